This is an optimization exercise on Yosys and OpenROAD, whose aim is small area, not a production implementation.
Where RTL was checked, it was by simulation tests only, not by an equivalence proof against the original.
Runs are listed by start time; runs that overlapped did not see each other's results, and the first one shown may already differ from the original design.
Not every run is shown, and edits may drop behaviour that the tests do not exercise.
For runs 10, 11 and 26, only the layout was checked, not whether the RTL still works.
Power figures rest on the tool's default switching activity, not on a simulated workload.

## design/flow/config.mk

```make
export PLATFORM = sky130hd
export DESIGN_NAME = ocr_sample_window
export DESIGN_NICKNAME = ocr_sample_window
export VERILOG_FILES = /design/flow/design.v
export SDC_FILE = /design/flow/constraint.sdc
export NUM_CORES = 4
export LEC_CHECK = 0
export CAP_MARGIN = 20
export CORE_MARGIN = 2
export CORE_UTILIZATION = 40
export SLEW_MARGIN = 20
```

## design/flow/constraint.sdc

```tcl
create_clock -name core_clock -period 10.0 [get_ports {clk_master}]
set_input_delay 2.0000 -clock core_clock [delete_from_list [all_inputs] [get_ports {clk_master}]]
set_output_delay 2.0000 -clock core_clock [all_outputs]
set_load 0.01 [all_outputs]
```

## design/flow/design.v

```verilog
package ocr_pkg;
    localparam int DATA_W             = 16;
    localparam int WIN_LOG2           = 4;
    localparam int WIN                = 1 << WIN_LOG2;
    localparam int SQ_W               = 32;
    localparam int ACC_W              = 36;
    localparam int DEFAULT_SAMPLE_DIV = 125000;
    typedef enum logic {
        FILL = 1'b0,
        RUN  = 1'b1
    } ocr_state_t;
endpackage
module ocr_sample_strobe_gen
#(
    parameter int SAMPLE_DIV = ocr_pkg::DEFAULT_SAMPLE_DIV
) (
    input  logic clk_master,
    input  logic reset_n,
    output logic sample_stb
);
    localparam int              CNT_W    = $clog2(SAMPLE_DIV);
    localparam logic [CNT_W-1:0] CNT_LAST = CNT_W'(SAMPLE_DIV - 1);
    logic [CNT_W-1:0] cnt;
    always_ff @(posedge clk_master or negedge reset_n) begin
        if (!reset_n) begin
            cnt <= '0;
        end else if (cnt == CNT_LAST) begin
            cnt <= '0;
        end else begin
            cnt <= cnt + CNT_W'(1);
        end
    end
    assign sample_stb = (cnt == CNT_LAST);
endmodule
module ocr_sample_window
#(
    parameter int SAMPLE_DIV = ocr_pkg::DEFAULT_SAMPLE_DIV
) (
    input  logic              clk_master,
    input  logic              reset_n,
    input  logic [ocr_pkg::DATA_W-1:0] adc_data_in,
    input  logic [ocr_pkg::DATA_W-1:0] I_p,
    output logic              sample_stb,
    output logic              ms_valid,
    output logic [ocr_pkg::SQ_W-1:0]   ms_out,
    output logic              over_pickup,
    output logic              window_full
    ,
    output logic [ocr_pkg::DATA_W-1:0] peak_out
);
    localparam int DATA_W   = ocr_pkg::DATA_W;
    localparam int WIN_LOG2 = ocr_pkg::WIN_LOG2;
    localparam int WIN      = ocr_pkg::WIN;
    localparam int SQ_W     = ocr_pkg::SQ_W;
    localparam int ACC_W    = ocr_pkg::ACC_W;
    localparam logic [WIN_LOG2-1:0] LAST_SLOT = WIN_LOG2'(WIN - 1);
    function automatic logic [SQ_W-1:0] square(input logic [DATA_W-1:0] v);
        square = SQ_W'(v) * SQ_W'(v);
    endfunction
    function automatic logic [SQ_W-1:0] mean_sq(input logic [ACC_W-1:0] acc);
        mean_sq = acc[ACC_W-1:WIN_LOG2];
    endfunction
    ocr_sample_strobe_gen #(
        .SAMPLE_DIV (SAMPLE_DIV)
    ) u_strobe_gen (
        .clk_master (clk_master),
        .reset_n    (reset_n),
        .sample_stb (sample_stb)
    );
    logic [DATA_W-1:0]   win_buf [WIN];
    logic [WIN_LOG2-1:0] wr_ptr;
    logic [DATA_W-1:0]   x_p0, old_p0;
    logic                vld_p0;
    logic [SQ_W-1:0]     sq_new_p1, sq_old_p1;
    logic                vld_p1;
    logic [ACC_W-1:0]    sum_sq;
    logic [ACC_W-1:0]    sum_next;
    logic [SQ_W-1:0]     ms_next;
    logic [SQ_W-1:0]     ip_sq;
    logic                over_next;
    logic                emit;
    ocr_pkg::ocr_state_t state;
    logic [WIN_LOG2-1:0] fill_cnt;
    always_ff @(posedge clk_master or negedge reset_n) begin
        if (!reset_n) begin
            vld_p0 <= 1'b0;
            x_p0   <= '0;
            old_p0 <= '0;
            wr_ptr <= '0;
            for (int i = 0; i < WIN; i++) begin
                win_buf[i] <= '0;
            end
        end else begin
            vld_p0 <= sample_stb;
            if (sample_stb) begin
                x_p0            <= adc_data_in;
                old_p0          <= win_buf[wr_ptr];
                win_buf[wr_ptr] <= adc_data_in;
                wr_ptr          <= wr_ptr + WIN_LOG2'(1);
            end
        end
    end
    always_ff @(posedge clk_master or negedge reset_n) begin
        if (!reset_n) begin
            vld_p1    <= 1'b0;
            sq_new_p1 <= '0;
            sq_old_p1 <= '0;
        end else begin
            vld_p1 <= vld_p0;
            if (vld_p0) begin
                sq_new_p1 <= square(x_p0);
                sq_old_p1 <= square(old_p0);
            end
        end
    end
    assign sum_next  = sum_sq + ACC_W'(sq_new_p1) - ACC_W'(sq_old_p1);
    assign ms_next   = mean_sq(sum_next);
    assign ip_sq     = square(I_p);
    assign over_next = (ms_next > ip_sq);
    assign emit      = vld_p1 && ((state == ocr_pkg::RUN) || (fill_cnt == LAST_SLOT));
    always_ff @(posedge clk_master or negedge reset_n) begin
        if (!reset_n) begin
            state       <= ocr_pkg::FILL;
            fill_cnt    <= '0;
            sum_sq      <= '0;
            ms_valid    <= 1'b0;
            ms_out      <= '0;
            over_pickup <= 1'b0;
            window_full <= 1'b0;
        end else begin
            ms_valid <= emit;
            if (vld_p1) begin
                sum_sq <= sum_next;
                if (state == ocr_pkg::FILL) begin
                    if (fill_cnt == LAST_SLOT) begin
                        state       <= ocr_pkg::RUN;
                        window_full <= 1'b1;
                    end else begin
                        fill_cnt <= fill_cnt + WIN_LOG2'(1);
                    end
                end
            end
            if (emit) begin
                ms_out      <= ms_next;
                over_pickup <= over_next;
            end
        end
    end
    function automatic logic [DATA_W-1:0] max_u(input logic [DATA_W-1:0] a,
                                                input logic [DATA_W-1:0] b);
        max_u = (a > b) ? a : b;
    endfunction
    logic [DATA_W-1:0] run_max, peak_hold;
    logic              pend_p0, pend_p1;
    always_ff @(posedge clk_master or negedge reset_n) begin
        if (!reset_n) begin
            run_max   <= '0;
            peak_hold <= '0;
            pend_p0   <= 1'b0;
            pend_p1   <= 1'b0;
            peak_out  <= '0;
        end else begin
            pend_p0 <= sample_stb && (wr_ptr == LAST_SLOT);
            pend_p1 <= pend_p0;
            if (sample_stb) begin
                if (wr_ptr == LAST_SLOT) begin
                    peak_hold <= max_u(run_max, adc_data_in);
                    run_max   <= '0;
                end else begin
                    run_max <= max_u(run_max, adc_data_in);
                end
            end
            if (pend_p1) begin
                peak_out <= peak_hold;
            end
        end
    end
endmodule
```

## design/flow/run.sh

```bash
#!/bin/bash
# synth_recipe.tcl (not shown) runs the flow's synth.tcl, then flattens the netlist and writes it again
# the make line also repeats each setting of config.mk as NAME=value (left out here)
make -C /OpenROAD-flow-scripts/flow DESIGN_CONFIG=/design/flow/config.mk WORK_HOME=/design/flow/orfs CLKGATE_MAP_FILE= SYNTH_SCRIPT=/design/flow/synth_recipe.tcl finish
```

==> results of run 1 <==
[metal layers]
layer	vias to the layer above	routed length [µm]
met4	0	2817
met1	16400	54390
met3	179	5679
met2	761	51520
met5	-	0
li1	15460	-
[registers in the layout (all words and copies together), names as in the netlist, 17 cells and up]
register	count
win_buf	256
u_strobe_gen.cnt	17
sq_old_p1	31
sum_sq	36
sq_new_p1	31
ms_out	32
[per-stage QoR]
step / hold WS [ns] / util (%) / setup WS, ns / cell area (µm²) / cells
floorplan: 0.3312 / - / 0.9807 / 45420 / 4838
global placement: 0.3376 / 42.57 / 0.1061 / 47890 / 6281
detailed placement: 0.3372 / 42.57 / 0.02116 / 47890 / 6281
CTS: 0.3515 / 44.24 / 0.6968 / 49770 / 6383
global route: 0.3541 / 44.24 / 0.1375 / 49770 / 6383
finish: 0.3516 / 44.24 / 0.5418 / 49770 / 6383
[worst reg2reg max path, stage by stage (launching register included)]
cell and delay [ns]:
sky130_fd_sc_hd__dfrtp_1 0.69, sky130_fd_sc_hd__inv_1 0.38, sky130_fd_sc_hd__nor2_1 0.30, sky130_fd_sc_hd__fa_1 0.45, sky130_fd_sc_hd__inv_1 0.08, sky130_fd_sc_hd__fa_1 0.43, sky130_fd_sc_hd__fa_1 0.52, sky130_fd_sc_hd__inv_1 0.06
sky130_fd_sc_hd__fa_1 0.52, sky130_fd_sc_hd__inv_1 0.05, sky130_fd_sc_hd__fa_1 0.45, sky130_fd_sc_hd__fa_1 0.49, sky130_fd_sc_hd__inv_1 0.05, sky130_fd_sc_hd__ha_1 0.35, sky130_fd_sc_hd__nand2_1 0.09, sky130_fd_sc_hd__o21ai_0 0.22
sky130_fd_sc_hd__a31oi_1 0.13, sky130_fd_sc_hd__a2111oi_0 0.80, sky130_fd_sc_hd__o21ai_1 0.29, sky130_fd_sc_hd__o221ai_1 0.35, sky130_fd_sc_hd__a221oi_1 0.16, sky130_fd_sc_hd__xnor2_1 0.19, sky130_fd_sc_hd__mux2_2 0.29
[worst max path at each step]
stage | slack, ns | endpoint | from | depth (start not counted)
floorplan | 0.98 | over_pickup | I_p[14] | 31
global placement | 0.11 | over_pickup | I_p[10] | 32
detailed placement | 0.02 | over_pickup | I_p[10] | 32
CTS | 0.70 | over_pickup | I_p[10] | 32
global route | 0.14 | over_pickup | I_p[10] | 32
finish | 0.54 | over_pickup | I_p[10] | 32
[layout make-up]
type                    instances  area (µm²)  area share (%)
repair buffers                157        1421           2.856
flip-flops and latches        499       12490           25.10
well taps                    1500        1877           3.771
inverters                     887        3329           6.689
multi-input cells            3238       28770           57.80
clock buffers                  79        1555           3.125
clock inverters                23       327.8          0.6586
[placed cells by master (no fill, tap or decap), types with 14 or more instances in the layout]
master                            synthesis  routed
sky130_fd_sc_hd__nor2_1                 158     158
sky130_fd_sc_hd__nand2_1                659     659
sky130_fd_sc_hd__xor2_1                  53      53
sky130_fd_sc_hd__o21bai_1                23      23
sky130_fd_sc_hd__dfrtp_1                499     497
sky130_fd_sc_hd__clkbuf_1               188      14
sky130_fd_sc_hd__nor2b_1                 21      21
sky130_fd_sc_hd__o21ai_0                333     333
sky130_fd_sc_hd__a22oi_1                 29      29
sky130_fd_sc_hd__mux2_2                 107     107
sky130_fd_sc_hd__nor3_1                  35      35
sky130_fd_sc_hd__nand3_1                 61      61
sky130_fd_sc_hd__inv_1                  884     884
sky130_fd_sc_hd__nand4_1                 38      38
sky130_fd_sc_hd__a22o_1                  48      48
sky130_fd_sc_hd__xnor2_1                105     105
sky130_fd_sc_hd__fa_1                   518     518
sky130_fd_sc_hd__clkbuf_16                0      54
sky130_fd_sc_hd__o21a_1                  15      15
sky130_fd_sc_hd__a21o_1                  82      82
sky130_fd_sc_hd__a21oi_1                161     161
sky130_fd_sc_hd__and2_1                 147     147
sky130_fd_sc_hd__and3_1                  24      24
sky130_fd_sc_hd__a221oi_1                36      36
sky130_fd_sc_hd__buf_4                    2      70
sky130_fd_sc_hd__ha_1                   393     393
sky130_fd_sc_hd__a31oi_1                 21      21
sky130_fd_sc_hd__clkdlybuf4s50_1          0      84
sky130_fd_sc_hd__nand2b_1                19      19
[cells by family (layout without fill, tap and decap cells)]
kind of cell | count (synthesis) | count (layout)
AO/OA/AOI/OAI | 850 | 850
XOR/XNOR | 158 | 158
adder cells (fa/ha/maj) | 911 | 911
buffers and inverters | 1101 | 1146
flip-flops | 499 | 499
multiplexers | 116 | 116
AND/OR/NAND/NOR | 1203 | 1203
[where the power goes]
part | internal, mW | leakage (nW) | switching [mW]
clock network | 1.22 | 0.918 | 0.909
logic | 1.59 | 19.3 | 2.16
registers | 2.03 | 5.57 | 0.00442
==> results.json, run 1 <==
{
  "run_status": "no timing/DRC/antenna violations",
  "path_max_fanout": 12,
  "crit_type": "primary input to register",
  "floorplan.io_pins": 86,
  "cpPeakStageDelay_ns": 0.83,
  "grt.met2_usage_pct": 32.00,
  "synthesized_area_fraction_occupied_by_and_or_nand_nor_cells_pct": 11.93,
  "finalHoldViolations": 0,
  "drt-total-wl_mm": 114.4,
  "hpwl_mm": 85.96,
  "worst-slew-pin-transition_ns": 0.9647,
  "synth.area.mux_share_pct": 2.851,
  "clkSinkCount": 499,
  "post_cts.repair.setup_buffers": 0,
  "crit-reg2reg-capture": "sq_old_p1[30]",
  "cts_repair_resize_count": 0,
  "main_flop_type_after_synthesis": "sky130_fd_sc_hd__dfrtp_1",
  "wire_per_inst_um": 17.92,
  "cts.hold.buffers_added": 0,
  "netlist_instances": 4838,
  "n_antenna_cell": 0,
  "antenna_found_initial": 1,
  "power-per-cell-area_nw_per_um2": 158.9,
  "worst_hold_path_type": "register to register",
  "synth_xor_area_share_pct": 3.047,
  "layout-area-overhead-vs-synth_pct": 9.593,
  "clock_tree_from_tritoncts": "done",
  "min_to": "pend_p1",
  "floorplan.die.width_um": 341.0,
  "start_kind": "primary input",
  "clk_root_buffer_cell": "sky130_fd_sc_hd__clkbuf_16",
  "fin_nets": 5782,
  "grt_pass1_wl_mm": 188.7,
  "min_period_over_period_pct": 94.58,
  "synth_comb_area_leader": "adder cells",
  "unrepaired_setup_endpoints_after_global_routing": "false",
  "pin_count_of_the_biggest_net_entering_global_routing": 156,
  "slew_headroom_pct": 34.02,
  "reg2regPathDepth": 22,
  "clock.fmax_mhz": 105.7,
  "cp_capture_type": "register",
  "dr_total_vias": 32800,
  "critical_path_arrival_ns": 10.01,
  "setup-violations-final": 0,
  "r2r_setup_slack_ns": 2.54,
  "synth_area_per_cell_um2": 9.388,
  "netlist-cell-type-count": 80,
  "synth-adder-area-share_pct": 33.66,
  "grt_most_used_layer": "met2",
  "synth_compound_area_share_pct": 11.82,
  "total_power_mw": 7.909,
  "fin_worst_skew_ns": 0.08528,
  "synthArstFlopShare_pct": 100.0,
  "number_of_global_route_vias_before_repair": 33850,
  "maxCapViolCount": 0,
  "clockBufferDepth": 3,
  "cts-buffers-inserted": 54,
  "netlist.area_leader.share_pct": 27.49,
  "whs_path_depth": 0,
  "vias_per_cell": 5.138,
  "hold_path.startpoint": "pend_p0",
  "count_of_antenna_violating_nets_left_after_detailed_routing": 0,
  "grt_remaining_overflow": 0,
  "final-max-slew-violation-count": 0,
  "routabilityCongestion": 0.8800,
  "synth_area_um2": 45420,
  "critical_path.slowest_cell": "sky130_fd_sc_hd__clkdlybuf4s50_1",
  "synth_area_leader_cell": "sky130_fd_sc_hd__dfrtp_1",
  "cpMostUsedCell": "sky130_fd_sc_hd__fa_1",
  "yosys.cell_count.top_type": "sky130_fd_sc_hd__inv_1",
  "final.fill_count": 10900,
  "netlist_top_cells_area": "sky130_fd_sc_hd__dfrtp_1, sky130_fd_sc_hd__fa_1, sky130_fd_sc_hd__ha_1",
  "clock_transition_at_the_registers_of_the_reported_paths_ns": 0.07,
  "die_y_um": 341.0,
  "floorplan.die_area_um2": 116300,
  "synth_seq_cells": 499,
  "initial_core_util_pct": 40.37,
  "rr_startpoint": "old_p0[8]",
  "static-leakage-power_nw": 25.76,
  "timing.critical_path.buf_inv": 5,
  "worst_path_dominant_cell_family": "adder cells",
  "synth-seq-area-share_pct": 27.49,
  "ctsHtreeMaxLevel": 2,
  "met1_usage_pct": 29.80,
  "layout-drive-gt1-share_pct": 6.390,
  "clock_insertion_delay_worst_skew_ns": 0.67,
  "drt-initial-drc-count": 1975,
  "peakVddDrop_mv": 0.3421,
  "yosys-top-cells-count": "sky130_fd_sc_hd__inv_1, sky130_fd_sc_hd__nand2_1, sky130_fd_sc_hd__fa_1",
  "groute.layer.met3.usage_pct": 2.167,
  "synth_warnings": 3,
  "coreArea_um2": 112500,
  "drtPass1Iterations": 6,
  "grtUsageTotal_pct": 20.27,
  "period_minus_slack_ns": 9.458,
  "critical_path_required_ns": 10.55,
  "setup-tns-final_ns": 0,
  "port-buffer-count": 85,
  "postSynthNetCount": 5783,
  "drc_errors": 0,
  "site_row_count": 123,
  "number_of_enable_flip_flop_cells_after_synthesis": 0
}
==> run 2, diff against run 1 <==
==> design/flow/design.v (replaced) <==
package ocr_pkg;
    localparam int DATA_W             = 16;
    localparam int WIN_LOG2           = 4;
    localparam int WIN                = 1 << WIN_LOG2;
    localparam int SQ_W               = 32;
    localparam int ACC_W              = 36;
    localparam int DEFAULT_SAMPLE_DIV = 125000;
    typedef enum logic {
        FILL = 1'b0,
        RUN  = 1'b1
    } ocr_state_t;
endpackage
module ocr_sample_strobe_gen
#(
    parameter int SAMPLE_DIV = ocr_pkg::DEFAULT_SAMPLE_DIV,
    parameter int CNT_W      = $clog2(SAMPLE_DIV)
) (
    input  logic             clk_master,
    input  logic             reset_n,
    output logic             sample_stb,
    output logic [CNT_W-1:0] cnt
);
    localparam logic [CNT_W-1:0] CNT_LAST = CNT_W'(SAMPLE_DIV - 1);
    always_ff @(posedge clk_master or negedge reset_n) begin
        if (!reset_n) begin
            cnt <= '0;
        end else if (cnt == CNT_LAST) begin
            cnt <= '0;
        end else begin
            cnt <= cnt + CNT_W'(1);
        end
    end
    assign sample_stb = (cnt == CNT_LAST);
endmodule
module ocr_sample_window
#(
    parameter int SAMPLE_DIV = ocr_pkg::DEFAULT_SAMPLE_DIV
) (
    input  logic              clk_master,
    input  logic              reset_n,
    input  logic [ocr_pkg::DATA_W-1:0] adc_data_in,
    input  logic [ocr_pkg::DATA_W-1:0] I_p,
    output logic              sample_stb,
    output logic              ms_valid,
    output logic [ocr_pkg::SQ_W-1:0]   ms_out,
    output logic              over_pickup,
    output logic              window_full
    ,
    output logic [ocr_pkg::DATA_W-1:0] peak_out
);
    localparam int DATA_W = ocr_pkg::DATA_W;
    localparam int CNT_W  = $clog2(SAMPLE_DIV);
    localparam int RING   = 17;    
    localparam int ACC_N  = 40;    
    localparam int C_LDNEW  = 0;    
    localparam int C_ROW0   = 1;    
    localparam int C_IP0    = 6;    
    localparam int C_WF     = 40;   
    localparam int C_VALID  = 41;   
    localparam int C_INV0   = 41;   
    localparam int C_PK0    = 51;   
    localparam int C_LDOLD  = 66;   
    localparam int C_SUB0   = 81;   
    localparam int C_PKNEW  = 34;   
    logic [CNT_W-1:0] cnt;
    ocr_sample_strobe_gen #(
        .SAMPLE_DIV (SAMPLE_DIV),
        .CNT_W      (CNT_W)
    ) u_strobe_gen (
        .clk_master (clk_master),
        .reset_n    (reset_n),
        .sample_stb (sample_stb),
        .cnt        (cnt)
    );
    logic [3:0] fc;      
    logic       seen;    
    logic       wf;      
    always_ff @(posedge clk_master or negedge reset_n) begin
        if (!reset_n) begin
            fc   <= '0;
            seen <= 1'b0;
            wf   <= 1'b0;
        end else begin
            if (sample_stb) begin
                fc   <= fc + 4'd1;
                seen <= 1'b1;
            end
            if (cnt == CNT_W'(C_WF) && seen && fc == 4'd0) begin
                wf <= 1'b1;
            end
        end
    end
    assign window_full = wf;
    assign ms_valid    = wf && (cnt == CNT_W'(C_VALID));
    logic [DATA_W-1:0] ring [RING];
    always_ff @(posedge clk_master) begin
        ring[0] <= sample_stb ? adc_data_in : ring[RING-1];
        for (int i = 1; i < RING; i++) begin
            ring[i] <= ring[i-1];
        end
    end
    logic [DATA_W-1:0] xr;
    always_ff @(posedge clk_master) begin
        if (cnt == CNT_W'(C_LDNEW) || cnt == CNT_W'(C_LDOLD)) begin
            xr <= ring[0];
        end
    end
    logic [ACC_N-1:0] acc;
    logic             creg;
    logic             row_new, row_old, row_en, mbit;
    logic             inv, clr;
    logic [16:0]      add_b, add_s;
    logic [17:0]      add_c;
    logic             wrap;
    assign row_new = (cnt >= CNT_W'(C_ROW0)) && (cnt < CNT_W'(C_ROW0 + 16));
    assign row_old = wf && (cnt >= CNT_W'(C_SUB0)) && (cnt < CNT_W'(C_SUB0 + 16));
    assign row_en  = row_new || row_old;
    assign mbit    = xr[4'(cnt[3:0] - 4'd1)];
    assign inv     = wf && (cnt >= CNT_W'(C_INV0)) && (cnt < CNT_W'(C_INV0 + 2 * ACC_N));
    assign clr     = !seen && (cnt >= CNT_W'(C_INV0)) && (cnt < CNT_W'(C_INV0 + ACC_N));
    always_comb begin
        add_b[15:0] = xr & {DATA_W{row_en && mbit}};
        add_b[16]   = creg;
        add_c[0]    = 1'b0;
        for (int i = 0; i < 17; i++) begin
            add_s[i]   = acc[i] ^ add_b[i] ^ add_c[i];
            add_c[i+1] = (acc[i] & add_b[i]) | (acc[i] & add_c[i]) | (add_b[i] & add_c[i]);
        end
    end
    assign wrap = (add_s[0] ^ inv) & ~clr;
    always_ff @(posedge clk_master) begin
        acc[15:0]        <= add_s[16:1];
        acc[ACC_N-2:16]  <= acc[ACC_N-1:17];
        acc[ACC_N-1]     <= wrap;
        creg             <= add_c[17] & ~clr;
    end
    assign ms_out = acc[35:4];
    logic [DATA_W-1:0] rb;
    logic [DATA_W-1:0] rb_b, rb_s;
    logic [DATA_W:0]   rb_c;
    logic              ip_row, ip_bit, gt, gt_upd, gt_in, sum_bit, prod_bit;
    assign ip_row = (cnt >= CNT_W'(C_IP0)) && (cnt < CNT_W'(C_IP0 + 16));
    assign ip_bit = I_p[4'(cnt[3:0] - 4'(C_IP0))];
    always_comb begin
        rb_b    = I_p & {DATA_W{ip_row && ip_bit}};
        rb_c[0] = 1'b0;
        for (int i = 0; i < DATA_W; i++) begin
            rb_s[i]   = rb[i] ^ rb_b[i] ^ rb_c[i];
            rb_c[i+1] = (rb[i] & rb_b[i]) | (rb[i] & rb_c[i]) | (rb_b[i] & rb_c[i]);
        end
    end
    always_ff @(posedge clk_master) begin
        rb <= {rb_c[DATA_W], rb_s[DATA_W-1:1]};
    end
    assign prod_bit = rb_s[0];
    assign sum_bit  = acc[ACC_N-1];
    assign gt_upd   = (cnt >= CNT_W'(C_IP0)) && (cnt < CNT_W'(C_IP0 + 32));
    assign gt_in    = gt && (cnt != CNT_W'(C_IP0));
    always_ff @(posedge clk_master) begin
        if (gt_upd) begin
            gt <= (sum_bit & ~prod_bit) | (~(sum_bit ^ prod_bit) & gt_in);
        end
    end
    assign over_pickup = gt;
    logic pk_en, pk_force;
    assign pk_en    = ((fc == 4'd15) && (cnt >= CNT_W'(C_PK0)) && (cnt < CNT_W'(C_PK0 + 15)))
                   || ((fc == 4'd0) && (cnt == CNT_W'(C_PKNEW)));
    assign pk_force = (cnt == CNT_W'(C_PK0));
    always_ff @(posedge clk_master) begin
        if (pk_en && (pk_force || ring[0] > peak_out)) begin
            peak_out <= ring[0];
        end
    end
endmodule
==> run 2 against run 1 <==
Critical path type unchanged. Final area fell by 73%. Sequential share of layout area rose by 35 points. Area after synthesis fell by 75%. Die area fell by 75%.
==> results.json, run 2 <==
{
  "run_status": "no timing/DRC/antenna violations",
  "number_of_global_route_vias_before_repair": 5248,
  "met1_usage_pct": 17.08,
  "postLayoutCoreUtil_pct": 49.02,
  "crit_type": "primary input to register",
  "layout-area-overhead-vs-synth_pct": 20.94,
  "max_flop_register": "ring",
  "grt_remaining_overflow": 0,
  "finalHoldViolations": 0,
  "die_y_um": 171.6,
  "coreArea_um2": 27710,
  "floorplan.die_area_um2": 29430,
  "clock_tree_from_tritoncts": "done",
  "final.fill_count": 2382,
  "netlist_instances": 738,
  "port-buffer-count": 85,
  "postSynthNetCount": 832,
  "netlist.area_leader.share_pct": 58.65,
  "clkSinkCount": 385,
  "path_max_fanout": 6,
  "synth_area_um2": 11230,
  "synth-seq-area-share_pct": 72.60,
  "whs_path_depth": 0,
  "site_row_count": 61,
  "synth_seq_cells": 385,
  "synth_area_per_cell_um2": 15.22,
  "start_kind": "primary input",
  "unrepaired_setup_endpoints_after_global_routing": "false",
  "floorplan.io_pins": 86,
  "antenna_found_initial": 0,
  "cp_capture_type": "register",
  "critical_path_required_ns": 10.46,
  "final_common_cell": "sky130_fd_sc_hd__dfxtp_1",
  "fin_worst_skew_ns": 0.01598,
  "grt_pass1_wl_mm": 28.17,
  "rr_startpoint": "u_strobe_gen.cnt[0]",
  "worst_hold_path_type": "register to register",
  "cts_repair_resize_count": 0,
  "layout_common_cells": "sky130_fd_sc_hd__dfxtp_1, sky130_fd_sc_hd__clkdlybuf4s50_1, sky130_fd_sc_hd__clkbuf_16, sky130_fd_sc_hd__inv_1, sky130_fd_sc_hd__edfxtp_1",
  "synthArstFlopShare_pct": 5.974,
  "r2r_setup_slack_ns": 0.88,
  "synth_area_leader_cell": "sky130_fd_sc_hd__dfxtp_1",
  "layout-drive-gt1-share_pct": 10.58,
  "reg_top3": "ring: 272 flops, acc: 40 flops, u_strobe_gen.cnt: 17 flops",
  "crit-reg2reg-capture": "acc[15]",
  "netlist_top_cells_area": "sky130_fd_sc_hd__dfxtp_1, sky130_fd_sc_hd__edfxtp_1, sky130_fd_sc_hd__fa_1",
  "clk_root_buffer_cell": "sky130_fd_sc_hd__clkbuf_16",
  "synth_warnings": 3,
  "clock_transition_at_the_registers_of_the_reported_paths_ns": 0.06,
  "final-max-slew-violation-count": 0,
  "vias_per_cell": 4.286,
  "grt_most_used_layer": "met2",
  "max_ffs_per_register": 272,
  "drt-initial-drc-count": 228,
  "pin_count_of_the_biggest_net_entering_global_routing": 29,
  "slew_headroom_pct": 57.52,
  "reg2regPathDepth": 26,
  "drt-total-wl_mm": 17.45,
  "grtUsageTotal_pct": 12.44,
  "min_period_over_period_pct": 95.08,
  "floorplan.die.width_um": 171.6,
  "cts.hold.buffers_added": 0,
  "routabilityCongestion": 0.7674,
  "dr_total_vias": 5268,
  "clock_insertion_delay_worst_skew_ns": 0.52,
  "grt.met2_usage_pct": 18.72,
  "number_of_enable_flip_flop_cells_after_synthesis": 33,
  "netlist-cell-type-count": 53,
  "n_antenna_cell": 0,
  "main_flop_type_after_synthesis": "sky130_fd_sc_hd__dfxtp_1",
  "hold_path.startpoint": "ring[11][5]",
  "post_cts.repair.setup_buffers": 0,
  "wire_per_inst_um": 14.20,
  "initial_core_util_pct": 40.53,
  "ctsHtreeMaxLevel": 2,
  "period_minus_slack_ns": 9.508,
  "clock.fmax_mhz": 105.2,
  "groute.layer.met3.usage_pct": 3.497,
  "fin_nets": 916,
  "worst-slew-pin-transition_ns": 0.6319,
  "setup-violations-final": 0,
  "yosys-top-cells-count": "sky130_fd_sc_hd__dfxtp_1, sky130_fd_sc_hd__buf_4, sky130_fd_sc_hd__edfxtp_1, sky130_fd_sc_hd__inv_1, sky130_fd_sc_hd__fa_1",
  "count_of_antenna_violating_nets_left_after_detailed_routing": 0,
  "yosys.cell_count.top_type": "sky130_fd_sc_hd__dfxtp_1",
  "drtPass1Iterations": 4,
  "cts-buffers-inserted": 39,
  "clockBufferDepth": 3,
  "hpwl_mm": 11.73,
  "min_to": "ring[12][5]",
  "drc_errors": 0,
  "maxCapViolCount": 0,
  "critical_path_arrival_ns": 9.97
}
## run 2: cell types whose count changed in the layout (fill, tap and decap cells not counted), moves of 141 or more
| cell | previous run | this run |
|---|---|---|
| sky130_fd_sc_hd__a21oi_1 | 161 | 11 |
| sky130_fd_sc_hd__dfrtp_1 | 497 | 23 |
| sky130_fd_sc_hd__dfxtp_1 | 0 | 329 |
| sky130_fd_sc_hd__fa_1 | 518 | 31 |
| sky130_fd_sc_hd__ha_1 | 393 | 29 |
| sky130_fd_sc_hd__inv_1 | 884 | 33 |
| sky130_fd_sc_hd__nand2_1 | 659 | 13 |
| sky130_fd_sc_hd__nor2_1 | 158 | 17 |
| sky130_fd_sc_hd__o21ai_0 | 333 | 3 |
## run 2: final cells by class
type                    instances  area (µm²)  share of cell area [%]
clock buffers                  57        1146                   8.439
clock inverters                13       153.9                   1.133
inverters                      34       127.6                  0.9397
multi-input cells             272        2644                   19.47
flip-flops and latches        385        8153                   60.03
well taps                     378       473.0                   3.483
repair buffers                 90       883.3                   6.505
## run 2: cell families (layout without fill, tap and decap cells)
kind of cell / after synthesis / after routing / synth area share [%]
DFF: 385 / 385 / 72.60
and+or+nand+nor: 124 / 124 / 7.031
buffers and inverters: 81 / 194 / 3.911
adders and majority gates: 60 / 60 / 8.758
muxes: 34 / 34 / 4.056
AOI/OAI and AO/OA: 33 / 33 / 1.839
xor gates and xnor gates: 21 / 21 / 1.805
## run 2: worst max-delay path, stage by stage
cell	delay (ns)
sky130_fd_sc_hd__clkdlybuf4s50_1	0.42
sky130_fd_sc_hd__mux4_2	0.50
sky130_fd_sc_hd__mux4_2	0.47
sky130_fd_sc_hd__nand3b_1	0.09
sky130_fd_sc_hd__a31oi_1	0.16
sky130_fd_sc_hd__and2_1	0.20
sky130_fd_sc_hd__ha_1	0.19
sky130_fd_sc_hd__fa_1	0.38
sky130_fd_sc_hd__fa_1	0.39
sky130_fd_sc_hd__fa_1	0.40
sky130_fd_sc_hd__fa_1	0.39
sky130_fd_sc_hd__fa_1	0.38
sky130_fd_sc_hd__fa_1	0.38
sky130_fd_sc_hd__fa_1	0.38
sky130_fd_sc_hd__fa_1	0.40
sky130_fd_sc_hd__fa_1	0.40
sky130_fd_sc_hd__fa_1	0.39
sky130_fd_sc_hd__fa_1	0.39
sky130_fd_sc_hd__fa_1	0.38
sky130_fd_sc_hd__fa_1	0.38
sky130_fd_sc_hd__fa_1	0.36
sky130_fd_sc_hd__inv_1	0.07
sky130_fd_sc_hd__fa_1	0.40
sky130_fd_sc_hd__inv_1	0.06
## run 2: worst max-delay path by stage
| stage | slack, ns | to | from | cells after the start |
|---|---|---|---|---|
| after CTS | 0.47 | rb[14] | I_p[4] | 24 |
| after global routing | 0.23 | rb[14] | I_p[15] | 24 |
| after global placement | 0.05 | rb[14] | I_p[13] | 24 |
| after floorplan | 0.66 | rb[14] | I_p[13] | 23 |
| after detailed placement | -0.07 | rb[14] | I_p[4] | 24 |
| final | 0.49 | rb[14] | I_p[4] | 24 |
## run 2: metrics by stage
| step | std cells | setup WS (ns) | TNS, ns | hold WS (ns) | cell area (µm²) |
|---|---|---|---|---|---|
| floorplan | 738 | 0.6635 | 0 | 0.3096 | 11230 |
| global placement | 1159 | 0.05303 | 0 | 0.3098 | 12290 |
| detailed placement | 1159 | -0.06942 | -0.06942 | 0.3121 | 12290 |
| CTS | 1229 | 0.4747 | 0 | 0.3171 | 13590 |
| global route | 1229 | 0.2272 | 0 | 0.3213 | 13580 |
| finish | 1229 | 0.4920 | 0 | 0.3178 | 13580 |
## run 2: metal layers
layer	routed length (µm)	vias to the layer above
li1	-	2608
met1	8434	2517
met2	7538	107
met3	1029	36
met4	448	0
met5	0	-
Power of run 2 is not shown: the default activity estimate is doubtful for this run.
==> run 3, diff against run 2 <==
--- a/design/flow/config.mk
+++ b/design/flow/config.mk
@@ -6,6 +6,8 @@
 export NUM_CORES = 4
 export LEC_CHECK = 0
+export ABC_AREA = 1
 export CAP_MARGIN = 20
 export CORE_MARGIN = 2
-export CORE_UTILIZATION = 40
+export CORE_UTILIZATION = 60
+export CTS_BUF_LIST = sky130_fd_sc_hd__clkbuf_4
 export SLEW_MARGIN = 20
==> run 3 against run 2 <==
Register-to-register slack lost 0.05 ns. Sequential cell count unchanged. Core utilization rose by 22 points. Setup slack better by 0.34 ns. Synthesized cell count rose by 29%. Still clean on timing, DRC and antenna. First-iteration DRC count rose by 17%. Global-route usage is 8.8 points higher. Wire length increased by 19%. Critical path type is now register to register.
==> results.json, run 3 <==
{
  "final-max-slew-violation-count": 0,
  "min_period_over_period_pct": 91.68,
  "period_minus_slack_ns": 9.168,
  "setup_slack_ns": 0.8322,
  "clk_root_buffer_cell": "sky130_fd_sc_hd__clkbuf_4",
  "dpl-instance-area_um2": 12650,
  "drt-initial-drc-count": 266,
  "clockBufferDepth": 3,
  "max_ffs_per_register": 272,
  "grtUsageTotal_pct": 21.23,
  "clock_transition_at_the_registers_of_the_reported_paths_ns": 0.08,
  "critical_path_required_ns": 10.63,
  "clkSinkCount": 385,
  "synth_area_um2": 11810,
  "antenna_found_initial": 1,
  "die_y_um": 144.3,
  "r2r_setup_slack_ns": 0.83,
  "worst_hold_path_type": "register to register",
  "cpPeakStageDelay_ns": 0.58,
  "worstSetupStartpoint": "u_strobe_gen.cnt[1]",
  "site_row_count": 51,
  "main_flop_type_after_synthesis": "sky130_fd_sc_hd__dfxtp_1",
  "number_of_enable_flip_flop_cells_after_synthesis": 33,
  "worst-slew-pin-transition_ns": 0.7283,
  "netlist_top_cells_area": "sky130_fd_sc_hd__dfxtp_1, sky130_fd_sc_hd__edfxtp_1, sky130_fd_sc_hd__fa_1",
  "start_kind": "register",
  "netlist-cell-type-count": 41,
  "crit_type": "register to register",
  "floorplan.die.width_um": 144.3,
  "fin_area_um2": 13750,
  "whs_path_depth": 0,
  "slew_headroom_pct": 51.33,
  "drc_errors": 0,
  "unrepaired_setup_endpoints_after_global_routing": "false",
  "setup-tns-final_ns": 0,
  "layout_common_cells": "sky130_fd_sc_hd__dfxtp_1, sky130_fd_sc_hd__clkbuf_4, sky130_fd_sc_hd__nand2_1, sky130_fd_sc_hd__inv_1, sky130_fd_sc_hd__clkdlybuf4s50_1",
  "postSynthNetCount": 1048,
  "path_max_fanout": 16,
  "final_common_cell": "sky130_fd_sc_hd__dfxtp_1",
  "rr_startpoint": "u_strobe_gen.cnt[1]",
  "crit-reg2reg-capture": "acc[15]",
  "reg2regPathDepth": 30,
  "finalHoldViolations": 0,
  "critical_path.slowest_cell": "sky130_fd_sc_hd__dfrtp_1",
  "dr_total_vias": 6604,
  "max_flop_register": "ring",
  "floorplan.io_pins": 86,
  "clock.fmax_mhz": 109.1,
  "number_of_global_route_vias_before_repair": 6915,
  "hold_path.startpoint": "ring[13][5]",
  "grt_pass1_wl_mm": 33.64,
  "synth_area_leader_cell": "sky130_fd_sc_hd__dfxtp_1",
  "wire_per_inst_um": 14.66,
  "reg_top3": "ring: 272 flops, acc: 40 flops, u_strobe_gen.cnt: 17 flops",
  "critical_path_arrival_ns": 9.80,
  "layout-area-overhead-vs-synth_pct": 16.43,
  "cpMostUsedCell": "sky130_fd_sc_hd__fa_1",
  "routabilityCongestion": 0.7997,
  "initial_core_util_pct": 60.89,
  "netlist.area_leader.share_pct": 55.76,
  "port-buffer-count": 85,
  "pin_count_of_the_biggest_net_entering_global_routing": 40,
  "yosys-top-cells-count": "sky130_fd_sc_hd__dfxtp_1, sky130_fd_sc_hd__nand2_1, sky130_fd_sc_hd__inv_1",
  "post_layout_nonfiller_instances": 1417,
  "netlist_instances": 954,
  "post_cts.repair.setup_buffers": 0,
  "ctsHtreeMaxLevel": 3,
  "cp_capture_type": "register",
  "dp.cells": 1260,
  "layout-drive-gt1-share_pct": 16.33,
  "synth_area_per_cell_um2": 12.38,
  "maxCapViolCount": 0,
  "synth_seq_cells": 385,
  "yosys.cell_count.top_type": "sky130_fd_sc_hd__dfxtp_1",
  "setup-violations-final": 0,
  "synth_warnings": 3,
  "drt-total-wl_mm": 20.77,
  "vias_per_cell": 4.661,
  "hpwl_mm": 13.96,
  "fin_nets": 1180,
  "cts-buffers-inserted": 89,
  "coreArea_um2": 19400,
  "fin_worst_skew_ns": 0.05449,
  "run_status": "no timing/DRC/antenna violations",
  "floorplan.die_area_um2": 20830,
  "drtPass1Iterations": 7,
  "cts_repair_resize_count": 0,
  "clock_insertion_delay_worst_skew_ns": 0.71,
  "clock_tree_from_tritoncts": "done",
  "synthArstFlopShare_pct": 5.974,
  "grt_remaining_overflow": 0,
  "min_to": "ring[14][5]",
  "cts.hold.buffers_added": 0,
  "dp_slack_ns": 0.4005,
  "synth-seq-area-share_pct": 69.02,
  "count_of_antenna_violating_nets_left_after_detailed_routing": 0
}
[run 3: cell count changes after synthesis, moves of 18 or more]
cell	before	now
sky130_fd_sc_hd__nor2_4	0	23
sky130_fd_sc_hd__nand2_1	13	117
sky130_fd_sc_hd__o21ai_0	3	23
sky130_fd_sc_hd__nand3_1	10	31
sky130_fd_sc_hd__mux2_1	18	0
sky130_fd_sc_hd__inv_1	33	104
sky130_fd_sc_hd__a21oi_1	11	30
sky130_fd_sc_hd__nor2_1	17	60
[run 3: layout make-up]
class                      instances  area (µm²)
sequential                       385        8153
clock inverter                    30       155.1
multi-input combinational        412        2883
fill                            1424        5645
timing repair buffer              88       868.3
clock buffer                     126       945.9
inverter                         110       414.1
antenna                            1       2.502
tap                              265       331.6
[run 3: worst max-delay path by stage]
stage / end / slack (ns) / depth (start not counted)
2_1_floorplan: rb[14] / 1.39 / 24
3_3_place_gp: rb[14] / 0.63 / 25
3_5_place_dp: rb[14] / 0.40 / 25
4_1_cts: acc[15] / 0.82 / 30
5_1_grt: acc[15] / 0.37 / 30
6_report: acc[15] / 0.83 / 30
[run 3: per-layer routing]
| layer | GRT usage (%) | vias up | wire length, µm |
|---|---|---|---|
| met4 | 9.249 | 0 | 430 |
| li1 | - | 3271 | - |
| met2 | 34.52 | 164 | 10250 |
| met3 | 6.126 | 32 | 1049 |
| met5 | 0 | - | 0 |
| met1 | 26.59 | 3137 | 9041 |
[run 3: cell families after synthesis]
logic type / count (synthesis) / synth area share (%)
AOI/OAI and AO/OA: 63 / 2.775
xor gates and xnor gates: 12 / 0.8897
adders and majority gates: 60 / 8.325
buffers and inverters: 157 / 6.578
DFF: 385 / 69.02
and+or+nand+nor: 277 / 12.41
[run 3: critical path: cells and delay by family (launching register included)]
family	cells	cell delay, ns
adder cells (fa/ha/maj)	18	7.03
AND/OR/NAND/NOR	5	0.64
buffers and inverters	5	0.63
flip-flops	1	0.58
AO/OA/AOI/OAI	2	0.21
[run 3: stage by stage]
stage	util (%)	hold WS (ns)
final	70.90	0.2986
after global routing	70.90	0.3125
after CTS	70.91	0.2943
after detailed placement	65.23	0.3121
after global placement	65.23	0.3095
after floorplan	-	0.3096
Power of run 3 is not shown: the default activity estimate is doubtful for this run.
==> run 4, diff against run 3 <==
--- a/design/flow/config.mk
+++ b/design/flow/config.mk
@@ -9,5 +9,4 @@
 export CAP_MARGIN = 20
 export CORE_MARGIN = 2
-export CORE_UTILIZATION = 60
-export CTS_BUF_LIST = sky130_fd_sc_hd__clkbuf_4
+export CORE_UTILIZATION = 40
 export SLEW_MARGIN = 20
==> run 4 against run 3 <==
Hold slack gained 0.0080 ns. Fmax shrank 0.62%. Final area grew 1.9%. First-iteration DRC count grew 5.3%. Critical path depth is the same. Clock skew shrank 0.028 ns. Highest routed layer unchanged.
==> results.json, run 4 <==
{
  "fin_nets": 1127,
  "maxCapViolCount": 0,
  "worst-slew-pin-transition_ns": 0.9354,
  "critical_path_arrival_ns": 9.71,
  "crit_type": "register to register",
  "post_layout_nonfiller_instances": 1443,
  "final_common_cell": "sky130_fd_sc_hd__dfxtp_1",
  "fin_area_um2": 14020,
  "die_y_um": 175.8,
  "unrepaired_setup_endpoints_after_global_routing": "false",
  "worstSetupStartpoint": "u_strobe_gen.cnt[1]",
  "clock_insertion_delay_worst_skew_ns": 0.54,
  "netlist-cell-type-count": 41,
  "drt-total-wl_mm": 19.48,
  "cts_repair_resize_count": 0,
  "coreArea_um2": 28860,
  "worst_hold_path_type": "register to register",
  "critical_path.slowest_cell": "sky130_fd_sc_hd__dfrtp_1",
  "clk_root_buffer_cell": "sky130_fd_sc_hd__clkbuf_16",
  "min_period_over_period_pct": 92.25,
  "yosys.cell_count.top_type": "sky130_fd_sc_hd__dfxtp_1",
  "cts-buffers-inserted": 37,
  "postSynthNetCount": 1048,
  "pin_count_of_the_biggest_net_entering_global_routing": 40,
  "synthArstFlopShare_pct": 5.974,
  "floorplan.die.width_um": 175.8,
  "setup-violations-final": 0,
  "run_status": "no timing/DRC/antenna violations",
  "finalHoldViolations": 0,
  "antenna_found_initial": 0,
  "main_flop_type_after_synthesis": "sky130_fd_sc_hd__dfxtp_1",
  "site_row_count": 62,
  "dpl-instance-area_um2": 12800,
  "floorplan.die_area_um2": 30920,
  "post_cts.repair.setup_buffers": 0,
  "worst_path_dominant_cell_family": "adder cells",
  "yosys-top-cells-count": "sky130_fd_sc_hd__dfxtp_1, sky130_fd_sc_hd__nand2_1, sky130_fd_sc_hd__inv_1",
  "slew_headroom_pct": 37.49,
  "netlist.area_leader.share_pct": 55.76,
  "critical_path_required_ns": 10.48,
  "period_minus_slack_ns": 9.225,
  "number_of_enable_flip_flop_cells_after_synthesis": 33,
  "wire_per_inst_um": 13.50,
  "layout_common_cells": "sky130_fd_sc_hd__dfxtp_1, sky130_fd_sc_hd__nand2_1, sky130_fd_sc_hd__inv_1, sky130_fd_sc_hd__clkdlybuf4s50_1, sky130_fd_sc_hd__nor2_1",
  "dp.cells": 1378,
  "grt_pass1_wl_mm": 31.57,
  "path_max_fanout": 16,
  "drc_errors": 0,
  "hpwl_mm": 13.16,
  "max_flop_register": "ring",
  "timing.critical_path.buf_inv": 5,
  "rr_startpoint": "u_strobe_gen.cnt[1]",
  "drtPass1Iterations": 7,
  "start_kind": "register",
  "synth_seq_cells": 385,
  "n_antenna_cell": 0,
  "clock.fmax_mhz": 108.4,
  "synth_area_per_cell_um2": 12.38,
  "fin_worst_skew_ns": 0.02688,
  "clock_tree_from_tritoncts": "done",
  "max_ffs_per_register": 272,
  "setup-tns-final_ns": 0,
  "port-buffer-count": 85,
  "final-max-slew-violation-count": 0,
  "synth_area_leader_cell": "sky130_fd_sc_hd__dfxtp_1",
  "synth-seq-area-share_pct": 69.02,
  "reg_top3": "ring: 272 flops, acc: 40 flops, u_strobe_gen.cnt: 17 flops",
  "drt-initial-drc-count": 280,
  "synth_warnings": 3,
  "count_of_antenna_violating_nets_left_after_detailed_routing": 0,
  "grt_remaining_overflow": 0,
  "clock_transition_at_the_registers_of_the_reported_paths_ns": 0.06,
  "initial_core_util_pct": 40.93,
  "clockBufferDepth": 3,
  "synth_area_um2": 11810,
  "cpPeakStageDelay_ns": 0.59,
  "floorplan.io_pins": 86,
  "grtUsageTotal_pct": 13.03,
  "clkSinkCount": 385,
  "ctsHtreeMaxLevel": 2,
  "cp_capture_type": "register",
  "hold_path.startpoint": "ring[8][15]",
  "postLayoutCoreUtil_pct": 48.57,
  "netlist_top_cells_area": "sky130_fd_sc_hd__dfxtp_1, sky130_fd_sc_hd__edfxtp_1, sky130_fd_sc_hd__fa_1",
  "cpMostUsedCell": "sky130_fd_sc_hd__fa_1",
  "vias_per_cell": 4.284,
  "cts.hold.buffers_added": 0,
  "layout-area-overhead-vs-synth_pct": 18.65,
  "layout-drive-gt1-share_pct": 10.39,
  "dr_total_vias": 6182,
  "routabilityCongestion": 0.8329,
  "netlist_instances": 954,
  "number_of_global_route_vias_before_repair": 6181
}
run 4: routing by layer:
metal | track usage [%] | share of wire [%] | up-vias
met3 | 3.723 | 5.9 | 29
li1 | - | - | 3121
met1 | 17.80 | 49 | 2888
met4 | 4.063 | 1.9 | 0
met2 | 20.11 | 43 | 144
met5 | 0 | 0 | -
run 4: stage by stage:
stage	hold WS, ns	worst slack, ns
floorplan	0.3096	1.387
finish	0.3066	0.7746
global route	0.3233	0.2852
detailed placement	0.3121	0.6071
CTS	0.3118	0.7646
global placement	0.3095	0.7065
run 4: area by class of cell:
cell class                 count  area [µm²]
tap                          384       480.5
clock buffer                  51        1070
sequential                   385        8153
fill                        2606       14840
multi-input combinational    412        2883
inverter                     110       414.1
timing repair buffer          87       860.8
clock inverter                14       155.1
run 4: logic make-up (layout without fill, tap and decap cells):
kind of cell | count (synthesis) | in the layout | share of synthesized area, %
compound gates | 63 | 63 | 2.775
xor+xnor | 12 | 12 | 0.8897
fa+ha+maj | 60 | 60 | 8.325
buf+inv | 157 | 262 | 6.578
flops | 385 | 385 | 69.02
simple gates | 277 | 277 | 12.41
run 4: path summary, 6_finish.rpt:
kind	to	slack, ns	cells after the start
max	acc[15]	0.77	30
min	ring[9][15]	0.31	0
max reg2reg	acc[15]	0.77	30
min reg2reg	ring[9][15]	0.31	0
max in group asynchronous	fc[2]	8.17	1
min in group asynchronous	u_strobe_gen.cnt[5]	1.45	1
run 4: worst reg2reg max path: cells and delay by family (launching register included):
kind	cells	cell delay, ns
compound gates	2	0.24
simple gates	5	0.63
buf+inv	5	0.65
flops	1	0.59
fa+ha+maj	18	7.07
Power of run 4 is not shown: the default activity estimate is doubtful for this run.
==> run 5, diff against run 4 <==
--- a/design/flow/design.v
+++ b/design/flow/design.v
@@ -51,16 +51,7 @@
     localparam int DATA_W = ocr_pkg::DATA_W;
     localparam int CNT_W  = $clog2(SAMPLE_DIV);
-    localparam int RING   = 17;    
     localparam int ACC_N  = 40;    
-    localparam int C_LDNEW  = 0;    
-    localparam int C_ROW0   = 1;    
-    localparam int C_IP0    = 6;    
-    localparam int C_WF     = 40;   
-    localparam int C_VALID  = 41;   
-    localparam int C_INV0   = 41;   
-    localparam int C_PK0    = 51;   
-    localparam int C_LDOLD  = 66;   
-    localparam int C_SUB0   = 81;   
-    localparam int C_PKNEW  = 34;   
+    localparam int C_IP0   = 5;
+    localparam int C_VALID = 40;
     logic [CNT_W-1:0] cnt;
     ocr_sample_strobe_gen #(
@@ -73,4 +64,8 @@
         .cnt        (cnt)
     );
+    logic       early;           
+    logic [6:0] lo;
+    assign early = (cnt[CNT_W-1:7] == '0);
+    assign lo    = cnt[6:0];
     logic [3:0] fc;      
     logic       seen;    
@@ -86,5 +81,5 @@
                 seen <= 1'b1;
             end
-            if (cnt == CNT_W'(C_WF) && seen && fc == 4'd0) begin
+            if (early && lo == 7'(C_VALID - 1) && seen && fc == 4'd0) begin
                 wf <= 1'b1;
             end
@@ -92,31 +87,34 @@
     end
     assign window_full = wf;
-    assign ms_valid    = wf && (cnt == CNT_W'(C_VALID));
-    logic [DATA_W-1:0] ring [RING];
+    assign ms_valid    = wf && early && (lo == 7'(C_VALID));
+    logic [DATA_W-1:0] ring [16];
+    logic [DATA_W-1:0] xr;
+    logic [3:0]        wslot;    
+    logic              ins, ld_old;
+    assign wslot  = {fc[3] ^ fc[0], fc[2:0]};
+    assign ins    = early && (lo[6:4] == 3'd0) && (lo[3:0] == wslot);
+    assign ld_old = early && (lo[6:4] == 3'd1) && (lo[3:0] == wslot + 4'd1);
     always_ff @(posedge clk_master) begin
-        ring[0] <= sample_stb ? adc_data_in : ring[RING-1];
-        for (int i = 1; i < RING; i++) begin
+        ring[0] <= ins ? xr : ring[15];
+        for (int i = 1; i < 16; i++) begin
             ring[i] <= ring[i-1];
         end
-    end
-    logic [DATA_W-1:0] xr;
-    always_ff @(posedge clk_master) begin
-        if (cnt == CNT_W'(C_LDNEW) || cnt == CNT_W'(C_LDOLD)) begin
-            xr <= ring[0];
+        if (sample_stb) begin
+            xr <= adc_data_in;
+        end else if (ld_old) begin
+            xr <= ring[15];
         end
     end
     logic [ACC_N-1:0] acc;
     logic             creg;
-    logic             row_new, row_old, row_en, mbit;
+    logic             row_en, mbit;
     logic             inv, clr;
     logic [16:0]      add_b, add_s;
     logic [17:0]      add_c;
     logic             wrap;
-    assign row_new = (cnt >= CNT_W'(C_ROW0)) && (cnt < CNT_W'(C_ROW0 + 16));
-    assign row_old = wf && (cnt >= CNT_W'(C_SUB0)) && (cnt < CNT_W'(C_SUB0 + 16));
-    assign row_en  = row_new || row_old;
-    assign mbit    = xr[4'(cnt[3:0] - 4'd1)];
-    assign inv     = wf && (cnt >= CNT_W'(C_INV0)) && (cnt < CNT_W'(C_INV0 + 2 * ACC_N));
-    assign clr     = !seen && (cnt >= CNT_W'(C_INV0)) && (cnt < CNT_W'(C_INV0 + ACC_N));
+    assign row_en = early && ((lo[6:4] == 3'd0) || (wf && lo[6:4] == 3'd5));
+    assign mbit   = xr[lo[3:0]];
+    assign inv    = wf && early && (lo >= 7'd40) && (lo < 7'd120);
+    assign clr    = !seen && early && (lo >= 7'd40) && (lo < 7'd80);
     always_comb begin
         add_b[15:0] = xr & {DATA_W{row_en && mbit}};
@@ -130,8 +128,8 @@
     assign wrap = (add_s[0] ^ inv) & ~clr;
     always_ff @(posedge clk_master) begin
-        acc[15:0]        <= add_s[16:1];
-        acc[ACC_N-2:16]  <= acc[ACC_N-1:17];
-        acc[ACC_N-1]     <= wrap;
-        creg             <= add_c[17] & ~clr;
+        acc[15:0]       <= add_s[16:1];
+        acc[ACC_N-2:16] <= acc[ACC_N-1:17];
+        acc[ACC_N-1]    <= wrap;
+        creg            <= add_c[17] & ~clr;
     end
     assign ms_out = acc[35:4];
@@ -140,6 +138,6 @@
     logic [DATA_W:0]   rb_c;
     logic              ip_row, ip_bit, gt, gt_upd, gt_in, sum_bit, prod_bit;
-    assign ip_row = (cnt >= CNT_W'(C_IP0)) && (cnt < CNT_W'(C_IP0 + 16));
-    assign ip_bit = I_p[4'(cnt[3:0] - 4'(C_IP0))];
+    assign ip_row = early && (lo >= 7'(C_IP0)) && (lo < 7'(C_IP0 + 16));
+    assign ip_bit = I_p[4'(lo[3:0] - 4'(C_IP0))];
     always_comb begin
         rb_b    = I_p & {DATA_W{ip_row && ip_bit}};
@@ -155,6 +153,6 @@
     assign prod_bit = rb_s[0];
     assign sum_bit  = acc[ACC_N-1];
-    assign gt_upd   = (cnt >= CNT_W'(C_IP0)) && (cnt < CNT_W'(C_IP0 + 32));
-    assign gt_in    = gt && (cnt != CNT_W'(C_IP0));
+    assign gt_upd   = early && (lo >= 7'(C_IP0)) && (lo < 7'(C_IP0 + 32));
+    assign gt_in    = gt && (lo != 7'(C_IP0));
     always_ff @(posedge clk_master) begin
         if (gt_upd) begin
@@ -164,10 +162,9 @@
     assign over_pickup = gt;
     logic pk_en, pk_force;
-    assign pk_en    = ((fc == 4'd15) && (cnt >= CNT_W'(C_PK0)) && (cnt < CNT_W'(C_PK0 + 15)))
-                   || ((fc == 4'd0) && (cnt == CNT_W'(C_PKNEW)));
-    assign pk_force = (cnt == CNT_W'(C_PK0));
+    assign pk_en    = early && (lo[6:4] == 3'd1) && (fc == 4'd0);
+    assign pk_force = (lo[3:0] == 4'd0);
     always_ff @(posedge clk_master) begin
-        if (pk_en && (pk_force || ring[0] > peak_out)) begin
-            peak_out <= ring[0];
+        if (pk_en && (pk_force || ring[15] > peak_out)) begin
+            peak_out <= ring[15];
         end
     end
--- a/design/flow/config.mk
+++ b/design/flow/config.mk
@@ -6,7 +6,9 @@
 export NUM_CORES = 4
 export LEC_CHECK = 0
-export ABC_AREA = 1
 export CAP_MARGIN = 20
 export CORE_MARGIN = 2
-export CORE_UTILIZATION = 40
+export CORE_UTILIZATION = 55
+export CTS_BUF_LIST = sky130_fd_sc_hd__clkbuf_8 sky130_fd_sc_hd__clkbuf_16
+export CTS_CLUSTER_DIAMETER = 60
+export CTS_CLUSTER_SIZE = 30
 export SLEW_MARGIN = 20
==> run 5 against run 4 <==
Via count down 13%. Final area down 8.3%. Wire length down 9.4%. Register-to-register slack better by 0.65 ns. Final cell count down 24%. First-iteration DRC count down 31%. Sequential share of layout area up 2.7 points. Count of clock-buffer cells in the layout down 27. Clock skew down 0.0054 ns. Area after synthesis down 5.8%. Synthesized cell count down 21%. Die area down 31%.
==> results.json, run 5 <==
{
  "synth_area_um2": 11130,
  "layout_common_cells": "sky130_fd_sc_hd__dfxtp_1, sky130_fd_sc_hd__clkdlybuf4s50_1, sky130_fd_sc_hd__inv_1, sky130_fd_sc_hd__edfxtp_1, sky130_fd_sc_hd__fa_1",
  "cts.hold.buffers_added": 0,
  "antenna_found_initial": 0,
  "crit_path_cell_trace": "clkdlybuf4s50_1 -> mux4_2 -> mux4_2 -> and3_1 -> ha_1 -> fa_1 -> fa_1 -> fa_1 -> fa_1 -> fa_1 -> fa_1 -> fa_1 -> fa_1 -> fa_1 -> fa_1 -> fa_1 -> fa_1 -> fa_1 -> fa_1 -> inv_1 -> fa_1 -> inv_1",
  "worst_path_dominant_cell_family": "adder cells",
  "setup-violations-final": 0,
  "site_row_count": 52,
  "floorplan.io_pins": 86,
  "netlist-cell-type-count": 54,
  "drt-initial-drc-count": 193,
  "critical_path.slowest_cell": "sky130_fd_sc_hd__mux4_2",
  "dr_total_vias": 5406,
  "worst_hold_path_type": "register to register",
  "count_of_antenna_violating_nets_left_after_detailed_routing": 0,
  "timing.critical_path.buf_inv": 3,
  "drc_errors": 0,
  "crit_type": "primary input to register",
  "hpwl_mm": 12.22,
  "max_flop_register": "ring",
  "yosys.cell_count.top_type": "sky130_fd_sc_hd__dfxtp_1",
  "synth_area_leader_cell": "sky130_fd_sc_hd__dfxtp_1",
  "floorplan.die.width_um": 146.3,
  "main_flop_type_after_synthesis": "sky130_fd_sc_hd__dfxtp_1",
  "cpPeakStageDelay_ns": 0.51,
  "final-max-slew-violation-count": 0,
  "period_minus_slack_ns": 9.283,
  "cp_capture_type": "register",
  "cpMostUsedCell": "sky130_fd_sc_hd__fa_1",
  "yosys-top-cells-count": "sky130_fd_sc_hd__dfxtp_1, sky130_fd_sc_hd__inv_1, sky130_fd_sc_hd__edfxtp_1",
  "die_y_um": 146.3,
  "worst-slew-pin-transition_ns": 0.9845,
  "wire_per_inst_um": 16.05,
  "start_kind": "primary input",
  "coreArea_um2": 20040,
  "final_common_cell": "sky130_fd_sc_hd__dfxtp_1",
  "routabilityCongestion": 0.8005,
  "layout-area-overhead-vs-synth_pct": 15.52,
  "synth_seq_cells": 369,
  "unrepaired_setup_endpoints_after_global_routing": "false",
  "max_ffs_per_register": 256,
  "floorplan.die_area_um2": 21390,
  "pin_count_of_the_biggest_net_entering_global_routing": 31,
  "min_period_over_period_pct": 92.83,
  "synthArstFlopShare_pct": 6.233,
  "netlist.area_leader.share_pct": 56.29,
  "path_max_fanout": 3,
  "netlist_instances": 756,
  "fin_nets": 906,
  "drt-total-wl_mm": 17.66,
  "clk_root_buffer_cell": "sky130_fd_sc_hd__clkbuf_16",
  "fin_worst_skew_ns": 0.02145,
  "n_antenna_cell": 0,
  "reg_top3": "ring: 256 flops, acc: 40 flops, u_strobe_gen.cnt: 17 flops",
  "synth_warnings": 3,
  "port-buffer-count": 85,
  "drtPass1Iterations": 4,
  "critical_path_required_ns": 10.48,
  "synth-seq-area-share_pct": 70.37,
  "finalHoldViolations": 0,
  "clock_insertion_delay_worst_skew_ns": 0.53,
  "slew_headroom_pct": 34.37,
  "layout-drive-gt1-share_pct": 11.57,
  "grtUsageTotal_pct": 16.84,
  "clock_tree_from_tritoncts": "done",
  "vias_per_cell": 4.915,
  "grt_pass1_wl_mm": 28.87,
  "clock.fmax_mhz": 107.7,
  "clock_transition_at_the_registers_of_the_reported_paths_ns": 0.10,
  "cts-buffers-inserted": 22,
  "run_status": "no timing/DRC/antenna violations",
  "ctsHtreeMaxLevel": 1,
  "clockBufferDepth": 3,
  "critical_path_arrival_ns": 9.76,
  "grt_remaining_overflow": 0,
  "cts_repair_resize_count": 0,
  "initial_core_util_pct": 55.54,
  "post_cts.repair.setup_buffers": 0,
  "maxCapViolCount": 0,
  "netlist_top_cells_area": "sky130_fd_sc_hd__dfxtp_1, sky130_fd_sc_hd__edfxtp_1, sky130_fd_sc_hd__fa_1",
  "number_of_global_route_vias_before_repair": 5465,
  "setup-tns-final_ns": 0,
  "number_of_enable_flip_flop_cells_after_synthesis": 33,
  "postSynthNetCount": 846,
  "clkSinkCount": 369,
  "synth_area_per_cell_um2": 14.72
}
==> run 5: final cells by class <==
cell class | instances | area (µm²)
Tap cell | 270 | 337.8
Sequential cell | 369 | 7833
Inverter | 39 | 146.4
Clock buffer | 24 | 600.6
Timing Repair Buffer | 90 | 883.3
Fill cell | 1551 | 7181
Multi-Input combinational cell | 294 | 2825
Clock inverter | 14 | 232.7
==> run 5: per-stage QoR <==
stage,utilization [%],setup slack [ns],hold slack [ns],instances,area [µm²]
floorplan,-,0.8329,0.3096,756,11130
global placement,60.03,0.3064,0.3105,1062,12030
detailed placement,60.03,0.1534,0.3121,1062,12030
CTS,64.19,0.6855,0.3199,1100,12860
global route,64.17,0.5139,0.3293,1100,12860
finish,64.17,0.7173,0.3189,1100,12860
==> run 5: routing by layer <==
layer | routed length (µm) | vias up | track usage [%]
met2 | 7810 | 104 | 25.61
met4 | 353 | 0 | 4.563
met1 | 8777 | 2632 | 25.38
li1 | - | 2640 | -
met5 | 0 | - | 0
met3 | 719 | 30 | 2.781
==> run 5: worst register-to-register path: stages, from the launching register on <==
cell	delay, ns
sky130_fd_sc_hd__dfrtp_1	0.70
sky130_fd_sc_hd__inv_1	0.17
sky130_fd_sc_hd__ha_1	0.46
sky130_fd_sc_hd__mux4_2	0.35
sky130_fd_sc_hd__mux4_2	0.51
sky130_fd_sc_hd__and3_1	0.19
sky130_fd_sc_hd__ha_1	0.19
sky130_fd_sc_hd__fa_1	0.38
sky130_fd_sc_hd__fa_1	0.39
sky130_fd_sc_hd__fa_1	0.39
sky130_fd_sc_hd__fa_1	0.39
sky130_fd_sc_hd__fa_1	0.39
sky130_fd_sc_hd__fa_1	0.40
sky130_fd_sc_hd__fa_1	0.41
sky130_fd_sc_hd__fa_1	0.39
sky130_fd_sc_hd__fa_1	0.38
sky130_fd_sc_hd__fa_1	0.39
sky130_fd_sc_hd__fa_1	0.39
sky130_fd_sc_hd__fa_1	0.39
sky130_fd_sc_hd__fa_1	0.38
sky130_fd_sc_hd__fa_1	0.36
sky130_fd_sc_hd__inv_1	0.07
sky130_fd_sc_hd__fa_1	0.40
sky130_fd_sc_hd__inv_1	0.06
==> run 5: cell families (layout without fill, tap and decap cells) <==
logic type	count (synthesis)	after routing	synth area share (%)
adder cells (fa/ha/maj)	56	56	8.386
XOR/XNOR	22	22	1.731
buffers and inverters	93	167	4.305
multiplexers	47	47	5.958
flip-flops	369	369	70.37
AO/OA/AOI/OAI	36	36	2.305
AND/OR/NAND/NOR	133	133	6.947
==> run 5: final timing paths <==
kind | from | endpoint | slack, ns | cells after the start
setup / recovery | I_p[0] | rb[14] | 0.72 | 22
hold / removal | ring[13][4] | ring[14][4] | 0.32 | 0
setup reg to reg | u_strobe_gen.cnt[1] | rb[14] | 1.42 | 23
hold reg to reg | ring[13][4] | ring[14][4] | 0.32 | 0
max in group asynchronous | reset_n | fc[1] | 8.20 | 1
min in group asynchronous | reset_n | u_strobe_gen.cnt[1] | 1.44 | 1
Power of run 5 is not shown: the default activity estimate is doubtful for this run.
==> run 6, diff against run 5 <==
==> design/flow/flow/run.sh (new file) <==
#!/bin/bash
# Standard layout with single-drive port buffers.
export BUFFER_PORTS_ARGS="-buffer_cell sky130_fd_sc_hd__buf_1"
bash standard.sh > standard.log 2>&1
==> design/flow/standard.sh (new file) <==
#!/bin/bash
# synth_recipe.tcl (not shown) runs the flow's synth.tcl, then flattens the netlist and writes it again
# the make line also repeats each setting of config.mk as NAME=value (left out here)
make -C /OpenROAD-flow-scripts/flow DESIGN_CONFIG=/design/flow/config.mk WORK_HOME=/design/flow/orfs CLKGATE_MAP_FILE= SYNTH_SCRIPT=/design/flow/synth_recipe.tcl "${@:-finish}"
--- a/design/flow/config.mk
+++ b/design/flow/config.mk
@@ -8,7 +8,6 @@
 export CAP_MARGIN = 20
 export CORE_MARGIN = 2
-export CORE_UTILIZATION = 55
-export CTS_BUF_LIST = sky130_fd_sc_hd__clkbuf_8 sky130_fd_sc_hd__clkbuf_16
-export CTS_CLUSTER_DIAMETER = 60
+export CORE_UTILIZATION = 40
+export CTS_CLUSTER_DIAMETER = 100
 export CTS_CLUSTER_SIZE = 30
 export SLEW_MARGIN = 20
removed: design/flow/run.sh
==> run 6 against run 5 <==
Sequential cell count is the same. Die area grew 36%. Global-route usage shrank 4.6 points. Non-clock buffer count is the same. Hold slack gained 0.0017 ns. Setup slack gained 0.24 ns. Wire length shrank 1.7%. Final cell count grew 8.8%. First-iteration DRC count grew 63%. Register-to-register slack lost 0.12 ns. Synthesized cell count is the same. Critical endpoint unchanged. Largest cell class unchanged.
==> results.json, run 6 <==
{
  "netlist_top_cells_area": "sky130_fd_sc_hd__dfxtp_1, sky130_fd_sc_hd__edfxtp_1, sky130_fd_sc_hd__fa_1",
  "fin_nets": 901,
  "main_flop_type_after_synthesis": "sky130_fd_sc_hd__dfxtp_1",
  "dp_slack_ns": 0.3743,
  "number_of_global_route_vias_before_repair": 5124,
  "dp.cells": 1170,
  "layout-area-overhead-vs-synth_pct": 9.274,
  "clock_transition_at_the_registers_of_the_reported_paths_ns": 0.10,
  "grtUsageTotal_pct": 12.23,
  "crit-reg2reg-capture": "rb[14]",
  "clk_root_buffer_cell": "sky130_fd_sc_hd__clkbuf_16",
  "reg_top3": "ring: 256 flops, acc: 40 flops, u_strobe_gen.cnt: 17 flops",
  "ctsHtreeMaxLevel": 1,
  "port-buffer-count": 85,
  "coreArea_um2": 27550,
  "netlist-cell-type-count": 54,
  "grt_pass1_wl_mm": 27.79,
  "post_cts.repair.setup_buffers": 0,
  "layout-drive-gt1-share_pct": 9.646,
  "clock.fmax_mhz": 110.6,
  "yosys-top-cells-count": "sky130_fd_sc_hd__dfxtp_1, sky130_fd_sc_hd__inv_1, sky130_fd_sc_hd__edfxtp_1",
  "critical_path_required_ns": 10.47,
  "drt-initial-drc-count": 315,
  "fin_area_um2": 12160,
  "final.fill_count": 2502,
  "run_status": "no timing/DRC/antenna violations",
  "maxCapViolCount": 0,
  "layout_common_cells": "sky130_fd_sc_hd__dfxtp_1, sky130_fd_sc_hd__buf_1, sky130_fd_sc_hd__inv_1, sky130_fd_sc_hd__edfxtp_1, sky130_fd_sc_hd__fa_1",
  "clock_insertion_delay_worst_skew_ns": 0.52,
  "multi_input_comb_area_um2": 2825,
  "final_common_cell": "sky130_fd_sc_hd__dfxtp_1",
  "yosys.cell_count.top_type": "sky130_fd_sc_hd__dfxtp_1",
  "fin_worst_skew_ns": 0.02577,
  "reg2regPathDepth": 23,
  "floorplan.io_pins": 86,
  "synth_warnings": 3,
  "drtPass1Iterations": 4,
  "initial_core_util_pct": 40.40,
  "slew_headroom_pct": 29.89,
  "hpwl_mm": 12.10,
  "clkSinkCount": 369,
  "netlist_instances": 756,
  "period_minus_slack_ns": 9.045,
  "number_of_enable_flip_flop_cells_after_synthesis": 33,
  "rr_startpoint": "u_strobe_gen.cnt[1]",
  "worst-slew-pin-transition_ns": 1.052,
  "vias_per_cell": 4.383,
  "cts.hold.buffers_added": 0,
  "path_max_fanout": 16,
  "finalHoldViolations": 0,
  "count_of_antenna_violating_nets_left_after_detailed_routing": 0,
  "worst_hold_path_type": "register to register",
  "synth-seq-area-share_pct": 70.37,
  "r2r_setup_slack_ns": 1.30,
  "unrepaired_setup_endpoints_after_global_routing": "false",
  "hold_path.startpoint": "ring[7][12]",
  "cp_capture_type": "register",
  "netlist.area_leader.share_pct": 56.29,
  "cts-buffers-inserted": 17,
  "synthArstFlopShare_pct": 6.233,
  "cts_repair_resize_count": 0,
  "min_period_over_period_pct": 90.45,
  "min_to": "ring[8][12]",
  "start_kind": "primary input",
  "max_ffs_per_register": 256,
  "postSynthNetCount": 846,
  "whs_path_depth": 0,
  "grt_remaining_overflow": 0,
  "wire_per_inst_um": 14.50,
  "dr_total_vias": 5247,
  "drt-total-wl_mm": 17.35,
  "die_y_um": 170.8,
  "setup-tns-final_ns": 0,
  "setup-violations-final": 0,
  "post_layout_nonfiller_instances": 1197,
  "n_antenna_cell": 0,
  "synth_seq_cells": 369,
  "final-max-slew-violation-count": 0,
  "critical_path_arrival_ns": 9.52,
  "routabilityCongestion": 0.7964,
  "setup_slack_ns": 0.9554,
  "clock_tree_from_tritoncts": "done",
  "floorplan.die.width_um": 170.8,
  "antenna_found_initial": 0,
  "synth_area_per_cell_um2": 14.72,
  "dpl-instance-area_um2": 11630,
  "pin_count_of_the_biggest_net_entering_global_routing": 32,
  "drc_errors": 0,
  "synth_area_leader_cell": "sky130_fd_sc_hd__dfxtp_1",
  "synth_area_um2": 11130,
  "register_area_um2": 7833,
  "crit_type": "primary input to register",
  "site_row_count": 61,
  "floorplan.die_area_um2": 29180,
  "clockBufferDepth": 3,
  "max_flop_register": "ring"
}
==> run 6: cell count changes in the layout (fill, tap and decap cells not counted), sizes merged <==
cell	previous run	this run
buf	6	90
clkbuf	24	23
clkdlybuf4s50	84	0
clkinv	3	1
clkinvlp	1	0
inv	49	42
==> run 6: worst max path at each step <==
stage	startpoint	end	slack (ns)
finish	I_p[1]	rb[14]	0.96
global route	I_p[3]	rb[14]	0.67
CTS	I_p[1]	rb[14]	0.93
detailed placement	I_p[1]	rb[14]	0.37
global placement	I_p[0]	rb[14]	0.53
floorplan	I_p[0]	rb[14]	0.83
==> run 6: area by class of cell <==
class                   instances  share of cell area [%]
clock buffers                  23                   3.765
clock inverters                 4                  0.5864
inverters                      39                   1.204
multi-input cells             294                   23.23
flip-flops and latches        369                   64.40
well taps                     378                   3.888
repair buffers                 90                   2.932
==> run 6: cell families after synthesis <==
group	synth area share [%]
and+or+nand+nor	6.947
AOI/OAI and AO/OA	2.305
xor gates and xnor gates	1.731
muxes	5.958
adders and majority gates	8.386
DFF	70.37
buffers and inverters	4.305
==> run 6: stage by stage <==
step / hold WS [ns] / utilization [%]
2_1_floorplan: 0.3096 / -
3_3_place_gp: 0.3096 / 42.22
3_5_place_dp: 0.3121 / 42.22
4_1_cts: 0.3221 / 44.14
5_1_grt: 0.3222 / 44.14
6_report: 0.3206 / 44.14
==> run 6: worst max-delay path, stage by stage <==
cell                     delay [ns]
sky130_fd_sc_hd__buf_1         0.09
sky130_fd_sc_hd__mux4_2        0.47
sky130_fd_sc_hd__mux4_2        0.61
sky130_fd_sc_hd__and3_1        0.22
sky130_fd_sc_hd__ha_1          0.18
sky130_fd_sc_hd__fa_1          0.38
sky130_fd_sc_hd__fa_1          0.39
sky130_fd_sc_hd__fa_1          0.39
sky130_fd_sc_hd__fa_1          0.39
sky130_fd_sc_hd__fa_1          0.39
sky130_fd_sc_hd__fa_1          0.39
sky130_fd_sc_hd__fa_1          0.40
sky130_fd_sc_hd__fa_1          0.39
sky130_fd_sc_hd__fa_1          0.38
sky130_fd_sc_hd__fa_1          0.39
sky130_fd_sc_hd__fa_1          0.39
sky130_fd_sc_hd__fa_1          0.39
sky130_fd_sc_hd__fa_1          0.39
sky130_fd_sc_hd__fa_1          0.37
sky130_fd_sc_hd__inv_1         0.07
sky130_fd_sc_hd__fa_1          0.40
sky130_fd_sc_hd__inv_1         0.05
==> run 6: metal layers <==
metal  track usage (%)  routed length [µm]  share of wire, %  vias up
met5                 0                   0                 0        -
met4             3.832                 494               2.8        0
met3             2.591                 733               4.2       28
met2             18.38                7373                42       74
met1             17.73                8749                50     2533
li1                  -                   -                 -     2612
Power of run 6 is not shown: the default activity estimate is doubtful for this run.
==> run 7, diff against run 6 <==
==> design/flow/flow/run.sh (replaced) <==
#!/bin/bash
# Standard layout with single-drive port buffers and a leaner clock tree.
export BUFFER_PORTS_ARGS="-buffer_cell sky130_fd_sc_hd__buf_1"
export CTS_ARGS="-sink_clustering_enable -repair_clock_nets -sink_clustering_size 35 -sink_clustering_max_diameter 100 -dont_use_dummy_load"
bash standard.sh > standard.log 2>&1
--- a/design/flow/config.mk
+++ b/design/flow/config.mk
@@ -9,5 +9,3 @@
 export CORE_MARGIN = 2
 export CORE_UTILIZATION = 40
-export CTS_CLUSTER_DIAMETER = 100
-export CTS_CLUSTER_SIZE = 30
 export SLEW_MARGIN = 20
==> run 7 against run 6 <==
Still clean. Critical path depth stayed put. Synthesized cell count unchanged. Sequential share of layout area up 0.83 points. Via count shrank 0.36%. Hold slack got worse by 0.032 ns. Register-to-register slack about the same. Final area down 1.3%. Non-clock buffer count is the same. Critical path type unchanged. Critical endpoint unchanged. Highest routed layer unchanged.
==> results.json, run 7 <==
{
  "run_status": "no timing/DRC/antenna violations",
  "count_of_antenna_violating_nets_left_after_detailed_routing": 0,
  "max_flop_register": "ring",
  "port-buffer-count": 85,
  "final-max-slew-violation-count": 0,
  "layout-drive-gt1-share_pct": 8.922,
  "drtPass1Iterations": 4,
  "clk_root_buffer_cell": "sky130_fd_sc_hd__clkbuf_16",
  "netlist.area_leader.share_pct": 56.29,
  "coreArea_um2": 27550,
  "main_flop_type_after_synthesis": "sky130_fd_sc_hd__dfxtp_1",
  "pin_count_of_the_biggest_net_entering_global_routing": 36,
  "grt_remaining_overflow": 0,
  "clockBufferDepth": 3,
  "site_row_count": 61,
  "fin_worst_skew_ns": 0.06947,
  "reg_top3": "ring: 256 flops, acc: 40 flops, u_strobe_gen.cnt: 17 flops",
  "synth_area_per_cell_um2": 14.72,
  "period_minus_slack_ns": 9.082,
  "initial_core_util_pct": 40.40,
  "maxCapViolCount": 0,
  "synth_area_leader_cell": "sky130_fd_sc_hd__dfxtp_1",
  "clkSinkCount": 369,
  "yosys-top-cells-count": "sky130_fd_sc_hd__dfxtp_1, sky130_fd_sc_hd__inv_1, sky130_fd_sc_hd__edfxtp_1",
  "synth_seq_cells": 369,
  "max_ffs_per_register": 256,
  "vias_per_cell": 4.412,
  "worst_hold_path_type": "register to register",
  "layout_common_cells": "sky130_fd_sc_hd__dfxtp_1, sky130_fd_sc_hd__buf_1, sky130_fd_sc_hd__inv_1, sky130_fd_sc_hd__edfxtp_1, sky130_fd_sc_hd__fa_1",
  "clock_insertion_delay_worst_skew_ns": 0.52,
  "number_of_global_route_vias_before_repair": 5108,
  "critical_path_required_ns": 10.44,
  "grt_pass1_wl_mm": 27.63,
  "number_of_enable_flip_flop_cells_after_synthesis": 33,
  "routabilityCongestion": 0.7964,
  "drt-initial-drc-count": 300,
  "synth_warnings": 3,
  "worst-slew-pin-transition_ns": 1.031,
  "slew_headroom_pct": 31.23,
  "netlist_instances": 756,
  "floorplan.io_pins": 86,
  "drc_errors": 0,
  "critical_path_arrival_ns": 9.52,
  "final.fill_count": 2517,
  "cts-buffers-inserted": 15,
  "start_kind": "primary input",
  "post_cts.repair.setup_buffers": 0,
  "unrepaired_setup_endpoints_after_global_routing": "false",
  "postSynthNetCount": 846,
  "clock.fmax_mhz": 110.1,
  "die_y_um": 170.8,
  "fin_nets": 899,
  "final_common_cell": "sky130_fd_sc_hd__dfxtp_1",
  "wire_per_inst_um": 14.48,
  "antenna_found_initial": 0,
  "cp_capture_type": "register",
  "dr_total_vias": 5228,
  "synthArstFlopShare_pct": 6.233,
  "netlist-cell-type-count": 54,
  "yosys.cell_count.top_type": "sky130_fd_sc_hd__dfxtp_1",
  "setup-violations-final": 0,
  "crit_type": "primary input to register",
  "ctsHtreeMaxLevel": 1,
  "clock_transition_at_the_registers_of_the_reported_paths_ns": 0.12,
  "cts_repair_resize_count": 0,
  "layout-area-overhead-vs-synth_pct": 7.891,
  "synth-seq-area-share_pct": 70.37,
  "cts.hold.buffers_added": 0,
  "path_max_fanout": 16,
  "synth_area_um2": 11130,
  "grtUsageTotal_pct": 12.15,
  "floorplan.die.width_um": 170.8,
  "min_period_over_period_pct": 90.82,
  "setup-tns-final_ns": 0,
  "netlist_top_cells_area": "sky130_fd_sc_hd__dfxtp_1, sky130_fd_sc_hd__edfxtp_1, sky130_fd_sc_hd__fa_1",
  "drt-total-wl_mm": 17.16,
  "clock_tree_from_tritoncts": "done",
  "finalHoldViolations": 0,
  "hpwl_mm": 12.10,
  "n_antenna_cell": 0,
  "floorplan.die_area_um2": 29180
}
run 7: cell counts after synthesis:
No cell type changed its count.
run 7: kinds of logic (layout without fill, tap and decap cells):
kind of cell	Yosys count	after routing	share of synthesized area, %
xor gates and xnor gates	22	22	1.731
AOI/OAI and AO/OA	36	36	2.305
buffers and inverters	93	144	4.305
and+or+nand+nor	133	133	6.947
adders and majority gates	56	56	8.386
muxes	47	47	5.958
DFF	369	369	70.37
run 7: final cells by class:
type / instances / area, µm² / area share (%)
tap: 378 / 473.0 / 3.938
multi-input combinational: 294 / 2825 / 23.53
timing repair buffer: 90 / 356.6 / 2.969
inverter: 39 / 146.4 / 1.219
sequential: 369 / 7833 / 65.22
clock buffer: 15 / 375.4 / 3.126
run 7: per-layer routing:
layer	up-vias	wire length, µm	GRT usage [%]
met3	20	774	2.683
met5	-	0	0
met2	78	7438	18.68
met1	2531	8611	17.52
met4	0	339	2.985
li1	2599	-	-
run 7: path summary, 6_finish.rpt:
check / slack, ns / from / cells after the start / endpoint
max: 0.92 / I_p[1] / 22 / rb[14]
min: 0.29 / ring[3][4] / 0 / ring[4][4]
max reg2reg: 1.31 / u_strobe_gen.cnt[1] / 23 / rb[14]
min reg2reg: 0.29 / ring[3][4] / 0 / ring[4][4]
max in group asynchronous: 8.25 / reset_n / 2 / seen
min in group asynchronous: 1.44 / reset_n / 2 / u_strobe_gen.cnt[14]
run 7: stage by stage:
step | util (%) | worst slack, ns | hold WS, ns | area [µm²] | std cells
final | 43.59 | 0.9182 | 0.2888 | 12010 | 1185
after global routing | 43.59 | 0.6520 | 0.2863 | 12010 | 1185
after CTS | 43.59 | 0.8981 | 0.2870 | 12010 | 1185
after detailed placement | 42.22 | 0.3743 | 0.3121 | 11630 | 1170
after global placement | 42.22 | 0.5278 | 0.3096 | 11630 | 1170
after floorplan | - | 0.8329 | 0.3096 | 11130 | 756
run 7: critical path, cell delays in order:
cell and delay, ns:
sky130_fd_sc_hd__buf_1 0.09, sky130_fd_sc_hd__mux4_2 0.47, sky130_fd_sc_hd__mux4_2 0.62, sky130_fd_sc_hd__and3_1 0.22, sky130_fd_sc_hd__ha_1 0.18, sky130_fd_sc_hd__fa_1 0.38, sky130_fd_sc_hd__fa_1 0.39, sky130_fd_sc_hd__fa_1 0.39
sky130_fd_sc_hd__fa_1 0.39, sky130_fd_sc_hd__fa_1 0.39, sky130_fd_sc_hd__fa_1 0.39, sky130_fd_sc_hd__fa_1 0.40, sky130_fd_sc_hd__fa_1 0.39, sky130_fd_sc_hd__fa_1 0.38, sky130_fd_sc_hd__fa_1 0.39, sky130_fd_sc_hd__fa_1 0.39
sky130_fd_sc_hd__fa_1 0.39, sky130_fd_sc_hd__fa_1 0.39, sky130_fd_sc_hd__fa_1 0.37, sky130_fd_sc_hd__inv_1 0.07, sky130_fd_sc_hd__fa_1 0.40, sky130_fd_sc_hd__inv_1 0.05
Power of run 7 is not shown: the default activity estimate is doubtful for this run.
==> run 8, diff against run 7 <==
==> design/flow/flow/run.sh (replaced) <==
#!/bin/bash
# Standard layout with single-drive port buffers and a leaner clock tree.
export BUFFER_PORTS_ARGS="-buffer_cell sky130_fd_sc_hd__buf_1"
export CTS_ARGS="-sink_clustering_enable -repair_clock_nets -buf_list sky130_fd_sc_hd__clkbuf_8 -sink_clustering_size 18 -sink_clustering_max_diameter 70 -dont_use_dummy_load"
bash standard.sh > standard.log 2>&1
==> run 8 against run 7 <==
Area after synthesis unchanged. Wire length up 1.0%. Register-to-register slack improved by 0.02 ns. Critical path depth unchanged. Non-clock buffer count did not move. Clock skew down 0.025 ns. First-iteration DRC count is 27% lower. Largest cell class unchanged. Synthesized cell count stayed put. Global-route usage rose by 0.12 points. Hold slack got worse by 0.0044 ns.
==> results.json, run 8 <==
{
  "fin_area_um2": 11980,
  "cpMostUsedCell": "sky130_fd_sc_hd__fa_1",
  "path_max_fanout": 16,
  "synth_area_per_cell_um2": 14.72,
  "yosys-top-cells-count": "sky130_fd_sc_hd__dfxtp_1, sky130_fd_sc_hd__inv_1, sky130_fd_sc_hd__edfxtp_1",
  "routabilityCongestion": 0.7964,
  "critical_path_required_ns": 10.51,
  "clock.fmax_mhz": 111.0,
  "worst_hold_path_type": "register to register",
  "drtPass1Iterations": 4,
  "site_row_count": 61,
  "post_layout_nonfiller_instances": 1195,
  "crit_type": "primary input to register",
  "synth_warnings": 3,
  "main_flop_type_after_synthesis": "sky130_fd_sc_hd__dfxtp_1",
  "antenna_found_initial": 0,
  "cts-buffers-inserted": 25,
  "maxCapViolCount": 0,
  "clk_root_buffer_cell": "sky130_fd_sc_hd__clkbuf_8",
  "cpPeakStageDelay_ns": 0.62,
  "max_ffs_per_register": 256,
  "clkSinkCount": 369,
  "port-buffer-count": 85,
  "yosys.cell_count.top_type": "sky130_fd_sc_hd__dfxtp_1",
  "netlist_instances": 756,
  "setup-tns-final_ns": 0,
  "dr_total_vias": 5279,
  "cts_repair_resize_count": 0,
  "critical_path.slowest_cell": "sky130_fd_sc_hd__mux4_2",
  "setup_slack_ns": 0.9945,
  "coreArea_um2": 27550,
  "grtUsageTotal_pct": 12.27,
  "synth-seq-area-share_pct": 70.37,
  "fin_worst_skew_ns": 0.04407,
  "final-max-slew-violation-count": 0,
  "synth_seq_cells": 369,
  "postSynthNetCount": 846,
  "number_of_enable_flip_flop_cells_after_synthesis": 33,
  "max_flop_register": "ring",
  "layout-area-overhead-vs-synth_pct": 7.610,
  "worst-slew-pin-transition_ns": 1.039,
  "ctsHtreeMaxLevel": 1,
  "number_of_global_route_vias_before_repair": 5193,
  "start_kind": "primary input",
  "grt_remaining_overflow": 0,
  "floorplan.io_pins": 86,
  "synth_area_um2": 11130,
  "vias_per_cell": 4.418,
  "drt-total-wl_mm": 17.34,
  "clock_tree_from_tritoncts": "done",
  "netlist_top_cells_area": "sky130_fd_sc_hd__dfxtp_1, sky130_fd_sc_hd__edfxtp_1, sky130_fd_sc_hd__fa_1",
  "layout_common_cells": "sky130_fd_sc_hd__dfxtp_1, sky130_fd_sc_hd__buf_1, sky130_fd_sc_hd__inv_1, sky130_fd_sc_hd__edfxtp_1, sky130_fd_sc_hd__fa_1",
  "dp.cells": 1170,
  "netlist.area_leader.share_pct": 56.29,
  "floorplan.die_area_um2": 29180,
  "post_cts.repair.setup_buffers": 0,
  "drc_errors": 0,
  "cp_capture_type": "register",
  "reg_top3": "ring: 256 flops, acc: 40 flops, u_strobe_gen.cnt: 17 flops",
  "die_y_um": 170.8,
  "initial_core_util_pct": 40.40,
  "n_antenna_cell": 0,
  "critical_path_arrival_ns": 9.52,
  "synth_area_leader_cell": "sky130_fd_sc_hd__dfxtp_1",
  "hpwl_mm": 12.10,
  "final.fill_count": 2525,
  "period_minus_slack_ns": 9.006,
  "grt_pass1_wl_mm": 27.91,
  "setup-violations-final": 0,
  "fin_nets": 909,
  "netlist-cell-type-count": 54,
  "run_status": "no timing/DRC/antenna violations",
  "clock_transition_at_the_registers_of_the_reported_paths_ns": 0.10,
  "clock_insertion_delay_worst_skew_ns": 0.57,
  "dpl-instance-area_um2": 11630,
  "finalHoldViolations": 0,
  "unrepaired_setup_endpoints_after_global_routing": "false",
  "slew_headroom_pct": 30.76,
  "count_of_antenna_violating_nets_left_after_detailed_routing": 0,
  "floorplan.die.width_um": 170.8,
  "min_period_over_period_pct": 90.06,
  "cts.hold.buffers_added": 0,
  "wire_per_inst_um": 14.51,
  "pin_count_of_the_biggest_net_entering_global_routing": 29,
  "final_common_cell": "sky130_fd_sc_hd__dfxtp_1",
  "layout-drive-gt1-share_pct": 10.04,
  "dp_slack_ns": 0.3743,
  "synthArstFlopShare_pct": 6.233,
  "clockBufferDepth": 3,
  "crit_path_cell_trace": "buf_1 -> mux4_2 -> mux4_2 -> and3_1 -> ha_1 -> fa_1 -> fa_1 -> fa_1 -> fa_1 -> fa_1 -> fa_1 -> fa_1 -> fa_1 -> fa_1 -> fa_1 -> fa_1 -> fa_1 -> fa_1 -> fa_1 -> inv_1 -> fa_1 -> inv_1",
  "drt-initial-drc-count": 219
}
-- run 8: cell counts after synthesis --
Identical to the previous run, type by type.
-- run 8: final cells by class --
| cell class | count | area (µm²) | area share (%) |
|---|---|---|---|
| multi-input combinational | 294 | 2825 | 23.59 |
| inverter | 39 | 146.4 | 1.222 |
| timing repair buffer | 90 | 356.6 | 2.977 |
| sequential | 369 | 7833 | 65.39 |
| tap | 378 | 473.0 | 3.949 |
| clock buffer | 25 | 344.1 | 2.873 |
-- run 8: metrics by stage --
stage          utilization (%)  hold slack, ns
2_1_floorplan                -          0.3096
3_3_place_gp             42.22          0.3096
3_5_place_dp             42.22          0.3121
4_1_cts                  43.47          0.2784
5_1_grt                  43.47          0.2821
6_report                 43.47          0.2844
-- run 8: logic make-up after synthesis --
kind of cell    Yosys count  synth area share (%)
buf+inv                  93                 4.305
flops                   369                 70.37
mux                      47                 5.958
compound gates           36                 2.305
xor+xnor                 22                 1.731
fa+ha+maj                56                 8.386
simple gates            133                 6.947
-- run 8: worst paths after layout --
kind,startpoint,end,slack [ns],depth (start not counted)
setup / recovery,I_p[1],rb[14],0.99,22
hold / removal,ring[5][12],ring[6][12],0.28,0
setup reg to reg,u_strobe_gen.cnt[1],rb[14],1.33,23
hold reg to reg,ring[5][12],ring[6][12],0.28,0
max in group asynchronous,reset_n,fc[0],8.32,2
min in group asynchronous,reset_n,u_strobe_gen.cnt[0],1.40,2
-- run 8: worst max-delay path: cells and delay by family --
kind / cells / cell delay (ns)
fa+ha+maj: 16 / 6.01
mux: 2 / 1.09
buf+inv: 3 / 0.21
simple gates: 1 / 0.22
-- run 8: routing by layer --
| metal | track usage [%] | part of all wire (%) | vias up |
|---|---|---|---|
| met5 | 0 | 0 | - |
| met3 | 2.915 | 5.8 | 33 |
| li1 | - | - | 2625 |
| met2 | 18.27 | 42 | 96 |
| met4 | 4.053 | 2.6 | 0 |
| met1 | 17.64 | 49 | 2525 |
Power of run 8 is not shown: the default activity estimate is doubtful for this run.
==> run 9, diff against run 8 <==
==> design/flow/flow/run.sh (replaced) <==
#!/bin/bash
# Standard layout with single-drive port buffers and a leaner clock tree.
export BUFFER_PORTS_ARGS="-buffer_cell sky130_fd_sc_hd__buf_1"
export CTS_ARGS="-sink_clustering_enable -repair_clock_nets -sink_clustering_size 25 -sink_clustering_max_diameter 80 -dont_use_dummy_load"
bash standard.sh > standard.log 2>&1
==> run 9 against run 8 <==
Wire length down 0.45%. Largest cell class unchanged. Hold slack improved by 0.025 ns. Register-to-register slack got worse by 0.03 ns. Critical path depth did not move. Via count down 0.97%. Count of clock-buffer cells in the layout fell by 6. Final area rose by 1.1%. Global-route usage barely moved. Still clean. Fmax shrank 0.55%.
==> results.json, run 9 <==
{
  "run_status": "no timing/DRC/antenna violations",
  "clkSinkCount": 369,
  "drt-total-wl_mm": 17.26,
  "fin_nets": 903,
  "clock_transition_at_the_registers_of_the_reported_paths_ns": 0.09,
  "initial_core_util_pct": 40.40,
  "max_flop_register": "ring",
  "site_row_count": 61,
  "multi_input_comb_area_um2": 2825,
  "layout_common_cells": "sky130_fd_sc_hd__dfxtp_1, sky130_fd_sc_hd__buf_1, sky130_fd_sc_hd__inv_1, sky130_fd_sc_hd__edfxtp_1, sky130_fd_sc_hd__fa_1",
  "worst-slew-pin-transition_ns": 1.045,
  "ctsHtreeMaxLevel": 1,
  "min_period_over_period_pct": 90.55,
  "start_kind": "primary input",
  "layout-drive-gt1-share_pct": 9.371,
  "port-buffer-count": 85,
  "hpwl_mm": 12.10,
  "synth_warnings": 3,
  "main_flop_type_after_synthesis": "sky130_fd_sc_hd__dfxtp_1",
  "grt_remaining_overflow": 0,
  "cp_capture_type": "register",
  "n_antenna_cell": 0,
  "cpMostUsedCell": "sky130_fd_sc_hd__fa_1",
  "post_cts.repair.setup_buffers": 0,
  "maxCapViolCount": 0,
  "dr_total_vias": 5228,
  "setup-violations-final": 0,
  "netlist_instances": 756,
  "crit_path_cell_trace": "buf_1 -> mux4_2 -> mux4_2 -> and3_1 -> ha_1 -> fa_1 -> fa_1 -> fa_1 -> fa_1 -> fa_1 -> fa_1 -> fa_1 -> fa_1 -> fa_1 -> fa_1 -> fa_1 -> fa_1 -> fa_1 -> fa_1 -> inv_1 -> fa_1 -> inv_1",
  "worst_hold_path_type": "register to register",
  "netlist-cell-type-count": 54,
  "cts-buffers-inserted": 19,
  "netlist.area_leader.share_pct": 56.29,
  "clock.fmax_mhz": 110.4,
  "floorplan.io_pins": 86,
  "critical_path.slowest_cell": "sky130_fd_sc_hd__mux4_2",
  "final-max-slew-violation-count": 0,
  "clock_tree_from_tritoncts": "done",
  "pin_count_of_the_biggest_net_entering_global_routing": 29,
  "floorplan.die.width_um": 170.8,
  "die_y_um": 170.8,
  "critical_path_required_ns": 10.46,
  "period_minus_slack_ns": 9.055,
  "synth_seq_cells": 369,
  "synthArstFlopShare_pct": 6.233,
  "crit_type": "primary input to register",
  "layout-area-overhead-vs-synth_pct": 8.790,
  "synth-seq-area-share_pct": 70.37,
  "timing.critical_path.buf_inv": 3,
  "max_ffs_per_register": 256,
  "netlist_top_cells_area": "sky130_fd_sc_hd__dfxtp_1, sky130_fd_sc_hd__edfxtp_1, sky130_fd_sc_hd__fa_1",
  "clockBufferDepth": 3,
  "wire_per_inst_um": 14.51,
  "cts_repair_resize_count": 0,
  "final_common_cell": "sky130_fd_sc_hd__dfxtp_1",
  "count_of_antenna_violating_nets_left_after_detailed_routing": 0,
  "clk_root_buffer_cell": "sky130_fd_sc_hd__clkbuf_16",
  "cpPeakStageDelay_ns": 0.62,
  "routabilityCongestion": 0.7964,
  "reg_top3": "ring: 256 flops, acc: 40 flops, u_strobe_gen.cnt: 17 flops",
  "grt_pass1_wl_mm": 27.84,
  "register_area_um2": 7833,
  "clock_insertion_delay_worst_skew_ns": 0.52,
  "postSynthNetCount": 846,
  "yosys.cell_count.top_type": "sky130_fd_sc_hd__dfxtp_1",
  "yosys-top-cells-count": "sky130_fd_sc_hd__dfxtp_1, sky130_fd_sc_hd__inv_1, sky130_fd_sc_hd__edfxtp_1",
  "synth_area_per_cell_um2": 14.72,
  "antenna_found_initial": 0,
  "floorplan.die_area_um2": 29180,
  "worst_path_dominant_cell_family": "adder cells",
  "number_of_global_route_vias_before_repair": 5141,
  "final.fill_count": 2514,
  "synth_area_um2": 11130,
  "setup-tns-final_ns": 0,
  "number_of_enable_flip_flop_cells_after_synthesis": 33,
  "path_max_fanout": 16,
  "slew_headroom_pct": 30.31,
  "finalHoldViolations": 0,
  "unrepaired_setup_endpoints_after_global_routing": "false",
  "grtUsageTotal_pct": 12.24,
  "fin_worst_skew_ns": 0.03825,
  "vias_per_cell": 4.397,
  "drt-initial-drc-count": 291,
  "synth_area_leader_cell": "sky130_fd_sc_hd__dfxtp_1",
  "cts.hold.buffers_added": 0,
  "drtPass1Iterations": 4,
  "coreArea_um2": 27550,
  "drc_errors": 0,
  "critical_path_arrival_ns": 9.52
}
==> run 9: layout make-up <==
cell class	instances	area share (%)
sequential	369	64.68
multi-input combinational	294	23.33
clock buffer	19	3.926
tap	378	3.906
timing repair buffer	90	2.945
inverter	39	1.209
==> run 9: per-stage QoR <==
stage | worst slack, ns | area [µm²] | std cells | utilization (%) | hold WS (ns)
CTS | 0.9214 | 12110 | 1189 | 43.95 | 0.3038
global route | 0.6669 | 12110 | 1189 | 43.95 | 0.3093
finish | 0.9445 | 12110 | 1189 | 43.95 | 0.3096
global placement | 0.5278 | 11630 | 1170 | 42.22 | 0.3096
detailed placement | 0.3743 | 11630 | 1170 | 42.22 | 0.3121
floorplan | 0.8329 | 11130 | 756 | - | 0.3096
==> run 9: logic make-up (layout without fill, tap and decap cells) <==
| family | count (synthesis) | in the layout | synth area share, % |
|---|---|---|---|
| xor+xnor | 22 | 22 | 1.731 |
| compound gates | 36 | 36 | 2.305 |
| simple gates | 133 | 133 | 6.947 |
| flops | 369 | 369 | 70.37 |
| mux | 47 | 47 | 5.958 |
| fa+ha+maj | 56 | 56 | 8.386 |
| buf+inv | 93 | 148 | 4.305 |
==> run 9: worst paths after layout <==
| kind | start | endpoint | slack (ns) | cells after the start |
|---|---|---|---|---|
| max | I_p[1] | rb[14] | 0.94 | 22 |
| min | ring[5][12] | ring[6][12] | 0.31 | 0 |
| max reg2reg | u_strobe_gen.cnt[1] | rb[14] | 1.30 | 23 |
| min reg2reg | ring[5][12] | ring[6][12] | 0.31 | 0 |
| max in group asynchronous | reset_n | fc[0] | 8.28 | 2 |
| min in group asynchronous | reset_n | u_strobe_gen.cnt[0] | 1.45 | 2 |
==> run 9: per-layer routing <==
metal  up-vias  part of all wire, %  track usage [%]
met3        29                  4.7            2.429
li1       2612                    -                -
met1      2508                   50            17.70
met2        79                   43            18.54
met4         0                  2.7            3.869
met5         -                    0                0
Power of run 9 is not shown: the default activity estimate is doubtful for this run.
==> run 10, diff against run 9 <==
--- a/design/flow/design.v
+++ b/design/flow/design.v
@@ -52,5 +52,5 @@
     localparam int CNT_W  = $clog2(SAMPLE_DIV);
     localparam int ACC_N  = 40;    
-    localparam int C_IP0   = 5;
+    localparam int C_IP0   = 8;
     localparam int C_VALID = 40;
     logic [CNT_W-1:0] cnt;
@@ -94,5 +94,5 @@
     assign wslot  = {fc[3] ^ fc[0], fc[2:0]};
     assign ins    = early && (lo[6:4] == 3'd0) && (lo[3:0] == wslot);
-    assign ld_old = early && (lo[6:4] == 3'd1) && (lo[3:0] == wslot + 4'd1);
+    assign ld_old = early && (lo[6:4] == 3'd1) && (lo[3:0] == wslot);
     always_ff @(posedge clk_master) begin
         ring[0] <= ins ? xr : ring[15];
@@ -103,5 +103,5 @@
             xr <= adc_data_in;
         end else if (ld_old) begin
-            xr <= ring[15];
+            xr <= ring[14];
         end
     end
@@ -137,5 +137,5 @@
     logic [DATA_W-1:0] rb_b, rb_s;
     logic [DATA_W:0]   rb_c;
-    logic              ip_row, ip_bit, gt, gt_upd, gt_in, sum_bit, prod_bit;
+    logic              ip_row, ip_bit, gt, gt_in, sum_bit, prod_bit;
     assign ip_row = early && (lo >= 7'(C_IP0)) && (lo < 7'(C_IP0 + 16));
     assign ip_bit = I_p[4'(lo[3:0] - 4'(C_IP0))];
@@ -152,11 +152,8 @@
     end
     assign prod_bit = rb_s[0];
-    assign sum_bit  = acc[ACC_N-1];
-    assign gt_upd   = early && (lo >= 7'(C_IP0)) && (lo < 7'(C_IP0 + 32));
-    assign gt_in    = gt && (lo != 7'(C_IP0));
+    assign sum_bit  = acc[36];
+    assign gt_in    = gt && !(early && lo == 7'(C_IP0));
     always_ff @(posedge clk_master) begin
-        if (gt_upd) begin
-            gt <= (sum_bit & ~prod_bit) | (~(sum_bit ^ prod_bit) & gt_in);
-        end
+        gt <= (sum_bit & ~prod_bit) | (~(sum_bit ^ prod_bit) & gt_in);
     end
     assign over_pickup = gt;
==> design/flow/flow/run.sh (replaced) <==
#!/bin/bash
# Standard layout with single-drive port buffers and a leaner clock tree.
export BUFFER_PORTS_ARGS="-buffer_cell sky130_fd_sc_hd__buf_1"
export CTS_ARGS="-sink_clustering_enable -repair_clock_nets -buf_list sky130_fd_sc_hd__clkbuf_8 -sink_clustering_size 18 -sink_clustering_max_diameter 70 -dont_use_dummy_load"
bash standard.sh > standard.log 2>&1
--- a/design/flow/config.mk
+++ b/design/flow/config.mk
@@ -8,4 +8,5 @@
 export CAP_MARGIN = 20
 export CORE_MARGIN = 2
-export CORE_UTILIZATION = 40
+export CORE_UTILIZATION = 60
+export PLACE_DENSITY = 0.85
 export SLEW_MARGIN = 20
==> run 10 against run 9 <==
Still clean on timing, DRC and antenna. Register-to-register slack improved by 0.10 ns. Count of clock-buffer cells in the layout up 5. Final cell count decreased by 11%. Synthesized cell count increased by 2.1%. First-iteration DRC count decreased by 2.1%. Critical path depth grew 1. Final area fell by 4.4%. Sequential cell count did not move. Setup slack gained 0.011 ns. Core utilization increased by 21 points. Via count is 1.6% higher. Sequential share of layout area up 2.9 points.
==> results.json, run 10 <==
{
  "synth_compound_area_share_pct": 1.613,
  "clock_tree_from_tritoncts": "done",
  "grtUsageTotal_pct": 17.20,
  "unrepaired_setup_endpoints_after_global_routing": "false",
  "netlist_top_cells_area": "sky130_fd_sc_hd__dfxtp_1, sky130_fd_sc_hd__edfxtp_1, sky130_fd_sc_hd__fa_1",
  "clkSinkCount": 369,
  "floorplan.die_area_um2": 19330,
  "synth_area_per_cell_um2": 14.17,
  "setup_slack_ns": 0.9557,
  "cts-buffers-inserted": 24,
  "drtPass1Iterations": 4,
  "port-buffer-count": 85,
  "grt_pass1_wl_mm": 26.63,
  "synth_warnings": 3,
  "clock.fmax_mhz": 110.6,
  "finalHoldViolations": 0,
  "clock_insertion_delay_worst_skew_ns": 0.58,
  "drt-initial-drc-count": 285,
  "synth_xor_area_share_pct": 1.601,
  "drc_errors": 0,
  "layout-area-overhead-vs-synth_pct": 5.775,
  "yosys.cell_count.top_type": "sky130_fd_sc_hd__dfxtp_1",
  "final-max-slew-violation-count": 0,
  "layout-drive-gt1-share_pct": 6.980,
  "setup-violations-final": 0,
  "synth_seq_cells": 369,
  "synth_area_leader_cell": "sky130_fd_sc_hd__dfxtp_1",
  "routabilityCongestion": 0.8462,
  "floorplan.die.width_um": 139.0,
  "initial_core_util_pct": 61.11,
  "synthesized_area_fraction_occupied_by_and_or_nand_nor_cells_pct": 8.543,
  "synth-adder-area-share_pct": 8.303,
  "reg_top3": "ring: 256 flops, acc: 40 flops, u_strobe_gen.cnt: 17 flops",
  "min_period_over_period_pct": 90.44,
  "run_status": "no timing/DRC/antenna violations",
  "post_cts.repair.setup_buffers": 0,
  "dr_total_vias": 5311,
  "netlist.area_leader.share_pct": 57.46,
  "fin_worst_skew_ns": 0.06844,
  "max_flop_register": "ring",
  "slew_headroom_pct": 38.59,
  "worst_hold_path_type": "register to register",
  "count_of_antenna_violating_nets_left_after_detailed_routing": 0,
  "antenna_found_initial": 0,
  "clockBufferDepth": 3,
  "vias_per_cell": 5.010,
  "postSynthNetCount": 860,
  "wire_per_inst_um": 15.50,
  "hpwl_mm": 11.64,
  "final.fill_count": 1307,
  "critical_path_arrival_ns": 9.51,
  "clk_root_buffer_cell": "sky130_fd_sc_hd__clkbuf_8",
  "cts.hold.buffers_added": 0,
  "netlist_instances": 772,
  "cp_capture_type": "register",
  "fin_nets": 921,
  "die_y_um": 139.0,
  "coreArea_um2": 17900,
  "grt_remaining_overflow": 0,
  "period_minus_slack_ns": 9.044,
  "main_flop_type_after_synthesis": "sky130_fd_sc_hd__dfxtp_1",
  "final_common_cell": "sky130_fd_sc_hd__dfxtp_1",
  "number_of_enable_flip_flop_cells_after_synthesis": 32,
  "path_max_fanout": 16,
  "n_antenna_cell": 0,
  "layout_common_cells": "sky130_fd_sc_hd__dfxtp_1, sky130_fd_sc_hd__buf_1, sky130_fd_sc_hd__nand2_1, sky130_fd_sc_hd__inv_1, sky130_fd_sc_hd__edfxtp_1",
  "maxCapViolCount": 0,
  "cts_repair_resize_count": 0,
  "setup-tns-final_ns": 0,
  "synth_comb_area_leader": "simple AND/OR/NAND/NOR gates",
  "max_ffs_per_register": 256,
  "clock_transition_at_the_registers_of_the_reported_paths_ns": 0.10,
  "synthArstFlopShare_pct": 6.233,
  "netlist-cell-type-count": 49,
  "worst-slew-pin-transition_ns": 0.9211,
  "synth_area_um2": 10940,
  "site_row_count": 49,
  "floorplan.io_pins": 86,
  "drt-total-wl_mm": 16.43,
  "pin_count_of_the_biggest_net_entering_global_routing": 29,
  "crit_type": "primary input to register",
  "start_kind": "primary input",
  "synth-seq-area-share_pct": 71.50,
  "synth.area.mux_share_pct": 4.014,
  "fin_area_um2": 11570,
  "yosys-top-cells-count": "sky130_fd_sc_hd__dfxtp_1, sky130_fd_sc_hd__nand2_1, sky130_fd_sc_hd__inv_1",
  "critical_path_required_ns": 10.47,
  "dp_slack_ns": 0.4341,
  "number_of_global_route_vias_before_repair": 5249,
  "dpl-instance-area_um2": 11240,
  "ctsHtreeMaxLevel": 1
}
[run 10: area by class of cell]
type                    count  area (µm²)  share of cell area (%)
clock buffers              24       330.3                   2.854
flip-flops and latches    369        7823                   67.60
well taps                 229       286.5                   2.476
inverters                  38       142.6                   1.233
repair buffers             89       349.1                   3.017
multi-input cells         311        2641                   22.82
[run 10: per-layer routing]
layer	GRT usage, %	share of wire (%)
met1	24.16	47
met2	26.81	45
met3	4.075	5.6
met4	5.582	2.4
met5	0	0
[run 10: cells by family after synthesis]
group                      after synthesis
AOI/OAI and AO/OA                       28
xor gates and xnor gates                20
adders and majority gates               54
buffers and inverters                   92
DFF                                    369
muxes                                   28
and+or+nand+nor                        181
[run 10: final timing paths]
| check | from | endpoint | slack (ns) | cells after the start |
|---|---|---|---|---|
| hold / removal | ring[6][13] | ring[7][13] | 0.28 | 0 |
| setup / recovery | I_p[15] | rb[14] | 0.96 | 23 |
| setup reg to reg | u_strobe_gen.cnt[1] | acc[15] | 1.40 | 26 |
| min in group asynchronous | reset_n | fc[3] | 1.38 | 2 |
| hold reg to reg | ring[6][13] | ring[7][13] | 0.28 | 0 |
| max in group asynchronous | reset_n | u_strobe_gen.cnt[15] | 8.33 | 2 |
[run 10: critical path, stage by stage]
cell                      delay, ns
sky130_fd_sc_hd__buf_1         0.09
sky130_fd_sc_hd__mux4_2        0.48
sky130_fd_sc_hd__mux2i_1       0.18
sky130_fd_sc_hd__o22ai_1       0.31
sky130_fd_sc_hd__and3_1        0.30
sky130_fd_sc_hd__ha_1          0.19
sky130_fd_sc_hd__fa_1          0.37
sky130_fd_sc_hd__fa_1          0.39
sky130_fd_sc_hd__fa_1          0.39
sky130_fd_sc_hd__fa_1          0.39
sky130_fd_sc_hd__fa_1          0.39
sky130_fd_sc_hd__fa_1          0.39
sky130_fd_sc_hd__fa_1          0.39
sky130_fd_sc_hd__fa_1          0.40
sky130_fd_sc_hd__fa_1          0.40
sky130_fd_sc_hd__fa_1          0.41
sky130_fd_sc_hd__fa_1          0.39
sky130_fd_sc_hd__fa_1          0.39
sky130_fd_sc_hd__fa_1          0.39
sky130_fd_sc_hd__fa_1          0.36
sky130_fd_sc_hd__inv_1         0.07
sky130_fd_sc_hd__fa_1          0.41
sky130_fd_sc_hd__inv_1         0.06
[run 10: through the flow]
stage | hold WS, ns | utilization, % | instances
floorplan | 0.3096 | - | 772
global placement | 0.3107 | 62.79 | 1036
detailed placement | 0.3121 | 62.79 | 1036
CTS | 0.2862 | 64.64 | 1060
global route | 0.2908 | 64.64 | 1060
finish | 0.2827 | 64.64 | 1060
Power of run 10 is not shown: the default activity estimate is doubtful for this run.
==> run 11, diff against run 10 <==
==> design/flow/flow/run.sh (replaced) <==
#!/bin/bash
# Standard layout with single-drive port buffers and a leaner clock tree.
export BUFFER_PORTS_ARGS="-buffer_cell sky130_fd_sc_hd__buf_1"
export CTS_ARGS="-sink_clustering_enable -repair_clock_nets -buf_list sky130_fd_sc_hd__clkbuf_4 -sink_clustering_size 10 -sink_clustering_max_diameter 50 -dont_use_dummy_load"
bash standard.sh > standard.log 2>&1
--- a/design/flow/config.mk
+++ b/design/flow/config.mk
@@ -8,5 +8,4 @@
 export CAP_MARGIN = 20
 export CORE_MARGIN = 2
-export CORE_UTILIZATION = 60
-export PLACE_DENSITY = 0.85
+export CORE_UTILIZATION = 40
 export SLEW_MARGIN = 20
==> run 11 against run 10 <==
Setup slack improved by 0.20 ns. Non-clock buffer count increased by 1. Count of clock-buffer cells in the layout increased by 21. Critical path depth unchanged. Fmax increased by 2.3%. Global-route usage decreased by 4.8 points. Hold slack got worse by 0.0091 ns. Register-to-register slack improved by 0.02 ns. Largest cell class unchanged.
==> results.json, run 11 <==
{
  "coreArea_um2": 26880,
  "vias_per_cell": 4.526,
  "floorplan.io_pins": 86,
  "die_y_um": 169.4,
  "setup-violations-final": 0,
  "synth_area_per_cell_um2": 14.17,
  "synth_comb_area_leader": "simple AND/OR/NAND/NOR gates",
  "synth-adder-area-share_pct": 8.303,
  "floorplan.die_area_um2": 28690,
  "layout-drive-gt1-share_pct": 9.261,
  "drt-initial-drc-count": 280,
  "slew_headroom_pct": 35.08,
  "postSynthNetCount": 860,
  "clock.fmax_mhz": 113.1,
  "run_status": "no timing/DRC/antenna violations",
  "synth_area_um2": 10940,
  "cts-buffers-inserted": 45,
  "number_of_enable_flip_flop_cells_after_synthesis": 32,
  "worst_hold_path_type": "register to register",
  "final.fill_count": 2509,
  "cts.hold.buffers_added": 0,
  "antenna_found_initial": 1,
  "netlist_top_cells_area": "sky130_fd_sc_hd__dfxtp_1, sky130_fd_sc_hd__edfxtp_1, sky130_fd_sc_hd__fa_1",
  "maxCapViolCount": 0,
  "wire_per_inst_um": 14.58,
  "worst-slew-pin-transition_ns": 0.9739,
  "clock_transition_at_the_registers_of_the_reported_paths_ns": 0.10,
  "count_of_antenna_violating_nets_left_after_detailed_routing": 0,
  "netlist-cell-type-count": 49,
  "clockBufferDepth": 3,
  "unrepaired_setup_endpoints_after_global_routing": "false",
  "crit_type": "primary input to register",
  "drt-total-wl_mm": 17.44,
  "fin_nets": 943,
  "reg_top3": "ring: 256 flops, acc: 40 flops, u_strobe_gen.cnt: 17 flops",
  "synth.area.mux_share_pct": 4.014,
  "synth_area_leader_cell": "sky130_fd_sc_hd__dfxtp_1",
  "hpwl_mm": 11.91,
  "grt_remaining_overflow": 0,
  "period_minus_slack_ns": 8.843,
  "ctsHtreeMaxLevel": 2,
  "yosys.cell_count.top_type": "sky130_fd_sc_hd__dfxtp_1",
  "pin_count_of_the_biggest_net_entering_global_routing": 29,
  "drc_errors": 0,
  "routabilityCongestion": 0.7800,
  "synth_xor_area_share_pct": 1.601,
  "clkSinkCount": 369,
  "dr_total_vias": 5413,
  "clock_insertion_delay_worst_skew_ns": 0.67,
  "synthesized_area_fraction_occupied_by_and_or_nand_nor_cells_pct": 8.543,
  "cts_repair_resize_count": 0,
  "min_period_over_period_pct": 88.43,
  "port-buffer-count": 85,
  "critical_path_arrival_ns": 9.40,
  "layout_common_cells": "sky130_fd_sc_hd__dfxtp_1, sky130_fd_sc_hd__buf_1, sky130_fd_sc_hd__nand2_1, sky130_fd_sc_hd__clkbuf_4, sky130_fd_sc_hd__inv_1",
  "number_of_global_route_vias_before_repair": 5298,
  "grtUsageTotal_pct": 12.36,
  "clk_root_buffer_cell": "sky130_fd_sc_hd__clkbuf_4",
  "max_flop_register": "ring",
  "cp_capture_type": "register",
  "drtPass1Iterations": 4,
  "final-max-slew-violation-count": 0,
  "site_row_count": 60,
  "setup-tns-final_ns": 0,
  "fin_worst_skew_ns": 0.08744,
  "layout-area-overhead-vs-synth_pct": 7.228,
  "floorplan.die.width_um": 169.4,
  "initial_core_util_pct": 40.71,
  "synthArstFlopShare_pct": 6.233,
  "clock_tree_from_tritoncts": "done",
  "main_flop_type_after_synthesis": "sky130_fd_sc_hd__dfxtp_1",
  "synth-seq-area-share_pct": 71.50,
  "critical_path_required_ns": 10.56,
  "yosys-top-cells-count": "sky130_fd_sc_hd__dfxtp_1, sky130_fd_sc_hd__nand2_1, sky130_fd_sc_hd__inv_1",
  "netlist_instances": 772,
  "post_cts.repair.setup_buffers": 0,
  "path_max_fanout": 16,
  "synth_warnings": 3,
  "final_common_cell": "sky130_fd_sc_hd__dfxtp_1",
  "max_ffs_per_register": 256,
  "start_kind": "primary input",
  "synth_seq_cells": 369,
  "grt_pass1_wl_mm": 27.37,
  "synth_compound_area_share_pct": 1.613,
  "netlist.area_leader.share_pct": 57.46,
  "finalHoldViolations": 0
}
==> run 11: logic make-up after synthesis <==
| kind of cell | count (synthesis) |
|---|---|
| buf+inv | 92 |
| simple gates | 181 |
| fa+ha+maj | 54 |
| flops | 369 |
| mux | 28 |
| compound gates | 28 |
| xor+xnor | 20 |
==> run 11: final timing paths <==
| kind | cells past startpoint | end | startpoint | slack [ns] |
|---|---|---|---|---|
| worst max-delay path | 23 | rb[14] | I_p[15] | 1.16 |
| worst min-delay path | 0 | ring[5][6] | ring[4][6] | 0.27 |
| worst max register to register | 26 | acc[15] | u_strobe_gen.cnt[1] | 1.42 |
| worst min register to register | 0 | ring[5][6] | ring[4][6] | 0.27 |
| max in group asynchronous | 2 | u_strobe_gen.cnt[8] | reset_n | 8.38 |
| min in group asynchronous | 2 | u_strobe_gen.cnt[4] | reset_n | 1.32 |
==> run 11: through the flow <==
step | setup WS [ns] | instance area, µm² | std cells | hold WS [ns] | util, %
2_1_floorplan | 1.082 | 10940 | 772 | 0.3096 | -
3_3_place_gp | 0.6590 | 11390 | 1149 | 0.3105 | 42.37
3_5_place_dp | 0.5171 | 11390 | 1149 | 0.3121 | 42.37
4_1_cts | 1.186 | 11730 | 1194 | 0.2614 | 43.63
5_1_grt | 0.8281 | 11730 | 1196 | 0.2587 | 43.65
6_report | 1.157 | 11730 | 1196 | 0.2736 | 43.65
==> run 11: layout make-up <==
type / count / area [µm²] / area share (%)
timing repair buffer: 90 / 356.6 / 3.040
antenna: 2 / 5.005 / 0.04266
sequential: 369 / 7823 / 66.68
multi-input combinational: 311 / 2640 / 22.50
inverter: 38 / 142.6 / 1.216
tap: 341 / 426.7 / 3.637
clock buffer: 45 / 337.8 / 2.880
==> run 11: layer usage <==
metal	track usage, %	vias up	share of wire (%)
met2	18.58	94	43
met1	16.91	2602	49
met4	4.496	0	2.6
li1	-	2675	-
met5	0	-	0
met3	3.801	42	5.3
==> run 11: worst max-delay path, stage by stage <==
cell and delay, ns:
sky130_fd_sc_hd__buf_1 0.08, sky130_fd_sc_hd__mux4_2 0.47, sky130_fd_sc_hd__mux2i_1 0.18, sky130_fd_sc_hd__o22ai_1 0.29
sky130_fd_sc_hd__and3_1 0.29, sky130_fd_sc_hd__ha_1 0.18, sky130_fd_sc_hd__fa_1 0.38, sky130_fd_sc_hd__fa_1 0.39
sky130_fd_sc_hd__fa_1 0.38, sky130_fd_sc_hd__fa_1 0.38, sky130_fd_sc_hd__fa_1 0.38, sky130_fd_sc_hd__fa_1 0.39
sky130_fd_sc_hd__fa_1 0.38, sky130_fd_sc_hd__fa_1 0.38, sky130_fd_sc_hd__fa_1 0.39, sky130_fd_sc_hd__fa_1 0.39
sky130_fd_sc_hd__fa_1 0.38, sky130_fd_sc_hd__fa_1 0.39, sky130_fd_sc_hd__fa_1 0.38, sky130_fd_sc_hd__fa_1 0.36
sky130_fd_sc_hd__inv_1 0.07, sky130_fd_sc_hd__fa_1 0.40, sky130_fd_sc_hd__inv_1 0.06
Power of run 11 is not shown: the default activity estimate is doubtful for this run.
==> run 12, diff against run 11 <==
--- a/design/flow/design.v
+++ b/design/flow/design.v
@@ -25,5 +25,5 @@
         if (!reset_n) begin
             cnt <= '0;
-        end else if (cnt == CNT_LAST) begin
+        end else if (sample_stb) begin
             cnt <= '0;
         end else begin
@@ -31,5 +31,10 @@
         end
     end
-    assign sample_stb = (cnt == CNT_LAST);
+    always_comb begin
+        sample_stb = 1'b1;
+        for (int i = 0; i < CNT_W; i++) begin
+            if (CNT_LAST[i]) sample_stb = sample_stb & cnt[i];
+        end
+    end
 endmodule
 module ocr_sample_window
@@ -158,9 +163,17 @@
     end
     assign over_pickup = gt;
-    logic pk_en, pk_force;
+    logic        pk_en, pk_force;
+    logic [16:0] pk_c;       
+    always_comb begin
+        pk_c[0] = 1'b0;
+        for (int i = 0; i < DATA_W; i++) begin
+            pk_c[i+1] = (ring[15][i] & ~peak_out[i]) | (ring[15][i] & pk_c[i])
+                      | (~peak_out[i] & pk_c[i]);
+        end
+    end
     assign pk_en    = early && (lo[6:4] == 3'd1) && (fc == 4'd0);
     assign pk_force = (lo[3:0] == 4'd0);
     always_ff @(posedge clk_master) begin
-        if (pk_en && (pk_force || ring[15] > peak_out)) begin
+        if (pk_en && (pk_force || pk_c[16])) begin
             peak_out <= ring[15];
         end
==> design/flow/flow/run.sh (replaced) <==
#!/bin/bash
# Standard layout with single-drive port buffers and a leaner clock tree.
export BUFFER_PORTS_ARGS="-buffer_cell sky130_fd_sc_hd__buf_1"
export CTS_ARGS="-sink_clustering_enable -repair_clock_nets -buf_list sky130_fd_sc_hd__clkbuf_8 -sink_clustering_size 18 -sink_clustering_max_diameter 70 -dont_use_dummy_load"
bash standard.sh > standard.log 2>&1
--- a/design/flow/config.mk
+++ b/design/flow/config.mk
@@ -8,4 +8,5 @@
 export CAP_MARGIN = 20
 export CORE_MARGIN = 2
-export CORE_UTILIZATION = 40
+export CORE_UTILIZATION = 60
+export PLACE_DENSITY = 0.85
 export SLEW_MARGIN = 20
==> run 12 against run 11 <==
Still clean on timing, DRC and antenna. Setup slack worse by 0.25 ns. Sequential share of layout area up 2.5 points. Wire length down 6.6%. Global-route usage up 5.9 points. Fmax down 2.7%. Core utilization up 22 points. Largest cell class unchanged.
==> results.json, run 12 <==
{
  "number_of_enable_flip_flop_cells_after_synthesis": 32,
  "initial_core_util_pct": 61.47,
  "netlist_instances": 742,
  "routabilityCongestion": 0.8245,
  "drtPass1Iterations": 5,
  "yosys-top-cells-count": "sky130_fd_sc_hd__dfxtp_1, sky130_fd_sc_hd__nand2_1, sky130_fd_sc_hd__inv_1",
  "cp_capture_type": "register",
  "whs_path_depth": 0,
  "coreArea_um2": 17300,
  "drt-total-wl_mm": 16.29,
  "synth_area_leader_cell": "sky130_fd_sc_hd__dfxtp_1",
  "synth_seq_cells": 369,
  "dr_total_vias": 5163,
  "start_kind": "register",
  "final.fill_count": 1262,
  "yosys.cell_count.top_type": "sky130_fd_sc_hd__dfxtp_1",
  "period_minus_slack_ns": 9.090,
  "netlist_top_cells_area": "sky130_fd_sc_hd__dfxtp_1, sky130_fd_sc_hd__edfxtp_1, sky130_fd_sc_hd__fa_1",
  "synth_area_per_cell_um2": 14.33,
  "unrepaired_setup_endpoints_after_global_routing": "false",
  "worst_hold_path_type": "register to register",
  "site_row_count": 48,
  "clock.fmax_mhz": 110.0,
  "grtUsageTotal_pct": 18.28,
  "synth_warnings": 3,
  "hold_path.startpoint": "ring[3][12]",
  "dp.cells": 1010,
  "post_layout_nonfiller_instances": 1034,
  "layout-area-overhead-vs-synth_pct": 6.285,
  "layout_common_cells": "sky130_fd_sc_hd__dfxtp_1, sky130_fd_sc_hd__buf_1, sky130_fd_sc_hd__nand2_1, sky130_fd_sc_hd__inv_1",
  "wire_per_inst_um": 15.76,
  "synth-seq-area-share_pct": 73.58,
  "max_ffs_per_register": 256,
  "antenna_found_initial": 0,
  "count_of_antenna_violating_nets_left_after_detailed_routing": 0,
  "ctsHtreeMaxLevel": 1,
  "synthArstFlopShare_pct": 6.233,
  "final_common_cell": "sky130_fd_sc_hd__dfxtp_1",
  "hpwl_mm": 11.40,
  "setup-violations-final": 0,
  "max_flop_register": "ring",
  "clkSinkCount": 369,
  "grt_remaining_overflow": 0,
  "clockBufferDepth": 3,
  "floorplan.die_area_um2": 18800,
  "run_status": "no timing/DRC/antenna violations",
  "setup-tns-final_ns": 0,
  "clk_root_buffer_cell": "sky130_fd_sc_hd__clkbuf_8",
  "min_period_over_period_pct": 90.90,
  "rr_startpoint": "u_strobe_gen.cnt[0]",
  "cts_repair_resize_count": 0,
  "drt-initial-drc-count": 322,
  "synth_area_um2": 10630,
  "cts-buffers-inserted": 24,
  "port-buffer-count": 85,
  "layout-drive-gt1-share_pct": 7.046,
  "slew_headroom_pct": 44.27,
  "postSynthNetCount": 815,
  "netlist.area_leader.share_pct": 59.13,
  "die_y_um": 137.1,
  "register_area_um2": 7823,
  "fin_nets": 884,
  "drc_errors": 0,
  "n_antenna_cell": 0,
  "clock_tree_from_tritoncts": "done",
  "finalHoldViolations": 0,
  "clock_transition_at_the_registers_of_the_reported_paths_ns": 0.11,
  "critical_path_required_ns": 10.46,
  "maxCapViolCount": 0,
  "reg2regPathDepth": 25,
  "netlist-cell-type-count": 51,
  "worst-slew-pin-transition_ns": 0.8339,
  "post_cts.repair.setup_buffers": 0,
  "r2r_setup_slack_ns": 0.91,
  "fin_worst_skew_ns": 0.06383,
  "multi_input_comb_area_um2": 2362,
  "final-max-slew-violation-count": 0,
  "vias_per_cell": 4.993,
  "number_of_global_route_vias_before_repair": 5192,
  "cts.hold.buffers_added": 0,
  "floorplan.die.width_um": 137.1,
  "critical_path_arrival_ns": 9.54,
  "floorplan.io_pins": 86,
  "min_to": "ring[4][12]",
  "clock_insertion_delay_worst_skew_ns": 0.56,
  "crit_type": "register to register",
  "main_flop_type_after_synthesis": "sky130_fd_sc_hd__dfxtp_1",
  "grt_pass1_wl_mm": 26.40,
  "path_max_fanout": 16,
  "pin_count_of_the_biggest_net_entering_global_routing": 31,
  "reg_top3": "ring: 256 flops, acc: 40 flops, u_strobe_gen.cnt: 17 flops",
  "crit-reg2reg-capture": "acc[15]"
}
-- run 12: metal layers --
| metal | vias up | share of wire [%] | GRT usage, % |
|---|---|---|---|
| li1 | 2499 | - | - |
| met1 | 2504 | 45 | 24.63 |
| met2 | 125 | 47 | 30.35 |
| met3 | 35 | 4.9 | 3.370 |
| met4 | 0 | 2.8 | 5.556 |
| met5 | - | 0 | 0 |
-- run 12: worst max path at each step --
stage / start / to
final: u_strobe_gen.cnt[0] / acc[15]
after floorplan: I_p[7] / rb[14]
after CTS: u_strobe_gen.cnt[0] / acc[15]
after global placement: I_p[7] / rb[14]
after global routing: u_strobe_gen.cnt[0] / acc[15]
after detailed placement: I_p[7] / rb[14]
-- run 12: cell families (layout without fill, tap and decap cells) --
| kind of cell | Yosys count | count (layout) | share of synthesized area (%) |
|---|---|---|---|
| flip-flops | 369 | 369 | 73.58 |
| AND/OR/NAND/NOR | 162 | 162 | 7.673 |
| buffers and inverters | 85 | 152 | 4.260 |
| AO/OA/AOI/OAI | 46 | 46 | 2.648 |
| adder cells (fa/ha/maj) | 40 | 40 | 6.873 |
| multiplexers | 27 | 27 | 3.896 |
| XOR/XNOR | 13 | 13 | 1.071 |
-- run 12: final cells by class --
cell class | instances | area share [%]
inverters | 37 | 1.229
well taps | 225 | 2.491
flip-flops and latches | 369 | 69.23
repair buffers | 91 | 3.222
multi-input cells | 288 | 20.91
clock buffers | 24 | 2.923
-- run 12: worst max-delay path, stage by stage, from the launching register on --
cell and delay (ns):
sky130_fd_sc_hd__dfrtp_1 0.81, sky130_fd_sc_hd__mux4_1 0.70, sky130_fd_sc_hd__mux4_2 0.48, sky130_fd_sc_hd__and4bb_4 0.28
sky130_fd_sc_hd__and2_1 0.17, sky130_fd_sc_hd__ha_1 0.19, sky130_fd_sc_hd__fa_1 0.35, sky130_fd_sc_hd__inv_1 0.07
sky130_fd_sc_hd__fa_1 0.17, sky130_fd_sc_hd__inv_1 0.05, sky130_fd_sc_hd__fa_1 0.37, sky130_fd_sc_hd__fa_1 0.40
sky130_fd_sc_hd__fa_1 0.39, sky130_fd_sc_hd__fa_1 0.40, sky130_fd_sc_hd__fa_1 0.40, sky130_fd_sc_hd__fa_1 0.41
sky130_fd_sc_hd__fa_1 0.41, sky130_fd_sc_hd__fa_1 0.40, sky130_fd_sc_hd__fa_1 0.41, sky130_fd_sc_hd__fa_1 0.40
sky130_fd_sc_hd__fa_1 0.40, sky130_fd_sc_hd__fa_1 0.39, sky130_fd_sc_hd__fa_1 0.38, sky130_fd_sc_hd__inv_1 0.09
sky130_fd_sc_hd__fa_1 0.40, sky130_fd_sc_hd__inv_1 0.05
-- run 12: metrics by stage --
stage / setup WS (ns) / cell area, µm² / utilization (%) / hold slack [ns]
6_report: 0.9103 / 11300 / 65.33 / 0.2927
5_1_grt: 0.5389 / 11300 / 65.33 / 0.2885
4_1_cts: 0.8881 / 11300 / 65.33 / 0.2899
3_5_place_dp: 0.4243 / 10970 / 63.42 / 0.3121
3_3_place_gp: 0.6208 / 10970 / 63.42 / 0.3105
2_1_floorplan: 0.9212 / 10630 / - / 0.3096
Power of run 12 is not shown: the default activity estimate is doubtful for this run.
==> run 13, diff against run 12 <==
==> design/flow/flow/run.sh (replaced) <==
#!/bin/bash
# Standard layout with single-drive port buffers, a leaner clock tree and
# combinational cells downsized after synthesis.
set -e
export BUFFER_PORTS_ARGS="-buffer_cell sky130_fd_sc_hd__buf_1"
export CTS_ARGS="-sink_clustering_enable -repair_clock_nets -buf_list sky130_fd_sc_hd__clkbuf_8 -sink_clustering_size 18 -sink_clustering_max_diameter 70 -dont_use_dummy_load"
bash standard.sh synth > synth.log 2>&1
openroad -no_init -exit flow/downsize.tcl > downsize.log 2>&1
bash standard.sh > standard.log 2>&1
==> design/flow/flow/downsize.tcl (new file) <==
# Swap every combinational cell of the synthesized netlist to its smallest
# drive strength; later repair steps upsize where timing or slew needs it.
read_db orfs/results/sky130hd/ocr_sample_window/base/1_synth.odb
set db [ord::get_db]
set block [[$db getChip] getBlock]
set n 0
foreach inst [$block getInsts] {
  set name [[$inst getMaster] getName]
  if {[regexp {^sky130_fd_sc_hd__(df|edf|sdf|sedf|dl|conb|tap|fill|decap)} $name]} { continue }
  if {[regexp {^(sky130_fd_sc_hd__\w+_)(\d+)$} $name -> base k] && $k > 1} {
    set m [$db findMaster ${base}1]
    if {$m != "NULL"} {
      $inst swapMaster $m
      incr n
    }
  }
}
puts "downsized $n instances"
write_db orfs/results/sky130hd/ocr_sample_window/base/1_synth.odb
==> run 13 against run 12 <==
Still clean. Critical path depth decreased by 1. Via count decreased by 0.85%. Synthesized cell count unchanged.
==> results.json, run 13 <==
{
  "floorplan.die.width_um": 136.4,
  "maxCapViolCount": 0,
  "count_of_antenna_violating_nets_left_after_detailed_routing": 0,
  "cpPeakStageDelay_ns": 0.48,
  "clock_tree_from_tritoncts": "done",
  "min_period_over_period_pct": 90.74,
  "pin_count_of_the_biggest_net_entering_global_routing": 35,
  "multi_input_comb_area_um2": 2376,
  "antenna_found_initial": 0,
  "worst_path_dominant_cell_family": "adder cells",
  "grt_remaining_overflow": 0,
  "grtUsageTotal_pct": 18.67,
  "n_antenna_cell": 0,
  "layout_common_cells": "sky130_fd_sc_hd__dfxtp_1, sky130_fd_sc_hd__buf_1, sky130_fd_sc_hd__nand2_1, sky130_fd_sc_hd__inv_1",
  "whs_path_depth": 0,
  "final-max-slew-violation-count": 0,
  "setup-tns-final_ns": 0,
  "run_status": "no timing/DRC/antenna violations",
  "postSynthNetCount": 815,
  "cpMostUsedCell": "sky130_fd_sc_hd__fa_1",
  "wire_per_inst_um": 16.03,
  "grt_pass1_wl_mm": 26.51,
  "register_area_um2": 7823,
  "fin_worst_skew_ns": 0.02607,
  "final.fill_count": 1184,
  "dr_total_vias": 5119,
  "reg_top3": "ring: 256 flops, acc: 40 flops, u_strobe_gen.cnt: 17 flops",
  "floorplan.die_area_um2": 18590,
  "clk_root_buffer_cell": "sky130_fd_sc_hd__clkbuf_8",
  "cts-buffers-inserted": 24,
  "drt-total-wl_mm": 16.59,
  "port-buffer-count": 85,
  "critical_path_arrival_ns": 9.57,
  "crit_path_cell_trace": "buf_1 -> mux4_1 -> o211ai_1 -> o21ai_0 -> and3_1 -> and2_1 -> ha_1 -> fa_1 -> fa_1 -> fa_1 -> fa_1 -> fa_1 -> fa_1 -> fa_1 -> fa_1 -> fa_1 -> fa_1 -> fa_1 -> fa_1 -> fa_1 -> fa_1 -> inv_1 -> fa_1 -> inv_1",
  "setup-violations-final": 0,
  "synth_warnings": 3,
  "unrepaired_setup_endpoints_after_global_routing": "false",
  "max_ffs_per_register": 256,
  "drt-initial-drc-count": 264,
  "ctsHtreeMaxLevel": 1,
  "die_y_um": 136.4,
  "clock_transition_at_the_registers_of_the_reported_paths_ns": 0.10,
  "cp_capture_type": "register",
  "coreArea_um2": 17240,
  "fin_nets": 885,
  "max_flop_register": "ring",
  "cts.hold.buffers_added": 0,
  "worst-slew-pin-transition_ns": 0.8419,
  "synth_area_per_cell_um2": 14.17,
  "start_kind": "primary input",
  "period_minus_slack_ns": 9.074,
  "clockBufferDepth": 3,
  "reg2regPathDepth": 26,
  "path_max_fanout": 16,
  "clock_insertion_delay_worst_skew_ns": 0.54,
  "timing.critical_path.buf_inv": 3,
  "critical_path.slowest_cell": "sky130_fd_sc_hd__mux4_1",
  "hpwl_mm": 11.68,
  "initial_core_util_pct": 60.98,
  "final_common_cell": "sky130_fd_sc_hd__dfxtp_1",
  "critical_path_required_ns": 10.49,
  "drtPass1Iterations": 4,
  "clock.fmax_mhz": 110.2,
  "netlist_instances": 742,
  "synth_area_um2": 10510,
  "floorplan.io_pins": 86,
  "finalHoldViolations": 0,
  "vias_per_cell": 4.946,
  "drc_errors": 0,
  "number_of_global_route_vias_before_repair": 5250,
  "post_cts.repair.setup_buffers": 0,
  "site_row_count": 48,
  "worst_hold_path_type": "register to register",
  "layout-area-overhead-vs-synth_pct": 7.702,
  "routabilityCongestion": 0.8167,
  "cts_repair_resize_count": 0,
  "layout-drive-gt1-share_pct": 3.951,
  "worst-path-stages": 24,
  "crit_type": "primary input to register",
  "clkSinkCount": 369,
  "slew_headroom_pct": 43.74
}
-- run 13: metal layers --
metal  up-vias  track usage (%)  share of wire, %
li1       2499                -                 -
met1      2470            24.72                45
met2       115            31.10                47
met3        35            3.281               4.5
met4         0            6.829               3.6
met5         -                0                 0
-- run 13: worst register-to-register path: cells and delay by family (launching register included) --
kind / cells / cell delay, ns
flip-flops: 1 / 0.34
buffers and inverters: 5 / 0.52
AND/OR/NAND/NOR: 2 / 0.59
adder cells (fa/ha/maj): 17 / 6.28
multiplexers: 2 / 1.11
-- run 13: path summary, 6_finish.rpt --
kind                                     start                    to  slack (ns)
setup / recovery                        I_p[5]                rb[14]        0.93
hold / removal                     ring[9][13]          ring[10][13]        0.31
setup reg to reg           u_strobe_gen.cnt[0]               acc[15]        1.10
hold reg to reg                    ring[9][13]          ring[10][13]        0.31
max in group asynchronous              reset_n   u_strobe_gen.cnt[4]        8.30
min in group asynchronous              reset_n  u_strobe_gen.cnt[14]        1.45
-- run 13: cell type report --
type / count / area share (%)
flip-flops and latches: 369 / 69.10
well taps: 225 / 2.487
inverters: 37 / 1.227
clock buffers: 24 / 2.918
multi-input cells: 288 / 20.99
repair buffers: 92 / 3.282
-- run 13: through the flow --
stage                     hold slack (ns)  std cells  area (µm²)  utilization, %  setup WS (ns)
after floorplan                    0.3096        742       10510               -         0.8852
after global placement             0.3102       1011       10990           63.76         0.6045
after detailed placement           0.3121       1011       10990           63.76         0.3557
after CTS                          0.3115       1035       11320           65.68         0.9419
after global routing               0.3202       1035       11320           65.68         0.5907
final                              0.3143       1035       11320           65.68         0.9263
Power of run 13 is not shown: the default activity estimate is doubtful for this run.
==> run 14, diff against run 13 <==
==> design/flow/flow/downsize.tcl (replaced) <==
# Swap every combinational cell of the synthesized netlist to the smallest-area
# drive strength of the same function; later repair steps upsize where timing
# or slew needs it. Registers keep the cells synthesis gave them.
read_db orfs/results/sky130hd/ocr_sample_window/base/1_synth.odb
set db [ord::get_db]
set block [[$db getChip] getBlock]
set best [dict create]
foreach lib [$db getLibs] {
  foreach m [$lib getMasters] {
    set name [$m getName]
    if {![regexp {^(sky130_fd_sc_hd__\w+)_(\d+)$} $name -> base k]} { continue }
    if {[regexp {lpflow|probe} $name]} { continue }
    set a [expr {[$m getWidth] * [$m getHeight]}]
    if {![dict exists $best $base] || $a < [lindex [dict get $best $base] 1]} {
      dict set best $base [list $m $a]
    }
  }
}
set n 0
foreach inst [$block getInsts] {
  set name [[$inst getMaster] getName]
  if {[regexp {^sky130_fd_sc_hd__(df|edf|sdf|sedf|dl|conb|tap|fill|decap)} $name]} { continue }
  if {![regexp {^(sky130_fd_sc_hd__\w+)_(\d+)$} $name -> base k]} { continue }
  if {![dict exists $best $base]} { continue }
  set m [lindex [dict get $best $base] 0]
  if {[$m getName] ne $name} {
    $inst swapMaster $m
    incr n
  }
}
puts "resized $n instances"
write_db orfs/results/sky130hd/ocr_sample_window/base/1_synth.odb
==> run 14 against run 13 <==
Sequential share of layout area grew 0.25 points. Core utilization is essentially flat. Global-route usage shrank 0.37 points. First-iteration DRC count shrank 8.0%. Clock skew grew 0.0073 ns. Non-clock buffer count shrank 1. Via count is essentially flat. Die area shrank 0.31%. Fmax grew 0.99%. Critical path type unchanged. Critical endpoint unchanged.
==> results.json, run 14 <==
{
  "run_status": "no timing/DRC/antenna violations",
  "clock.fmax_mhz": 111.3,
  "drc_errors": 0,
  "cts_repair_resize_count": 0,
  "timing.critical_path.buf_inv": 3,
  "post_layout_nonfiller_instances": 1034,
  "clk_root_buffer_cell": "sky130_fd_sc_hd__clkbuf_8",
  "layout-area-overhead-vs-synth_pct": 7.655,
  "period_minus_slack_ns": 8.985,
  "port-buffer-count": 85,
  "hold_path.startpoint": "ring[2][14]",
  "worst_path_dominant_cell_family": "adder cells",
  "postSynthNetCount": 815,
  "critical_path.slowest_cell": "sky130_fd_sc_hd__mux4_2",
  "final-max-slew-violation-count": 0,
  "number_of_global_route_vias_before_repair": 5176,
  "dp.cells": 1010,
  "fin_nets": 884,
  "drt-initial-drc-count": 243,
  "setup-tns-final_ns": 0,
  "clock_transition_at_the_registers_of_the_reported_paths_ns": 0.10,
  "worstSetupStartpoint": "I_p[6]",
  "wire_per_inst_um": 15.72,
  "vias_per_cell": 4.949,
  "clkSinkCount": 369,
  "layout-drive-gt1-share_pct": 4.944,
  "finalHoldViolations": 0,
  "floorplan.die.width_um": 136.1,
  "cts-buffers-inserted": 24,
  "ctsHtreeMaxLevel": 1,
  "hpwl_mm": 11.41,
  "grtUsageTotal_pct": 18.30,
  "initial_core_util_pct": 61.00,
  "pin_count_of_the_biggest_net_entering_global_routing": 24,
  "grt_remaining_overflow": 0,
  "crit_path_cell_trace": "buf_1 -> mux4_2 -> o211ai_1 -> o21ai_0 -> and3_1 -> and2_0 -> ha_1 -> fa_1 -> fa_1 -> fa_1 -> fa_1 -> fa_1 -> fa_1 -> fa_1 -> fa_1 -> fa_1 -> fa_1 -> fa_1 -> fa_1 -> fa_1 -> fa_1 -> inv_1 -> fa_1 -> inv_1",
  "antenna_found_initial": 0,
  "floorplan.io_pins": 86,
  "maxCapViolCount": 0,
  "floorplan.die_area_um2": 18540,
  "drt-total-wl_mm": 16.25,
  "synth_area_um2": 10480,
  "coreArea_um2": 17180,
  "netlist_instances": 742,
  "max_flop_register": "ring",
  "post_cts.repair.setup_buffers": 0,
  "min_period_over_period_pct": 89.85,
  "setup_slack_ns": 1.015,
  "clockBufferDepth": 3,
  "unrepaired_setup_endpoints_after_global_routing": "false",
  "cts.hold.buffers_added": 0,
  "synth_warnings": 3,
  "site_row_count": 48,
  "critical_path_required_ns": 10.50,
  "reg_top3": "ring: 256 flops, acc: 40 flops, u_strobe_gen.cnt: 17 flops",
  "clock_tree_from_tritoncts": "done",
  "max_ffs_per_register": 256,
  "final_common_cell": "sky130_fd_sc_hd__dfxtp_1",
  "count_of_antenna_violating_nets_left_after_detailed_routing": 0,
  "layout_common_cells": "sky130_fd_sc_hd__dfxtp_1, sky130_fd_sc_hd__buf_1, sky130_fd_sc_hd__nand2_1, sky130_fd_sc_hd__inv_1",
  "cp_capture_type": "register",
  "dp_slack_ns": 0.4062,
  "critical_path_arrival_ns": 9.49,
  "cpPeakStageDelay_ns": 0.45,
  "rr_startpoint": "u_strobe_gen.cnt[0]",
  "die_y_um": 136.1,
  "drtPass1Iterations": 7,
  "final.fill_count": 1276,
  "synth_area_per_cell_um2": 14.12,
  "worst-slew-pin-transition_ns": 0.9278,
  "routabilityCongestion": 0.8328,
  "path_max_fanout": 16,
  "start_kind": "primary input",
  "worst_hold_path_type": "register to register",
  "clock_insertion_delay_worst_skew_ns": 0.56,
  "n_antenna_cell": 0,
  "grt_pass1_wl_mm": 26.20,
  "slew_headroom_pct": 37.73,
  "fin_worst_skew_ns": 0.03338,
  "dr_total_vias": 5117,
  "crit_type": "primary input to register",
  "cpMostUsedCell": "sky130_fd_sc_hd__fa_1",
  "setup-violations-final": 0
}
## run 14: path summary, 6_finish.rpt
| path | endpoint | slack, ns | depth (start not counted) |
|---|---|---|---|
| max | rb[14] | 1.01 | 24 |
| min | ring[3][14] | 0.31 | 0 |
| max reg2reg | acc[15] | 1.02 | 25 |
| min reg2reg | ring[3][14] | 0.31 | 0 |
| max in group asynchronous | seen | 8.31 | 2 |
| min in group asynchronous | fc[1] | 1.43 | 2 |
## run 14: final cells by class
type,count,area (µm²),share of cell area (%)
clock buffers,24,330.3,2.928
flip-flops and latches,369,7823,69.35
inverters,37,138.9,1.231
well taps,225,281.5,2.496
repair buffers,91,364.1,3.228
multi-input cells,288,2342,20.77
## run 14: layer usage
layer  up-vias  wire, µm  GRT usage, %
met5         -         0             0
met4         0       571         8.044
met3        37       858         3.617
met2       132      7310         28.42
met1      2458      7513         25.22
li1       2490         -             -
## run 14: worst register-to-register path, stage by stage, from the launching register on
cell and delay [ns]:
sky130_fd_sc_hd__dfrtp_1 0.79, sky130_fd_sc_hd__mux4_2 0.59, sky130_fd_sc_hd__mux4_2 0.48, sky130_fd_sc_hd__and4bb_1 0.37
sky130_fd_sc_hd__and2_0 0.25, sky130_fd_sc_hd__ha_1 0.19, sky130_fd_sc_hd__fa_1 0.36, sky130_fd_sc_hd__inv_1 0.08
sky130_fd_sc_hd__fa_1 0.17, sky130_fd_sc_hd__inv_1 0.05, sky130_fd_sc_hd__fa_1 0.37, sky130_fd_sc_hd__fa_1 0.39
sky130_fd_sc_hd__fa_1 0.40, sky130_fd_sc_hd__fa_1 0.39, sky130_fd_sc_hd__fa_1 0.40, sky130_fd_sc_hd__fa_1 0.40
sky130_fd_sc_hd__fa_1 0.41, sky130_fd_sc_hd__fa_1 0.41, sky130_fd_sc_hd__fa_1 0.40, sky130_fd_sc_hd__fa_1 0.39
sky130_fd_sc_hd__fa_1 0.39, sky130_fd_sc_hd__fa_1 0.38, sky130_fd_sc_hd__fa_1 0.38, sky130_fd_sc_hd__inv_1 0.08
sky130_fd_sc_hd__fa_1 0.40, sky130_fd_sc_hd__inv_1 0.05
## run 14: per-stage QoR
step,util (%),hold WS [ns],area (µm²)
final,65.67,0.3120,11280
after detailed placement,63.75,0.3121,10950
after floorplan,-,0.3096,10480
after global routing,65.67,0.3229,11280
after CTS,65.67,0.3163,11280
after global placement,63.75,0.3100,10950
Power of run 14 is not shown: the default activity estimate is doubtful for this run.
==> run 15, diff against run 14 <==
--- a/design/flow/design.v
+++ b/design/flow/design.v
@@ -99,5 +99,5 @@
     assign wslot  = {fc[3] ^ fc[0], fc[2:0]};
     assign ins    = early && (lo[6:4] == 3'd0) && (lo[3:0] == wslot);
-    assign ld_old = early && (lo[6:4] == 3'd1) && (lo[3:0] == wslot);
+    assign ld_old = (lo[6:4] == 3'd1) && (lo[3:0] == wslot);
     always_ff @(posedge clk_master) begin
         ring[0] <= ins ? xr : ring[15];
@@ -143,5 +143,5 @@
     logic [DATA_W:0]   rb_c;
     logic              ip_row, ip_bit, gt, gt_in, sum_bit, prod_bit;
-    assign ip_row = early && (lo >= 7'(C_IP0)) && (lo < 7'(C_IP0 + 16));
+    assign ip_row = (lo >= 7'(C_IP0)) && (lo < 7'(C_IP0 + 16));
     assign ip_bit = I_p[4'(lo[3:0] - 4'(C_IP0))];
     always_comb begin
@@ -158,5 +158,5 @@
     assign prod_bit = rb_s[0];
     assign sum_bit  = acc[36];
-    assign gt_in    = gt && !(early && lo == 7'(C_IP0));
+    assign gt_in    = gt && (lo != 7'(C_IP0));
     always_ff @(posedge clk_master) begin
         gt <= (sum_bit & ~prod_bit) | (~(sum_bit ^ prod_bit) & gt_in);
==> run 15 against run 14 <==
Still clean. Count of clock-buffer cells in the layout stayed put. Via count is 1.1% higher. Sequential cell count stayed put. Hold slack worse by 0.0024 ns.
==> results.json, run 15 <==
{
  "maxCapViolCount": 0,
  "drtPass1Iterations": 4,
  "multi_input_comb_area_um2": 2311,
  "dr_total_vias": 5171,
  "worst-slew-pin-transition_ns": 0.9685,
  "drc_errors": 0,
  "min_period_over_period_pct": 91.94,
  "cts.hold.buffers_added": 0,
  "cts-buffers-inserted": 24,
  "layout-area-overhead-vs-synth_pct": 7.646,
  "setup-violations-final": 0,
  "synth_warnings": 3,
  "postSynthNetCount": 812,
  "fin_worst_skew_ns": 0.03410,
  "synth_area_um2": 10460,
  "die_y_um": 136.0,
  "synth_area_per_cell_um2": 14.15,
  "worst_hold_path_type": "register to register",
  "start_kind": "register",
  "setup-tns-final_ns": 0,
  "floorplan.io_pins": 86,
  "clock_transition_at_the_registers_of_the_reported_paths_ns": 0.12,
  "hpwl_mm": 12.05,
  "post_cts.repair.setup_buffers": 0,
  "critical_path_required_ns": 10.49,
  "antenna_found_initial": 0,
  "critical_path_arrival_ns": 9.69,
  "grtUsageTotal_pct": 18.72,
  "grt_remaining_overflow": 0,
  "max_flop_register": "ring",
  "final.fill_count": 1249,
  "wire_per_inst_um": 16.52,
  "clkSinkCount": 369,
  "register_area_um2": 7823,
  "finalHoldViolations": 0,
  "port-buffer-count": 85,
  "cp_capture_type": "register",
  "fin_nets": 878,
  "period_minus_slack_ns": 9.194,
  "clockBufferDepth": 3,
  "clock_tree_from_tritoncts": "done",
  "crit_type": "register to register",
  "cts_repair_resize_count": 0,
  "routabilityCongestion": 0.8222,
  "floorplan.die.width_um": 136.0,
  "count_of_antenna_violating_nets_left_after_detailed_routing": 0,
  "coreArea_um2": 17180,
  "max_ffs_per_register": 256,
  "run_status": "no timing/DRC/antenna violations",
  "site_row_count": 48,
  "ctsHtreeMaxLevel": 1,
  "clock_insertion_delay_worst_skew_ns": 0.55,
  "final-max-slew-violation-count": 0,
  "path_max_fanout": 16,
  "vias_per_cell": 5.025,
  "slew_headroom_pct": 35.19,
  "clk_root_buffer_cell": "sky130_fd_sc_hd__clkbuf_8",
  "drt-initial-drc-count": 267,
  "floorplan.die_area_um2": 18500,
  "number_of_global_route_vias_before_repair": 5228,
  "drt-total-wl_mm": 17.00,
  "initial_core_util_pct": 60.88,
  "pin_count_of_the_biggest_net_entering_global_routing": 35,
  "netlist_instances": 739,
  "grt_pass1_wl_mm": 26.46,
  "layout-drive-gt1-share_pct": 4.608,
  "clock.fmax_mhz": 108.8,
  "layout_common_cells": "sky130_fd_sc_hd__dfxtp_1, sky130_fd_sc_hd__buf_1, sky130_fd_sc_hd__nand2_1, sky130_fd_sc_hd__inv_1, sky130_fd_sc_hd__edfxtp_1",
  "final_common_cell": "sky130_fd_sc_hd__dfxtp_1",
  "reg_top3": "ring: 256 flops, acc: 40 flops, u_strobe_gen.cnt: 17 flops",
  "unrepaired_setup_endpoints_after_global_routing": "false"
}
[run 15: path summary, 6_finish.rpt]
path | start | to | slack, ns | depth (start not counted)
setup / recovery | u_strobe_gen.cnt[0] | acc[15] | 0.81 | 25
hold / removal | ring[6][15] | ring[7][15] | 0.31 | 0
setup reg to reg | u_strobe_gen.cnt[0] | acc[15] | 0.81 | 25
hold reg to reg | ring[6][15] | ring[7][15] | 0.31 | 0
max in group asynchronous | reset_n | u_strobe_gen.cnt[2] | 8.34 | 2
min in group asynchronous | reset_n | fc[1] | 1.40 | 2
[run 15: layer usage]
metal | vias to the layer above | wire length (µm) | global-route usage (%)
met4 | 0 | 524 | 6.019
met3 | 35 | 814 | 3.244
met5 | - | 0 | 0
met2 | 137 | 7861 | 30.23
met1 | 2514 | 7796 | 26.07
li1 | 2485 | - | -
[run 15: cell type report]
type                    instances  area share [%]
clock buffers                  24           2.935
flip-flops and latches        369           69.50
repair buffers                 89           3.279
inverters                      37           1.234
well taps                     225           2.501
diodes                          1         0.02223
multi-input cells             284           20.53
[run 15: metrics by stage]
step	cell area (µm²)	setup slack (ns)	hold slack [ns]	instances	util, %
after floorplan	10460	0.9472	0.3096	739	-
after global placement	10900	0.6630	0.3097	1003	63.43
after detailed placement	10900	0.4408	0.3121	1003	63.43
after CTS	11230	0.7163	0.3142	1027	65.36
after global routing	11250	0.4751	0.3137	1028	65.52
final	11260	0.8064	0.3096	1029	65.53
[run 15: worst max-delay path: stages (launching register included)]
cell                      delay, ns
sky130_fd_sc_hd__dfrtp_1       0.83
sky130_fd_sc_hd__mux4_2        0.59
sky130_fd_sc_hd__mux4_2        0.48
sky130_fd_sc_hd__and3_1        0.33
sky130_fd_sc_hd__and2_0        0.23
sky130_fd_sc_hd__ha_1          0.20
sky130_fd_sc_hd__fa_1          0.35
sky130_fd_sc_hd__inv_1         0.07
sky130_fd_sc_hd__fa_1          0.18
sky130_fd_sc_hd__inv_1         0.06
sky130_fd_sc_hd__fa_1          0.37
sky130_fd_sc_hd__fa_1          0.42
sky130_fd_sc_hd__fa_1          0.42
sky130_fd_sc_hd__fa_1          0.45
sky130_fd_sc_hd__fa_1          0.42
sky130_fd_sc_hd__fa_1          0.40
sky130_fd_sc_hd__fa_1          0.40
sky130_fd_sc_hd__fa_1          0.41
sky130_fd_sc_hd__fa_1          0.43
sky130_fd_sc_hd__fa_1          0.41
sky130_fd_sc_hd__fa_1          0.39
sky130_fd_sc_hd__fa_1          0.39
sky130_fd_sc_hd__fa_1          0.37
sky130_fd_sc_hd__inv_1         0.08
sky130_fd_sc_hd__fa_1          0.40
sky130_fd_sc_hd__inv_1         0.06
Power of run 15 is not shown: the default activity estimate is doubtful for this run.
==> run 16, diff against run 15 <==
==> design/flow/flow/run.sh (replaced) <==
#!/bin/bash
# Standard synthesis, its combinational logic re-mapped for area, cells
# downsized, single-drive port buffers and a leaner clock tree.
set -e
export BUFFER_PORTS_ARGS="-buffer_cell sky130_fd_sc_hd__buf_1"
export CTS_ARGS="-sink_clustering_enable -repair_clock_nets -buf_list sky130_fd_sc_hd__clkbuf_8 -sink_clustering_size 18 -sink_clustering_max_diameter 70 -dont_use_dummy_load"
bash standard.sh synth > synth.log 2>&1
bash flow/reopt.sh > reopt.log 2>&1
bash standard.sh synth > synth2.log 2>&1
openroad -no_init -exit flow/downsize.tcl > downsize.log 2>&1
bash standard.sh > standard.log 2>&1
==> design/flow/flow/area.abc (new file) <==
&get -n
&st
&dch -f
&nf -R 1000
&st
&dch -f
&nf -R 1000
&st
&dch -f
&nf -R 1000
&put
==> design/flow/flow/reopt.sh (new file) <==
#!/bin/bash
# Re-map the combinational logic of the standard synthesis netlist with an
# area-oriented ABC script. Register cells and their names are kept: the
# flip-flop cells are read as black boxes, everything else is flattened
# into gates and mapped again.
set -euo pipefail
R=orfs/results/sky130hd/ocr_sample_window/base
LIB=$FLOW_HOME/platforms/sky130hd/lib/sky130_fd_sc_hd__tt_025C_1v80.lib
FLOPS=$(grep -o "sky130_fd_sc_hd__[a-z]*df[a-z]*_[0-9]*" $LIB | sort -u | tr '\n' ' ')
DU=$(sed -n '/DONT_USE_CELLS/,/^$/p' $FLOW_HOME/platforms/sky130hd/config.mk | grep -o "sky130_fd_sc_hd__[a-z0-9_]*" | sed 's/^/-dont_use /' | tr '\n' ' ')
cp $R/1_2_yosys.v $R/1_2_yosys_std.v
yosys -q -p "read_liberty -ignore_miss_func $LIB; blackbox $FLOPS; read_verilog $R/1_2_yosys_std.v; hierarchy -top $FLOW_TOP; flatten; opt -purge; abc -liberty $LIB -script flow/area.abc $DU; opt_clean -purge; stat -liberty $LIB; write_verilog -noattr $R/1_2_yosys.v"
rm -f $R/1_synth.odb $R/1_synth.sdc
==> run 16 against run 15 <==
Still clean. Core utilization up 1.9 points. Sequential cell count unchanged. Via count up 13%. First-iteration DRC count up 58%. Final cell count up 8.3%. Critical endpoint is now rb[14].
==> results.json, run 16 <==
{
  "n_antenna_cell": 0,
  "final-max-slew-violation-count": 0,
  "dr_total_vias": 5862,
  "final_common_cell": "sky130_fd_sc_hd__dfxtp_1",
  "grt_most_used_layer": "met2",
  "drtPass1Iterations": 6,
  "groute.layer.met3.usage_pct": 3.566,
  "routabilityCongestion": 0.8912,
  "count_of_antenna_violating_nets_left_after_detailed_routing": 0,
  "die_y_um": 134.6,
  "clk_root_buffer_cell": "sky130_fd_sc_hd__clkbuf_8",
  "port-buffer-count": 85,
  "ctsHtreeMaxLevel": 1,
  "grt_remaining_overflow": 0,
  "met1_usage_pct": 26.68,
  "worst_hold_path_type": "register to register",
  "clock.fmax_mhz": 140.1,
  "clockBufferDepth": 3,
  "max_flop_register": "ring",
  "netlist_instances": 778,
  "register_area_um2": 7823,
  "drt-initial-drc-count": 423,
  "clock_transition_at_the_registers_of_the_reported_paths_ns": 0.11,
  "setup-tns-final_ns": 0,
  "synth_area_um2": 10230,
  "setup-violations-final": 0,
  "critical_path_arrival_ns": 7.56,
  "multi_input_comb_area_um2": 2335,
  "path_max_fanout": 21,
  "clock_insertion_delay_worst_skew_ns": 0.56,
  "unrepaired_setup_endpoints_after_global_routing": "false",
  "floorplan.die_area_um2": 18100,
  "reg_top3": "ring: 256 flops, acc: 40 flops, u_strobe_gen.cnt: 17 flops",
  "post_layout_nonfiller_instances": 1114,
  "number_of_global_route_vias_before_repair": 5601,
  "clock_tree_from_tritoncts": "done",
  "dp.cells": 1090,
  "floorplan.io_pins": 86,
  "layout-area-overhead-vs-synth_pct": 9.764,
  "fin_worst_skew_ns": 0.04397,
  "critical_path_required_ns": 10.42,
  "postSynthNetCount": 812,
  "final.fill_count": 1176,
  "start_kind": "primary input",
  "slew_headroom_pct": 37.47,
  "cp_capture_type": "register",
  "max_ffs_per_register": 256,
  "site_row_count": 47,
  "synth_area_per_cell_um2": 13.14,
  "grt.met2_usage_pct": 32.17,
  "grtUsageTotal_pct": 19.55,
  "finalHoldViolations": 0,
  "layout_common_cells": "sky130_fd_sc_hd__dfxtp_1, sky130_fd_sc_hd__buf_1, sky130_fd_sc_hd__nor2_1, sky130_fd_sc_hd__nand2_1, sky130_fd_sc_hd__xnor2_1",
  "min_period_over_period_pct": 71.36,
  "cts.hold.buffers_added": 0,
  "floorplan.die.width_um": 134.6,
  "initial_core_util_pct": 61.45,
  "layout-drive-gt1-share_pct": 3.915,
  "cts-buffers-inserted": 24,
  "pin_count_of_the_biggest_net_entering_global_routing": 29,
  "crit_type": "primary input to register",
  "worst-slew-pin-transition_ns": 0.9373,
  "antenna_found_initial": 0,
  "synth_warnings": 3,
  "drc_errors": 0,
  "drt-total-wl_mm": 17.68,
  "post_cts.repair.setup_buffers": 0,
  "coreArea_um2": 16640,
  "period_minus_slack_ns": 7.136,
  "fin_nets": 930,
  "hpwl_mm": 12.18,
  "clkSinkCount": 369,
  "maxCapViolCount": 0,
  "vias_per_cell": 5.262,
  "run_status": "no timing/DRC/antenna violations",
  "wire_per_inst_um": 15.87,
  "cts_repair_resize_count": 0,
  "r2r_setup_slack_ns": 2.92,
  "grt_pass1_wl_mm": 27.82
}
[run 16: per-stage QoR]
step           cell area [µm²]  util (%)  hold WS, ns  worst slack [ns]
2_1_floorplan            10230         -       0.3096             2.202
3_3_place_gp             10890     65.46       0.3096             2.574
6_report                 11220     67.45       0.2903             2.864
3_5_place_dp             10890     65.46       0.3121             2.333
4_1_cts                  11220     67.45       0.2811             2.898
5_1_grt                  11220     67.45       0.2912             2.109
[run 16: worst paths after layout]
check | endpoint | startpoint | depth (start not counted)
min in group asynchronous | u_strobe_gen.cnt[13] | reset_n | 2
hold reg to reg | ring[9][8] | ring[8][8] | 0
hold / removal | ring[9][8] | ring[8][8] | 0
setup reg to reg | creg | u_strobe_gen.cnt[0] | 29
max in group asynchronous | u_strobe_gen.cnt[9] | reset_n | 2
setup / recovery | rb[14] | I_p[3] | 27
[run 16: routing by layer]
metal / wire, µm / vias to the layer above / share of wire [%]
met4: 414 / 0 / 2.3
met3: 887 / 34 / 5.0
met2: 8297 / 149 / 47
met5: 0 / - / 0
met1: 8076 / 2791 / 46
li1: - / 2888 / -
[run 16: critical path, stage by stage]
cell	delay (ns)
sky130_fd_sc_hd__buf_1	0.09
sky130_fd_sc_hd__a22o_1	0.20
sky130_fd_sc_hd__a221o_1	0.26
sky130_fd_sc_hd__o2111ai_1	0.22
sky130_fd_sc_hd__o31ai_2	0.10
sky130_fd_sc_hd__buf_4	0.21
sky130_fd_sc_hd__a31oi_1	0.25
sky130_fd_sc_hd__a21oi_1	0.10
sky130_fd_sc_hd__maj3_1	0.40
sky130_fd_sc_hd__clkinv_1	0.06
sky130_fd_sc_hd__maj3_1	0.19
sky130_fd_sc_hd__maj3_1	0.21
sky130_fd_sc_hd__o21ai_0	0.14
sky130_fd_sc_hd__maj3_1	0.42
sky130_fd_sc_hd__a21oi_1	0.20
sky130_fd_sc_hd__o21ai_0	0.21
sky130_fd_sc_hd__maj3_1	0.45
sky130_fd_sc_hd__nor2_1	0.10
sky130_fd_sc_hd__o21ai_0	0.13
sky130_fd_sc_hd__maj3_1	0.42
sky130_fd_sc_hd__maj3_1	0.38
sky130_fd_sc_hd__nand2_1	0.08
sky130_fd_sc_hd__nand2_1	0.07
sky130_fd_sc_hd__and2_0	0.21
sky130_fd_sc_hd__o21ai_0	0.21
sky130_fd_sc_hd__nand2b_1	0.10
sky130_fd_sc_hd__xor2_1	0.14
[run 16: area by class of cell]
cell class	count	area share, %
sequential	369	69.69
clock buffer	24	2.943
tap	220	2.452
multi-input combinational	385	20.80
timing repair buffer	92	3.311
inverter	24	0.8026
Power of run 16 is not shown: the default activity estimate is doubtful for this run.
==> run 17, diff against run 16 <==
==> design/flow/flow/area.abc (replaced) <==
strash
dc2
&get -n
&st
&dch -f
&nf -R 1000
&put
==> design/flow/flow/reopt.sh (replaced) <==
#!/bin/bash
# Re-map the combinational logic of the standard synthesis netlist with an
# area-oriented ABC script. Register cells and their names are kept: the
# flip-flop and adder cells are read as black boxes, everything else is flattened
# into gates and mapped again.
set -euo pipefail
R=orfs/results/sky130hd/ocr_sample_window/base
LIB=$FLOW_HOME/platforms/sky130hd/lib/sky130_fd_sc_hd__tt_025C_1v80.lib
# Registers and the full/half adder cells stay as synthesis mapped them.
KEEP="$(grep -o "sky130_fd_sc_hd__[a-z]*df[a-z]*_[0-9]*" $LIB | sort -u | tr '\n' ' ') $(grep -o "sky130_fd_sc_hd__[fh]a_[0-9]*" $LIB | sort -u | tr '\n' ' ')"
DU=$(sed -n '/DONT_USE_CELLS/,/^$/p' $FLOW_HOME/platforms/sky130hd/config.mk | grep -o "sky130_fd_sc_hd__[a-z0-9_]*" | sed 's/^/-dont_use /' | tr '\n' ' ')
cp $R/1_2_yosys.v $R/1_2_yosys_std.v
yosys -q -p "read_liberty -ignore_miss_func $LIB; blackbox $KEEP; read_verilog $R/1_2_yosys_std.v; hierarchy -top $FLOW_TOP; flatten; opt -purge; abc -liberty $LIB -script flow/area.abc $DU; opt_clean -purge; stat -liberty $LIB; write_verilog -noattr $R/1_2_yosys.v"
rm -f $R/1_synth.odb $R/1_synth.sdc
==> run 17 against run 16 <==
Hold slack better by 0.0030 ns. Register-to-register slack lost 1.7 ns. Critical path depth is 4 lower. First-iteration DRC count decreased by 35%. Wire length fell by 6.4%. Non-clock buffer count decreased by 1. Clock skew up 0.014 ns. Fmax is 21% lower. Still clean on timing, DRC and antenna. Setup slack worse by 1.9 ns. Sequential cell count is the same. Final cell count is 8.2% lower.
==> results.json, run 17 <==
{
  "run_status": "no timing/DRC/antenna violations",
  "synth_area_per_cell_um2": 14.80,
  "final.fill_count": 1184,
  "antenna_found_initial": 0,
  "netlist_instances": 688,
  "start_kind": "primary input",
  "whs_path_depth": 0,
  "maxCapViolCount": 0,
  "reg_top3": "ring: 256 flops, acc: 40 flops, u_strobe_gen.cnt: 17 flops",
  "drc_errors": 0,
  "routabilityCongestion": 0.8589,
  "grt_pass1_wl_mm": 26.55,
  "clkSinkCount": 369,
  "floorplan.io_pins": 86,
  "final-max-slew-violation-count": 0,
  "layout-area-overhead-vs-synth_pct": 9.671,
  "clockBufferDepth": 3,
  "layout_common_cells": "sky130_fd_sc_hd__dfxtp_1, sky130_fd_sc_hd__buf_1, sky130_fd_sc_hd__nand2_1, sky130_fd_sc_hd__clkinv_1, sky130_fd_sc_hd__edfxtp_1",
  "cts_repair_resize_count": 0,
  "die_y_um": 134.3,
  "clock.fmax_mhz": 110.7,
  "n_antenna_cell": 0,
  "slew_headroom_pct": 34.70,
  "fin_nets": 878,
  "clock_transition_at_the_registers_of_the_reported_paths_ns": 0.10,
  "post_cts.repair.setup_buffers": 0,
  "setup-tns-final_ns": 0,
  "critical_path_required_ns": 10.47,
  "setup-violations-final": 0,
  "postSynthNetCount": 761,
  "grt_remaining_overflow": 0,
  "rr_startpoint": "u_strobe_gen.cnt[0]",
  "floorplan.die.width_um": 134.3,
  "min_period_over_period_pct": 90.30,
  "cts-buffers-inserted": 24,
  "worst-slew-pin-transition_ns": 0.9758,
  "final_common_cell": "sky130_fd_sc_hd__dfxtp_1",
  "clock_insertion_delay_worst_skew_ns": 0.56,
  "path_max_fanout": 16,
  "coreArea_um2": 16580,
  "hpwl_mm": 11.41,
  "synth_area_um2": 10180,
  "drtPass1Iterations": 4,
  "site_row_count": 47,
  "fin_worst_skew_ns": 0.05754,
  "max_ffs_per_register": 256,
  "initial_core_util_pct": 61.40,
  "worst_hold_path_type": "register to register",
  "min_to": "ring[3][7]",
  "finalHoldViolations": 0,
  "grtUsageTotal_pct": 18.97,
  "pin_count_of_the_biggest_net_entering_global_routing": 33,
  "period_minus_slack_ns": 9.030,
  "unrepaired_setup_endpoints_after_global_routing": "false",
  "clock_tree_from_tritoncts": "done",
  "reg2regPathDepth": 28,
  "count_of_antenna_violating_nets_left_after_detailed_routing": 0,
  "synth_warnings": 3,
  "r2r_setup_slack_ns": 1.25,
  "crit-reg2reg-capture": "acc[15]",
  "dr_total_vias": 5218,
  "drt-initial-drc-count": 276,
  "layout-drive-gt1-share_pct": 5.106,
  "max_flop_register": "ring",
  "ctsHtreeMaxLevel": 1,
  "cp_capture_type": "register",
  "crit_type": "primary input to register",
  "vias_per_cell": 5.101,
  "port-buffer-count": 85,
  "hold_path.startpoint": "ring[2][7]",
  "drt-total-wl_mm": 16.54,
  "clk_root_buffer_cell": "sky130_fd_sc_hd__clkbuf_8",
  "number_of_global_route_vias_before_repair": 5371,
  "floorplan.die_area_um2": 18030,
  "critical_path_arrival_ns": 9.50,
  "wire_per_inst_um": 16.17,
  "cts.hold.buffers_added": 0
}
==> run 17: metrics by stage <==
stage,worst slack [ns],cells,instance area [µm²],hold WS [ns],utilization (%)
after floorplan,0.8422,688,10180,0.3096,-
after global placement,0.5873,999,10840,0.3103,65.35
after detailed placement,0.4424,999,10840,0.3121,65.35
after CTS,0.9974,1023,11170,0.2891,67.34
after global routing,0.7134,1023,11170,0.2900,67.34
final,0.9703,1023,11170,0.2933,67.34
==> run 17: final cells by class <==
cell class / instances / area (µm²) / area share (%)
tap: 220 / 275.3 / 2.465
sequential: 369 / 7823 / 70.05
clock buffer: 24 / 330.3 / 2.958
timing repair buffer: 91 / 364.1 / 3.260
inverter: 37 / 138.9 / 1.244
multi-input combinational: 282 / 2236 / 20.02
==> run 17: per-layer routing <==
layer,vias to the layer above,part of all wire [%],track usage (%)
li1,2515,-,-
met1,2519,45,26.35
met2,147,45,29.82
met3,37,5.6,3.628
met4,0,3.6,7.661
met5,-,0,0
==> run 17: worst max-delay path by stage <==
stage	to	slack, ns	cells after the start	start
detailed placement	rb[14]	0.44	23	I_p[15]
CTS	rb[14]	1.0	23	I_p[15]
finish	rb[14]	0.97	23	I_p[15]
floorplan	rb[14]	0.84	22	I_p[15]
global placement	rb[14]	0.59	23	I_p[15]
global route	rb[14]	0.71	23	I_p[15]
==> run 17: worst max-delay path, stage by stage <==
cell                       delay, ns
sky130_fd_sc_hd__buf_1          0.08
sky130_fd_sc_hd__mux4_2         0.47
sky130_fd_sc_hd__a22o_1         0.24
sky130_fd_sc_hd__a21o_1         0.30
sky130_fd_sc_hd__and3_1         0.24
sky130_fd_sc_hd__ha_1           0.19
sky130_fd_sc_hd__fa_1           0.38
sky130_fd_sc_hd__fa_1           0.39
sky130_fd_sc_hd__fa_1           0.39
sky130_fd_sc_hd__fa_1           0.38
sky130_fd_sc_hd__fa_1           0.39
sky130_fd_sc_hd__fa_1           0.39
sky130_fd_sc_hd__fa_1           0.41
sky130_fd_sc_hd__fa_1           0.40
sky130_fd_sc_hd__fa_1           0.40
sky130_fd_sc_hd__fa_1           0.39
sky130_fd_sc_hd__fa_1           0.39
sky130_fd_sc_hd__fa_1           0.39
sky130_fd_sc_hd__fa_1           0.39
sky130_fd_sc_hd__fa_1           0.37
sky130_fd_sc_hd__clkinv_1       0.06
sky130_fd_sc_hd__fa_1           0.41
sky130_fd_sc_hd__clkinv_1       0.05
Power of run 17 is not shown: the default activity estimate is doubtful for this run.
==> run 18, diff against run 17 <==
--- a/design/flow/flow/run.sh
+++ b/design/flow/flow/run.sh
@@ -4,5 +4,5 @@
 set -e
 export BUFFER_PORTS_ARGS="-buffer_cell sky130_fd_sc_hd__buf_1"
-export CTS_ARGS="-sink_clustering_enable -repair_clock_nets -buf_list sky130_fd_sc_hd__clkbuf_8 -sink_clustering_size 18 -sink_clustering_max_diameter 70 -dont_use_dummy_load"
+export CTS_ARGS="-sink_clustering_enable -repair_clock_nets -buf_list sky130_fd_sc_hd__clkbuf_4 -sink_clustering_size 11 -sink_clustering_max_diameter 40 -dont_use_dummy_load"
 bash standard.sh synth > synth.log 2>&1
 bash flow/reopt.sh > reopt.log 2>&1
==> run 18 against run 17 <==
Hold slack got worse by 0.0064 ns. Count of clock-buffer cells in the layout increased by 17. Area after synthesis unchanged. Register-to-register slack got worse by 0.04 ns. Sequential cell count stayed put. Wire length up 1.8%. Sequential share of layout area grew 0.14 points. Final cell count increased by 1.7%. Highest routed layer unchanged.
==> results.json, run 18 <==
{
  "clock.fmax_mhz": 111.8,
  "run_status": "no timing/DRC/antenna violations",
  "hold_path.startpoint": "ring[3][5]",
  "finalHoldViolations": 0,
  "layout-area-overhead-vs-synth_pct": 9.449,
  "grt_pass1_wl_mm": 27.11,
  "whs_path_depth": 0,
  "max_ffs_per_register": 256,
  "setup-violations-final": 0,
  "path_max_fanout": 16,
  "final-max-slew-violation-count": 0,
  "synth_warnings": 3,
  "cp_capture_type": "register",
  "layout-drive-gt1-share_pct": 7.073,
  "initial_core_util_pct": 61.40,
  "critical_path_required_ns": 10.54,
  "rr_startpoint": "u_strobe_gen.cnt[0]",
  "synth_area_um2": 10180,
  "site_row_count": 47,
  "grt_remaining_overflow": 0,
  "clockBufferDepth": 3,
  "post_cts.repair.setup_buffers": 0,
  "min_to": "ring[4][5]",
  "reg_top3": "ring: 256 flops, acc: 40 flops, u_strobe_gen.cnt: 17 flops",
  "floorplan.die_area_um2": 18030,
  "clock_transition_at_the_registers_of_the_reported_paths_ns": 0.10,
  "setup-tns-final_ns": 0,
  "worst-slew-pin-transition_ns": 0.9863,
  "postSynthNetCount": 761,
  "final_common_cell": "sky130_fd_sc_hd__dfxtp_1",
  "fin_worst_skew_ns": 0.07870,
  "floorplan.io_pins": 86,
  "layout_common_cells": "sky130_fd_sc_hd__dfxtp_1, sky130_fd_sc_hd__buf_1, sky130_fd_sc_hd__nand2_1, sky130_fd_sc_hd__clkbuf_4, sky130_fd_sc_hd__clkinv_1",
  "max_flop_register": "ring",
  "dr_total_vias": 5331,
  "crit-reg2reg-capture": "acc[15]",
  "number_of_global_route_vias_before_repair": 5528,
  "cts_repair_resize_count": 0,
  "port-buffer-count": 85,
  "drt-initial-drc-count": 287,
  "floorplan.die.width_um": 134.3,
  "die_y_um": 134.3,
  "period_minus_slack_ns": 8.946,
  "start_kind": "primary input",
  "worst_hold_path_type": "register to register",
  "clk_root_buffer_cell": "sky130_fd_sc_hd__clkbuf_4",
  "hpwl_mm": 11.41,
  "maxCapViolCount": 0,
  "drtPass1Iterations": 4,
  "synth_area_per_cell_um2": 14.80,
  "n_antenna_cell": 0,
  "fin_nets": 895,
  "pin_count_of_the_biggest_net_entering_global_routing": 33,
  "cts.hold.buffers_added": 0,
  "critical_path_arrival_ns": 9.49,
  "reg2regPathDepth": 28,
  "min_period_over_period_pct": 89.46,
  "drt-total-wl_mm": 16.83,
  "drc_errors": 0,
  "ctsHtreeMaxLevel": 2,
  "crit_type": "primary input to register",
  "coreArea_um2": 16580,
  "unrepaired_setup_endpoints_after_global_routing": "false",
  "grtUsageTotal_pct": 19.51,
  "netlist_instances": 688,
  "clkSinkCount": 369,
  "routabilityCongestion": 0.8589,
  "cts-buffers-inserted": 41,
  "r2r_setup_slack_ns": 1.21,
  "wire_per_inst_um": 16.18,
  "vias_per_cell": 5.126,
  "antenna_found_initial": 0,
  "slew_headroom_pct": 34.00,
  "clock_insertion_delay_worst_skew_ns": 0.67,
  "count_of_antenna_violating_nets_left_after_detailed_routing": 0,
  "clock_tree_from_tritoncts": "done"
}
==> run 18: routing by layer <==
metal	vias to the layer above	GRT usage [%]	part of all wire, %
met5	-	0	0
met4	0	9.006	3.4
met3	45	4.800	6.6
met2	168	30.02	45
met1	2553	26.45	45
li1	2565	-	-
==> run 18: final cells by class <==
cell class / count / area [µm²]
Sequential cell: 369 / 7823
Fill cell: 1197 / 5439
Multi-Input combinational cell: 282 / 2236
Timing Repair Buffer: 91 / 364.1
Clock buffer: 41 / 307.8
Tap cell: 220 / 275.3
Inverter: 37 / 138.9
==> run 18: worst max path at each step <==
stage	slack, ns	start	end	cells past startpoint
2_1_floorplan	0.84	I_p[15]	rb[14]	22
3_3_place_gp	0.59	I_p[15]	rb[14]	23
3_5_place_dp	0.44	I_p[15]	rb[14]	23
4_1_cts	1.09	I_p[15]	rb[14]	23
5_1_grt	0.79	I_p[15]	rb[14]	23
6_report	1.05	I_p[15]	rb[14]	23
==> run 18: critical path, stage by stage <==
cell and delay [ns]:
sky130_fd_sc_hd__buf_1 0.08, sky130_fd_sc_hd__mux4_2 0.47, sky130_fd_sc_hd__a22o_1 0.24, sky130_fd_sc_hd__a21o_1 0.29
sky130_fd_sc_hd__and3_1 0.24, sky130_fd_sc_hd__ha_1 0.19, sky130_fd_sc_hd__fa_1 0.38, sky130_fd_sc_hd__fa_1 0.39
sky130_fd_sc_hd__fa_1 0.39, sky130_fd_sc_hd__fa_1 0.38, sky130_fd_sc_hd__fa_1 0.39, sky130_fd_sc_hd__fa_1 0.39
sky130_fd_sc_hd__fa_1 0.40, sky130_fd_sc_hd__fa_1 0.40, sky130_fd_sc_hd__fa_1 0.39, sky130_fd_sc_hd__fa_1 0.39
sky130_fd_sc_hd__fa_1 0.39, sky130_fd_sc_hd__fa_1 0.39, sky130_fd_sc_hd__fa_1 0.39, sky130_fd_sc_hd__fa_1 0.37
sky130_fd_sc_hd__clkinv_1 0.06, sky130_fd_sc_hd__fa_1 0.41, sky130_fd_sc_hd__clkinv_1 0.05
==> run 18: per-stage QoR <==
| step | utilization [%] | hold WS (ns) | setup WS, ns | instances | instance area (µm²) |
|---|---|---|---|---|---|
| 4_1_cts | 67.20 | 0.2867 | 1.093 | 1040 | 11140 |
| 6_report | 67.20 | 0.2870 | 1.054 | 1040 | 11140 |
| 2_1_floorplan | - | 0.3096 | 0.8422 | 688 | 10180 |
| 5_1_grt | 67.20 | 0.2749 | 0.7936 | 1040 | 11140 |
| 3_5_place_dp | 65.35 | 0.3121 | 0.4424 | 999 | 10840 |
| 3_3_place_gp | 65.35 | 0.3103 | 0.5873 | 999 | 10840 |
Power of run 18 is not shown: the default activity estimate is doubtful for this run.
==> run 19, diff against run 18 <==
--- a/design/flow/flow/run.sh
+++ b/design/flow/flow/run.sh
@@ -4,5 +4,5 @@
 set -e
 export BUFFER_PORTS_ARGS="-buffer_cell sky130_fd_sc_hd__buf_1"
-export CTS_ARGS="-sink_clustering_enable -repair_clock_nets -buf_list sky130_fd_sc_hd__clkbuf_4 -sink_clustering_size 11 -sink_clustering_max_diameter 40 -dont_use_dummy_load"
+export CTS_ARGS="-sink_clustering_enable -repair_clock_nets -buf_list {sky130_fd_sc_hd__clkbuf_2 sky130_fd_sc_hd__clkbuf_4} -sink_clustering_size 10 -sink_clustering_max_diameter 35 -dont_use_dummy_load"
 bash standard.sh synth > synth.log 2>&1
 bash flow/reopt.sh > reopt.log 2>&1
==> run 19 against run 18 <==
Still clean. Die area did not move. Fmax rose by 0.32%. Critical path depth did not move. Core utilization rose by 0.18 points. Wire length rose by 0.44%. Final area rose by 0.27%. Critical endpoint unchanged. Largest cell class unchanged.
==> results.json, run 19 <==
{
  "reg_top3": "ring: 256 flops, acc: 40 flops, u_strobe_gen.cnt: 17 flops",
  "number_of_global_route_vias_before_repair": 5572,
  "drtPass1Iterations": 4,
  "clock_transition_at_the_registers_of_the_reported_paths_ns": 0.09,
  "floorplan.die.width_um": 134.3,
  "postSynthNetCount": 761,
  "clock_tree_from_tritoncts": "done",
  "grt_remaining_overflow": 0,
  "clock.fmax_mhz": 112.1,
  "floorplan.die_area_um2": 18030,
  "post_layout_nonfiller_instances": 1044,
  "fin_nets": 899,
  "floorplan.io_pins": 86,
  "layout_common_cells": "sky130_fd_sc_hd__dfxtp_1, sky130_fd_sc_hd__buf_1, sky130_fd_sc_hd__nand2_1, sky130_fd_sc_hd__clkbuf_4, sky130_fd_sc_hd__clkinv_1",
  "clkSinkCount": 369,
  "unrepaired_setup_endpoints_after_global_routing": "false",
  "grtUsageTotal_pct": 19.63,
  "min_period_over_period_pct": 89.18,
  "period_minus_slack_ns": 8.918,
  "wire_per_inst_um": 16.19,
  "site_row_count": 47,
  "start_kind": "primary input",
  "antenna_found_initial": 0,
  "ctsHtreeMaxLevel": 2,
  "vias_per_cell": 5.142,
  "clockBufferDepth": 3,
  "post_cts.repair.setup_buffers": 0,
  "cp_capture_type": "register",
  "synth_area_um2": 10180,
  "path_max_fanout": 16,
  "critical_path_arrival_ns": 9.49,
  "final-max-slew-violation-count": 0,
  "port-buffer-count": 85,
  "worst-slew-pin-transition_ns": 0.9970,
  "crit_type": "primary input to register",
  "count_of_antenna_violating_nets_left_after_detailed_routing": 0,
  "drt-initial-drc-count": 298,
  "clock_insertion_delay_worst_skew_ns": 0.68,
  "setup-violations-final": 0,
  "finalHoldViolations": 0,
  "max_flop_register": "ring",
  "final_common_cell": "sky130_fd_sc_hd__dfxtp_1",
  "synth_warnings": 3,
  "dr_total_vias": 5368,
  "worst_hold_path_type": "register to register",
  "r2r_setup_slack_ns": 1.25,
  "synth_area_per_cell_um2": 14.80,
  "dp.cells": 999,
  "hpwl_mm": 11.41,
  "maxCapViolCount": 0,
  "cts.hold.buffers_added": 0,
  "drt-total-wl_mm": 16.91,
  "n_antenna_cell": 0,
  "grt_pass1_wl_mm": 27.17,
  "initial_core_util_pct": 61.40,
  "fin_worst_skew_ns": 0.07981,
  "pin_count_of_the_biggest_net_entering_global_routing": 33,
  "routabilityCongestion": 0.8589,
  "clk_root_buffer_cell": "sky130_fd_sc_hd__clkbuf_4",
  "slew_headroom_pct": 33.29,
  "drc_errors": 0,
  "die_y_um": 134.3,
  "layout-area-overhead-vs-synth_pct": 9.745,
  "layout-drive-gt1-share_pct": 7.524,
  "max_ffs_per_register": 256,
  "cts-buffers-inserted": 45,
  "run_status": "no timing/DRC/antenna violations",
  "critical_path_required_ns": 10.57,
  "netlist_instances": 688,
  "setup-tns-final_ns": 0,
  "cts_repair_resize_count": 0,
  "coreArea_um2": 16580
}
[run 19: final cells by class]
type                            instances  area [µm²]
Clock buffer                           45       337.8
Fill cell                            1200        5409
Inverter                               37       138.9
Multi-Input combinational cell        282        2236
Sequential cell                       369        7823
Tap cell                              220       275.3
Timing Repair Buffer                   91       364.1
[run 19: through the flow]
| step | instance area [µm²] | hold WS [ns] | utilization (%) | worst slack [ns] |
|---|---|---|---|---|
| after CTS | 11170 | 0.2702 | 67.38 | 1.108 |
| after detailed placement | 10840 | 0.3121 | 65.35 | 0.4424 |
| after floorplan | 10180 | 0.3096 | - | 0.8422 |
| after global routing | 11170 | 0.2741 | 67.38 | 0.8121 |
| after global placement | 10840 | 0.3103 | 65.35 | 0.5873 |
| final | 11170 | 0.2698 | 67.38 | 1.082 |
[run 19: per-layer routing]
layer / GRT usage (%) / vias up / wire length (µm)
li1: - / 2574 / -
met2: 30.19 / 168 / 7599
met3: 4.573 / 43 / 1085
met1: 26.27 / 2583 / 7625
met5: 0 / - / 0
met4: 10.23 / 0 / 595
[run 19: worst paths after layout]
check                                     from                   end  depth (start not counted)
hold reg to reg                     ring[3][5]            ring[4][5]                          0
max in group asynchronous              reset_n  u_strobe_gen.cnt[11]                          2
min in group asynchronous              reset_n   u_strobe_gen.cnt[1]                          2
hold / removal                      ring[3][5]            ring[4][5]                          0
setup reg to reg           u_strobe_gen.cnt[0]               acc[15]                         28
setup / recovery                       I_p[15]                rb[14]                         23
[run 19: critical path, stage by stage]
cell,delay (ns)
sky130_fd_sc_hd__buf_1,0.08
sky130_fd_sc_hd__mux4_2,0.47
sky130_fd_sc_hd__a22o_1,0.24
sky130_fd_sc_hd__a21o_1,0.30
sky130_fd_sc_hd__and3_1,0.24
sky130_fd_sc_hd__ha_1,0.19
sky130_fd_sc_hd__fa_1,0.38
sky130_fd_sc_hd__fa_1,0.39
sky130_fd_sc_hd__fa_1,0.39
sky130_fd_sc_hd__fa_1,0.38
sky130_fd_sc_hd__fa_1,0.39
sky130_fd_sc_hd__fa_1,0.39
sky130_fd_sc_hd__fa_1,0.41
sky130_fd_sc_hd__fa_1,0.40
sky130_fd_sc_hd__fa_1,0.40
sky130_fd_sc_hd__fa_1,0.39
sky130_fd_sc_hd__fa_1,0.39
sky130_fd_sc_hd__fa_1,0.39
sky130_fd_sc_hd__fa_1,0.39
sky130_fd_sc_hd__fa_1,0.37
sky130_fd_sc_hd__clkinv_1,0.06
sky130_fd_sc_hd__fa_1,0.41
sky130_fd_sc_hd__clkinv_1,0.05
Power of run 19 is not shown: the default activity estimate is doubtful for this run.
==> run 20, diff against run 19 <==
--- a/design/flow/flow/run.sh
+++ b/design/flow/flow/run.sh
@@ -4,5 +4,5 @@
 set -e
 export BUFFER_PORTS_ARGS="-buffer_cell sky130_fd_sc_hd__buf_1"
-export CTS_ARGS="-sink_clustering_enable -repair_clock_nets -buf_list {sky130_fd_sc_hd__clkbuf_2 sky130_fd_sc_hd__clkbuf_4} -sink_clustering_size 10 -sink_clustering_max_diameter 35 -dont_use_dummy_load"
+export CTS_ARGS="-sink_clustering_enable -repair_clock_nets -buf_list sky130_fd_sc_hd__clkbuf_4 -sink_clustering_size 12 -sink_clustering_max_diameter 40 -dont_use_dummy_load"
 bash standard.sh synth > synth.log 2>&1
 bash flow/reopt.sh > reopt.log 2>&1
--- a/design/flow/config.mk
+++ b/design/flow/config.mk
@@ -6,7 +6,7 @@
 export NUM_CORES = 4
 export LEC_CHECK = 0
-export CAP_MARGIN = 20
+export CAP_MARGIN = 0
 export CORE_MARGIN = 2
 export CORE_UTILIZATION = 60
 export PLACE_DENSITY = 0.85
-export SLEW_MARGIN = 20
+export SLEW_MARGIN = 0
==> run 20 against run 19 <==
Clock skew is 0.0086 ns lower. Synthesized cell count stayed put. Critical path type unchanged. Global-route usage is 0.064 points lower. Non-clock buffer count stayed put. Wire length is 0.99% lower. Final area is 0.47% lower. Via count is 0.56% lower. Final cell count is 0.67% lower. Fmax hardly changed. Core utilization is 0.32 points lower. Critical endpoint unchanged.
==> results.json, run 20 <==
{
  "dp.cells": 999,
  "maxCapViolCount": 0,
  "initial_core_util_pct": 61.40,
  "hpwl_mm": 11.41,
  "cts.hold.buffers_added": 0,
  "coreArea_um2": 16580,
  "dr_total_vias": 5338,
  "grtUsageTotal_pct": 19.56,
  "synth_area_um2": 10180,
  "critical_path_required_ns": 10.56,
  "start_kind": "primary input",
  "routabilityCongestion": 0.8589,
  "drc_errors": 0,
  "number_of_global_route_vias_before_repair": 5521,
  "clock_tree_from_tritoncts": "done",
  "n_antenna_cell": 0,
  "drt-total-wl_mm": 16.74,
  "postLayoutCoreUtil_pct": 67.07,
  "cp_capture_type": "register",
  "setup-tns-final_ns": 0,
  "count_of_antenna_violating_nets_left_after_detailed_routing": 0,
  "unrepaired_setup_endpoints_after_global_routing": "false",
  "final.fill_count": 1199,
  "worst-slew-pin-transition_ns": 0.9692,
  "final_common_cell": "sky130_fd_sc_hd__dfxtp_1",
  "dp_slack_ns": 0.4424,
  "layout_common_cells": "sky130_fd_sc_hd__dfxtp_1, sky130_fd_sc_hd__buf_1, sky130_fd_sc_hd__nand2_1, sky130_fd_sc_hd__clkbuf_4, sky130_fd_sc_hd__clkinv_1",
  "min_period_over_period_pct": 89.27,
  "layout-drive-gt1-share_pct": 6.732,
  "pin_count_of_the_biggest_net_entering_global_routing": 33,
  "postSynthNetCount": 761,
  "ctsHtreeMaxLevel": 2,
  "clock_transition_at_the_registers_of_the_reported_paths_ns": 0.12,
  "post_layout_nonfiller_instances": 1037,
  "drtPass1Iterations": 4,
  "crit_type": "primary input to register",
  "post_cts.repair.setup_buffers": 0,
  "synth_area_per_cell_um2": 14.80,
  "finalHoldViolations": 0,
  "path_max_fanout": 16,
  "cts_repair_resize_count": 0,
  "max_flop_register": "ring",
  "fin_nets": 892,
  "vias_per_cell": 5.148,
  "clockBufferDepth": 3,
  "cpPeakStageDelay_ns": 0.47,
  "critical_path.slowest_cell": "sky130_fd_sc_hd__mux4_2",
  "cts-buffers-inserted": 38,
  "floorplan.io_pins": 86,
  "antenna_found_initial": 0,
  "setup_slack_ns": 1.073,
  "final-max-slew-violation-count": 0,
  "period_minus_slack_ns": 8.927,
  "floorplan.die_area_um2": 18030,
  "synth_warnings": 3,
  "worst_path_dominant_cell_family": "adder cells",
  "fin_worst_skew_ns": 0.07117,
  "run_status": "no timing/DRC/antenna violations",
  "worst_hold_path_type": "register to register",
  "die_y_um": 134.3,
  "port-buffer-count": 85,
  "site_row_count": 47,
  "drt-initial-drc-count": 329,
  "clock_insertion_delay_worst_skew_ns": 0.64,
  "clk_root_buffer_cell": "sky130_fd_sc_hd__clkbuf_4",
  "cpMostUsedCell": "sky130_fd_sc_hd__fa_1",
  "grt_pass1_wl_mm": 27.10,
  "clock.fmax_mhz": 112.0,
  "wire_per_inst_um": 16.14,
  "reg_top3": "ring: 256 flops, acc: 40 flops, u_strobe_gen.cnt: 17 flops",
  "clkSinkCount": 369,
  "timing.critical_path.buf_inv": 3,
  "netlist_instances": 688,
  "grt_remaining_overflow": 0,
  "layout-area-overhead-vs-synth_pct": 9.228,
  "crit_path_cell_trace": "buf_1 -> mux4_2 -> a22o_1 -> a21o_1 -> and3_1 -> ha_1 -> fa_1 -> fa_1 -> fa_1 -> fa_1 -> fa_1 -> fa_1 -> fa_1 -> fa_1 -> fa_1 -> fa_1 -> fa_1 -> fa_1 -> fa_1 -> fa_1 -> clkinv_1 -> fa_1 -> clkinv_1",
  "floorplan.die.width_um": 134.3,
  "max_ffs_per_register": 256,
  "slew_headroom_pct": 35.38,
  "critical_path_arrival_ns": 9.49,
  "setup-violations-final": 0
}
-- run 20: worst reg2reg max path, delay by kind of cell, from the launching register on --
kind	cells	cell delay, ns
fa+ha+maj	17	6.31
flops	1	0.81
compound gates	2	0.24
buf+inv	5	0.48
simple gates	3	0.29
mux	1	0.59
-- run 20: cell type report --
| class | count | area [µm²] | share of cell area [%] |
|---|---|---|---|
| clock buffers | 38 | 285.3 | 2.565 |
| repair buffers | 91 | 364.1 | 3.274 |
| multi-input cells | 282 | 2236 | 20.10 |
| well taps | 220 | 275.3 | 2.475 |
| flip-flops and latches | 369 | 7823 | 70.33 |
| inverters | 37 | 138.9 | 1.249 |
-- run 20: metrics by stage --
stage / cell area, µm² / hold slack, ns
after floorplan: 10180 / 0.3096
after global placement: 10840 / 0.3103
after detailed placement: 10840 / 0.3121
after CTS: 11120 / 0.2796
after global routing: 11120 / 0.2819
final: 11120 / 0.2834
-- run 20: final timing paths --
path	startpoint	to	slack, ns	cells past startpoint
setup reg to reg	u_strobe_gen.cnt[0]	acc[15]	1.23	28
hold reg to reg	ring[10][8]	ring[11][8]	0.28	0
min in group asynchronous	reset_n	u_strobe_gen.cnt[14]	1.34	2
max in group asynchronous	reset_n	fc[2]	8.36	2
setup / recovery	I_p[15]	rb[14]	1.07	23
hold / removal	ring[10][8]	ring[11][8]	0.28	0
-- run 20: metal layers --
layer	part of all wire [%]	global-route usage, %
met4	3.9	9.415
met3	6.4	4.800
met2	45	29.96
met5	0	0
met1	45	26.48
Power of run 20 is not shown: the default activity estimate is doubtful for this run.
==> run 21, diff against run 20 <==
--- a/design/flow/config.mk
+++ b/design/flow/config.mk
@@ -6,7 +6,7 @@
 export NUM_CORES = 4
 export LEC_CHECK = 0
-export CAP_MARGIN = 0
+export CAP_MARGIN = 20
 export CORE_MARGIN = 2
 export CORE_UTILIZATION = 60
 export PLACE_DENSITY = 0.85
-export SLEW_MARGIN = 0
+export SLEW_MARGIN = 20
==> run 21 against run 20 <==
Global-route usage stayed put. Sequential share of layout area is the same. Wire length did not move. Area after synthesis unchanged. Final cell count stayed put. Fmax stayed put. Final area is the same. Die area unchanged. Register-to-register slack barely moved. Critical path depth stayed put.
==> results.json, run 21 <==
{
  "run_status": "no timing/DRC/antenna violations",
  "worst-slew-pin-transition_ns": 0.9692,
  "start_kind": "primary input",
  "vias_per_cell": 5.148,
  "initial_core_util_pct": 61.40,
  "clock.fmax_mhz": 112.0,
  "clock_tree_from_tritoncts": "done",
  "cpMostUsedCell": "sky130_fd_sc_hd__fa_1",
  "drc_errors": 0,
  "number_of_global_route_vias_before_repair": 5521,
  "floorplan.die_area_um2": 18030,
  "final_common_cell": "sky130_fd_sc_hd__dfxtp_1",
  "fin_worst_skew_ns": 0.07117,
  "layout-area-overhead-vs-synth_pct": 9.228,
  "critical_path_required_ns": 10.56,
  "critical_path_arrival_ns": 9.49,
  "layout-drive-gt1-share_pct": 6.732,
  "period_minus_slack_ns": 8.927,
  "clk_root_buffer_cell": "sky130_fd_sc_hd__clkbuf_4",
  "drt-initial-drc-count": 329,
  "layout_common_cells": "sky130_fd_sc_hd__dfxtp_1, sky130_fd_sc_hd__buf_1, sky130_fd_sc_hd__nand2_1, sky130_fd_sc_hd__clkbuf_4, sky130_fd_sc_hd__clkinv_1",
  "count_of_antenna_violating_nets_left_after_detailed_routing": 0,
  "maxCapViolCount": 0,
  "cts_repair_resize_count": 0,
  "dr_total_vias": 5338,
  "floorplan.die.width_um": 134.3,
  "multi_input_comb_area_um2": 2236,
  "coreArea_um2": 16580,
  "port-buffer-count": 85,
  "drt-total-wl_mm": 16.74,
  "grt_pass1_wl_mm": 27.10,
  "finalHoldViolations": 0,
  "n_antenna_cell": 0,
  "postSynthNetCount": 761,
  "synth_area_um2": 10180,
  "timing.critical_path.buf_inv": 3,
  "netlist_instances": 688,
  "clkSinkCount": 369,
  "dp.cells": 999,
  "floorplan.io_pins": 86,
  "min_period_over_period_pct": 89.27,
  "max_flop_register": "ring",
  "critical_path.slowest_cell": "sky130_fd_sc_hd__mux4_2",
  "cpPeakStageDelay_ns": 0.47,
  "ctsHtreeMaxLevel": 2,
  "clock_insertion_delay_worst_skew_ns": 0.64,
  "worst_hold_path_type": "register to register",
  "site_row_count": 47,
  "crit_type": "primary input to register",
  "cp_capture_type": "register",
  "clockBufferDepth": 3,
  "fin_nets": 892,
  "register_area_um2": 7823,
  "unrepaired_setup_endpoints_after_global_routing": "false",
  "max_ffs_per_register": 256,
  "drtPass1Iterations": 4,
  "final-max-slew-violation-count": 0,
  "grtUsageTotal_pct": 19.56,
  "worst_path_dominant_cell_family": "adder cells",
  "die_y_um": 134.3,
  "antenna_found_initial": 0,
  "routabilityCongestion": 0.8589,
  "synth_area_per_cell_um2": 14.80,
  "slew_headroom_pct": 35.38,
  "setup-tns-final_ns": 0,
  "hpwl_mm": 11.41,
  "final.fill_count": 1199,
  "clock_transition_at_the_registers_of_the_reported_paths_ns": 0.12,
  "path_max_fanout": 16,
  "setup_slack_ns": 1.073,
  "grt_remaining_overflow": 0,
  "wire_per_inst_um": 16.14,
  "post_cts.repair.setup_buffers": 0,
  "pin_count_of_the_biggest_net_entering_global_routing": 33,
  "cts-buffers-inserted": 38,
  "setup-violations-final": 0,
  "dp_slack_ns": 0.4424,
  "synth_warnings": 3,
  "reg_top3": "ring: 256 flops, acc: 40 flops, u_strobe_gen.cnt: 17 flops",
  "cts.hold.buffers_added": 0,
  "crit_path_cell_trace": "buf_1 -> mux4_2 -> a22o_1 -> a21o_1 -> and3_1 -> ha_1 -> fa_1 -> fa_1 -> fa_1 -> fa_1 -> fa_1 -> fa_1 -> fa_1 -> fa_1 -> fa_1 -> fa_1 -> fa_1 -> fa_1 -> fa_1 -> fa_1 -> clkinv_1 -> fa_1 -> clkinv_1",
  "post_layout_nonfiller_instances": 1037
}
[run 21: cell counts in the layout (fill, tap and decap cells not counted)]
No cell type changed its count.
[run 21: final cells by class]
type                            count  share of cell area, %
Clock buffer                       38                  2.565
Inverter                           37                  1.249
Sequential cell                   369                  70.33
Tap cell                          220                  2.475
Multi-Input combinational cell    282                  20.10
Timing Repair Buffer               91                  3.274
[run 21: worst paths after layout]
path,from,to,slack (ns),cells past startpoint
max,I_p[15],rb[14],1.07,23
min,ring[10][8],ring[11][8],0.28,0
max reg2reg,u_strobe_gen.cnt[0],acc[15],1.23,28
min reg2reg,ring[10][8],ring[11][8],0.28,0
max in group asynchronous,reset_n,fc[2],8.36,2
min in group asynchronous,reset_n,u_strobe_gen.cnt[14],1.34,2
[run 21: through the flow]
stage               util, %  area [µm²]  hold WS, ns
global placement      65.35       10840       0.3103
floorplan                 -       10180       0.3096
finish                67.07       11120       0.2834
CTS                   67.07       11120       0.2796
detailed placement    65.35       10840       0.3121
global route          67.07       11120       0.2819
[run 21: per-layer routing]
| layer | routed length (µm) | GRT usage (%) |
|---|---|---|
| met5 | 0 | 0 |
| met2 | 7530 | 29.96 |
| met1 | 7491 | 26.48 |
| met3 | 1069 | 4.800 |
| met4 | 647 | 9.415 |
Power of run 21 is not shown: the default activity estimate is doubtful for this run.
==> run 22, diff against run 21 <==
--- a/design/flow/flow/run.sh
+++ b/design/flow/flow/run.sh
@@ -4,5 +4,5 @@
 set -e
 export BUFFER_PORTS_ARGS="-buffer_cell sky130_fd_sc_hd__buf_1"
-export CTS_ARGS="-sink_clustering_enable -repair_clock_nets -buf_list sky130_fd_sc_hd__clkbuf_4 -sink_clustering_size 12 -sink_clustering_max_diameter 40 -dont_use_dummy_load"
+export CTS_ARGS="-sink_clustering_enable -repair_clock_nets -buf_list sky130_fd_sc_hd__clkbuf_4 -sink_clustering_size 14 -sink_clustering_max_diameter 35 -dont_use_dummy_load"
 bash standard.sh synth > synth.log 2>&1
 bash flow/reopt.sh > reopt.log 2>&1
--- a/design/flow/config.mk
+++ b/design/flow/config.mk
@@ -8,5 +8,5 @@
 export CAP_MARGIN = 20
 export CORE_MARGIN = 2
-export CORE_UTILIZATION = 60
-export PLACE_DENSITY = 0.85
+export CORE_UTILIZATION = 75
+export PLACE_DENSITY = 0.92
 export SLEW_MARGIN = 20
==> run 22 against run 21 <==
The flow now stops in detailed placement (3_5_place_dp). Area after synthesis unchanged. Synthesized cell count unchanged.
==> results.json, run 22 <==
{
  "synth_area_per_cell_um2": 14.80,
  "site_row_count": 42,
  "initial_core_util_pct": 76.89,
  "floorplan.io_pins": 86,
  "stop_stage": "detailed placement (3_5_place_dp)",
  "routabilityCongestion": 0.7946,
  "postSynthNetCount": 761,
  "firstError": "Error: detail_place.tcl, 38 bad optional access",
  "synth_warnings": 3,
  "die_y_um": 120.5,
  "port-buffer-count": 85,
  "synth_area_um2": 10180,
  "run_status": "stopped before the end",
  "floorplan.die.width_um": 120.5,
  "netlist_instances": 688
}
[run 22: worst min-delay path by stage]
| stage | startpoint | to | slack, ns | cells past startpoint |
|---|---|---|---|---|
| after floorplan | acc[37] | acc[36] | 0.31 | 0 |
| after global placement | ring[0][1] | ring[1][1] | 0.31 | 0 |
[run 22: power by group through the flow]
stage | Sequential [mW] | Combinational, mW | Clock (mW)
3_3_place_gp | 1.52 | 0.0129 | 0
2_1_floorplan | 1.52 | 0.00347 | 0
[run 22: stage by stage]
step | hold slack [ns] | instance area, µm² | power [mW] | std cells | setup slack (ns)
floorplan | 0.3096 | 10180 | 1.528 | 688 | 0.8422
global placement | 0.3105 | 10790 | 1.536 | 956 | 0.6145
==> run 23, diff against run 22 <==
--- a/design/flow/flow/run.sh
+++ b/design/flow/flow/run.sh
@@ -4,5 +4,5 @@
 set -e
 export BUFFER_PORTS_ARGS="-buffer_cell sky130_fd_sc_hd__buf_1"
-export CTS_ARGS="-sink_clustering_enable -repair_clock_nets -buf_list sky130_fd_sc_hd__clkbuf_4 -sink_clustering_size 14 -sink_clustering_max_diameter 35 -dont_use_dummy_load"
+export CTS_ARGS="-sink_clustering_enable -repair_clock_nets -buf_list sky130_fd_sc_hd__clkbuf_4 -sink_clustering_size 12 -sink_clustering_max_diameter 40 -dont_use_dummy_load"
 bash standard.sh synth > synth.log 2>&1
 bash flow/reopt.sh > reopt.log 2>&1
==> run 23 against run 22 <==
The flow again stops in detailed placement (3_5_place_dp). Area after synthesis is the same. Synthesized cell count unchanged.
==> results.json, run 23 <==
{
  "synth_area_per_cell_um2": 14.80,
  "die_y_um": 120.5,
  "site_row_count": 42,
  "firstError": "Error: detail_place.tcl, 38 bad optional access",
  "run_status": "stopped before the end",
  "synth_warnings": 3,
  "synth_area_um2": 10180,
  "stop_stage": "detailed placement (3_5_place_dp)",
  "port-buffer-count": 85,
  "postSynthNetCount": 761,
  "initial_core_util_pct": 76.89,
  "floorplan.io_pins": 86,
  "routabilityCongestion": 0.7946,
  "floorplan.die.width_um": 120.5,
  "netlist_instances": 688
}
-- run 23: metrics by stage --
stage	setup WS (ns)	hold WS (ns)	total power, mW	instances	cell area, µm²
after global placement	0.6145	0.3105	1.536	956	10790
after floorplan	0.8422	0.3096	1.528	688	10180
-- run 23: power by group through the flow --
stage / combinational (mW) / clock [mW] / sequential, mW
3_3_place_gp: 0.0129 / 0 / 1.52
2_1_floorplan: 0.00347 / 0 / 1.52
-- run 23: worst max-delay path by stage --
stage,startpoint,to,slack [ns],depth (start not counted)
global placement,I_p[15],rb[14],0.61,23
floorplan,I_p[15],rb[14],0.84,22
==> run 24, diff against run 23 <==
--- a/design/flow/config.mk
+++ b/design/flow/config.mk
@@ -8,5 +8,5 @@
 export CAP_MARGIN = 20
 export CORE_MARGIN = 2
-export CORE_UTILIZATION = 75
-export PLACE_DENSITY = 0.92
+export CORE_UTILIZATION = 65
+export PLACE_DENSITY = 0.9
 export SLEW_MARGIN = 20
==> run 24 against run 23 <==
The run now finishes clean. Area after synthesis did not move. Synthesized cell count did not move.
==> results.json, run 24 <==
{
  "final_common_cell": "sky130_fd_sc_hd__dfxtp_1",
  "routabilityCongestion": 0.8532,
  "vias_per_cell": 5.292,
  "setup_slack_ns": 0.9487,
  "layout_common_cells": "sky130_fd_sc_hd__dfxtp_1, sky130_fd_sc_hd__buf_1, sky130_fd_sc_hd__nand2_1, sky130_fd_sc_hd__clkbuf_4, sky130_fd_sc_hd__clkinv_1",
  "final-max-slew-violation-count": 0,
  "fin_nets": 894,
  "path_max_fanout": 16,
  "port-buffer-count": 85,
  "drt-initial-drc-count": 325,
  "finalHoldViolations": 0,
  "synth_area_per_cell_um2": 14.80,
  "cts-buffers-inserted": 39,
  "die_y_um": 129.2,
  "layout-drive-gt1-share_pct": 6.838,
  "clkSinkCount": 369,
  "period_minus_slack_ns": 9.051,
  "min_to": "ring[12][12]",
  "worst_path_dominant_cell_family": "adder cells",
  "worst-slew-pin-transition_ns": 0.9556,
  "number_of_global_route_vias_before_repair": 5712,
  "ctsHtreeMaxLevel": 2,
  "reg_top3": "ring: 256 flops, acc: 40 flops, u_strobe_gen.cnt: 17 flops",
  "netlist_instances": 688,
  "clockBufferDepth": 3,
  "grtUsageTotal_pct": 22.67,
  "max_flop_register": "ring",
  "critical_path.slowest_cell": "sky130_fd_sc_hd__mux4_2",
  "crit_type": "primary input to register",
  "site_row_count": 45,
  "clock.fmax_mhz": 110.5,
  "whs_path_depth": 0,
  "floorplan.die.width_um": 129.2,
  "coreArea_um2": 15260,
  "cpMostUsedCell": "sky130_fd_sc_hd__fa_1",
  "fin_worst_skew_ns": 0.09883,
  "crit_path_cell_trace": "buf_1 -> mux4_2 -> a22o_1 -> a21o_1 -> and3_1 -> ha_1 -> fa_1 -> fa_1 -> fa_1 -> fa_1 -> fa_1 -> fa_1 -> fa_1 -> fa_1 -> fa_1 -> fa_1 -> fa_1 -> fa_1 -> fa_1 -> fa_1 -> clkinv_1 -> fa_1 -> clkinv_1",
  "reg2regPathDepth": 28,
  "unrepaired_setup_endpoints_after_global_routing": "false",
  "grt_pass1_wl_mm": 28.68,
  "start_kind": "primary input",
  "clock_tree_from_tritoncts": "done",
  "postSynthNetCount": 761,
  "initial_core_util_pct": 66.73,
  "timing.critical_path.buf_inv": 3,
  "synth_area_um2": 10180,
  "hold_path.startpoint": "ring[11][12]",
  "dr_total_vias": 5461,
  "critical_path_arrival_ns": 9.63,
  "clock_transition_at_the_registers_of_the_reported_paths_ns": 0.12,
  "floorplan.io_pins": 86,
  "grt_remaining_overflow": 0,
  "slew_headroom_pct": 36.06,
  "rr_startpoint": "u_strobe_gen.cnt[0]",
  "floorplan.die_area_um2": 16680,
  "clock_insertion_delay_worst_skew_ns": 0.65,
  "run_status": "no timing/DRC/antenna violations",
  "antenna_found_initial": 1,
  "cp_capture_type": "register",
  "min_period_over_period_pct": 90.51,
  "maxCapViolCount": 0,
  "count_of_antenna_violating_nets_left_after_detailed_routing": 0,
  "clk_root_buffer_cell": "sky130_fd_sc_hd__clkbuf_4",
  "wire_per_inst_um": 17.39,
  "crit-reg2reg-capture": "acc[15]",
  "critical_path_required_ns": 10.58,
  "cts_repair_resize_count": 0,
  "worst_hold_path_type": "register to register",
  "cts.hold.buffers_added": 0,
  "dp_slack_ns": 0.3616,
  "r2r_setup_slack_ns": 1.10,
  "drt-total-wl_mm": 17.95,
  "pin_count_of_the_biggest_net_entering_global_routing": 33,
  "post_cts.repair.setup_buffers": 0,
  "hpwl_mm": 12.36,
  "layout-area-overhead-vs-synth_pct": 9.277,
  "cpPeakStageDelay_ns": 0.47,
  "drtPass1Iterations": 5,
  "max_ffs_per_register": 256,
  "setup-violations-final": 0,
  "setup-tns-final_ns": 0,
  "synth_warnings": 3,
  "drc_errors": 0
}
-- run 24: final cells by class --
cell class,count,area (µm²)
Sequential cell,369,7823
Fill cell,981,4131
Multi-Input combinational cell,282,2232
Timing Repair Buffer,92,371.6
Clock buffer,39,292.8
Tap cell,211,264.0
Inverter,37,138.9
Antenna cell,2,5.005
-- run 24: metrics by stage --
step	utilization [%]	cells	area, µm²	hold WS [ns]
floorplan	-	688	10180	0.3096
global placement	70.97	991	10830	0.3100
detailed placement	70.97	991	10830	0.3121
CTS	72.89	1030	11120	0.3104
global route	72.92	1032	11130	0.2958
finish	72.92	1032	11130	0.3088
-- run 24: metal layers --
metal | global-route usage [%] | share of wire [%]
met3 | 6.276 | 6.8
met2 | 36.50 | 48
met1 | 29.22 | 42
met4 | 9.847 | 2.8
met5 | 0 | 0
-- run 24: worst register-to-register path, delay by kind of cell, from the launching register on --
kind	cells	cell delay, ns
multiplexers	1	0.59
AO/OA/AOI/OAI	2	0.23
flip-flops	1	0.77
buffers and inverters	5	0.47
adder cells (fa/ha/maj)	17	6.47
AND/OR/NAND/NOR	3	0.30
-- run 24: worst max-delay path by stage --
stage                        from      to  slack, ns  depth (start not counted)
after floorplan           I_p[15]  rb[14]       0.84                         22
after global placement    I_p[15]  rb[14]       0.62                         23
after global routing      I_p[15]  rb[14]       0.78                         23
after CTS                 I_p[15]  rb[14]       1.00                         23
after detailed placement  I_p[15]  rb[14]       0.36                         23
final                     I_p[15]  rb[14]       0.95                         23
Power of run 24 is not shown: the default activity estimate is doubtful for this run.
==> run 25, diff against run 24 <==
--- a/design/flow/config.mk
+++ b/design/flow/config.mk
@@ -8,5 +8,7 @@
 export CAP_MARGIN = 20
 export CORE_MARGIN = 2
-export CORE_UTILIZATION = 65
-export PLACE_DENSITY = 0.9
+export CORE_UTILIZATION = 60
+export GPL_ROUTABILITY_DRIVEN = 0
+export GPL_TIMING_DRIVEN = 0
+export PLACE_DENSITY = 0.85
 export SLEW_MARGIN = 20
==> run 25 against run 24 <==
Non-clock buffer count unchanged. Count of clock-buffer cells in the layout up 2. Setup slack got worse by 0.051 ns. Die area rose by 8.1%. Final area is 0.38% higher. Critical path type unchanged. Largest cell class unchanged.
==> results.json, run 25 <==
{
  "start_kind": "primary input",
  "netlist_instances": 688,
  "floorplan.io_pins": 86,
  "pin_count_of_the_biggest_net_entering_global_routing": 34,
  "site_row_count": 47,
  "grt_pass1_wl_mm": 27.10,
  "layout-area-overhead-vs-synth_pct": 9.696,
  "post_cts.repair.setup_buffers": 0,
  "drtPass1Iterations": 5,
  "floorplan.die_area_um2": 18030,
  "final.fill_count": 1183,
  "critical_path_required_ns": 10.54,
  "ctsHtreeMaxLevel": 2,
  "grtUsageTotal_pct": 19.59,
  "min_period_over_period_pct": 91.03,
  "wire_per_inst_um": 16.16,
  "fin_nets": 896,
  "synth_warnings": 3,
  "slew_headroom_pct": 36.68,
  "postSynthNetCount": 761,
  "n_antenna_cell": 0,
  "clock_transition_at_the_registers_of_the_reported_paths_ns": 0.11,
  "die_y_um": 134.3,
  "drt-total-wl_mm": 16.82,
  "hpwl_mm": 11.79,
  "final_common_cell": "sky130_fd_sc_hd__dfxtp_1",
  "worst_hold_path_type": "register to register",
  "path_max_fanout": 16,
  "drt-initial-drc-count": 277,
  "clock_tree_from_tritoncts": "done",
  "run_status": "no timing/DRC/antenna violations",
  "dr_total_vias": 5291,
  "grt_remaining_overflow": 0,
  "floorplan.die.width_um": 134.3,
  "finalHoldViolations": 0,
  "cts_repair_resize_count": 0,
  "layout-drive-gt1-share_pct": 7.552,
  "crit_type": "primary input to register",
  "multi_input_comb_area_um2": 2240,
  "max_flop_register": "ring",
  "whs_path_depth": 0,
  "min_to": "ring[1][11]",
  "setup-violations-final": 0,
  "fin_worst_skew_ns": 0.08837,
  "reg2regPathDepth": 28,
  "final-max-slew-violation-count": 0,
  "cp_capture_type": "register",
  "rr_startpoint": "u_strobe_gen.cnt[0]",
  "initial_core_util_pct": 61.40,
  "layout_common_cells": "sky130_fd_sc_hd__dfxtp_1, sky130_fd_sc_hd__buf_1, sky130_fd_sc_hd__nand2_1, sky130_fd_sc_hd__clkbuf_4, sky130_fd_sc_hd__clkinv_1",
  "hold_path.startpoint": "ring[0][11]",
  "reg_top3": "ring: 256 flops, acc: 40 flops, u_strobe_gen.cnt: 17 flops",
  "critical_path_arrival_ns": 9.64,
  "clockBufferDepth": 3,
  "maxCapViolCount": 0,
  "clkSinkCount": 369,
  "worst-slew-pin-transition_ns": 0.9464,
  "r2r_setup_slack_ns": 1.31,
  "crit-reg2reg-capture": "acc[15]",
  "cts-buffers-inserted": 41,
  "coreArea_um2": 16580,
  "max_ffs_per_register": 256,
  "synth_area_um2": 10180,
  "vias_per_cell": 5.083,
  "count_of_antenna_violating_nets_left_after_detailed_routing": 0,
  "register_area_um2": 7823,
  "setup-tns-final_ns": 0,
  "drc_errors": 0,
  "period_minus_slack_ns": 9.103,
  "number_of_global_route_vias_before_repair": 5494,
  "antenna_found_initial": 0,
  "clk_root_buffer_cell": "sky130_fd_sc_hd__clkbuf_4",
  "port-buffer-count": 85,
  "clock_insertion_delay_worst_skew_ns": 0.66,
  "cts.hold.buffers_added": 0,
  "clock.fmax_mhz": 109.9,
  "unrepaired_setup_endpoints_after_global_routing": "false",
  "synth_area_per_cell_um2": 14.80
}
## run 25: how the worst max path moves through the flow
stage | startpoint | endpoint | slack (ns) | cells after the start
after floorplan | I_p[15] | rb[14] | 0.84 | 22
after global placement | I_p[15] | rb[14] | 0.50 | 23
after detailed placement | I_p[15] | rb[14] | 0.33 | 23
after CTS | I_p[15] | rb[14] | 0.94 | 23
after global routing | I_p[15] | rb[14] | 0.73 | 23
final | I_p[15] | rb[14] | 0.90 | 23
## run 25: critical path: stages
cell and delay (ns):
sky130_fd_sc_hd__buf_1 0.10, sky130_fd_sc_hd__mux4_2 0.48, sky130_fd_sc_hd__a22o_1 0.25, sky130_fd_sc_hd__a21o_1 0.30, sky130_fd_sc_hd__and3_1 0.24, sky130_fd_sc_hd__ha_1 0.19
sky130_fd_sc_hd__fa_1 0.38, sky130_fd_sc_hd__fa_1 0.39, sky130_fd_sc_hd__fa_1 0.39, sky130_fd_sc_hd__fa_1 0.39, sky130_fd_sc_hd__fa_1 0.41, sky130_fd_sc_hd__fa_1 0.42
sky130_fd_sc_hd__fa_1 0.40, sky130_fd_sc_hd__fa_1 0.42, sky130_fd_sc_hd__fa_1 0.40, sky130_fd_sc_hd__fa_1 0.39, sky130_fd_sc_hd__fa_1 0.39, sky130_fd_sc_hd__fa_1 0.41
sky130_fd_sc_hd__fa_1 0.40, sky130_fd_sc_hd__fa_1 0.37, sky130_fd_sc_hd__clkinv_1 0.06, sky130_fd_sc_hd__fa_1 0.40, sky130_fd_sc_hd__clkinv_1 0.05
## run 25: layout make-up
cell class / instances / share of cell area, %
clock buffer: 41 / 2.756
inverter: 37 / 1.243
multi-input combinational: 282 / 20.05
sequential: 369 / 70.03
tap: 220 / 2.464
timing repair buffer: 92 / 3.450
## run 25: metal layers
metal | GRT usage [%] | up-vias | share of wire, %
met4 | 8.713 | 0 | 3.1
met5 | 0 | - | 0
met2 | 30.33 | 169 | 46
met3 | 4.649 | 39 | 6.0
met1 | 26.65 | 2520 | 44
li1 | - | 2563 | -
## run 25: stage by stage
stage	utilization [%]	instances	instance area [µm²]	setup slack, ns	hold WS, ns
after detailed placement	65.50	1000	10860	0.3259	0.3121
after floorplan	-	688	10180	0.8422	0.3096
final	67.35	1041	11170	0.8975	0.3063
after global placement	64.98	993	10780	0.4994	0.3105
after CTS	67.35	1041	11170	0.9441	0.2934
after global routing	67.35	1041	11170	0.7292	0.3097
Power of run 25 is not shown: the default activity estimate is doubtful for this run.
==> run 26, diff against run 25 <==
--- a/design/flow/design.v
+++ b/design/flow/design.v
@@ -86,5 +86,5 @@
                 seen <= 1'b1;
             end
-            if (early && lo == 7'(C_VALID - 1) && seen && fc == 4'd0) begin
+            if (lo == 7'(C_VALID - 1) && seen && fc == 4'd0) begin
                 wf <= 1'b1;
             end
@@ -121,5 +121,5 @@
     assign mbit   = xr[lo[3:0]];
     assign inv    = wf && early && (lo >= 7'd40) && (lo < 7'd120);
-    assign clr    = !seen && early && (lo >= 7'd40) && (lo < 7'd80);
+    assign clr    = !seen && (lo >= 7'd40) && (lo < 7'd80);
     always_comb begin
         add_b[15:0] = xr & {DATA_W{row_en && mbit}};
@@ -172,5 +172,5 @@
         end
     end
-    assign pk_en    = early && (lo[6:4] == 3'd1) && (fc == 4'd0);
+    assign pk_en    = (lo[6:4] == 3'd1) && (fc == 4'd0);
     assign pk_force = (lo[3:0] == 4'd0);
     always_ff @(posedge clk_master) begin
--- a/design/flow/config.mk
+++ b/design/flow/config.mk
@@ -9,6 +9,4 @@
 export CORE_MARGIN = 2
 export CORE_UTILIZATION = 60
-export GPL_ROUTABILITY_DRIVEN = 0
-export GPL_TIMING_DRIVEN = 0
 export PLACE_DENSITY = 0.85
 export SLEW_MARGIN = 20
==> run 26 against run 25 <==
Die area fell by 0.26%. Highest routed layer is now met5. Fmax rose by 3.1%. Largest cell class unchanged. Critical endpoint unchanged. Non-clock buffer count rose by 1. Final cell count fell by 0.48%. Sequential share of layout area rose by 0.28 points.
==> results.json, run 26 <==
{
  "clock_insertion_delay_worst_skew_ns": 0.66,
  "r2r_setup_slack_ns": 1.21,
  "count_of_antenna_violating_nets_left_after_detailed_routing": 0,
  "cp_capture_type": "register",
  "floorplan.die_area_um2": 17980,
  "maxCapViolCount": 0,
  "fin_area_um2": 11130,
  "coreArea_um2": 16580,
  "worst-slew-pin-transition_ns": 0.7767,
  "slew_headroom_pct": 48.22,
  "timing.critical_path.buf_inv": 3,
  "layout-drive-gt1-share_pct": 7.362,
  "wire_per_inst_um": 15.33,
  "initial_core_util_pct": 61.23,
  "worst_hold_path_type": "register to register",
  "grt_remaining_overflow": 0,
  "site_row_count": 47,
  "cts-buffers-inserted": 40,
  "synth_area_per_cell_um2": 14.89,
  "critical_path_required_ns": 10.53,
  "antenna_found_initial": 2,
  "reg2regPathDepth": 22,
  "fin_hold_ws_ns": 0.2847,
  "clkSinkCount": 369,
  "number_of_global_route_vias_before_repair": 5152,
  "worst_path_dominant_cell_family": "adder cells",
  "fin_worst_skew_ns": 0.09123,
  "floorplan.io_pins": 86,
  "routabilityCongestion": 0.8211,
  "max_flop_register": "ring",
  "critical_path_arrival_ns": 9.36,
  "netlist_instances": 682,
  "die_y_um": 134.1,
  "run_status": "no timing/DRC/antenna violations",
  "final-max-slew-violation-count": 0,
  "drc_errors": 0,
  "period_minus_slack_ns": 8.832,
  "dpl-instance-area_um2": 10810,
  "critical_path.slowest_cell": "sky130_fd_sc_hd__mux4_2",
  "setup-violations-final": 0,
  "worst-path-stages": 25,
  "synth_warnings": 3,
  "cts_repair_resize_count": 0,
  "unrepaired_setup_endpoints_after_global_routing": "false",
  "clock_tree_from_tritoncts": "done",
  "drtPass1Iterations": 4,
  "crit_path_end": "rb[14]",
  "crit_type": "primary input to register",
  "finalHoldViolations": 0,
  "postSynthNetCount": 755,
  "hpwl_mm": 11.09,
  "crit-reg2reg-capture": "acc[15]",
  "floorplan.die.width_um": 134.1,
  "cpPeakStageDelay_ns": 0.47,
  "port-buffer-count": 85,
  "cpMostUsedCell": "sky130_fd_sc_hd__fa_1",
  "synth_area_um2": 10150,
  "cts.hold.buffers_added": 0,
  "reg_top3": "ring: 256 flops, acc: 40 flops, u_strobe_gen.cnt: 17 flops",
  "clk_root_buffer_cell": "sky130_fd_sc_hd__clkbuf_4",
  "worstSetupStartpoint": "I_p[15]",
  "start_kind": "primary input",
  "multi_input_comb_area_um2": 2225,
  "layout_common_cells": "sky130_fd_sc_hd__dfxtp_1, sky130_fd_sc_hd__buf_1, sky130_fd_sc_hd__nand2_1, sky130_fd_sc_hd__clkbuf_4, sky130_fd_sc_hd__clkinv_1",
  "path_max_fanout": 5,
  "vias_per_cell": 5.055,
  "final.fill_count": 1156,
  "post_cts.repair.setup_buffers": 0,
  "pin_count_of_the_biggest_net_entering_global_routing": 33,
  "setup-tns-final_ns": 0,
  "final_common_cell": "sky130_fd_sc_hd__dfxtp_1",
  "clock_transition_at_the_registers_of_the_reported_paths_ns": 0.11,
  "grtUsageTotal_pct": 18.51,
  "drt-total-wl_mm": 15.89,
  "clockBufferDepth": 3,
  "fin_nets": 890,
  "layout-area-overhead-vs-synth_pct": 9.562,
  "dr_total_vias": 5237,
  "grt_pass1_wl_mm": 25.56,
  "drt-initial-drc-count": 308,
  "register_area_um2": 7823,
  "max_ffs_per_register": 256,
  "min_period_over_period_pct": 88.32,
  "ctsHtreeMaxLevel": 2,
  "rr_startpoint": "u_strobe_gen.cnt[3]",
  "clock.fmax_mhz": 113.2
}
==> run 26: cell type report <==
cell class                      count  area share, %
Inverter                           33          1.113
Antenna cell                        1        0.02249
Tap cell                          220          2.474
Multi-Input combinational cell    280          20.00
Sequential cell                   369          70.31
Timing Repair Buffer               93          3.385
Clock buffer                       40          2.699
==> run 26: metal layers <==
| metal | vias to the layer above | track usage [%] | share of wire [%] | wire length (µm) |
|---|---|---|---|---|
| met5 | - | 0 | 0.069 | 11 |
| met4 | 2 | 9.766 | 3.9 | 620 |
| met3 | 46 | 4.346 | 5.5 | 869 |
| met2 | 155 | 27.35 | 44 | 7014 |
| met1 | 2499 | 25.81 | 46 | 7370 |
| li1 | 2535 | - | - | - |
==> run 26: how the worst min path moves through the flow <==
stage,end,from,slack (ns),depth (start not counted)
4_1_cts,ring[1][4],ring[0][4],0.28,0
3_5_place_dp,ring[10][9],ring[9][9],0.31,0
6_report,ring[14][13],ring[13][13],0.28,0
5_1_grt,ring[6][13],ring[5][13],0.29,0
2_1_floorplan,acc[36],acc[37],0.31,0
3_3_place_gp,ring[8][7],ring[7][7],0.31,0
==> run 26: metrics by stage <==
step | utilization (%) | setup slack (ns) | cells
finish | 67.09 | 1.168 | 1036
detailed placement | 65.20 | 0.3365 | 994
CTS | 67.01 | 0.9746 | 1034
global route | 67.09 | 0.9139 | 1036
global placement | 65.20 | 0.6084 | 994
floorplan | - | 0.8898 | 682
Power of run 26 is not shown: the default activity estimate is doubtful for this run.

==> afterwards: timing with drivers on the ports <==
In the flow no input, the clock included, has a driving cell. The finished layouts below were timed again as built, in two steps.
Step 1 assumes that a clkbuf_16 drives the clock port and a buf_2 every other input.
Step 2 also shifts input and output timing later by t, the mid clock arrival at the registers, as if the neighbouring blocks saw the same clock.
a / b / c = ideal ports / drivers / drivers and shift; a / b = the first two.
run	t, ns	setup WS [ns]	worst data-port slew with drivers (ns)
run 1	0.700	0.542 / 0.591 / -0.109	0.05
run 2	0.558	0.492 / 0.516 / -0.043	0.04
run 3	0.722	0.832 / 0.832 / 0.386	0.05
run 4	0.570	0.775 / 0.775 / 0.615	0.06
run 5	0.566	0.717 / 0.736 / 0.171	0.04
run 6	0.558	0.955 / 0.983 / 0.425	0.04
run 7	0.530	0.918 / 0.949 / 0.418	0.04
run 8	0.589	0.994 / 1.018 / 0.429	0.04
run 9	0.544	0.945 / 0.972 / 0.428	0.04
run 10	0.579	0.956 / 0.971 / 0.392	0.04
run 11	0.664	1.157 / 1.176 / 0.512	0.04
run 12	0.564	0.910 / 0.910 / 0.445	0.04
run 13	0.568	0.926 / 0.940 / 0.372	0.04
run 14	0.575	1.015 / 1.016 / 0.457	0.04
run 15	0.573	0.806 / 0.806 / 0.418	0.04
run 16	0.567	2.864 / 2.880 / 2.313	0.04
run 17	0.567	0.970 / 0.986 / 0.419	0.05
run 18	0.661	1.054 / 1.068 / 0.406	0.05
run 19	0.669	1.082 / 1.096 / 0.426	0.05
run 20	0.643	1.073 / 1.087 / 0.445	0.05
run 21	0.643	1.073 / 1.087 / 0.445	0.05
run 24	0.637	0.949 / 0.962 / 0.324	0.04
run 25	0.646	0.897 / 0.911 / 0.265	0.04
run 26	0.656	1.168 / 1.185 / 0.529	0.04
Met with ideal ports but missed after step 2: setup timing in run 1 and run 2. The setup slack of run 19, which loses most, moves by +0.014 ns with the drivers and by -0.656 ns with both steps.
